Context: an optimization exercise on an open-source flow, tuned for small area, a short achievable clock period and few clock cycles. The choices shown serve that exercise and are no tape-out recipe. The RTL was checked by simulation tests, not by an equivalence proof against the original design. Runs are listed by start time; runs that overlapped did not see each other's results, and the first one shown may already differ from the original design. Some runs may be left out. An edit can pass the tests and still lose a function that they never use. Power and IR drop assume default switching activity.

`config.mk`:
```
export PLATFORM = sky130hd
export DESIGN_NAME = movegen_top
export DESIGN_NICKNAME = movegen_top
export VERILOG_FILES = /design/flow/design.v
export SDC_FILE = /design/flow/constraint.sdc
export NUM_CORES = 4
export LEC_CHECK = 0
export CAP_MARGIN = 20
export CORE_MARGIN = 2
export CORE_UTILIZATION = 40
export SLEW_MARGIN = 20
```
`constraint.sdc`:
```
create_clock -name core_clock -period 9.0 [get_ports {clk}]
set_input_delay 1.8000 -clock core_clock [delete_from_list [all_inputs] [get_ports {clk}]]
set_output_delay 1.8000 -clock core_clock [all_outputs]
set_load 0.01 [all_outputs]
```
`design.v`:
```
package movegen_pkg;
  typedef logic [5:0] square_t;
  typedef logic [2:0] rank_t;
  typedef logic [2:0] piece_t;
  typedef logic [3:0] pos_data_t;
  typedef logic [9:0] stack_entry_t;
  typedef logic [17:0] uci_move_t;
  typedef logic [255:0] board_t;
  localparam int NUM_SQUARES = 64;
  localparam int COLOUR_BIT = 3;
  localparam int ENTRY_FULL = 9;
  localparam piece_t PIECE_NONE = 3'd0;
  localparam piece_t PIECE_KING = 3'd1;
  localparam piece_t PIECE_KNIGHT = 3'd5;
  localparam int STACK_DEPTH_DEFAULT = 16;
endpackage
module movegen_board_load (
  input  logic                  clk,
  input  logic                  i_rst_n,
  input  logic                  i_pos_valid,
  input  logic                  i_pos_sop,
  input  movegen_pkg::pos_data_t i_pos_data,
  output movegen_pkg::square_t   o_square,
  output movegen_pkg::board_t    o_board
);
  movegen_pkg::square_t square_q;
  movegen_pkg::board_t board_q;
  logic restart;
  assign restart = i_pos_valid & i_pos_sop;
  assign o_square = restart ? movegen_pkg::square_t'(0) : square_q;
  always_ff @(posedge clk or negedge i_rst_n) begin
    if (!i_rst_n) begin
      square_q <= '0;
    end else if (i_pos_valid) begin
      square_q <= movegen_pkg::square_t'(o_square + 1'b1);
    end
  end
  always_ff @(posedge clk) begin
    if (i_pos_valid) begin
      board_q[{o_square, 2'b00} +: 4] <= i_pos_data;
    end
  end
  assign o_board = board_q;
endmodule
module movegen_piece_stack #(
  parameter int STACK_DEPTH = movegen_pkg::STACK_DEPTH_DEFAULT
) (
  input  logic                      clk,
  input  logic                      i_rst_n,
  input  logic                      i_pos_valid,
  input  logic                      i_pos_sop,
  input  movegen_pkg::pos_data_t    i_pos_data,
  input  movegen_pkg::square_t      i_square,
  input  logic                      i_wtp,
  input  logic                      i_start,
  input  logic                      i_pop,
  output movegen_pkg::stack_entry_t o_head,
  output logic                      o_more
);
  movegen_pkg::stack_entry_t side_q [2][STACK_DEPTH];
  movegen_pkg::stack_entry_t move_q [STACK_DEPTH];
  logic                      occupied;
  logic                      restart;
  logic [1:0]                push;
  movegen_pkg::stack_entry_t new_entry;
  assign occupied = i_pos_data[2:0] != movegen_pkg::PIECE_NONE;
  assign restart = i_pos_valid & i_pos_sop;
  assign push[1] = i_pos_valid & occupied & i_pos_data[movegen_pkg::COLOUR_BIT];
  assign push[0] = i_pos_valid & occupied & ~i_pos_data[movegen_pkg::COLOUR_BIT];
  assign new_entry = {1'b1, i_pos_data[2:0], i_square};
  always_ff @(posedge clk or negedge i_rst_n) begin
    if (!i_rst_n) begin
      for (int c = 0; c < 2; c++) begin
        for (int k = 0; k < STACK_DEPTH; k++) begin
          side_q[c][k] <= '0;
        end
      end
    end else begin
      for (int c = 0; c < 2; c++) begin
        if (restart) begin
          for (int k = 1; k < STACK_DEPTH; k++) begin
            side_q[c][k] <= '0;
          end
          side_q[c][0] <= push[c] ? new_entry : '0;
        end else if (push[c]) begin
          for (int k = 1; k < STACK_DEPTH; k++) begin
            side_q[c][k] <= side_q[c][k-1];
          end
          side_q[c][0] <= new_entry;
        end
      end
    end
  end
  always_ff @(posedge clk or negedge i_rst_n) begin
    if (!i_rst_n) begin
      for (int k = 0; k < STACK_DEPTH; k++) begin
        move_q[k] <= '0;
      end
    end else if (i_start) begin
      for (int k = 0; k < STACK_DEPTH; k++) begin
        move_q[k] <= side_q[i_wtp][k];
      end
      if (!side_q[i_wtp][0][movegen_pkg::ENTRY_FULL]) begin
        move_q[0] <= {1'b1, movegen_pkg::PIECE_NONE, movegen_pkg::square_t'(0)};
      end
    end else if (i_pop) begin
      for (int k = 0; k < STACK_DEPTH - 1; k++) begin
        move_q[k] <= move_q[k+1];
      end
      move_q[STACK_DEPTH-1] <= '0;
    end
  end
  assign o_head = move_q[0];
  assign o_more = move_q[1][movegen_pkg::ENTRY_FULL];
endmodule
module movegen_leaper_targets (
  input  movegen_pkg::stack_entry_t          i_head,
  input  movegen_pkg::board_t                i_board,
  input  logic                               i_wtp,
  output logic [movegen_pkg::NUM_SQUARES-1:0] o_targets
);
  function automatic logic [2:0] abs_diff(input logic [2:0] a, input logic [2:0] b);
    abs_diff = (a > b) ? (a - b) : (b - a);
  endfunction
  movegen_pkg::piece_t piece;
  movegen_pkg::rank_t  from_rank;
  movegen_pkg::rank_t  from_file;
  logic                is_king;
  logic                is_knight;
  assign piece = i_head[8:6];
  assign from_rank = i_head[5:3];
  assign from_file = i_head[2:0];
  assign is_king = i_head[movegen_pkg::ENTRY_FULL] & (piece == movegen_pkg::PIECE_KING);
  assign is_knight = i_head[movegen_pkg::ENTRY_FULL] & (piece == movegen_pkg::PIECE_KNIGHT);
  always_comb begin
    movegen_pkg::square_t   sq;
    movegen_pkg::rank_t     dr;
    movegen_pkg::rank_t     df;
    movegen_pkg::pos_data_t code;
    logic                   king_hit;
    logic                   knight_hit;
    logic                   own_piece;
    o_targets = '0;
    for (int d = 0; d < movegen_pkg::NUM_SQUARES; d++) begin
      sq = movegen_pkg::square_t'(d);
      dr = abs_diff(sq[5:3], from_rank);
      df = abs_diff(sq[2:0], from_file);
      code = i_board[4*d +: 4];
      king_hit = (dr <= 3'd1) && (df <= 3'd1) && ((dr | df) != 3'd0);
      knight_hit = ((dr == 3'd1) && (df == 3'd2)) || ((dr == 3'd2) && (df == 3'd1));
      own_piece = (code[2:0] != movegen_pkg::PIECE_NONE) &&
                  (code[movegen_pkg::COLOUR_BIT] == i_wtp);
      o_targets[d] = ((is_king & king_hit) | (is_knight & knight_hit)) & ~own_piece;
    end
  end
endmodule
module movegen_dest_scan (
  input  logic                               clk,
  input  logic                               i_rst_n,
  input  logic                               i_start,
  input  logic [movegen_pkg::NUM_SQUARES-1:0] i_targets,
  output movegen_pkg::square_t               o_to,
  output logic                               o_gen,
  output logic                               o_piece_done
);
  localparam int REQ_W = movegen_pkg::NUM_SQUARES + 1;
  logic [REQ_W-1:0]   base_q;
  logic [REQ_W-1:0]   req;
  logic [REQ_W-1:0]   grant;
  assign req = {1'b1, i_targets};
  assign grant = req & ~(req - base_q);
  assign o_piece_done = grant[REQ_W-1];
  assign o_gen = |grant[REQ_W-2:0];
  always_comb begin
    o_to = '0;
    for (int s = 0; s < movegen_pkg::NUM_SQUARES; s++) begin
      if (grant[s]) begin
        o_to = o_to | movegen_pkg::square_t'(s);
      end
    end
  end
  always_ff @(posedge clk or negedge i_rst_n) begin
    if (!i_rst_n) begin
      base_q <= REQ_W'(1);
    end else if (i_start || o_piece_done) begin
      base_q <= REQ_W'(1);
    end else begin
      base_q <= grant << 1;
    end
  end
endmodule
module movegen_uci_out (
  input  logic                      clk,
  input  logic                      i_rst_n,
  input  movegen_pkg::stack_entry_t i_head,
  input  logic                      i_more,
  input  movegen_pkg::square_t      i_to,
  input  logic                      i_gen,
  input  logic                      i_piece_done,
  input  movegen_pkg::board_t       i_board,
  output logic                      o_uci_valid,
  output movegen_pkg::uci_move_t    o_uci_data,
  output logic                      o_uci_sop,
  output logic                      o_uci_eop
);
  movegen_pkg::piece_t    takes;
  movegen_pkg::uci_move_t move_word;
  movegen_pkg::uci_move_t buf_data;
  logic                   buf_valid;
  logic                   buf_sop;
  logic                   sop_done;
  logic                   last_done;
  logic                   release_buf;
  assign takes = i_board[{i_to, 2'b00} +: 3];
  assign move_word = {i_head[8:6], i_head[5:3], i_head[2:0], takes, i_to[5:3], i_to[2:0]};
  assign last_done = i_head[movegen_pkg::ENTRY_FULL] & ~i_more & i_piece_done;
  assign release_buf = i_gen | last_done;
  always_ff @(posedge clk) begin
    if (i_gen) begin
      buf_data <= move_word;
    end
    o_uci_data <= buf_data;
  end
  always_ff @(posedge clk or negedge i_rst_n) begin
    if (!i_rst_n) begin
      buf_valid <= 1'b0;
      buf_sop <= 1'b0;
      sop_done <= 1'b0;
      o_uci_valid <= 1'b0;
      o_uci_sop <= 1'b0;
      o_uci_eop <= 1'b0;
    end else begin
      if (i_gen) begin
        buf_sop <= ~sop_done;
      end
      if (release_buf) begin
        buf_valid <= i_gen;
        sop_done <= (sop_done | i_gen) & ~last_done;
      end
      o_uci_valid <= buf_valid & release_buf;
      o_uci_sop <= buf_valid & buf_sop & release_buf;
      o_uci_eop <= last_done;
    end
  end
endmodule
module movegen_top #(
  parameter int STACK_DEPTH = movegen_pkg::STACK_DEPTH_DEFAULT
) (
  input  logic                   clk,
  input  logic                   i_rst_n,
  input  logic                   i_pos_valid,
  input  logic                   i_pos_sop,
  input  movegen_pkg::pos_data_t i_pos_data,
  input  logic                   i_wtp,
  input  logic                   i_start,
  output logic                   o_uci_valid,
  output movegen_pkg::uci_move_t o_uci_data,
  output logic                   o_uci_sop,
  output logic                   o_uci_eop
);
  movegen_pkg::square_t               square;
  movegen_pkg::board_t                board;
  movegen_pkg::stack_entry_t          head;
  logic                               more;
  logic [movegen_pkg::NUM_SQUARES-1:0] targets;
  movegen_pkg::square_t               to_square;
  logic                               gen;
  logic                               piece_done;
  movegen_board_load u_board_load (
    .clk         (clk),
    .i_rst_n     (i_rst_n),
    .i_pos_valid (i_pos_valid),
    .i_pos_sop   (i_pos_sop),
    .i_pos_data  (i_pos_data),
    .o_square    (square),
    .o_board     (board)
  );
  movegen_piece_stack #(
    .STACK_DEPTH (STACK_DEPTH)
  ) u_piece_stack (
    .clk         (clk),
    .i_rst_n     (i_rst_n),
    .i_pos_valid (i_pos_valid),
    .i_pos_sop   (i_pos_sop),
    .i_pos_data  (i_pos_data),
    .i_square    (square),
    .i_wtp       (i_wtp),
    .i_start     (i_start),
    .i_pop       (piece_done),
    .o_head      (head),
    .o_more      (more)
  );
  movegen_leaper_targets u_leaper_targets (
    .i_head    (head),
    .i_board   (board),
    .i_wtp     (i_wtp),
    .o_targets (targets)
  );
  movegen_dest_scan u_dest_scan (
    .clk          (clk),
    .i_rst_n      (i_rst_n),
    .i_start      (i_start),
    .i_targets    (targets),
    .o_to         (to_square),
    .o_gen        (gen),
    .o_piece_done (piece_done)
  );
  movegen_uci_out u_uci_out (
    .clk          (clk),
    .i_rst_n      (i_rst_n),
    .i_head       (head),
    .i_more       (more),
    .i_to         (to_square),
    .i_gen        (gen),
    .i_piece_done (piece_done),
    .i_board      (board),
    .o_uci_valid  (o_uci_valid),
    .o_uci_data   (o_uci_data),
    .o_uci_sop    (o_uci_sop),
    .o_uci_eop    (o_uci_eop)
  );
endmodule
```
`run.sh`:
```
#!/bin/bash
# synth_recipe.tcl (not shown) runs the flow's synth.tcl, then flattens the netlist and writes it again
# the make line also repeats each setting of config.mk as NAME=value (left out here)
make -C /OpenROAD-flow-scripts/flow DESIGN_CONFIG=/design/flow/config.mk WORK_HOME=/design/flow/orfs CLKGATE_MAP_FILE= SYNTH_SCRIPT=/design/flow/synth_recipe.tcl finish
```
==> results of run 1 <==
-- area by class of cell --
type,count,area (um2),share of cell area (%)
clock inverter,39,494.2,0.9127
multi-input combinational,3743,23980,44.29
inverter,170,638.1,1.178
antenna,2,5.005,0.009243
tap,1612,2017,3.725
sequential,849,22530,41.60
clock buffer,142,2818,5.204
timing repair buffer,182,1667,3.078
-- sequential cells by signal (all words and copies together) (netlist names) --
register	flops
u_uci_out.buf_data	18
u_uci_out.o_uci_data	18
u_uci_out.o_uci_sop	1
u_uci_out.buf_valid	1
u_uci_out.buf_sop	1
u_uci_out.o_uci_valid	1
u_piece_stack.move_q	160
u_uci_out.sop_done	1
u_board_load.board_q	256
u_uci_out.o_uci_eop	1
u_piece_stack.side_q	320
u_dest_scan.base_q	65
u_board_load.square_q	6
-- worst max-delay path: cells and delay by family, from the launching register on --
| kind | cells | cell delay (ns) |
|---|---|---|
| simple gates | 10 | 3.27 |
| flops | 1 | 0.37 |
| buf+inv | 4 | 0.91 |
| fa+ha+maj | 2 | 0.74 |
| compound gates | 9 | 3.18 |
-- per-stage QoR --
stage | setup WS [ns] | area (um2) | hold WS (ns) | TNS (ns) | power (mW)
2_1_floorplan | 0.5805 | 48540 | 0.3233 | 0 | 9.972
3_3_place_gp | -0.1931 | 50820 | 0.3244 | -0.4735 | 12.72
3_5_place_dp | -0.2406 | 50820 | 0.3383 | -0.6483 | 12.67
4_1_cts | 0.3200 | 54130 | 0.3508 | 0 | 16.83
5_1_grt | 0.03175 | 54140 | 0.3733 | 0 | 17.76
6_report | 0.2837 | 54150 | 0.3465 | 0 | 16.87
-- synth_stat cells (12+ instances only) --
library cell  number  area [um2]
a32oi_1           22       192.7
nand2_1          855        3209
nand2b_1          29       181.4
mux2_2           264        2973
inv_1            168       630.6
o21ai_0          134       670.6
clkbuf_1         322        1209
edfxtp_1         274        8228
dfxtp_1           18       360.4
nor3_1           103       515.5
a21boi_0          46       345.3
nor2_1           193       724.4
a32o_1            12       120.1
nor2b_1          159       994.7
a22oi_1           42       315.3
o22a_1            12       105.1
o31ai_1           18       135.1
a21oi_1          585        2928
and3_1            26       162.7
mux2i_1          160        1602
a211oi_1         201        1509
or3_1             25       156.4
o211ai_1          70       525.5
nor3b_1           15       112.6
o21a_1            42       315.3
a21o_1            19       142.6
a22o_1            34       297.8
o22ai_1           33       206.5
buf_2             34       170.2
nand4_1           46       287.8
dfrtp_1          556       13910
a31oi_1           25       156.4
xnor2_1           59       516.8
a211o_1           47       411.6
and2_1            43       269.0
ha_1              97        1214
nand3_1           79       395.4
buf_1             16       60.06
xor2_1            57       499.2
nor4_1            15       93.84
-- routing by layer --
layer	vias to the layer above	routed length (um)	GRT usage, %
met5	-	93	0
met4	8	6044	9.248
met3	286	11350	4.352
met2	1487	72830	39.22
met1	20070	72170	36.06
li1	18400	-	-
-- repair_timing --
action,CTS,global route
resized for setup,1,2
endpoints found under the setup margin,2,3
setup buffers,0,0
cloned,0,0
-- cell families after synthesis --
group / count (synthesis) / share of synthesized area [%]
compound gates: 1446 / 19.24
xor+xnor: 116 / 2.093
fa+ha+maj: 98 / 2.542
buf+inv: 547 / 4.372
flops: 849 / 46.42
mux: 425 / 9.456
simple gates: 1658 / 15.88
-- worst min-delay path by stage --
stage	startpoint	endpoint	slack (ns)	cells after the start
global route	u_uci_out.buf_data[2]	u_uci_out.o_uci_data[2]	0.37	0
global placement	u_uci_out.buf_data[2]	u_uci_out.o_uci_data[2]	0.32	0
detailed placement	u_uci_out.buf_data[2]	u_uci_out.o_uci_data[2]	0.34	0
CTS	u_uci_out.buf_data[2]	u_uci_out.o_uci_data[2]	0.35	0
floorplan	u_uci_out.buf_data[0]	u_uci_out.o_uci_data[0]	0.32	0
finish	u_uci_out.buf_data[2]	u_uci_out.o_uci_data[2]	0.35	0
-- report_power, final --
group | leakage, nW | switching (mW) | total [mW] | internal [mW]
logic | 9.96 | 5.21 | 7.85 | 2.64
clock network | 1.60 | 1.74 | 4.08 | 2.34
registers | 10.4 | 0.359 | 4.94 | 4.58
total | 21.9 | 7.31 | 16.9 | 9.56
==> results_dict.tcl, run 1 <==
set metrics [dict create \
    status "timing/DRC/antenna clean" \
    fill_cells 11700 \
    netlist_area_um2 48540 \
    gr-usage-all-layers_pct 25.50 \
    syn-instance-count 5139 \
    wl_per_cell_um 24.11 \
    io_buffers 30 \
    crit_arrival_ns 9.30 \
    peakVddDrop_mv 0.6767 \
    r2r_slack_ns 0.28 \
    clock-sinks 849 \
    htreeDepth 3 \
    period_share_pct 96.85 \
    antenna_left 0 \
    hold_violations 0 \
    die-area_um2 124100 \
    crit_start "u_piece_stack.move_q[0][3]" \
    grt_pass1_vias 38520 \
    slew_headroom_pct 24.21 \
    crit_fanout 78 \
    r2r-end "u_uci_out.buf_data[6]" \
    synth_nets 5247 \
    clock_path_buffers 3 \
    coreArea_um2 120100 \
    dieWidth_um 352.3 \
    rr_worst_depth 25 \
    worst_pin_slew_ns 1.128 \
    drtPass1Iterations 6 \
    fin_nets 5151 \
    start_util_pct 40.40 \
    drc_errors 0 \
    skew_ns 0.06409 \
    rows 127 \
    synth_warnings 7 \
    synth-seq-cells 849 \
    synthFlopType "dfrtp_1" \
    overflow 0 \
    wirelength_mm 162.5 \
    rsz0062_at_grt "false" \
    cap_violations 0 \
    drtIter0Drc 4393 \
    numCtsBuffers 97 \
    setup_viol 0 \
    fp.dieH_um 352.3 \
    cts_hold_buf 0 \
    final_cell_mix "nand2_1 (854), a21oi_1 (585), dfrtp_1 (556), edfxtp_1 (274), mux2_2 (264)" \
    cpMaxStageDelayCell "or4_1" \
    crit_required_ns 9.58 \
    antenna_found_initial 10 \
    grt_max_degree 178 \
    slew_violations 0 \
    leakage_nw 21.92 \
    synth_edf_count 274 \
    post-route-util_pct 45.07 \
    root_buffer "clkbuf_16" \
    r2r_start "u_piece_stack.move_q[0][3]" \
    crit_end "u_uci_out.buf_data[6]" \
    ys_seq_area_share_pct 46.42 \
    endpoint_kind "flip-flop" \
    synth.distinct_cells 92 \
    critical_path_class "flip-flop to flip-flop" \
    syn2layout_area_growth_pct 11.56 \
    final_common_cell "nand2_1" \
    max_clock_freq_ghz 0.1147 \
    grt_pass1_wl_mm 245.5 \
    ioPinCount 31 \
    via_per_inst 5.973 \
    period_needed_ns 8.716 \
    p_per_area_nw_per_um2 311.6 \
    hold_class "flip-flop to flip-flop" \
    place_congestion 1.009 \
    cts_tree "done" \
    vias 40250 \
    async_flop_share_pct 65.61 \
    dp.cells 6556 \
    cts.clk_slew.worst_paths_ns 0.06 \
    slowest_delay_ns 0.53 \
    clkLatencyLatePin_ns 0.74 \
    avgSynthCellArea_um2 9.445 \
    dp_hpwl_mm 114.1 \
    worst_setup_path_start_kind "flip-flop" \
    stdcell_count 6739 \
    drive_above_1_share_pct 12.27 \
]
Testbench counts, summed over its fixed seeds: cycles 32,448.
==> run 2, diff against run 1 <==
==> design.v (replaced) <==
package movegen_pkg;
  typedef logic [5:0] square_t;
  typedef logic [2:0] rank_t;
  typedef logic [2:0] piece_t;
  typedef logic [3:0] pos_data_t;
  typedef logic [9:0] stack_entry_t;
  typedef logic [17:0] uci_move_t;
  typedef logic [255:0] board_t;
  localparam int NUM_SQUARES = 64;
  localparam int COLOUR_BIT = 3;
  localparam int ENTRY_FULL = 9;
  localparam piece_t PIECE_NONE = 3'd0;
  localparam piece_t PIECE_KING = 3'd1;
  localparam piece_t PIECE_KNIGHT = 3'd5;
  localparam int STACK_DEPTH_DEFAULT = 16;
endpackage
module movegen_board_load (
  input  logic                   clk,
  input  logic                   i_rst_n,
  input  logic                   i_pos_valid,
  input  logic                   i_pos_sop,
  input  movegen_pkg::pos_data_t i_pos_data,
  output movegen_pkg::board_t    o_board,
  output logic [1:0]             o_top_v,
  output logic [1:0][5:0]        o_top_sq,
  output logic [1:0]             o_top_kn
);
  logic [1:0]             top_v;
  logic [1:0][5:0]        top_sq;
  logic [1:0]             top_kn;
  logic                   valid_q;
  logic                   sop_q;
  movegen_pkg::pos_data_t data_q;
  movegen_pkg::board_t    board_q;
  movegen_pkg::square_t   count_q;
  movegen_pkg::square_t   square;
  logic                   leaper;
  logic [1:0]             hit;
  always_ff @(posedge clk or negedge i_rst_n) begin
    if (!i_rst_n) begin
      valid_q <= 1'b0;
    end else begin
      valid_q <= i_pos_valid;
    end
  end
  always_ff @(posedge clk) begin
    sop_q <= i_pos_sop;
    data_q <= i_pos_data;
  end
  always_ff @(posedge clk) begin
    if (valid_q) begin
      board_q <= {data_q, board_q[255:4]};
    end
  end
  assign o_board = board_q;
  assign square = sop_q ? movegen_pkg::square_t'(0) : count_q;
  always_ff @(posedge clk or negedge i_rst_n) begin
    if (!i_rst_n) begin
      count_q <= '0;
    end else if (valid_q) begin
      count_q <= movegen_pkg::square_t'(square + 1'b1);
    end
  end
  assign leaper = data_q[0] & ~data_q[1];
  assign hit[1] = valid_q & leaper & data_q[movegen_pkg::COLOUR_BIT];
  assign hit[0] = valid_q & leaper & ~data_q[movegen_pkg::COLOUR_BIT];
  always_ff @(posedge clk) begin
    for (int c = 0; c < 2; c++) begin
      if (valid_q & sop_q) begin
        top_v[c] <= hit[c];
      end else if (hit[c]) begin
        top_v[c] <= 1'b1;
      end
      if (hit[c]) begin
        top_sq[c] <= square;
        top_kn[c] <= data_q[2];
      end
    end
  end
  always_comb begin
    for (int c = 0; c < 2; c++) begin
      o_top_v[c] = top_v[c] | hit[c];
      o_top_sq[c] = hit[c] ? square : top_sq[c];
      o_top_kn[c] = hit[c] ? data_q[2] : top_kn[c];
    end
  end
endmodule
module movegen_piece_stack (
  input  movegen_pkg::board_t  i_board,
  input  logic [3:0]           i_side,
  input  logic [7:0]           i_rank_lt,
  input  logic [7:0]           i_rank_eq,
  input  logic [7:0]           i_file_lt,
  output logic                 o_found,
  output movegen_pkg::square_t o_square,
  output logic                 o_knight
);
  logic [7:0] lp [8];
  logic [7:0] any;
  movegen_pkg::rank_t hf [8];
  logic [7:0] kn;
  always_comb begin
    movegen_pkg::pos_data_t code;
    for (int r = 0; r < 8; r++) begin
      for (int f = 0; f < 8; f++) begin
        code = i_board[4*(8*r+f) +: 4];
        lp[r][f] = code[0] & ~code[1] & (code[movegen_pkg::COLOUR_BIT] == i_side[r/2]) &
                   (i_rank_lt[r] | (i_rank_eq[r] & i_file_lt[f]));
      end
    end
  end
  always_comb begin
    for (int r = 0; r < 8; r++) begin
      any[r] = |lp[r];
      hf[r][2] = |lp[r][7:4];
      hf[r][1] = lp[r][7] | lp[r][6] | (~(|lp[r][7:4]) & (lp[r][3] | lp[r][2]));
      hf[r][0] = lp[r][7] | (~lp[r][6] & lp[r][5]) |
                 (~(|lp[r][6:4]) & lp[r][3]) | (~(|lp[r][6:2]) & lp[r][1]);
      kn[r] = 1'b0;
      for (int f = 0; f < 8; f++) begin
        if (lp[r][f]) begin
          kn[r] = i_board[4*(8*r+f)+2];
        end
      end
    end
  end
  movegen_pkg::rank_t hr;
  always_comb begin
    hr[2] = |any[7:4];
    hr[1] = any[7] | any[6] | (~(|any[7:4]) & (any[3] | any[2]));
    hr[0] = any[7] | (~any[6] & any[5]) |
            (~(|any[6:4]) & any[3]) | (~(|any[6:2]) & any[1]);
    o_found = |any;
    o_square = {hr, hf[hr]};
    o_knight = kn[hr];
  end
endmodule
module movegen_leaper_targets (
  input  movegen_pkg::square_t i_square,
  input  logic                 i_knight,
  output logic [7:0]           o_onboard
);
  movegen_pkg::rank_t r;
  movegen_pkg::rank_t f;
  assign r = i_square[5:3];
  assign f = i_square[2:0];
  always_comb begin
    if (i_knight) begin
      o_onboard[0] = (r >= 3'd2) & (f >= 3'd1);
      o_onboard[1] = (r >= 3'd2) & (f <= 3'd6);
      o_onboard[2] = (r >= 3'd1) & (f >= 3'd2);
      o_onboard[3] = (r >= 3'd1) & (f <= 3'd5);
      o_onboard[4] = (r <= 3'd6) & (f >= 3'd2);
      o_onboard[5] = (r <= 3'd6) & (f <= 3'd5);
      o_onboard[6] = (r <= 3'd5) & (f >= 3'd1);
      o_onboard[7] = (r <= 3'd5) & (f <= 3'd6);
    end else begin
      o_onboard[0] = (r >= 3'd1) & (f >= 3'd1);
      o_onboard[1] = (r >= 3'd1);
      o_onboard[2] = (r >= 3'd1) & (f <= 3'd6);
      o_onboard[3] = (f >= 3'd1);
      o_onboard[4] = (f <= 3'd6);
      o_onboard[5] = (r <= 3'd6) & (f >= 3'd1);
      o_onboard[6] = (r <= 3'd6);
      o_onboard[7] = (r <= 3'd6) & (f <= 3'd6);
    end
  end
endmodule
module movegen_dest_scan (
  input  movegen_pkg::square_t i_square,
  input  logic                 i_knight,
  input  logic [7:0]           i_avail,
  output movegen_pkg::square_t o_to,
  output logic [7:0]           o_rest
);
  logic [7:0]         pick;
  movegen_pkg::rank_t r;
  movegen_pkg::rank_t f;
  movegen_pkg::rank_t rm2, rm1, rp1, rp2;
  movegen_pkg::rank_t fm2, fm1, fp1, fp2;
  logic [4:0]         rs;
  logic [4:0]         fs;
  assign pick = i_avail & ~(i_avail - 8'd1);
  assign o_rest = i_avail & ~pick;
  assign r = i_square[5:3];
  assign f = i_square[2:0];
  assign rm2 = r - 3'd2;
  assign rm1 = r - 3'd1;
  assign rp1 = r + 3'd1;
  assign rp2 = r + 3'd2;
  assign fm2 = f - 3'd2;
  assign fm1 = f - 3'd1;
  assign fp1 = f + 3'd1;
  assign fp2 = f + 3'd2;
  always_comb begin
    if (i_knight) begin
      rs = {pick[7] | pick[6], pick[5] | pick[4], 1'b0, pick[3] | pick[2], pick[1] | pick[0]};
      fs = {pick[5] | pick[3], pick[7] | pick[1], 1'b0, pick[6] | pick[0], pick[4] | pick[2]};
    end else begin
      rs = {1'b0, pick[7] | pick[6] | pick[5], pick[4] | pick[3], pick[2] | pick[1] | pick[0], 1'b0};
      fs = {1'b0, pick[7] | pick[4] | pick[2], pick[6] | pick[1], pick[5] | pick[3] | pick[0], 1'b0};
    end
  end
  assign o_to[5:3] = ({3{rs[0]}} & rm2) | ({3{rs[1]}} & rm1) | ({3{rs[2]}} & r) |
                     ({3{rs[3]}} & rp1) | ({3{rs[4]}} & rp2);
  assign o_to[2:0] = ({3{fs[0]}} & fm2) | ({3{fs[1]}} & fm1) | ({3{fs[2]}} & f) |
                     ({3{fs[3]}} & fp1) | ({3{fs[4]}} & fp2);
endmodule
module movegen_uci_out (
  input  logic                   clk,
  input  logic                   i_rst_n,
  input  logic                   i_start,
  input  logic                   i_side,
  input  logic                   i_valid,
  input  logic                   i_fin,
  input  logic                   i_knight,
  input  movegen_pkg::square_t   i_from,
  input  movegen_pkg::square_t   i_to,
  input  movegen_pkg::pos_data_t i_code,
  output logic                   o_uci_valid,
  output movegen_pkg::uci_move_t o_uci_data,
  output logic                   o_uci_sop,
  output logic                   o_uci_eop
);
  logic                   own;
  logic                   mv;
  movegen_pkg::uci_move_t word;
  movegen_pkg::uci_move_t pend_w;
  logic                   pend_v;
  logic                   first;
  logic                   out_pend;
  assign own = (i_code[2:0] != movegen_pkg::PIECE_NONE) &
               (i_code[movegen_pkg::COLOUR_BIT] == i_side);
  assign mv = i_valid & ~own;
  assign word = {i_knight ? movegen_pkg::PIECE_KNIGHT : movegen_pkg::PIECE_KING,
                 i_from, i_code[2:0], i_to};
  assign out_pend = pend_v & (mv | i_fin);
  always_ff @(posedge clk) begin
    if (mv) begin
      pend_w <= word;
    end
    o_uci_data <= pend_w;
  end
  always_ff @(posedge clk or negedge i_rst_n) begin
    if (!i_rst_n) begin
      pend_v <= 1'b0;
      first <= 1'b0;
      o_uci_valid <= 1'b0;
      o_uci_sop <= 1'b0;
      o_uci_eop <= 1'b0;
    end else if (i_start) begin
      pend_v <= 1'b0;
      first <= 1'b1;
      o_uci_valid <= 1'b0;
      o_uci_sop <= 1'b0;
      o_uci_eop <= 1'b0;
    end else begin
      o_uci_valid <= out_pend;
      o_uci_sop <= out_pend & first;
      o_uci_eop <= i_fin;
      if (out_pend) begin
        first <= 1'b0;
      end
      if (mv) begin
        pend_v <= 1'b1;
      end else if (i_fin) begin
        pend_v <= 1'b0;
      end
    end
  end
endmodule
module movegen_top #(
  parameter int STACK_DEPTH = movegen_pkg::STACK_DEPTH_DEFAULT
) (
  input  logic                   clk,
  input  logic                   i_rst_n,
  input  logic                   i_pos_valid,
  input  logic                   i_pos_sop,
  input  movegen_pkg::pos_data_t i_pos_data,
  input  logic                   i_wtp,
  input  logic                   i_start,
  output logic                   o_uci_valid,
  output movegen_pkg::uci_move_t o_uci_data,
  output logic                   o_uci_sop,
  output logic                   o_uci_eop
);
  movegen_pkg::board_t  board;
  logic [1:0]           top_v;
  logic [1:0][5:0]      top_sq;
  logic [1:0]           top_kn;
  movegen_board_load u_board_load (
    .clk         (clk),
    .i_rst_n     (i_rst_n),
    .i_pos_valid (i_pos_valid),
    .i_pos_sop   (i_pos_sop),
    .i_pos_data  (i_pos_data),
    .o_board     (board),
    .o_top_v     (top_v),
    .o_top_sq    (top_sq),
    .o_top_kn    (top_kn)
  );
  logic                 act;
  logic [7:0]           rank_lt_q;
  logic [7:0]           rank_eq_q;
  logic [7:0]           file_lt_q;
  logic [7:0]           first_rank_lt;
  logic [7:0]           first_rank_eq;
  logic [7:0]           first_file_lt;
  logic [7:0]           nxt_rank_lt;
  logic [7:0]           nxt_rank_eq;
  logic [7:0]           nxt_file_lt;
  logic                 side_a;
  logic                 side_b_n;
  logic                 side_c;
  logic                 side_d_n;
  logic [3:0]           side;
  assign side = {~side_d_n, side_c, ~side_b_n, side_a};
  logic                 nxt_fresh;
  logic                 nxt_found;
  movegen_pkg::square_t nxt_sq;
  logic                 nxt_kn;
  movegen_pkg::square_t cur_sq;
  logic                 cur_kn;
  logic [7:0]           rem_q;
  logic                 f_found;
  movegen_pkg::square_t f_sq;
  logic                 f_kn;
  movegen_piece_stack u_piece_stack (
    .i_board  (board),
    .i_side   (side),
    .i_rank_lt (rank_lt_q),
    .i_rank_eq (rank_eq_q),
    .i_file_lt (file_lt_q),
    .o_found  (f_found),
    .o_square (f_sq),
    .o_knight (f_kn)
  );
  logic [7:0]           nxt_ob;
  movegen_leaper_targets u_nxt_targets (
    .i_square  (nxt_sq),
    .i_knight  (nxt_kn),
    .o_onboard (nxt_ob)
  );
  logic                 first_v;
  movegen_pkg::square_t first_sq;
  logic                 first_kn;
  logic [7:0]           first_ob;
  assign first_v = top_v[i_wtp];
  assign first_sq = top_sq[i_wtp];
  assign first_kn = top_kn[i_wtp];
  movegen_leaper_targets u_first_targets (
    .i_square  (first_sq),
    .i_knight  (first_kn),
    .o_onboard (first_ob)
  );
  always_comb begin
    for (int i = 0; i < 8; i++) begin
      first_rank_lt[i] = first_v & (3'(i) < first_sq[5:3]);
      first_rank_eq[i] = first_v & (3'(i) == first_sq[5:3]);
      first_file_lt[i] = 3'(i) < first_sq[2:0];
      nxt_rank_lt[i] = 3'(i) < nxt_sq[5:3];
      nxt_rank_eq[i] = 3'(i) == nxt_sq[5:3];
      nxt_file_lt[i] = 3'(i) < nxt_sq[2:0];
    end
  end
  logic                 use_nxt;
  logic                 can;
  logic                 take;
  logic                 fin;
  movegen_pkg::square_t src_sq;
  logic                 src_kn;
  logic [7:0]           src_av;
  movegen_pkg::square_t to_sq;
  logic [7:0]           rest;
  assign use_nxt = (rem_q == 8'd0);
  assign src_sq = use_nxt ? nxt_sq : cur_sq;
  assign src_kn = use_nxt ? nxt_kn : cur_kn;
  assign src_av = use_nxt ? nxt_ob : rem_q;
  assign can = act & (~use_nxt | (nxt_fresh & nxt_found));
  assign take = can & use_nxt;
  assign fin = act & use_nxt & nxt_fresh & ~nxt_found;
  movegen_dest_scan u_dest_scan (
    .i_square (src_sq),
    .i_knight (src_kn),
    .i_avail  (src_av),
    .o_to     (to_sq),
    .o_rest   (rest)
  );
  always_ff @(posedge clk or negedge i_rst_n) begin
    if (!i_rst_n) begin
      act <= 1'b0;
      rem_q <= '0;
      nxt_fresh <= 1'b0;
      side_c <= 1'b0;
      side_d_n <= 1'b0;
    end else if (i_start) begin
      act <= 1'b1;
      rem_q <= first_v ? first_ob : 8'd0;
      nxt_fresh <= 1'b0;
      side_c <= i_wtp;
      side_d_n <= ~i_wtp;
    end else begin
      if (fin) begin
        act <= 1'b0;
      end
      if (can) begin
        rem_q <= rest;
      end
      nxt_fresh <= ~take;
    end
  end
  always_ff @(posedge clk) begin
    if (i_start) begin
      side_a <= i_wtp;
      side_b_n <= ~i_wtp;
      rank_lt_q <= first_rank_lt;
      rank_eq_q <= first_rank_eq;
      file_lt_q <= first_file_lt;
      cur_sq <= first_sq;
      cur_kn <= first_kn;
    end else begin
      if (take) begin
        rank_lt_q <= nxt_rank_lt;
        rank_eq_q <= nxt_rank_eq;
        file_lt_q <= nxt_file_lt;
      end
      if (can) begin
        cur_sq <= src_sq;
        cur_kn <= src_kn;
      end
    end
    nxt_found <= f_found;
    nxt_sq <= f_sq;
    nxt_kn <= f_kn;
  end
  logic                 d_v;
  logic                 d_fin;
  movegen_pkg::square_t d_to;
  movegen_pkg::square_t d_from;
  logic                 d_kn;
  logic                   r_v;
  logic                   r_fin;
  movegen_pkg::pos_data_t r_code;
  movegen_pkg::square_t   r_to;
  movegen_pkg::square_t   r_from;
  logic                   r_kn;
  always_ff @(posedge clk or negedge i_rst_n) begin
    if (!i_rst_n) begin
      d_v <= 1'b0;
      d_fin <= 1'b0;
      r_v <= 1'b0;
      r_fin <= 1'b0;
    end else if (i_start) begin
      d_v <= 1'b0;
      d_fin <= 1'b0;
      r_v <= 1'b0;
      r_fin <= 1'b0;
    end else begin
      d_v <= can;
      d_fin <= fin;
      r_v <= d_v;
      r_fin <= d_fin;
    end
  end
  always_ff @(posedge clk) begin
    d_to <= to_sq;
    d_from <= src_sq;
    d_kn <= src_kn;
    r_code <= board[{d_to, 2'b00} +: 4];
    r_to <= d_to;
    r_from <= d_from;
    r_kn <= d_kn;
  end
  movegen_uci_out u_uci_out (
    .clk         (clk),
    .i_rst_n     (i_rst_n),
    .i_start     (i_start),
    .i_side      (side_a),
    .i_valid     (r_v),
    .i_fin       (r_fin),
    .i_knight    (r_kn),
    .i_from      (r_from),
    .i_to        (r_to),
    .i_code      (r_code),
    .o_uci_valid (o_uci_valid),
    .o_uci_data  (o_uci_data),
    .o_uci_sop   (o_uci_sop),
    .o_uci_eop   (o_uci_eop)
  );
endmodule
==> flow/run.sh (new file) <==
#!/bin/bash
# The standard layout, with timing repair aimed below the clock period: the
# repair steps keep working on any path slower than 9.0 - SETUP_SLACK_MARGIN ns.
# The clock period, constraints and synthesis are the standard flow's own.
set -euo pipefail
export SETUP_SLACK_MARGIN=6.5
bash standard.sh > standard_flow.log 2>&1
==> standard.sh (new file) <==
#!/bin/bash
# synth_recipe.tcl (not shown) runs the flow's synth.tcl, then flattens the netlist and writes it again
# the make line also repeats each setting of config.mk as NAME=value (left out here)
make -C /OpenROAD-flow-scripts/flow DESIGN_CONFIG=/design/flow/config.mk WORK_HOME=/design/flow/orfs CLKGATE_MAP_FILE= SYNTH_SCRIPT=/design/flow/synth_recipe.tcl "${@:-finish}"
removed: run.sh
==> results_dict.tcl, run 2 <==
set metrics [dict create \
    synthFlopType "edfxtp_1" \
    cts_hold_buf 0 \
    netlist_area_um2 18850 \
    overflow 0 \
    cts_tree "done" \
    period_needed_ns 2.888 \
    leakage_nw 8.440 \
    syn-instance-count 1406 \
    cp_cell_sequence "buf_12 -> xor2_2 -> o22ai_1 -> a211oi_2 -> nand4_2 -> a311o_1 -> a31o_4 -> or4_4 -> nand3_2 -> a31oi_1" \
    crit_start "side_c" \
    fill_cells 3816 \
    crit_fanout 16 \
    fin_nets 1583 \
    via_per_inst 5.886 \
    hp-start "d_from[2]" \
    antenna_found_initial 0 \
    drtIter0Drc 1310 \
    fp.dieH_um 221.1 \
    final_cell_mix "edfxtp_1 (305), buf_4 (120), nand2_1 (93), mux4_2 (84), a21oi_1 (76)" \
    cap_violations 0 \
    slowest_delay_ns 0.45 \
    place_congestion 0.8996 \
    yosysMostFrequentCell "edfxtp_1" \
    synth.mux.area_fraction_pct 12.07 \
    gr-usage-all-layers_pct 19.73 \
    largestRegisters "u_board_load.board_q: 256 flops, u_uci_out.o_uci_data: 16 flops, u_uci_out.pend_w: 16 flops" \
    avgSynthCellArea_um2 13.41 \
    cpMaxStageDelayCell "or4_4" \
    slew_headroom_pct 25.74 \
    ioPinCount 31 \
    async_flop_share_pct 6.897 \
    period_share_pct 32.09 \
    vias 13000 \
    drive_above_1_share_pct 33.60 \
    worst-path-buf-inv 1 \
    status "timing/DRC/antenna clean" \
    p_per_area_nw_per_um2 291.7 \
    synth_common_cells "edfxtp_1 (305), nand2_1 (103), a21oi_1 (87)" \
    endpoint_kind "flip-flop" \
    total_power_mw 6.873 \
    die-area_um2 48890 \
    max_clock_freq_ghz 0.3462 \
    largest_reg_flops 256 \
    setup_viol 0 \
    post-route-util_pct 50.61 \
    crit_arrival_ns 3.34 \
    final_common_cell "edfxtp_1" \
    worst_pin_slew_ns 1.114 \
    syn2layout_area_growth_pct 24.98 \
    r2r_start "side_c" \
    dieWidth_um 221.1 \
    grt_util_met2_pct 30.09 \
    grt_pass1_vias 12530 \
    synth_comb_area_leader "multiplexers" \
    clock-sinks 406 \
    slew_violations 0 \
    grt_pass1_wl_mm 74.74 \
    synth-seq-cells 406 \
    hold_class "flip-flop to flip-flop" \
    cts.clk_slew.worst_paths_ns 0.06 \
    num_antenna_cells 0 \
    wl_per_cell_um 22.71 \
    synth.distinct_cells 84 \
    skew_ns 0.02466 \
    dp_hpwl_mm 30.86 \
    tns_ns 0 \
    clock_path_buffers 3 \
    drtPass1Iterations 5 \
    synth_edf_count 305 \
    peakVddDrop_mv 0.1828 \
    coreArea_um2 46560 \
    htreeDepth 2 \
    setup_slack_ns 6.112 \
    crit_required_ns 9.45 \
    wirelength_mm 50.14 \
    crit_family "compound AO/OA/AOI/OAI gates" \
    use_met3_pct 3.134 \
    ys_seq_area_share_pct 60.04 \
    drc_errors 0 \
    synth_nets 1421 \
    worst_setup_path_start_kind "flip-flop" \
    pre_cts_slack_ns 4.628 \
    yosys.area_share.simple_pct 11.67 \
    clkLatencyLatePin_ns 0.57 \
    numCtsBuffers 43 \
    root_buffer "clkbuf_16" \
    critical_path_class "flip-flop to flip-flop" \
    r2r_slack_ns 6.11 \
    io_buffers 28 \
    antenna_left 0 \
    regMostFlops "u_board_load.board_q" \
    grt_max_degree 180 \
    rows 79 \
    synth_warnings 8 \
    synth_area_leaders "edfxtp_1 (49%), mux4_2 (10%), dfxtp_1 (7.8%), dfrtp_1 (3.7%), a21oi_1 (2.3%)" \
    synth_top_area_share_pct 48.58 \
    hold_violations 0 \
    ff_latch_area_um2 11360 \
    start_util_pct 40.50 \
    multi_input_area_um2 8077 \
    rsz0062_at_grt "true" \
    synth-xor-area-share_pct 3.842 \
    grtUsageMet1_pct 28.59 \
    busiest_layer "met2" \
    synth-adder-area-share_pct 0.3318 \
    synth-compound-area-share_pct 9.311 \
    yosys.area.top_type "edfxtp_1" \
]
-- run 2: cell count changes in the layout (fill, tap and decap cells not counted), moves of 149 or more --
cell,delta
a211oi_1,-190
a21oi_1,-509
mux2i_1,-149
mux2_2,-250
nand2_1,-761
dfrtp_1,-531
-- run 2: worst paths after layout --
| check | cells past startpoint | endpoint |
|---|---|---|
| min reg2reg | 0 | r_from[2] |
| max in group asynchronous | 2 | u_board_load.valid_q |
| min | 0 | r_from[2] |
| max | 10 | nxt_sq[1] |
| max reg2reg | 10 | nxt_sq[1] |
| min in group asynchronous | 2 | u_uci_out.pend_v |
-- run 2: what timing repair did --
item | 4_1_cts | 5_1_grt
gates resized for setup | 243 | 102
gates cloned | 4 | 2
pin swaps | 51 | 43
setup buffers | 104 | 36
endpoints found under the setup margin | 126 | 49
-- run 2: metrics by stage --
step,hold WS (ns),instances,instance area (um2)
detailed placement,0.3143,1984,19770
global placement,0.3109,1984,19770
floorplan,0.3096,1406,19040
finish,0.3220,2208,23560
global route,0.3301,2208,23560
CTS,0.3255,2170,22780
-- run 2: cells by family (layout without fill, tap and decap cells) --
family,count (synthesis),in the layout
AO/OA/AOI/OAI,273,273
XOR/XNOR,72,72
adder cells (fa/ha/maj),5,5
buffers and inverters,112,306
flip-flops,406,406
multiplexers,120,120
other,2,2
AND/OR/NAND/NOR,416,417
-- run 2: routing by layer --
layer  vias to the layer above  routed length (um)  share of wire [%]
met3                       124                3812                7.6
met5                         -                   0                  0
li1                       5757                   -                  -
met1                      6563               21650                 43
met2                       553               22990                 46
met4                         0                1678                3.3
-- run 2: cell type report --
class,instances,share of cell area (%)
Clock inverter,16,0.7540
Clock buffer,62,5.267
Timing Repair Buffer,188,7.614
Sequential cell,406,48.19
Tap cell,607,3.223
Multi-Input combinational cell,889,34.28
Inverter,40,0.6743
-- run 2: power breakdown --
group | switching, mW | leakage [nW] | internal [mW] | total, mW
registers | 0.259 | 3.96 | 2.32 | 2.58
clock network | 0.742 | 0.695 | 1.05 | 1.79
logic | 1.33 | 3.78 | 1.17 | 2.50
total | 2.33 | 8.44 | 4.54 | 6.87
Testbench counts for the RTL of run 2, summed over its fixed seeds: cycles 29,871.
==> run 3, diff against run 2 <==
==> design.v (replaced) <==
package movegen_pkg;
  typedef logic [5:0] square_t;
  typedef logic [2:0] rank_t;
  typedef logic [2:0] piece_t;
  typedef logic [3:0] pos_data_t;
  typedef logic [9:0] stack_entry_t;
  typedef logic [17:0] uci_move_t;
  typedef logic [255:0] board_t;
  localparam int NUM_SQUARES = 64;
  localparam int COLOUR_BIT = 3;
  localparam int ENTRY_FULL = 9;
  localparam piece_t PIECE_NONE = 3'd0;
  localparam piece_t PIECE_KING = 3'd1;
  localparam piece_t PIECE_KNIGHT = 3'd5;
  localparam int STACK_DEPTH_DEFAULT = 16;
endpackage
module movegen_board_load (
  input  logic                   clk,
  input  logic                   i_rst_n,
  input  logic                   i_pos_valid,
  input  logic                   i_pos_sop,
  input  movegen_pkg::pos_data_t i_pos_data,
  output logic                   o_valid,
  output logic                   o_sop,
  output movegen_pkg::pos_data_t o_data,
  output movegen_pkg::square_t   o_square,
  output movegen_pkg::board_t    o_board
);
  logic                   valid_q;
  logic                   sop_q;
  movegen_pkg::pos_data_t data_q;
  movegen_pkg::board_t    board_q;
  movegen_pkg::square_t   count_q;
  always_ff @(posedge clk or negedge i_rst_n) begin
    if (!i_rst_n) begin
      valid_q <= 1'b0;
    end else begin
      valid_q <= i_pos_valid;
    end
  end
  always_ff @(posedge clk) begin
    sop_q <= i_pos_sop;
    data_q <= i_pos_data;
  end
  always_ff @(posedge clk) begin
    if (valid_q) begin
      board_q <= {data_q, board_q[255:4]};
    end
  end
  assign o_square = sop_q ? movegen_pkg::square_t'(0) : count_q;
  always_ff @(posedge clk) begin
    if (valid_q) begin
      count_q <= movegen_pkg::square_t'(o_square + 1'b1);
    end
  end
  assign o_valid = valid_q;
  assign o_sop = sop_q;
  assign o_data = data_q;
  assign o_board = board_q;
endmodule
module movegen_piece_stack (
  input  logic                   clk,
  input  logic                   i_valid,
  input  logic                   i_sop,
  input  movegen_pkg::pos_data_t i_data,
  input  movegen_pkg::square_t   i_square,
  output logic [1:0][2:0][6:0]   o_list,
  output logic [1:0][1:0]        o_count,
  output logic [1:0]             o_ovf,
  output logic [1:0]             o_first_v,
  output logic [1:0][6:0]        o_first
);
  logic [1:0][2:0][6:0] list_q;
  logic [1:0][1:0]      count_q;
  logic [1:0]           ovf_q;
  logic                 leaper;
  logic [1:0]           hit;
  logic [6:0]           entry;
  assign leaper = i_data[0] & ~i_data[1];
  assign hit[1] = i_valid & leaper & i_data[movegen_pkg::COLOUR_BIT];
  assign hit[0] = i_valid & leaper & ~i_data[movegen_pkg::COLOUR_BIT];
  assign entry = {i_data[2], i_square};
  always_ff @(posedge clk) begin
    for (int c = 0; c < 2; c++) begin
      if (i_valid & i_sop) begin
        count_q[c] <= {1'b0, hit[c]};
        ovf_q[c] <= 1'b0;
      end else if (hit[c]) begin
        if (count_q[c] == 2'd3) begin
          ovf_q[c] <= 1'b1;
        end else begin
          count_q[c] <= count_q[c] + 2'd1;
        end
      end
      if (hit[c]) begin
        list_q[c] <= {list_q[c][1:0], entry};
      end
    end
  end
  assign o_list = list_q;
  assign o_count = count_q;
  assign o_ovf = ovf_q;
  always_comb begin
    for (int c = 0; c < 2; c++) begin
      o_first_v[c] = hit[c] | (count_q[c] != 2'd0);
      o_first[c] = hit[c] ? entry : list_q[c][0];
    end
  end
endmodule
module movegen_leaper_targets (
  input  movegen_pkg::square_t i_square,
  input  logic                 i_knight,
  output logic [7:0]           o_onboard
);
  movegen_pkg::rank_t r;
  movegen_pkg::rank_t f;
  assign r = i_square[5:3];
  assign f = i_square[2:0];
  always_comb begin
    if (i_knight) begin
      o_onboard[0] = (r >= 3'd2) & (f >= 3'd1);
      o_onboard[1] = (r >= 3'd2) & (f <= 3'd6);
      o_onboard[2] = (r >= 3'd1) & (f >= 3'd2);
      o_onboard[3] = (r >= 3'd1) & (f <= 3'd5);
      o_onboard[4] = (r <= 3'd6) & (f >= 3'd2);
      o_onboard[5] = (r <= 3'd6) & (f <= 3'd5);
      o_onboard[6] = (r <= 3'd5) & (f >= 3'd1);
      o_onboard[7] = (r <= 3'd5) & (f <= 3'd6);
    end else begin
      o_onboard[0] = (r >= 3'd1) & (f >= 3'd1);
      o_onboard[1] = (r >= 3'd1);
      o_onboard[2] = (r >= 3'd1) & (f <= 3'd6);
      o_onboard[3] = (f >= 3'd1);
      o_onboard[4] = (f <= 3'd6);
      o_onboard[5] = (r <= 3'd6) & (f >= 3'd1);
      o_onboard[6] = (r <= 3'd6);
      o_onboard[7] = (r <= 3'd6) & (f <= 3'd6);
    end
  end
endmodule
module movegen_dest_scan (
  input  movegen_pkg::square_t i_square,
  input  logic                 i_knight,
  input  logic [7:0]           i_avail,
  output movegen_pkg::square_t o_to,
  output logic [7:0]           o_rest
);
  logic [7:0]         pick;
  movegen_pkg::rank_t r;
  movegen_pkg::rank_t f;
  movegen_pkg::rank_t rm2, rm1, rp1, rp2;
  movegen_pkg::rank_t fm2, fm1, fp1, fp2;
  logic [4:0]         rs;
  logic [4:0]         fs;
  assign pick = i_avail & ~(i_avail - 8'd1);
  assign o_rest = i_avail & ~pick;
  assign r = i_square[5:3];
  assign f = i_square[2:0];
  assign rm2 = r - 3'd2;
  assign rm1 = r - 3'd1;
  assign rp1 = r + 3'd1;
  assign rp2 = r + 3'd2;
  assign fm2 = f - 3'd2;
  assign fm1 = f - 3'd1;
  assign fp1 = f + 3'd1;
  assign fp2 = f + 3'd2;
  always_comb begin
    if (i_knight) begin
      rs = {pick[7] | pick[6], pick[5] | pick[4], 1'b0, pick[3] | pick[2], pick[1] | pick[0]};
      fs = {pick[5] | pick[3], pick[7] | pick[1], 1'b0, pick[6] | pick[0], pick[4] | pick[2]};
    end else begin
      rs = {1'b0, pick[7] | pick[6] | pick[5], pick[4] | pick[3], pick[2] | pick[1] | pick[0], 1'b0};
      fs = {1'b0, pick[7] | pick[4] | pick[2], pick[6] | pick[1], pick[5] | pick[3] | pick[0], 1'b0};
    end
  end
  assign o_to[5:3] = ({3{rs[0]}} & rm2) | ({3{rs[1]}} & rm1) | ({3{rs[2]}} & r) |
                     ({3{rs[3]}} & rp1) | ({3{rs[4]}} & rp2);
  assign o_to[2:0] = ({3{fs[0]}} & fm2) | ({3{fs[1]}} & fm1) | ({3{fs[2]}} & f) |
                     ({3{fs[3]}} & fp1) | ({3{fs[4]}} & fp2);
endmodule
module movegen_uci_out (
  input  logic                   clk,
  input  logic                   i_rst_n,
  input  logic                   i_start,
  input  logic                   i_side,
  input  logic                   i_valid,
  input  logic                   i_fin,
  input  logic                   i_knight,
  input  movegen_pkg::square_t   i_from,
  input  movegen_pkg::square_t   i_to,
  input  movegen_pkg::pos_data_t i_code,
  output logic                   o_uci_valid,
  output movegen_pkg::uci_move_t o_uci_data,
  output logic                   o_uci_sop,
  output logic                   o_uci_eop
);
  logic                   own;
  logic                   mv;
  movegen_pkg::uci_move_t word;
  movegen_pkg::uci_move_t pend_w;
  logic                   pend_v;
  logic                   first;
  logic                   out_pend;
  assign own = (i_code[2:0] != movegen_pkg::PIECE_NONE) &
               (i_code[movegen_pkg::COLOUR_BIT] == i_side);
  assign mv = i_valid & ~own;
  assign word = {i_knight ? movegen_pkg::PIECE_KNIGHT : movegen_pkg::PIECE_KING,
                 i_from, i_code[2:0], i_to};
  assign out_pend = pend_v & (mv | i_fin);
  always_ff @(posedge clk) begin
    if (mv) begin
      pend_w <= word;
    end
    o_uci_data <= pend_w;
  end
  always_ff @(posedge clk or negedge i_rst_n) begin
    if (!i_rst_n) begin
      pend_v <= 1'b0;
      first <= 1'b0;
      o_uci_valid <= 1'b0;
      o_uci_sop <= 1'b0;
      o_uci_eop <= 1'b0;
    end else if (i_start) begin
      pend_v <= 1'b0;
      first <= 1'b1;
      o_uci_valid <= 1'b0;
      o_uci_sop <= 1'b0;
      o_uci_eop <= 1'b0;
    end else begin
      o_uci_valid <= out_pend;
      o_uci_sop <= out_pend & first;
      o_uci_eop <= i_fin;
      if (out_pend) begin
        first <= 1'b0;
      end
      if (mv) begin
        pend_v <= 1'b1;
      end else if (i_fin) begin
        pend_v <= 1'b0;
      end
    end
  end
endmodule
module movegen_top #(
  parameter int STACK_DEPTH = movegen_pkg::STACK_DEPTH_DEFAULT
) (
  input  logic                   clk,
  input  logic                   i_rst_n,
  input  logic                   i_pos_valid,
  input  logic                   i_pos_sop,
  input  movegen_pkg::pos_data_t i_pos_data,
  input  logic                   i_wtp,
  input  logic                   i_start,
  output logic                   o_uci_valid,
  output movegen_pkg::uci_move_t o_uci_data,
  output logic                   o_uci_sop,
  output logic                   o_uci_eop
);
  logic                   ld_valid;
  logic                   ld_sop;
  movegen_pkg::pos_data_t ld_data;
  movegen_pkg::square_t   ld_square;
  movegen_pkg::board_t    board;
  movegen_board_load u_board_load (
    .clk         (clk),
    .i_rst_n     (i_rst_n),
    .i_pos_valid (i_pos_valid),
    .i_pos_sop   (i_pos_sop),
    .i_pos_data  (i_pos_data),
    .o_valid     (ld_valid),
    .o_sop       (ld_sop),
    .o_data      (ld_data),
    .o_square    (ld_square),
    .o_board     (board)
  );
  logic [1:0][2:0][6:0] list;
  logic [1:0][1:0]      count;
  logic [1:0]           ovf;
  logic [1:0]           first_v;
  logic [1:0][6:0]      first;
  movegen_piece_stack u_piece_stack (
    .clk       (clk),
    .i_valid   (ld_valid),
    .i_sop     (ld_sop),
    .i_data    (ld_data),
    .i_square  (ld_square),
    .o_list    (list),
    .o_count   (count),
    .o_ovf     (ovf),
    .o_first_v (first_v),
    .o_first   (first)
  );
  logic                 act;
  logic                 side_q;
  logic                 scan_q;
  logic [1:0]           idx_q;
  logic                 nxt_fresh;
  logic                 nxt_has;
  movegen_pkg::square_t nxt_sq;
  logic                 nxt_kn;
  movegen_pkg::square_t cur_sq;
  logic                 cur_kn;
  logic [7:0]           rem_q;
  movegen_pkg::square_t scan_sq;
  logic                 scan_more;
  logic                   d_v;
  logic                   d_probe;
  logic                   d_fin;
  movegen_pkg::square_t   d_to;
  movegen_pkg::square_t   d_from;
  logic                   d_kn;
  logic                   r_v;
  logic                   r_probe;
  logic                   r_fin;
  movegen_pkg::pos_data_t r_code;
  movegen_pkg::square_t   r_to;
  movegen_pkg::square_t   r_from;
  logic                   r_kn;
  logic [2:0][6:0]      side_list;
  logic [1:0]           side_count;
  logic                 side_ovf;
  logic                 nxt_has_c;
  logic [6:0]           nxt_c;
  assign side_list = list[side_q];
  assign side_count = count[side_q];
  assign side_ovf = ovf[side_q];
  assign nxt_c = idx_q[0] ? side_list[2] : side_list[1];
  assign nxt_has_c = ~idx_q[1] & (idx_q[0] ? (side_count == 2'd3) : side_count[1]);
  logic [7:0]           first_ob;
  logic [7:0]           nxt_ob;
  logic [7:0]           probe_ob;
  movegen_leaper_targets u_first_targets (
    .i_square  (first[i_wtp][5:0]),
    .i_knight  (first[i_wtp][6]),
    .o_onboard (first_ob)
  );
  movegen_leaper_targets u_nxt_targets (
    .i_square  (nxt_sq),
    .i_knight  (nxt_kn),
    .o_onboard (nxt_ob)
  );
  movegen_leaper_targets u_probe_targets (
    .i_square  (r_to),
    .i_knight  (r_code[2]),
    .o_onboard (probe_ob)
  );
  logic                 use_nxt;
  logic                 take;
  logic                 can;
  logic                 fin;
  logic                 go_scan;
  logic                 hit;
  logic                 s_take;
  logic                 s_issue;
  logic                 s_fin;
  movegen_pkg::square_t src_sq;
  logic                 src_kn;
  logic [7:0]           src_av;
  movegen_pkg::square_t to_sq;
  logic [7:0]           rest;
  assign use_nxt = (rem_q == 8'd0);
  assign take = act & ~scan_q & use_nxt & nxt_fresh & nxt_has;
  assign fin = act & ~scan_q & use_nxt & nxt_fresh & ~nxt_has & ~side_ovf;
  assign go_scan = act & ~scan_q & use_nxt & nxt_fresh & ~nxt_has & side_ovf;
  assign hit = r_probe & r_code[0] & ~r_code[1] & (r_code[movegen_pkg::COLOUR_BIT] == side_q);
  assign s_take = act & scan_q & use_nxt & hit;
  assign s_issue = act & scan_q & use_nxt & ~hit & scan_more;
  assign s_fin = act & scan_q & use_nxt & ~hit & ~scan_more & ~d_probe;
  assign src_sq = use_nxt ? nxt_sq : cur_sq;
  assign src_kn = use_nxt ? nxt_kn : cur_kn;
  assign src_av = use_nxt ? nxt_ob : rem_q;
  assign can = act & (~use_nxt | take);
  movegen_dest_scan u_dest_scan (
    .i_square (src_sq),
    .i_knight (src_kn),
    .i_avail  (src_av),
    .o_to     (to_sq),
    .o_rest   (rest)
  );
  always_ff @(posedge clk or negedge i_rst_n) begin
    if (!i_rst_n) begin
      act <= 1'b0;
      rem_q <= '0;
      nxt_fresh <= 1'b0;
      scan_q <= 1'b0;
    end else if (i_start) begin
      act <= 1'b1;
      rem_q <= first_v[i_wtp] ? first_ob : 8'd0;
      nxt_fresh <= 1'b0;
      scan_q <= 1'b0;
    end else begin
      if (fin | s_fin) begin
        act <= 1'b0;
      end
      if (go_scan) begin
        scan_q <= 1'b1;
      end
      if (s_take) begin
        rem_q <= probe_ob;
      end else if (can) begin
        rem_q <= rest;
      end
      nxt_fresh <= ~take;
    end
  end
  always_ff @(posedge clk) begin
    if (i_start) begin
      side_q <= i_wtp;
      idx_q <= 2'd0;
      cur_sq <= first[i_wtp][5:0];
      cur_kn <= first[i_wtp][6];
    end else begin
      if (take) begin
        idx_q <= idx_q + 2'd1;
      end
      if (s_take) begin
        cur_sq <= r_to;
        cur_kn <= r_code[2];
      end else if (can) begin
        cur_sq <= src_sq;
        cur_kn <= src_kn;
      end
    end
    if (go_scan) begin
      scan_sq <= cur_sq - 6'd1;
      scan_more <= (cur_sq != 6'd0);
    end else if (s_take) begin
      scan_sq <= r_to - 6'd1;
      scan_more <= (r_to != 6'd0);
    end else if (s_issue) begin
      scan_sq <= scan_sq - 6'd1;
      scan_more <= (scan_sq != 6'd0);
    end
    nxt_has <= nxt_has_c;
    nxt_sq <= nxt_c[5:0];
    nxt_kn <= nxt_c[6];
  end
  always_ff @(posedge clk or negedge i_rst_n) begin
    if (!i_rst_n) begin
      d_v <= 1'b0;
      d_probe <= 1'b0;
      d_fin <= 1'b0;
      r_v <= 1'b0;
      r_probe <= 1'b0;
      r_fin <= 1'b0;
    end else if (i_start) begin
      d_v <= 1'b0;
      d_probe <= 1'b0;
      d_fin <= 1'b0;
      r_v <= 1'b0;
      r_probe <= 1'b0;
      r_fin <= 1'b0;
    end else begin
      d_v <= can;
      d_probe <= s_issue;
      d_fin <= fin | s_fin;
      r_v <= d_v;
      r_probe <= d_probe & ~s_take;
      r_fin <= d_fin;
    end
  end
  always_ff @(posedge clk) begin
    d_to <= (scan_q & use_nxt) ? scan_sq : to_sq;
    d_from <= src_sq;
    d_kn <= src_kn;
    r_code <= board[{d_to, 2'b00} +: 4];
    r_to <= d_to;
    r_from <= d_from;
    r_kn <= d_kn;
  end
  movegen_uci_out u_uci_out (
    .clk         (clk),
    .i_rst_n     (i_rst_n),
    .i_start     (i_start),
    .i_side      (side_q),
    .i_valid     (r_v),
    .i_fin       (r_fin),
    .i_knight    (r_kn),
    .i_from      (r_from),
    .i_to        (r_to),
    .i_code      (r_code),
    .o_uci_valid (o_uci_valid),
    .o_uci_data  (o_uci_data),
    .o_uci_sop   (o_uci_sop),
    .o_uci_eop   (o_uci_eop)
  );
endmodule
==> results_dict.tcl, run 3 <==
set metrics [dict create \
    numCtsBuffers 44 \
    wl_per_cell_um 20.57 \
    cts.clk_slew.worst_paths_ns 0.06 \
    avgSynthCellArea_um2 17.68 \
    worst_pin_slew_ns 0.9538 \
    stdcell_count 1654 \
    drc_errors 0 \
    worst_setup_path_start_kind "flip-flop" \
    yosysMostFrequentCell "edfxtp_1" \
    clock_path_buffers 3 \
    grt_max_degree 75 \
    dp_hpwl_mm 18.72 \
    antenna_found_initial 0 \
    synth.distinct_cells 69 \
    cts_hold_buf 0 \
    rows 74 \
    r2r-end "scan_more" \
    r2r_slack_ns 6.17 \
    coreArea_um2 40920 \
    peakVddDrop_mv 0.1322 \
    drtPass1Iterations 6 \
    largestRegisters "u_board_load.board_q: 256 flops, u_piece_stack.list_q: 42 flops" \
    leakage_nw 7.333 \
    crit_fanout 1 \
    synthFlopType "edfxtp_1" \
    hp-start "d_from[0]" \
    ys_seq_area_share_pct 72.12 \
    num_antenna_cells 0 \
    ff_latch_area_um2 12020 \
    worst-path-buf-inv 1 \
    fin_nets 1108 \
    async_flop_share_pct 5.412 \
    period_share_pct 31.65 \
    r2r_start "side_q" \
    holdPathEnd "r_from[0]" \
    endpoint_kind "primary output" \
    overflow 0 \
    status "timing/DRC/antenna clean" \
    fp.dieH_um 207.9 \
    cts_tree "done" \
    drtIter0Drc 863 \
    slew_headroom_pct 36.41 \
    wirelength_mm 34.02 \
    tns_ns 0 \
    dp.cells 1473 \
    via_per_inst 5.446 \
    htreeDepth 2 \
    ioPinCount 31 \
    start_util_pct 40.65 \
    final_cell_mix "edfxtp_1 (337), mux4_2 (91), buf_4 (69), dfxtp_1 (58), clkbuf_16 (46)" \
    crit_family "flip-flops" \
    crit_arrival_ns 1.05 \
    grt_pass1_vias 9018 \
    synth_top_area_share_pct 60.83 \
    slowest_delay_ns 0.37 \
    syn2layout_area_growth_pct 24.95 \
    slew_violations 0 \
    hold_class "flip-flop to flip-flop" \
    netlist_area_um2 16630 \
    synth_common_cells "edfxtp_1 (337), mux4_2 (91), dfxtp_1 (65)" \
    die-area_um2 43230 \
    syn-instance-count 941 \
    crit_required_ns 7.20 \
    synth_nets 961 \
    largest_reg_flops 256 \
    final_common_cell "edfxtp_1" \
    grt_pass1_wl_mm 51.78 \
    synth_edf_count 337 \
    skew_ns 0.008347 \
    period_needed_ns 2.848 \
    io_buffers 28 \
    total_power_mw 6.107 \
    antenna_left 0 \
    critical_path_class "flip-flop to primary output" \
    clkLatencyLatePin_ns 0.55 \
    multi_input_area_um2 5230 \
    setup_viol 0 \
    root_buffer "clkbuf_16" \
    cpMaxStageDelayCell "dfrtp_1" \
    clock-sinks 425 \
    rsz0062_at_grt "true" \
    regMostFlops "u_board_load.board_q" \
    fill_cells 3299 \
    cp_cell_sequence "buf_2" \
    synth_warnings 6 \
    gr-usage-all-layers_pct 15.32 \
    p_per_area_nw_per_um2 293.8 \
    synth-seq-cells 425 \
    max_clock_freq_ghz 0.3511 \
    drive_above_1_share_pct 37.79 \
    cap_violations 0 \
    hold_ws_ns 0.3253 \
    place_congestion 0.8762 \
    vias 9008 \
    synth_area_leaders "edfxtp_1 (61%), mux4_2 (12%), dfxtp_1 (7.8%), dfrtp_1 (3.5%), mux2i_1 (2.1%)" \
    hold_violations 0 \
    rr_worst_depth 8 \
    yosys.area.top_type "edfxtp_1" \
    dieWidth_um 207.9 \
    min_path_cells 0 \
]
-- run 3: cell types whose count changed in the layout (fill, tap and decap cells not counted), moves of 22 or more --
| cell | delta |
|---|---|
| nand2_1 | -57 |
| buf_4 | -51 |
| a21oi_1 | -50 |
| nand2b_1 | -45 |
| nor3_1 | -35 |
| edfxtp_1 | +32 |
| nor2_1 | -28 |
| inv_1 | -22 |
| o22ai_1 | -22 |
-- run 3: through the flow --
stage                     instance area (um2)  utilization, %  worst slack [ns]
final                                   20780           50.79             6.152
after global routing                    20780           50.79             6.081
after CTS                               20080           49.06             6.116
after detailed placement                17640           43.10             4.842
after global placement                  17640           43.10             4.910
after floorplan                         16830               -             4.865
-- run 3: worst register-to-register path, delay by kind of cell (launching register included) --
family | cells | cell delay [ns]
xor gates and xnor gates | 1 | 0.20
buffers and inverters | 1 | 0.19
DFF | 1 | 0.50
muxes | 2 | 0.50
and+or+nand+nor | 4 | 1.15
-- run 3: logic make-up after synthesis --
group                    Yosys count  synth area share [%]
flip-flops                       425                 72.12
AND/OR/NAND/NOR                  171                 4.964
other                              2               0.04515
buffers and inverters             61                 1.519
XOR/XNOR                          17                0.8951
multiplexers                     129                 14.63
AO/OA/AOI/OAI                    126                 5.077
adder cells (fa/ha/maj)           10                0.7522
-- run 3: final cells by class --
cell class	count	share of cell area, %
clock buffer	66	5.990
multi-input combinational	458	25.16
sequential	425	57.81
tap	532	3.203
timing repair buffer	137	6.706
clock inverter	14	0.5719
inverter	22	0.5598
-- run 3: where the power goes --
group / internal [mW] / switching [mW] / leakage (nW) / total, mW
sequential: 2.36 / 0.200 / 4.10 / 2.56
combinational: 0.971 / 0.850 / 2.56 / 1.82
clock: 1.01 / 0.715 / 0.668 / 1.73
total: 4.34 / 1.77 / 7.33 / 6.11
-- run 3: worst max-delay path by stage --
stage | from | endpoint | slack, ns | cells after the start
3_5_place_dp | i_wtp | rem_q[2] | 4.84 | 7
5_1_grt | side_q | scan_more | 6.08 | 9
3_3_place_gp | i_wtp | rem_q[2] | 4.91 | 7
4_1_cts | u_uci_out.o_uci_valid | o_uci_valid | 6.12 | 1
6_report | u_uci_out.o_uci_valid | o_uci_valid | 6.15 | 1
2_1_floorplan | u_board_load.valid_q | rem_q[1] | 4.87 | 10
-- run 3: layer usage --
layer	GRT usage, %	up-vias	wire length [um]	part of all wire (%)
li1	-	4047	-	-
met1	22.32	4596	15240	45
met2	23.04	288	15780	46
met3	2.672	77	1869	5.5
met4	6.065	0	1126	3.3
met5	0	-	0	0
-- run 3: repair_timing --
item | CTS | global route
setup endpoints to repair | 153 | 62
pin swaps | 25 | 47
gates cloned | 6 | 3
resized for setup | 192 | 113
setup buffers | 60 | 32
Testbench counts for the RTL of run 3, summed over its fixed seeds: cycles 29,871.
==> run 4, diff against run 3 <==
--- a/config.mk
+++ b/config.mk
@@ -7,5 +7,7 @@
 export LEC_CHECK = 0
 export CAP_MARGIN = 20
 export CORE_MARGIN = 2
-export CORE_UTILIZATION = 40
+export CORE_UTILIZATION = 65
+export CTS_CLUSTER_DIAMETER = 100
+export CTS_CLUSTER_SIZE = 30
 export SLEW_MARGIN = 20
==> results_dict.tcl, run 4 <==
set metrics [dict create \
    status "timing/DRC/antenna clean" \
    design_area_um2 19510 \
    setup_viol 0 \
    worst-path-buf-inv 1 \
    synth_area_leaders "edfxtp_1 (61%), mux4_2 (12%), dfxtp_1 (7.8%), dfrtp_1 (3.5%), mux2i_1 (2.1%)" \
    cts.clk_slew.worst_paths_ns 0.11 \
    synth_common_cells "edfxtp_1 (337), mux4_2 (91), dfxtp_1 (65)" \
    endpoint_kind "primary output" \
    clock_path_buffers 3 \
    clkLatencyLatePin_ns 0.53 \
    numCtsBuffers 18 \
    dieWidth_um 164.0 \
    synthFlopType "edfxtp_1" \
    rows 58 \
    rr_worst_depth 10 \
    wirelength_mm 33.56 \
    ys_seq_area_share_pct 72.12 \
    grt_pass1_wl_mm 51.04 \
    total_power_mw 5.248 \
    cp_cell_sequence "buf_2" \
    r2r-end "scan_sq[5]" \
    worst_pin_slew_ns 1.086 \
    regMostFlops "u_board_load.board_q" \
    p_per_area_nw_per_um2 268.9 \
    gr-usage-all-layers_pct 24.87 \
    ioPinCount 31 \
    cap_violations 0 \
    hold_violations 0 \
    skew_ns 0.03234 \
    peakVddDrop_mv 0.2226 \
    period_needed_ns 2.848 \
    fp.dieH_um 164.0 \
    largest_reg_flops 256 \
    r2r_slack_ns 6.21 \
    min_path_cells 0 \
    syn-instance-count 941 \
    crit_arrival_ns 1.05 \
    rsz0062_at_grt "true" \
    clock-sinks 425 \
    drive_above_1_share_pct 34.03 \
    crit_start "u_uci_out.o_uci_sop" \
    grt_pass1_vias 8956 \
    crit_family "flip-flops" \
    hold_ws_ns 0.3364 \
    num_antenna_cells 0 \
    hold_class "flip-flop to flip-flop" \
    final_cell_mix "edfxtp_1 (337), mux4_2 (91), buf_4 (58), dfxtp_1 (52), nor2_1 (43)" \
    grtUsageMet1_pct 37.41 \
    crit_fanout 1 \
    period_share_pct 31.64 \
    synth_warnings 6 \
    grt_max_degree 90 \
    synth_edf_count 337 \
    wl_per_cell_um 24.18 \
    leakage_nw 6.847 \
    antenna_left 0 \
    yosys.area.top_type "edfxtp_1" \
    final_common_cell "edfxtp_1" \
    crit_required_ns 7.20 \
    syn2layout_area_growth_pct 17.31 \
    drtIter0Drc 960 \
    vias 9145 \
    cpMaxStageDelayCell "dfrtp_1" \
    cts_tree "done" \
    synth-seq-cells 425 \
    grt_util_met2_pct 39.32 \
    slew_headroom_pct 27.58 \
    cts_hold_buf 0 \
    synth.distinct_cells 69 \
    synth_nets 961 \
    htreeDepth 1 \
    drc_errors 0 \
    via_per_inst 6.589 \
    overflow 0 \
    tns_ns 0 \
    max_clock_freq_ghz 0.3511 \
    critical_path_class "flip-flop to primary output" \
    die-area_um2 26890 \
    slew_violations 0 \
    crit_end "o_uci_sop" \
    crit_cells 1 \
    root_buffer "clkbuf_16" \
    synth_top_area_share_pct 60.83 \
    worst_setup_path_start_kind "flip-flop" \
    largestRegisters "u_board_load.board_q: 256 flops, u_piece_stack.list_q: 42 flops" \
    yosysMostFrequentCell "edfxtp_1" \
    antenna_found_initial 0 \
    async_flop_share_pct 5.412 \
    start_util_pct 66.06 \
    r2r_start "rem_q[5]" \
    avgSynthCellArea_um2 17.68 \
    netlist_area_um2 16630 \
    io_buffers 28 \
    place_congestion 0.9139 \
    drtPass1Iterations 5 \
    coreArea_um2 25180 \
    dp_hpwl_mm 18.81 \
    fin_nets 1066 \
    use_met3_pct 3.030 \
    slowest_delay_ns 0.39 \
    post_dp_cell_area_um2 17340 \
    busiest_layer "met2" \
]
[run 4: changes by cell type in the layout (fill, tap and decap cells not counted), moves of 5 or more]
| cell | before | now |
|---|---|---|
| o21ai_0 | 8 | 15 |
| dfxtp_1 | 58 | 52 |
| buf_4 | 69 | 58 |
| dfxtp_2 | 5 | 12 |
| clkbuf_16 | 46 | 19 |
| clkbuf_1 | 17 | 12 |
| clkinv_2 | 8 | 0 |
| nand2_1 | 36 | 42 |
[run 4: what timing repair did]
action                                  4_1_cts  5_1_grt
pin swaps                                    31       39
gates cloned                                  7        1
resized for setup                           205       67
setup buffers                                55       28
endpoints found under the setup margin      291       64
[run 4: per-layer routing]
metal,up-vias,wire length (um)
li1,3928,-
met1,4676,13840
met2,436,16270
met3,105,2206
met4,0,1254
met5,-,0
[run 4: final cells by class]
cell class                      count  area [um2]
Clock buffer                       31       520.5
Clock inverter                      1       30.03
Fill cell                        1349        5668
Inverter                           22       125.1
Multi-Input combinational cell    459        5179
Sequential cell                   425       12020
Tap cell                          330       412.9
Timing Repair Buffer              119        1221
Timing Repair inverter              1       6.256
[run 4: how the worst min path moves through the flow]
stage	endpoint	start	slack, ns
floorplan	r_from[0]	d_from[0]	0.31
CTS	r_from[5]	d_from[5]	0.34
global route	r_from[4]	d_from[4]	0.34
global placement	r_from[5]	d_from[5]	0.31
detailed placement	r_from[5]	d_from[5]	0.31
finish	r_from[0]	d_from[0]	0.34
[run 4: logic make-up (layout without fill, tap and decap cells)]
family,Yosys count,count (layout),share of synthesized area [%]
XOR/XNOR,17,17,0.8951
other,2,2,0.04515
buffers and inverters,61,174,1.519
AO/OA/AOI/OAI,126,126,5.077
AND/OR/NAND/NOR,171,175,4.964
flip-flops,425,425,72.12
adder cells (fa/ha/maj),10,10,0.7522
multiplexers,129,129,14.63
[run 4: through the flow]
stage / setup WS, ns / utilization, % / cells
6_report: 6.152 / 77.49 / 1388
5_1_grt: 6.107 / 77.49 / 1388
4_1_cts: 6.128 / 75.49 / 1359
3_5_place_dp: 4.836 / 68.87 / 1265
3_3_place_gp: 5.004 / 68.87 / 1265
2_1_floorplan: 4.865 / - / 941
[run 4: where the power goes]
part / total, mW / switching [mW] / internal (mW) / leakage, nW
registers: 2.59 / 0.235 / 2.35 / 4.10
logic: 1.68 / 0.790 / 0.894 / 2.48
clock network: 0.974 / 0.565 / 0.408 / 0.260
==> run 5, diff against run 4 <==
--- a/design.v
+++ b/design.v
@@ -301,6 +301,7 @@
   movegen_pkg::square_t cur_sq;
   logic                 cur_kn;
   logic [7:0]           rem_q;
+  logic                 empty_q;
   movegen_pkg::square_t scan_sq;
   logic                 scan_more;
   logic                   d_v;
@@ -328,7 +329,6 @@
   assign nxt_has_c = ~idx_q[1] & (idx_q[0] ? (side_count == 2'd3) : side_count[1]);
   logic [7:0]           first_ob;
   logic [7:0]           nxt_ob;
-  logic [7:0]           probe_ob;
   movegen_leaper_targets u_first_targets (
     .i_square  (first[i_wtp][5:0]),
     .i_knight  (first[i_wtp][6]),
@@ -339,18 +339,12 @@
     .i_knight  (nxt_kn),
     .o_onboard (nxt_ob)
   );
-  movegen_leaper_targets u_probe_targets (
-    .i_square  (r_to),
-    .i_knight  (r_code[2]),
-    .o_onboard (probe_ob)
-  );
   logic                 use_nxt;
   logic                 take;
   logic                 can;
   logic                 fin;
   logic                 go_scan;
   logic                 hit;
-  logic                 s_take;
   logic                 s_issue;
   logic                 s_fin;
   movegen_pkg::square_t src_sq;
@@ -358,14 +352,13 @@
   logic [7:0]           src_av;
   movegen_pkg::square_t to_sq;
   logic [7:0]           rest;
-  assign use_nxt = (rem_q == 8'd0);
-  assign take = act & ~scan_q & use_nxt & nxt_fresh & nxt_has;
+  assign use_nxt = empty_q;
+  assign take = act & use_nxt & nxt_fresh & nxt_has;
   assign fin = act & ~scan_q & use_nxt & nxt_fresh & ~nxt_has & ~side_ovf;
   assign go_scan = act & ~scan_q & use_nxt & nxt_fresh & ~nxt_has & side_ovf;
   assign hit = r_probe & r_code[0] & ~r_code[1] & (r_code[movegen_pkg::COLOUR_BIT] == side_q);
-  assign s_take = act & scan_q & use_nxt & hit;
-  assign s_issue = act & scan_q & use_nxt & ~hit & scan_more;
-  assign s_fin = act & scan_q & use_nxt & ~hit & ~scan_more & ~d_probe;
+  assign s_issue = act & scan_q & use_nxt & ~nxt_has & ~hit & scan_more;
+  assign s_fin = act & scan_q & use_nxt & ~nxt_has & ~hit & ~scan_more & ~d_probe;
   assign src_sq = use_nxt ? nxt_sq : cur_sq;
   assign src_kn = use_nxt ? nxt_kn : cur_kn;
   assign src_av = use_nxt ? nxt_ob : rem_q;
@@ -381,11 +374,13 @@
     if (!i_rst_n) begin
       act <= 1'b0;
       rem_q <= '0;
+      empty_q <= 1'b1;
       nxt_fresh <= 1'b0;
       scan_q <= 1'b0;
     end else if (i_start) begin
       act <= 1'b1;
       rem_q <= first_v[i_wtp] ? first_ob : 8'd0;
+      empty_q <= ~first_v[i_wtp];
       nxt_fresh <= 1'b0;
       scan_q <= 1'b0;
     end else begin
@@ -395,12 +390,11 @@
       if (go_scan) begin
         scan_q <= 1'b1;
       end
-      if (s_take) begin
-        rem_q <= probe_ob;
-      end else if (can) begin
+      if (can) begin
         rem_q <= rest;
+        empty_q <= (rest == 8'd0);
       end
-      nxt_fresh <= ~take;
+      nxt_fresh <= scan_q | ~take;
     end
   end
   always_ff @(posedge clk) begin
@@ -413,10 +407,7 @@
       if (take) begin
         idx_q <= idx_q + 2'd1;
       end
-      if (s_take) begin
-        cur_sq <= r_to;
-        cur_kn <= r_code[2];
-      end else if (can) begin
+      if (can) begin
         cur_sq <= src_sq;
         cur_kn <= src_kn;
       end
@@ -424,16 +415,24 @@
     if (go_scan) begin
       scan_sq <= cur_sq - 6'd1;
       scan_more <= (cur_sq != 6'd0);
-    end else if (s_take) begin
-      scan_sq <= r_to - 6'd1;
-      scan_more <= (r_to != 6'd0);
+    end else if (scan_q & take) begin
+      scan_sq <= nxt_sq - 6'd1;
+      scan_more <= (nxt_sq != 6'd0);
     end else if (s_issue) begin
       scan_sq <= scan_sq - 6'd1;
       scan_more <= (scan_sq != 6'd0);
     end
-    nxt_has <= nxt_has_c;
-    nxt_sq <= nxt_c[5:0];
-    nxt_kn <= nxt_c[6];
+    if (!scan_q) begin
+      nxt_has <= nxt_has_c;
+      nxt_sq <= nxt_c[5:0];
+      nxt_kn <= nxt_c[6];
+    end else if (hit) begin
+      nxt_has <= 1'b1;
+      nxt_sq <= r_to;
+      nxt_kn <= r_code[2];
+    end else if (take) begin
+      nxt_has <= 1'b0;
+    end
   end
   always_ff @(posedge clk or negedge i_rst_n) begin
     if (!i_rst_n) begin
@@ -455,12 +454,12 @@
       d_probe <= s_issue;
       d_fin <= fin | s_fin;
       r_v <= d_v;
-      r_probe <= d_probe & ~s_take;
+      r_probe <= d_probe & ~hit;
       r_fin <= d_fin;
     end
   end
   always_ff @(posedge clk) begin
-    d_to <= (scan_q & use_nxt) ? scan_sq : to_sq;
+    d_to <= (scan_q & use_nxt & ~nxt_has) ? scan_sq : to_sq;
     d_from <= src_sq;
     d_kn <= src_kn;
     r_code <= board[{d_to, 2'b00} +: 4];
==> results_dict.tcl, run 5 <==
set metrics [dict create \
    peakVddDrop_mv 0.2232 \
    crit_cells 1 \
    drtPass1Iterations 5 \
    cp_cell_sequence "buf_2" \
    syn2layout_area_growth_pct 13.37 \
    synth-seq-cells 426 \
    skew_ns 0.01800 \
    worst_pin_slew_ns 0.9655 \
    clock_path_buffers 3 \
    drc_errors 0 \
    setup_viol 0 \
    drive_above_1_share_pct 29.84 \
    rr_worst_depth 7 \
    synth_edf_count 345 \
    drtIter0Drc 998 \
    fill_cells 1450 \
    vias 8776 \
    final_cell_mix "edfxtp_1 (345), mux4_2 (91), nand2_1 (58), buf_4 (48), dfxtp_1 (43)" \
    rows 58 \
    synth_nets 957 \
    leakage_nw 6.623 \
    wirelength_mm 33.54 \
    cts_tree "done" \
    overflow 0 \
    hold_violations 0 \
    endpoint_kind "primary output" \
    cap_violations 0 \
    synth_top_area_share_pct 61.64 \
    yosys.area.top_type "edfxtp_1" \
    post-route-util_pct 75.45 \
    period_needed_ns 2.836 \
    status "timing/DRC/antenna clean" \
    start_util_pct 66.55 \
    antenna_left 0 \
    hold_ws_ns 0.3355 \
    syn-instance-count 937 \
    async_flop_share_pct 5.634 \
    synth.distinct_cells 83 \
    worst-path-buf-inv 1 \
    slew_headroom_pct 35.63 \
    period_share_pct 31.51 \
    grt_pass1_wl_mm 50.47 \
    ys_seq_area_share_pct 72.01 \
    dp_hpwl_mm 19.83 \
    slowest_delay_ns 0.37 \
    largest_reg_flops 256 \
    clock-sinks 426 \
    ioPinCount 31 \
    dieWidth_um 164.8 \
    synth_area_leaders "edfxtp_1 (62%), mux4_2 (12%), dfxtp_1 (6.8%), dfrtp_1 (3.4%), mux2i_1 (2.2%)" \
    hold_class "flip-flop to flip-flop" \
    crit_family "flip-flops" \
    netlist_area_um2 16810 \
    crit_arrival_ns 1.04 \
    synth_common_cells "edfxtp_1 (345), mux4_2 (91), nand2_1 (60)" \
    die-area_um2 27160 \
    worst_setup_path_start_kind "flip-flop" \
    slew_violations 0 \
    numCtsBuffers 18 \
    crit_fanout 1 \
    fp.dieH_um 164.8 \
    gr-usage-all-layers_pct 24.79 \
    htreeDepth 1 \
    fin_nets 1030 \
    post_dp_cell_area_um2 17440 \
    rsz0062_at_grt "true" \
    io_buffers 28 \
    crit_required_ns 7.20 \
    min_path_cells 0 \
    place_congestion 0.9156 \
    cpMaxStageDelayCell "dfrtp_1" \
    largestRegisters "u_board_load.board_q: 256 flops, u_piece_stack.list_q: 42 flops" \
    total_power_mw 4.442 \
    final_common_cell "edfxtp_1" \
    synthFlopType "edfxtp_1" \
    grt_pass1_vias 8721 \
    grt_max_degree 101 \
    cts_hold_buf 0 \
    critical_path_class "flip-flop to primary output" \
    wl_per_cell_um 24.79 \
    regMostFlops "u_board_load.board_q" \
    root_buffer "clkbuf_16" \
    design_area_um2 19050 \
    max_clock_freq_ghz 0.3526 \
    synth_warnings 6 \
    cts.clk_slew.worst_paths_ns 0.11 \
    p_per_area_nw_per_um2 233.1 \
    avgSynthCellArea_um2 17.94 \
    via_per_inst 6.486 \
    antenna_found_initial 1 \
    yosysMostFrequentCell "edfxtp_1" \
    tns_ns 0 \
    clkLatencyLatePin_ns 0.53 \
    coreArea_um2 25250 \
]
-- run 5: power breakdown --
group | internal [mW] | switching [mW]
clock | 0.408 | 0.569
combinational | 0.548 | 0.465
sequential | 2.31 | 0.146
-- run 5: final cells by class --
| cell class | count | area [um2] | area share (%) |
|---|---|---|---|
| flip-flops and latches | 426 | 12130 | 63.66 |
| multi-input cells | 443 | 4837 | 25.39 |
| repair buffers | 94 | 967.2 | 5.076 |
| clock buffers | 30 | 516.7 | 2.712 |
| well taps | 330 | 412.9 | 2.167 |
| inverters | 26 | 151.4 | 0.7945 |
| clock inverters | 2 | 27.53 | 0.1445 |
| repair inverters | 1 | 8.758 | 0.04596 |
| diodes | 1 | 2.502 | 0.01313 |
-- run 5: repair_timing --
item | in CTS | in global routing
setup endpoints to repair | 247 | 49
pin swaps | 5 | 16
resized for setup | 140 | 65
setup buffers | 32 | 24
cloned | 1 | 2
-- run 5: layer usage --
layer,global-route usage [%],part of all wire (%),vias to the layer above,routed length [um]
li1,-,-,3834,-
met1,36.76,42,4558,14080
met2,39.86,49,338,16450
met3,4.445,7.2,44,2405
met4,4.822,1.8,2,587
met5,0,0.039,-,13
-- run 5: metrics by stage --
step | instances | setup WS [ns]
6_report | 1353 | 6.164
5_1_grt | 1352 | 6.114
4_1_cts | 1326 | 6.140
3_5_place_dp | 1261 | 5.000
3_3_place_gp | 1261 | 5.086
2_1_floorplan | 937 | 4.799
-- run 5: final timing paths --
kind,slack [ns],startpoint,to
setup / recovery,6.16,u_uci_out.o_uci_eop,o_uci_eop
hold / removal,0.34,d_from[2],r_from[2]
setup reg to reg,6.44,empty_q,d_to[2]
hold reg to reg,0.34,d_from[2],r_from[2]
max in group asynchronous,7.09,i_rst_n,empty_q
min in group asynchronous,1.62,i_rst_n,u_uci_out.pend_v
-- run 5: cell families after synthesis --
kind of cell    Yosys count  synth area share [%]
flops                   426                 72.01
simple gates            176                 5.271
mux                     132                 14.67
compound gates          106                 4.601
buf+inv                  68                 1.772
xor+xnor                 16                0.8338
fa+ha+maj                11                0.8040
other cells               2               0.04468
Testbench counts for the RTL of run 5, summed over its fixed seeds: cycles 29,871.
==> run 6, diff against run 5 <==
--- a/config.mk
+++ b/config.mk
@@ -8,6 +8,6 @@
 export CAP_MARGIN = 20
 export CORE_MARGIN = 2
 export CORE_UTILIZATION = 65
-export CTS_CLUSTER_DIAMETER = 100
-export CTS_CLUSTER_SIZE = 30
+export CTS_CLUSTER_DIAMETER = 80
+export CTS_CLUSTER_SIZE = 24
 export SLEW_MARGIN = 20
==> results_dict.tcl, run 6 <==
set metrics [dict create \
    synth.distinct_cells 83 \
    slew_headroom_pct 35.23 \
    grt_pass1_vias 8693 \
    largest_reg_flops 256 \
    cts.clk_slew.worst_paths_ns 0.09 \
    crit_family "flip-flops" \
    ff_latch_area_um2 12130 \
    netlist_area_um2 16810 \
    worst_setup_path_start_kind "flip-flop" \
    clock_path_buffers 3 \
    via_per_inst 6.522 \
    cts_tree "done" \
    post-route-util_pct 75.08 \
    hold_violations 0 \
    worst_pin_slew_ns 0.9715 \
    dieWidth_um 164.8 \
    critical_path_class "flip-flop to primary output" \
    multi_input_area_um2 4791 \
    crit_required_ns 7.20 \
    p_per_area_nw_per_um2 235.3 \
    total_power_mw 4.461 \
    slowest_delay_ns 0.37 \
    cpMaxStageDelayCell "dfrtp_1" \
    coreArea_um2 25250 \
    synth_top_area_share_pct 61.64 \
    cap_violations 0 \
    largestRegisters "u_board_load.board_q: 256 flops, u_piece_stack.list_q: 42 flops" \
    drtIter0Drc 1106 \
    regMostFlops "u_board_load.board_q" \
    synth_common_cells "edfxtp_1 (345), mux4_2 (91), nand2_1 (60)" \
    synthFlopType "edfxtp_1" \
    place_congestion 0.9156 \
    fp.dieH_um 164.8 \
    clkLatencyLatePin_ns 0.52 \
    max_clock_freq_ghz 0.3539 \
    fill_cells 1469 \
    antenna_left 0 \
    cts_hold_buf 0 \
    period_share_pct 31.40 \
    slew_violations 0 \
    crit_fanout 1 \
    design_area_um2 18960 \
    setup_viol 0 \
    grt_max_degree 101 \
    post_dp_cell_area_um2 17440 \
    drive_above_1_share_pct 28.67 \
    drtPass1Iterations 5 \
    htreeDepth 1 \
    rsz0062_at_grt "true" \
    yosysMostFrequentCell "edfxtp_1" \
    final_cell_mix "edfxtp_1 (345), mux4_2 (91), nand2_1 (58), dfxtp_1 (42), buf_4 (38)" \
    endpoint_kind "primary output" \
    hold_class "flip-flop to flip-flop" \
    crit_arrival_ns 1.03 \
    root_buffer "clkbuf_16" \
    gr-usage-all-layers_pct 24.74 \
    wirelength_mm 33.27 \
    rows 58 \
    synth_edf_count 345 \
    grt_pass1_wl_mm 50.43 \
    synth_warnings 6 \
    wl_per_cell_um 24.74 \
    numCtsBuffers 21 \
    ys_seq_area_share_pct 72.01 \
    hold_ws_ns 0.3313 \
    cp_cell_sequence "buf_2" \
    io_buffers 28 \
    leakage_nw 6.575 \
    final_common_cell "edfxtp_1" \
    dp_hpwl_mm 19.83 \
    start_util_pct 66.55 \
    avgSynthCellArea_um2 17.94 \
    peakVddDrop_mv 0.2303 \
    status "timing/DRC/antenna clean" \
    async_flop_share_pct 5.634 \
    clock-sinks 426 \
    fin_nets 1021 \
    num_antenna_cells 0 \
    drc_errors 0 \
    synth_nets 957 \
    syn2layout_area_growth_pct 12.81 \
    antenna_found_initial 0 \
    skew_ns 0.01026 \
    yosys.area.top_type "edfxtp_1" \
    tns_ns 0 \
    vias 8772 \
    worst-path-buf-inv 1 \
    die-area_um2 27160 \
    ioPinCount 31 \
    synth_area_leaders "edfxtp_1 (62%), mux4_2 (12%), dfxtp_1 (6.8%), dfrtp_1 (3.4%), mux2i_1 (2.2%)" \
    overflow 0 \
    period_needed_ns 2.826 \
    syn-instance-count 937 \
    synth-seq-cells 426 \
]
[run 6: cell counts after synthesis]
Identical to the previous run, type by type.
[run 6: final cells by class]
type                       instances  share of cell area (%)
sequential                       426                   63.98
multi-input combinational        443                   25.27
timing repair buffer              81                   4.500
clock buffer                      35                   3.049
tap                              330                   2.178
inverter                          26                  0.8051
clock inverter                     2                  0.1254
timing repair inverter             2                 0.09238
[run 6: where the power goes]
group          switching, mW  internal [mW]  leakage, nW
combinational          0.449          0.528         2.15
sequential             0.150           2.31         4.13
clock                  0.569          0.459        0.293
total                   1.17           3.29         6.57
[run 6: per-layer routing]
| metal | part of all wire (%) | GRT usage [%] |
|---|---|---|
| met1 | 43 | 36.88 |
| met2 | 49 | 39.54 |
| met3 | 6.5 | 4.545 |
| met4 | 1.8 | 4.743 |
| met5 | 0 | 0 |
[run 6: stage by stage]
step	worst slack (ns)	instances
CTS	6.159	1328
global route	6.134	1345
detailed placement	5.000	1261
finish	6.174	1345
floorplan	4.799	937
global placement	5.086	1261
[run 6: kinds of logic after synthesis]
logic type | Yosys count | share of synthesized area (%)
xor+xnor | 16 | 0.8338
other cells | 2 | 0.04468
compound gates | 106 | 4.601
mux | 132 | 14.67
buf+inv | 68 | 1.772
fa+ha+maj | 11 | 0.8040
flops | 426 | 72.01
simple gates | 176 | 5.271
[run 6: path summary, 6_finish.rpt]
path | startpoint | to | slack, ns | depth (start not counted)
min | d_from[4] | r_from[4] | 0.33 | 0
min in group asynchronous | i_rst_n | u_uci_out.pend_v | 1.63 | 2
max reg2reg | empty_q | d_to[2] | 6.48 | 7
max | u_uci_out.o_uci_eop | o_uci_eop | 6.17 | 1
max in group asynchronous | i_rst_n | empty_q | 7.07 | 2
min reg2reg | d_from[4] | r_from[4] | 0.33 | 0
[run 6: what timing repair did]
action	4_1_cts	5_1_grt
gates resized for setup	129	73
gates cloned	1	3
setup endpoints to repair	247	46
pin swaps	3	9
setup buffers	29	14
==> run 7, diff against run 6 <==
==> flow/run.sh (replaced) <==
#!/bin/bash
# The standard layout, with timing repair aimed below the clock period: the
# repair steps keep working on any path slower than 9.0 - SETUP_SLACK_MARGIN ns.
# The clock period, constraints and synthesis are the standard flow's own.
set -euo pipefail
export SETUP_SLACK_MARGIN=6.8
bash standard.sh > standard_flow.log 2>&1
==> results_dict.tcl, run 7 <==
set metrics [dict create \
    status "timing/DRC/antenna clean" \
    cts_tree "done" \
    dp.cells 1258 \
    ioPinCount 31 \
    power.internal_mw 3.357 \
    synth_nets 957 \
    start_util_pct 66.55 \
    io_buffers 28 \
    slew_violations 0 \
    antenna_left 0 \
    rsz0062_at_grt "true" \
    slowest_delay_ns 0.38 \
    hold_violations 0 \
    p_clk_share_pct 22.4 \
    switching_power_mw 1.223 \
    crit_family "flip-flops" \
    worst_pin_slew_ns 0.9239 \
    synth_edf_count 345 \
    regMostFlops "u_board_load.board_q" \
    grt_pass1_wl_mm 53.03 \
    period_share_pct 31.71 \
    antenna_found_initial 1 \
    yosysMostFrequentCell "edfxtp_1" \
    leakage_nw 6.772 \
    drive_above_1_share_pct 33.27 \
    tns_ns 0 \
    ys_seq_area_share_pct 72.01 \
    skew_ns 0.02772 \
    vias 9061 \
    clock_path_buffers 3 \
    stdcell_count 1370 \
    drtIter0Drc 1164 \
    final_common_cell "edfxtp_1" \
    synthFlopType "edfxtp_1" \
    clock-sinks 426 \
    hp-start "d_from[0]" \
    ff_latch_area_um2 12130 \
    overflow 0 \
    fin_nets 1045 \
    peakVddDrop_mv 0.2323 \
    cap_violations 0 \
    wl_per_cell_um 25.61 \
    grt_pass1_vias 9009 \
    wirelength_mm 35.08 \
    cpMaxStageDelayCell "dfrtp_1" \
    swShare_pct 26.70 \
    via_per_inst 6.614 \
    pre_cts_slack_ns 4.986 \
    die-area_um2 27160 \
    p_per_area_nw_per_um2 234.7 \
    worst_setup_path_start_kind "flip-flop" \
    drc_errors 0 \
    setup_slack_ns 6.146 \
    synth_warnings 6 \
    syn-instance-count 937 \
    largestRegisters "u_board_load.board_q: 256 flops, u_piece_stack.list_q: 42 flops" \
    synth_common_cells "edfxtp_1 (345), mux4_2 (91), nand2_1 (60)" \
    rows 58 \
    numCtsBuffers 21 \
    avgSynthCellArea_um2 17.94 \
    async_flop_share_pct 5.634 \
    cp_cell_sequence "buf_2" \
    r2r-end "d_to[4]" \
    synth_area_leaders "edfxtp_1 (62%), mux4_2 (12%), dfxtp_1 (6.8%), dfrtp_1 (3.4%), mux2i_1 (2.2%)" \
    period_needed_ns 2.854 \
    endpoint_kind "primary output" \
    grt_max_degree 177 \
    r2r_slack_ns 6.51 \
    synth-seq-cells 426 \
    drtPass1Iterations 5 \
    combPwrFrac_pct 23.9 \
    yosys.area.top_type "edfxtp_1" \
    r2r_start "empty_q" \
    synth.distinct_cells 83 \
    hold_class "flip-flop to flip-flop" \
    dieWidth_um 164.8 \
    syn2layout_area_growth_pct 16.08 \
    multi_input_area_um2 5012 \
    worst-path-buf-inv 1 \
    dp_hpwl_mm 19.13 \
    largest_reg_flops 256 \
    crit_cells 1 \
    max_clock_freq_ghz 0.3504 \
    holdPathEnd "r_from[0]" \
    cts_hold_buf 0 \
    num_antenna_cells 0 \
    coreArea_um2 25250 \
    synth_top_area_share_pct 61.64 \
    setup_viol 0 \
    rr_worst_depth 6 \
    crit_fanout 1 \
    fill_cells 1384 \
    cts.clk_slew.worst_paths_ns 0.09 \
    final_cell_mix "edfxtp_1 (345), mux4_2 (91), nand2_1 (52), dfxtp_1 (45), buf_4 (44)" \
    root_buffer "clkbuf_16" \
    htreeDepth 1 \
    netlist_area_um2 16810 \
    seqPwrFrac_pct 53.7 \
    min_path_cells 0 \
    critical_path_class "flip-flop to primary output" \
    clkLatencyLatePin_ns 0.54 \
    gr-usage-all-layers_pct 26.19 \
    fp.dieH_um 164.8 \
    place_congestion 0.9013 \
    crit_required_ns 7.20 \
    slew_headroom_pct 38.41 \
    crit_arrival_ns 1.05 \
]
[run 7: cell types whose count changed in the layout (fill, tap and decap cells not counted), moves of 4 or more]
cell     delta
a21oi_2     +6
o21ai_0     -6
nand2_1     -6
mux2i_1     -4
nand2_2     +4
a21oi_1     -6
buf_4       +6
buf_6       +6
buf_2       +5
[run 7: metrics by stage]
stage	power, mW	cell area (um2)	util, %	hold WS (ns)
floorplan	3.139	17070	-	0.3096
global placement	3.334	17490	69.26	0.3101
detailed placement	3.360	17490	69.26	0.3121
CTS	4.534	19200	76.04	0.3336
global route	4.737	19510	77.25	0.3360
finish	4.580	19510	77.25	0.3311
[run 7: kinds of logic after synthesis]
group,count (synthesis),share of synthesized area (%)
and+or+nand+nor,176,5.271
other,2,0.04468
adders and majority gates,11,0.8040
AOI/OAI and AO/OA,106,4.601
DFF,426,72.01
buffers and inverters,68,1.772
xor gates and xnor gates,16,0.8338
muxes,132,14.67
[run 7: final cells by class]
type	count	share of cell area, %
clock inverter	3	0.09620
tap	330	2.116
clock buffer	35	2.963
inverter	26	0.8337
multi-input combinational	443	25.69
sequential	426	62.17
timing repair buffer	105	6.041
timing repair inverter	2	0.08978
[run 7: what timing repair did]
action	4_1_cts	5_1_grt
setup buffers	53	12
endpoints found under the setup margin	351	55
cloned	7	2
gates resized for setup	213	39
pin swaps	31	21
[run 7: how the worst max path moves through the flow]
stage                                     start          end  slack, ns
after floorplan            u_board_load.valid_q     rem_q[6]       4.80
after global placement                    i_wtp     rem_q[6]       5.10
after detailed placement                  i_wtp     rem_q[6]       4.99
after CTS                 u_uci_out.o_uci_valid  o_uci_valid       6.13
after global routing      u_uci_out.o_uci_valid  o_uci_valid       6.12
final                     u_uci_out.o_uci_valid  o_uci_valid       6.15
[run 7: metal layers]
layer	routed length (um)	GRT usage, %	part of all wire [%]	vias up
met1	14670	39.54	42	4719
met3	2634	4.495	7.5	60
met4	812	5.692	2.3	2
met5	17	0	0.048	-
met2	16940	41.29	48	400
li1	-	-	-	3880
[run 7: power groups by stage]
stage	combinational [mW]	sequential [mW]	clock, mW
floorplan	0.722	2.42	0
global placement	0.813	2.52	0
detailed placement	0.830	2.53	0
CTS	1.04	2.45	1.04
global route	1.15	2.48	1.11
finish	1.09	2.46	1.03
[run 7: worst reg2reg max path, stage by stage (launching register included)]
cell	delay [ns]
dfstp_4	0.67
buf_12	0.13
buf_6	0.23
mux2i_2	0.41
ha_1	0.31
mux2_4	0.30
o32a_1	0.32
==> run 8, diff against run 7 <==
==> flow/run.sh (replaced) <==
#!/bin/bash
# The standard layout, with timing repair aimed below the clock period: the
# repair steps keep working on any path slower than 9.0 - SETUP_SLACK_MARGIN ns.
# The clock period, constraints and synthesis are the standard flow's own.
set -euo pipefail
export SETUP_SLACK_MARGIN=6.5
bash standard.sh > standard_flow.log 2>&1
--- a/config.mk
+++ b/config.mk
@@ -7,7 +7,7 @@
 export LEC_CHECK = 0
 export CAP_MARGIN = 20
 export CORE_MARGIN = 2
-export CORE_UTILIZATION = 65
+export CORE_UTILIZATION = 72
 export CTS_CLUSTER_DIAMETER = 80
 export CTS_CLUSTER_SIZE = 24
 export SLEW_MARGIN = 20
==> results_dict.tcl, run 8 <==
set metrics [dict create \
    status "timing/DRC/antenna clean" \
    grt_pass1_wl_mm 59.52 \
    max_clock_freq_ghz 0.3512 \
    critical_path_class "flip-flop to primary output" \
    rsz0062_at_grt "true" \
    cts_tree "done" \
    drtIter0Drc 1498 \
    wl_met1_mm 14.73 \
    cpMaxStageDelayCell "dfrtp_1" \
    yosysMostFrequentCell "edfxtp_1" \
    synth_warnings 6 \
    tns_ns 0 \
    clock_path_buffers 3 \
    synth_top_area_share_pct 61.64 \
    antenna_left 0 \
    yosys.area.top_type "edfxtp_1" \
    skew_ns 0.02074 \
    crit_arrival_ns 1.05 \
    syn2layout_area_growth_pct 14.62 \
    place_congestion 0.8992 \
    cts_hold_buf 0 \
    die-area_um2 24580 \
    slew_violations 0 \
    netlist_area_um2 16810 \
    p_per_area_nw_per_um2 240.9 \
    dp_hpwl_mm 21.37 \
    largestRegisters "u_board_load.board_q: 256 flops, u_piece_stack.list_q: 42 flops" \
    coreArea_um2 22780 \
    drc_errors 0 \
    setup_viol 0 \
    fp.dieH_um 156.8 \
    fin_nets 1046 \
    synth-seq-cells 426 \
    synth_common_cells "edfxtp_1 (345), mux4_2 (91), nand2_1 (60)" \
    largest_reg_flops 256 \
    synth.distinct_cells 83 \
    ff_latch_area_um2 12130 \
    final_cell_mix "edfxtp_1 (345), mux4_2 (91), buf_4 (60), nand2_1 (55), dfxtp_1 (48)" \
    ys_seq_area_share_pct 72.01 \
    htreeDepth 1 \
    via_per_inst 7.317 \
    worst-path-buf-inv 1 \
    clock-sinks 426 \
    post-route-util_pct 84.58 \
    drtPass1Iterations 5 \
    period_needed_ns 2.847 \
    worst_setup_path_start_kind "flip-flop" \
    synth_nets 957 \
    grt_pass1_vias 9543 \
    antenna_found_initial 1 \
    cap_violations 0 \
    hold_violations 0 \
    period_share_pct 31.64 \
    cp_cell_sequence "buf_6" \
    cts.clk_slew.worst_paths_ns 0.10 \
    total_power_mw 4.641 \
    top_layer "met5" \
    leakage_nw 6.707 \
    synthFlopType "edfxtp_1" \
    synth_edf_count 345 \
    syn-instance-count 937 \
    start_util_pct 73.79 \
    grt_max_degree 217 \
    wl_per_cell_um 32.57 \
    io_buffers 28 \
    fill_cells 940 \
    r2r_slack_ns 6.38 \
    wl_met3_mm 4.471 \
    ioPinCount 31 \
    async_flop_share_pct 5.634 \
    root_buffer "clkbuf_16" \
    hold_class "flip-flop to flip-flop" \
    clkLatencyLatePin_ns 0.55 \
    endpoint_kind "primary output" \
    regMostFlops "u_board_load.board_q" \
    overflow 0 \
    drive_above_1_share_pct 31.80 \
    final_common_cell "edfxtp_1" \
    gr-usage-all-layers_pct 33.28 \
    synth_area_leaders "edfxtp_1 (62%), mux4_2 (12%), dfxtp_1 (6.8%), dfrtp_1 (3.4%), mux2i_1 (2.2%)" \
    rows 55 \
    crit_family "flip-flops" \
    peakVddDrop_mv 0.2554 \
    wirelength_mm 44.13 \
    avgSynthCellArea_um2 17.94 \
    crit_required_ns 7.20 \
    multi_input_area_um2 4957 \
    vias 9915 \
    dr_wl_met2_mm 22.25 \
    slowest_delay_ns 0.39 \
    dieWidth_um 156.8 \
    worst_pin_slew_ns 1.084 \
    numCtsBuffers 21 \
    slew_headroom_pct 27.63 \
    crit_fanout 1 \
]
==> run 8: cell counts after synthesis <==
No cell type changed its count.
==> run 8: logic make-up (layout without fill, tap and decap cells) <==
kind of cell,count (synthesis),in the layout,synth area share (%)
mux,132,132,14.67
other cells,2,3,0.04468
simple gates,176,176,5.271
buf+inv,68,172,1.772
fa+ha+maj,11,11,0.8040
compound gates,106,106,4.601
flops,426,426,72.01
xor+xnor,16,16,0.8338
==> run 8: repair_timing <==
action,CTS,global route
pin swaps,14,19
cloned,2,3
setup endpoints to repair,69,57
gates resized for setup,147,79
setup buffers,49,19
==> run 8: where the power goes <==
part,leakage [nW],internal [mW],switching (mW)
Combinational,2.30,0.553,0.524
Clock,0.286,0.450,0.614
Sequential,4.13,2.31,0.194
Total,6.71,3.31,1.33
==> run 8: final timing paths <==
path | start | end | cells after the start
max | u_uci_out.o_uci_valid | o_uci_valid | 1
min | d_from[0] | r_from[0] | 0
max reg2reg | nxt_sq[0] | d_to[4] | 7
min reg2reg | d_from[0] | r_from[0] | 0
max in group asynchronous | i_rst_n | u_board_load.valid_q | 2
min in group asynchronous | i_rst_n | d_probe | 2
==> run 8: layer usage <==
layer  up-vias  global-route usage, %
met5         -                      0
met4         2                  10.27
met3       214                  6.120
met2       890                  57.14
met1      4948                  44.15
li1       3861                      -
==> run 8: metrics by stage <==
| stage | instances | cell area (um2) | worst slack [ns] | hold slack, ns |
|---|---|---|---|---|
| floorplan | 937 | 16880 | 4.799 | 0.3096 |
| global placement | 1242 | 17410 | 5.125 | 0.3134 |
| detailed placement | 1242 | 17410 | 5.040 | 0.3146 |
| CTS | 1331 | 18650 | 6.129 | 0.3330 |
| global route | 1354 | 19260 | 6.122 | 0.3399 |
| finish | 1355 | 19260 | 6.153 | 0.3339 |
==> run 8: final cells by class <==
class                           count  share of cell area [%]
Antenna cell                        1                 0.01299
Clock buffer                       36                   3.020
Timing Repair inverter              2                 0.07794
Timing Repair Buffer              106                   5.358
Tap cell                          313                   2.033
Multi-Input combinational cell    443                   25.73
Clock inverter                      2                 0.07794
Sequential cell                   426                   62.95
Inverter                           26                  0.7404
==> run 9, diff against run 8 <==
--- a/design.v
+++ b/design.v
@@ -197,7 +197,8 @@
   logic                   own;
   logic                   mv;
   movegen_pkg::uci_move_t word;
-  movegen_pkg::uci_move_t pend_w;
+  logic [15:0]            pend_w;
+  logic [15:0]            out_w;
   logic                   pend_v;
   logic                   first;
   logic                   out_pend;
@@ -209,10 +210,11 @@
   assign out_pend = pend_v & (mv | i_fin);
   always_ff @(posedge clk) begin
     if (mv) begin
-      pend_w <= word;
+      pend_w <= {word[17], word[14:0]};
     end
-    o_uci_data <= pend_w;
+    out_w <= pend_w;
   end
+  assign o_uci_data = {out_w[15], 2'b01, out_w[14:0]};
   always_ff @(posedge clk or negedge i_rst_n) begin
     if (!i_rst_n) begin
       pend_v <= 1'b0;
--- a/config.mk
+++ b/config.mk
@@ -7,7 +7,7 @@
 export LEC_CHECK = 0
 export CAP_MARGIN = 20
 export CORE_MARGIN = 2
-export CORE_UTILIZATION = 72
+export CORE_UTILIZATION = 65
 export CTS_CLUSTER_DIAMETER = 80
 export CTS_CLUSTER_SIZE = 24
 export SLEW_MARGIN = 20
==> results_dict.tcl, run 9 <==
set metrics [dict create \
    combPwrFrac_pct 22.7 \
    setup_viol 0 \
    rows 58 \
    synth_top_area_share_pct 61.78 \
    ioPinCount 31 \
    largestRegisters "u_board_load.board_q: 256 flops, u_piece_stack.list_q: 42 flops" \
    drc_errors 0 \
    grt_max_degree 215 \
    min_path_cells 0 \
    wirelength_mm 32.84 \
    critical_path_class "flip-flop to primary output" \
    clkLatencyLatePin_ns 0.52 \
    grt_pass1_wl_mm 50.43 \
    yosysMostFrequentCell "edfxtp_1" \
    max_clock_freq_ghz 0.3541 \
    hold_violations 0 \
    root_buffer "clkbuf_16" \
    synth_edf_count 345 \
    grt_pass1_vias 8737 \
    clock_path_buffers 3 \
    io_buffers 28 \
    p_clk_share_pct 22.5 \
    final_common_cell "edfxtp_1" \
    skew_ns 0.01157 \
    multi_input_area_um2 4681 \
    cts.clk_slew.worst_paths_ns 0.09 \
    worst_pin_slew_ns 1.132 \
    slew_headroom_pct 24.50 \
    regMostFlops "u_board_load.board_q" \
    synth.distinct_cells 75 \
    synth_warnings 6 \
    cpMaxStageDelayCell "dfrtp_1" \
    fill_cells 1467 \
    coreArea_um2 25250 \
    drive_above_1_share_pct 27.03 \
    tns_ns 0 \
    crit_required_ns 7.20 \
    numCtsBuffers 21 \
    slew_violations 0 \
    avgSynthCellArea_um2 17.67 \
    p_per_area_nw_per_um2 238.5 \
    gr-usage-all-layers_pct 24.66 \
    ys_seq_area_share_pct 72.17 \
    async_flop_share_pct 5.634 \
    syn2layout_area_growth_pct 12.35 \
    synth-seq-cells 426 \
    peakVddDrop_mv 0.2235 \
    dp_hpwl_mm 19.77 \
    die-area_um2 27100 \
    synthFlopType "edfxtp_1" \
    crit_fanout 1 \
    drtIter0Drc 912 \
    crit_cells 1 \
    netlist_area_um2 16770 \
    dieWidth_um 164.6 \
    place_congestion 0.8901 \
    seqPwrFrac_pct 54.8 \
    leakage_nw 6.546 \
    worst-path-buf-inv 1 \
    overflow 0 \
    hold_class "flip-flop to flip-flop" \
    swShare_pct 26.41 \
    cts_tree "done" \
    largest_reg_flops 256 \
    num_antenna_cells 0 \
    syn-instance-count 949 \
    wl_per_cell_um 24.04 \
    antenna_found_initial 1 \
    power.internal_mw 3.306 \
    period_needed_ns 2.824 \
    start_util_pct 66.40 \
    clock-sinks 426 \
    endpoint_kind "primary output" \
    rr_worst_depth 9 \
    synth_area_leaders "edfxtp_1 (62%), mux4_2 (12%), dfxtp_1 (6.8%), dfrtp_1 (3.4%), mux2i_1 (1.9%)" \
    drtPass1Iterations 6 \
    worst_setup_path_start_kind "flip-flop" \
    rsz0062_at_grt "true" \
    period_share_pct 31.38 \
    slowest_delay_ns 0.39 \
    switching_power_mw 1.186 \
    status "timing/DRC/antenna clean" \
    vias 8770 \
    fp.dieH_um 164.6 \
    cp_cell_sequence "buf_6" \
    synth_common_cells "edfxtp_1 (345), mux4_2 (91), nand2_1 (64)" \
    crit_arrival_ns 1.02 \
    htreeDepth 1 \
    hold_ws_ns 0.3331 \
    via_per_inst 6.420 \
    post-route-util_pct 74.60 \
    synth_nets 969 \
    ff_latch_area_um2 12130 \
    crit_family "flip-flops" \
    final_cell_mix "edfxtp_1 (345), mux4_2 (91), nand2_1 (63), buf_4 (53), dfxtp_1 (45)" \
    cap_violations 0 \
    yosys.area.top_type "edfxtp_1" \
    antenna_left 0 \
    fin_nets 1042 \
]
## run 9: cell count changes in the layout (fill, tap and decap cells not counted), moves of 5 or more
cell / change
nor3_1: +7
nand2_1: +8
a21oi_1: +14
buf_2: -5
o22ai_1: +5
nand2_2: -5
buf_4: -7
o21ai_1: -6
nor2_1: +8
mux2i_4: -7
## run 9: worst paths after layout
check | from | slack (ns) | to
min in group asynchronous | i_rst_n | 1.65 | rem_q[5]
max in group asynchronous | i_rst_n | 7.02 | empty_q
max | u_uci_out.o_uci_eop | 6.18 | o_uci_eop
min | d_kn | 0.33 | r_kn
min reg2reg | d_kn | 0.33 | r_kn
max reg2reg | nxt_sq[1] | 6.50 | d_to[3]
## run 9: worst register-to-register path: stages (launching register included)
cell and delay, ns:
edfxtp_1 0.52, or4_1 0.61, a41oi_4 0.25, buf_4 0.18, inv_1 0.05, nor2_1 0.18, a221o_1 0.26, nand3_1 0.11
o311ai_1 0.15, nand2_1 0.09
## run 9: kinds of logic (layout without fill, tap and decap cells)
family                   count (synthesis)  after routing  share of synthesized area (%)
AO/OA/AOI/OAI                          117            117                          4.708
XOR/XNOR                                15             15                         0.7834
other                                    2              2                        0.04478
adder cells (fa/ha/maj)                 11             11                         0.8058
AND/OR/NAND/NOR                        179            179                          5.133
flip-flops                             426            426                          72.17
buffers and inverters                   70            157                          1.798
multiplexers                           129            129                          14.56
## run 9: power groups by stage
stage                     Clock, mW  Combinational (mW)  Sequential, mW
after floorplan                   0               0.723            2.42
after global placement            0               0.852            2.53
after detailed placement          0               0.872            2.54
after CTS                      1.03               0.978            2.46
after global routing           1.10                1.09            2.48
final                          1.01                1.02            2.46
## run 9: area by class of cell
cell class,count,share of cell area [%]
Clock buffer,36,3.088
Timing Repair Buffer,95,4.808
Multi-Input combinational cell,453,24.84
Inverter,24,0.6176
Clock inverter,1,0.04649
Timing Repair inverter,1,0.03320
Sequential cell,426,64.37
Tap cell,330,2.192
## run 9: per-layer routing
layer,routed length [um],track usage (%),part of all wire [%],vias to the layer above
li1,-,-,-,3872
met3,1929,3.164,5.9,50
met4,728,5.415,2.2,2
met1,14390,38.43,44,4514
met5,19,0,0.058,-
met2,15770,38.44,48,332
## run 9: per-stage QoR
stage                     cells  worst slack (ns)  power (mW)  area, um2
final                      1366             6.176       4.493      18840
after CTS                  1344             6.151       4.470      18440
after global placement     1269             5.249       3.379      17390
after floorplan             949             4.992       3.144      16850
after global routing       1366             6.123       4.663      18840
after detailed placement   1269             5.216       3.409      17390
## run 9: repair_timing
item,in CTS,in global routing
hold buffers,0,0
gates resized for setup,131,47
pin swaps,6,15
setup buffers,36,20
cloned,2,2
endpoints found under the setup margin,68,49
Testbench counts for the RTL of run 9, summed over its fixed seeds: cycles 29,871.
==> run 10, diff against run 9 <==
--- a/design.v
+++ b/design.v
@@ -26,36 +26,22 @@
   output movegen_pkg::square_t   o_square,
   output movegen_pkg::board_t    o_board
 );
-  logic                   valid_q;
-  logic                   sop_q;
-  movegen_pkg::pos_data_t data_q;
   movegen_pkg::board_t    board_q;
   movegen_pkg::square_t   count_q;
-  always_ff @(posedge clk or negedge i_rst_n) begin
-    if (!i_rst_n) begin
-      valid_q <= 1'b0;
-    end else begin
-      valid_q <= i_pos_valid;
-    end
-  end
-  always_ff @(posedge clk) begin
-    sop_q <= i_pos_sop;
-    data_q <= i_pos_data;
-  end
   always_ff @(posedge clk) begin
-    if (valid_q) begin
-      board_q <= {data_q, board_q[255:4]};
+    if (i_pos_valid) begin
+      board_q <= {i_pos_data, board_q[255:4]};
     end
   end
-  assign o_square = sop_q ? movegen_pkg::square_t'(0) : count_q;
+  assign o_square = i_pos_sop ? movegen_pkg::square_t'(0) : count_q;
   always_ff @(posedge clk) begin
-    if (valid_q) begin
+    if (i_pos_valid) begin
       count_q <= movegen_pkg::square_t'(o_square + 1'b1);
     end
   end
-  assign o_valid = valid_q;
-  assign o_sop = sop_q;
-  assign o_data = data_q;
+  assign o_valid = i_pos_valid;
+  assign o_sop = i_pos_sop;
+  assign o_data = i_pos_data;
   assign o_board = board_q;
 endmodule
 module movegen_piece_stack (
@@ -102,8 +88,8 @@
   assign o_ovf = ovf_q;
   always_comb begin
     for (int c = 0; c < 2; c++) begin
-      o_first_v[c] = hit[c] | (count_q[c] != 2'd0);
-      o_first[c] = hit[c] ? entry : list_q[c][0];
+      o_first_v[c] = (count_q[c] != 2'd0);
+      o_first[c] = list_q[c][0];
     end
   end
 endmodule
==> results_dict.tcl, run 10 <==
set metrics [dict create \
    ioPinCount 31 \
    antenna_left 0 \
    busiest_layer "met2" \
    skew_ns 0.03452 \
    power.internal_mw 3.236 \
    worst_setup_path_start_kind "flip-flop" \
    worst_pin_slew_ns 0.7942 \
    final_common_cell "edfxtp_1" \
    via_per_inst 6.419 \
    drtIter0Drc 1060 \
    crit_arrival_ns 1.05 \
    async_flop_share_pct 5.476 \
    grt_pass1_wl_mm 48.40 \
    seqPwrFrac_pct 55.6 \
    ys_seq_area_share_pct 72.97 \
    use_met3_pct 3.896 \
    cts_hold_buf 0 \
    syn-instance-count 922 \
    root_buffer "clkbuf_16" \
    p_per_area_nw_per_um2 239.8 \
    cap_violations 0 \
    synth_edf_count 345 \
    crit_family "flip-flops" \
    io_buffers 28 \
    wirelength_mm 31.39 \
    fill_cells 1499 \
    largestRegisters "u_board_load.board_q: 256 flops, u_piece_stack.list_q: 42 flops" \
    die-area_um2 26540 \
    yosysMostFrequentCell "edfxtp_1" \
    stdcell_count 1321 \
    p_clk_share_pct 23.3 \
    combPwrFrac_pct 21.1 \
    setup_viol 0 \
    antenna_found_initial 0 \
    drtPass1Iterations 5 \
    status "timing/DRC/antenna clean" \
    cts.clk_slew.worst_paths_ns 0.09 \
    regMostFlops "u_board_load.board_q" \
    pre_cts_slack_ns 4.865 \
    overflow 0 \
    syn2layout_area_growth_pct 11.36 \
    cp_cell_sequence "buf_2" \
    grt_pass1_vias 8276 \
    dieWidth_um 162.9 \
    swShare_pct 26.18 \
    tns_ns 0 \
    num_antenna_cells 0 \
    htreeDepth 1 \
    multi_input_area_um2 4451 \
    final_cell_mix "edfxtp_1 (345), mux4_2 (91), nand2_1 (51), nor2_1 (51), dfxtp_1 (43)" \
    grt_max_degree 97 \
    period_share_pct 31.68 \
    total_power_mw 4.384 \
    gr-usage-all-layers_pct 24.12 \
    synth_common_cells "edfxtp_1 (345), mux4_2 (91), nand2_1 (55)" \
    endpoint_kind "primary output" \
    avgSynthCellArea_um2 17.80 \
    synth_top_area_share_pct 63.11 \
    numCtsBuffers 21 \
    worst-path-buf-inv 1 \
    fin_nets 996 \
    clkLatencyLatePin_ns 0.55 \
    hold_class "flip-flop to flip-flop" \
    hold_violations 0 \
    synthFlopType "edfxtp_1" \
    grt_util_met2_pct 37.73 \
    max_clock_freq_ghz 0.3508 \
    synth_nets 942 \
    slew_violations 0 \
    largest_reg_flops 256 \
    start_util_pct 65.75 \
    rsz0062_at_grt "true" \
    dp_hpwl_mm 19.11 \
    clock_path_buffers 3 \
    synth_warnings 6 \
    cpMaxStageDelayCell "dfrtp_1" \
    ff_latch_area_um2 12000 \
    drive_above_1_share_pct 25.93 \
    vias 8480 \
    grtUsageMet1_pct 37.10 \
    setup_slack_ns 6.149 \
    crit_fanout 1 \
    peakVddDrop_mv 0.2196 \
    synth.distinct_cells 64 \
    drc_errors 0 \
    clock-sinks 420 \
    crit_required_ns 7.20 \
    synth-seq-cells 420 \
    leakage_nw 6.335 \
    switching_power_mw 1.148 \
    slew_headroom_pct 47.05 \
    rows 58 \
    hold_ws_ns 0.3318 \
    place_congestion 0.8736 \
    netlist_area_um2 16410 \
    critical_path_class "flip-flop to primary output" \
    coreArea_um2 24960 \
    wl_per_cell_um 23.76 \
    fp.dieH_um 162.9 \
    yosys.area.top_type "edfxtp_1" \
    cts_tree "done" \
    period_needed_ns 2.851 \
    dp.cells 1240 \
    synth_area_leaders "edfxtp_1 (63%), mux4_2 (12%), dfxtp_1 (6.3%), dfrtp_1 (3.4%), mux2i_1 (1.7%)" \
    slowest_delay_ns 0.37 \
]
==> run 10: changes by cell type in the layout (fill, tap and decap cells not counted), moves of 4 or more <==
cell / delta
buf_4: -24
nand2_1: -12
buf_2: +10
buf_6: -9
nor2_1: +8
clkdlybuf4s50_1: -6
o21ai_0: -6
inv_1: -5
a31oi_1: +4
mux2_2: -4
==> run 10: timing repair <==
item	4_1_cts	5_1_grt
endpoints found under the setup margin	336	73
cloned	4	1
pin swaps	6	11
endpoints found under the hold margin	0	0
gates resized for setup	142	38
setup buffers	19	19
==> run 10: kinds of logic (layout without fill, tap and decap cells) <==
logic type	count (synthesis)	count (layout)	share of synthesized area, %
compound gates	108	108	4.147
xor+xnor	16	16	0.8538
fa+ha+maj	11	11	0.8309
buf+inv	65	133	1.715
flops	420	420	72.97
mux	121	121	14.33
other cells	2	2	0.04575
simple gates	179	180	5.107
==> run 10: path summary, 6_finish.rpt <==
check,to,from,slack [ns],cells after the start
max,o_uci_sop,u_uci_out.o_uci_sop,6.15,1
min,r_from[1],d_from[1],0.33,0
max reg2reg,d_to[0],empty_q,6.53,9
min reg2reg,r_from[1],d_from[1],0.33,0
max in group asynchronous,scan_q,i_rst_n,7.40,1
min in group asynchronous,rem_q[2],i_rst_n,1.22,1
==> run 10: power by group through the flow <==
| stage | Sequential (mW) | Combinational [mW] | Clock, mW |
|---|---|---|---|
| global route | 2.46 | 0.992 | 1.10 |
| floorplan | 2.37 | 0.704 | 0 |
| global placement | 2.51 | 0.810 | 0 |
| finish | 2.44 | 0.924 | 1.02 |
| CTS | 2.44 | 0.905 | 1.04 |
| detailed placement | 2.52 | 0.820 | 0 |
==> run 10: per-stage QoR <==
step | util [%] | instance area (um2)
global placement | 68.28 | 17050
floorplan | - | 16540
global route | 73.22 | 18280
detailed placement | 68.28 | 17050
CTS | 72.13 | 18010
finish | 73.22 | 18280
==> run 10: layout make-up <==
type | count | area share [%]
Clock buffer | 35 | 3.162
Clock inverter | 3 | 0.1301
Inverter | 20 | 0.4655
Multi-Input combinational cell | 438 | 24.35
Sequential cell | 420 | 65.63
Tap cell | 330 | 2.259
Timing Repair Buffer | 73 | 3.936
Timing Repair inverter | 2 | 0.06845
==> run 10: routing by layer <==
layer	vias to the layer above	wire, um
met5	-	0
met4	0	600
met3	42	2163
met2	297	15260
met1	4409	13360
li1	3732	-
Testbench counts for the RTL of run 10, summed over its fixed seeds: cycles 29,871.
==> run 11, diff against run 10 <==
==> flow/run.sh (replaced) <==
#!/bin/bash
# The standard layout, with timing repair aimed below the clock period: the
# repair steps keep working on any path slower than 9.0 - SETUP_SLACK_MARGIN ns.
# The clock period, constraints and synthesis are the standard flow's own.
set -euo pipefail
export SETUP_SLACK_MARGIN=6.35
bash standard.sh > standard_flow.log 2>&1
==> results_dict.tcl, run 11 <==
set metrics [dict create \
    status "timing/DRC/antenna clean" \
    crit_family "flip-flops" \
    rows 58 \
    grt_max_degree 75 \
    design_area_um2 18000 \
    vias 8349 \
    drtIter0Drc 1038 \
    synth_top_area_share_pct 63.11 \
    final_cell_mix "edfxtp_1 (345), mux4_2 (91), nor2_1 (53), nand2_1 (52), dfxtp_1 (44)" \
    synth_nets 942 \
    clkLatencyLatePin_ns 0.53 \
    worst_setup_path_start_kind "flip-flop" \
    max_clock_freq_ghz 0.3533 \
    synth.distinct_cells 64 \
    min_path_cells 0 \
    drc_errors 0 \
    holdPathEnd "r_from[2]" \
    synth_edf_count 345 \
    synth_area_leaders "edfxtp_1 (63%), mux4_2 (12%), dfxtp_1 (6.3%), dfrtp_1 (3.4%), mux2i_1 (1.7%)" \
    regMostFlops "u_board_load.board_q" \
    synth.mux.area_fraction_pct 14.33 \
    fin_nets 977 \
    synth_common_cells "edfxtp_1 (345), mux4_2 (91), nand2_1 (55)" \
    cp_cell_sequence "buf_2" \
    num_antenna_cells 0 \
    dp_hpwl_mm 19.02 \
    critical_path_class "flip-flop to primary output" \
    drtPass1Iterations 5 \
    endpoint_kind "primary output" \
    synth-adder-area-share_pct 0.8309 \
    p_per_area_nw_per_um2 242.7 \
    r2r_slack_ns 6.43 \
    yosys.area_share.simple_pct 5.107 \
    ys_seq_area_share_pct 72.97 \
    start_util_pct 65.75 \
    period_needed_ns 2.831 \
    hold_violations 0 \
    worst-path-buf-inv 1 \
    io_buffers 28 \
    rr_worst_depth 8 \
    numCtsBuffers 21 \
    overflow 0 \
    async_flop_share_pct 5.476 \
    r2r_start "empty_q" \
    rsz0062_at_grt "true" \
    cts.clk_slew.worst_paths_ns 0.09 \
    antenna_found_initial 0 \
    cts_hold_buf 0 \
    synth_comb_area_leader "multiplexers" \
    grt_pass1_vias 8210 \
    htreeDepth 1 \
    peakVddDrop_mv 0.1836 \
    crit_arrival_ns 1.03 \
    gr-usage-all-layers_pct 24.29 \
    coreArea_um2 24960 \
    leakage_nw 6.213 \
    synth_warnings 6 \
    wirelength_mm 31.19 \
    slowest_delay_ns 0.37 \
    syn2layout_area_growth_pct 9.688 \
    skew_ns 0.01818 \
    grt_pass1_wl_mm 48.42 \
    crit_start "u_uci_out.o_uci_sop" \
    worst_pin_slew_ns 0.9423 \
    avgSynthCellArea_um2 17.80 \
    clock_path_buffers 3 \
    tns_ns 0 \
    post_dp_cell_area_um2 17040 \
    die-area_um2 26540 \
    place_congestion 0.8617 \
    dieWidth_um 162.9 \
    synth-seq-cells 420 \
    hold_ws_ns 0.3332 \
    via_per_inst 6.417 \
    cts_tree "done" \
    hp-start "d_from[2]" \
    syn-instance-count 922 \
    period_share_pct 31.45 \
    drive_above_1_share_pct 22.25 \
    root_buffer "clkbuf_16" \
    cpMaxStageDelayCell "dfrtp_1" \
    slew_headroom_pct 37.18 \
    final_common_cell "edfxtp_1" \
    slew_violations 0 \
    antenna_left 0 \
    yosys.area.top_type "edfxtp_1" \
    ioPinCount 31 \
    largest_reg_flops 256 \
    yosysMostFrequentCell "edfxtp_1" \
    netlist_area_um2 16410 \
    clock-sinks 420 \
    crit_fanout 1 \
    wl_per_cell_um 23.97 \
    r2r-end "scan_more" \
    total_power_mw 4.369 \
    setup_viol 0 \
    largestRegisters "u_board_load.board_q: 256 flops, u_piece_stack.list_q: 42 flops" \
    synthFlopType "edfxtp_1" \
    fp.dieH_um 162.9 \
    crit_required_ns 7.20 \
    synth-compound-area-share_pct 4.147 \
    synth-xor-area-share_pct 0.8537 \
    cap_violations 0 \
    hold_class "flip-flop to flip-flop" \
]
## run 11: layer usage
metal	track usage [%]	up-vias	wire length (um)
met4	6.275	0	682
met3	3.438	46	2083
met5	0	-	0
li1	-	3685	-
met2	37.00	329	14710
met1	38.06	4289	13710
## run 11: area by class of cell
cell class,count,area (um2)
inverters,20,78.83
clock buffers,35,578.1
repair buffers,55,584.3
fillers,1534,6959
multi-input cells,438,4332
repair inverters,1,7.507
well taps,330,412.9
flip-flops and latches,420,11990
clock inverters,2,17.52
## run 11: worst max path at each step
| stage | cells after the start | to | slack [ns] |
|---|---|---|---|
| detailed placement | 7 | rem_q[4] | 4.98 |
| floorplan | 6 | rem_q[1] | 6.10 |
| global route | 1 | o_uci_sop | 6.13 |
| CTS | 1 | o_uci_sop | 6.14 |
| global placement | 7 | rem_q[4] | 5.02 |
| finish | 1 | o_uci_sop | 6.17 |
## run 11: metrics by stage
stage | setup WS (ns) | util [%] | std cells
floorplan | 6.104 | - | 922
global placement | 5.023 | 68.25 | 1243
detailed placement | 4.977 | 68.25 | 1243
CTS | 6.143 | 71.58 | 1296
global route | 6.129 | 72.12 | 1301
finish | 6.169 | 72.12 | 1301
## run 11: power breakdown
| group | switching [mW] | internal [mW] | leakage (nW) |
|---|---|---|---|
| clock | 0.555 | 0.446 | 0.284 |
| sequential | 0.120 | 2.28 | 4.07 |
| combinational | 0.464 | 0.509 | 1.86 |
| total | 1.14 | 3.23 | 6.21 |
## run 11: repair_timing
item	4_1_cts	5_1_grt
gates cloned	3	1
pin swaps	3	1
endpoints found under the setup margin	255	40
setup buffers	13	4
resized for setup	124	22
## run 11: cells by family (layout without fill, tap and decap cells)
family          count (synthesis)  count (layout)
compound gates                108             108
fa+ha+maj                      11              11
flops                         420             420
xor+xnor                       16              16
mux                           121             121
other cells                     2               2
buf+inv                        65             113
simple gates                  179             180
==> run 12, diff against run 11 <==
==> flow/run.sh (replaced) <==
#!/bin/bash
# The standard layout, with timing repair aimed below the clock period: the
# repair steps keep working on any path slower than 9.0 - SETUP_SLACK_MARGIN ns.
# The clock period, constraints and synthesis are the standard flow's own.
set -euo pipefail
export SETUP_SLACK_MARGIN=6.25
bash standard.sh > standard_flow.log 2>&1
==> results_dict.tcl, run 12 <==
set metrics [dict create \
    synthFlopType "edfxtp_1" \
    antenna_found_initial 0 \
    rr_worst_depth 8 \
    crit_family "flip-flops" \
    drive_above_1_share_pct 21.30 \
    place_congestion 0.8783 \
    cpMaxStageDelayCell "dfrtp_1" \
    overflow 0 \
    wirelength_mm 30.58 \
    leakage_nw 6.206 \
    async_flop_share_pct 5.476 \
    regMostFlops "u_board_load.board_q" \
    num_antenna_cells 0 \
    hold_ws_ns 0.3311 \
    fin_nets 979 \
    yosys.area.top_type "edfxtp_1" \
    final_cell_mix "edfxtp_1 (345), mux4_2 (91), nor2_1 (53), nand2_1 (52), dfxtp_1 (46)" \
    cp_cell_sequence "buf_2" \
    rows 58 \
    fp.dieH_um 162.9 \
    holdPathEnd "r_from[4]" \
    synth_top_area_share_pct 63.11 \
    largestRegisters "u_board_load.board_q: 256 flops, u_piece_stack.list_q: 42 flops" \
    max_clock_freq_ghz 0.3507 \
    cts_hold_buf 0 \
    use_met3_pct 3.132 \
    numCtsBuffers 21 \
    synth_edf_count 345 \
    hold_class "flip-flop to flip-flop" \
    wl_per_cell_um 23.49 \
    synth_area_leaders "edfxtp_1 (63%), mux4_2 (12%), dfxtp_1 (6.3%), dfrtp_1 (3.4%), mux2i_1 (1.7%)" \
    seqPwrFrac_pct 55.2 \
    r2r-end "d_to[1]" \
    grtUsageMet1_pct 37.58 \
    synth_warnings 6 \
    slowest_delay_ns 0.38 \
    crit_arrival_ns 1.05 \
    worst_setup_path_start_kind "flip-flop" \
    endpoint_kind "primary output" \
    cts_tree "done" \
    ioPinCount 31 \
    htreeDepth 1 \
    critical_path_class "flip-flop to primary output" \
    setup_viol 0 \
    crit_required_ns 7.20 \
    gr-usage-all-layers_pct 23.82 \
    min_path_cells 0 \
    power.internal_mw 3.223 \
    syn-instance-count 922 \
    dieWidth_um 162.9 \
    grt_util_met2_pct 36.63 \
    io_buffers 28 \
    swShare_pct 26.06 \
    netlist_area_um2 16410 \
    period_share_pct 31.68 \
    status "timing/DRC/antenna clean" \
    tns_ns 0 \
    slew_headroom_pct 37.93 \
    peakVddDrop_mv 0.1701 \
    worst_pin_slew_ns 0.9311 \
    via_per_inst 6.387 \
    die-area_um2 26540 \
    clkLatencyLatePin_ns 0.54 \
    final_common_cell "edfxtp_1" \
    hold_violations 0 \
    cap_violations 0 \
    syn2layout_area_growth_pct 9.109 \
    coreArea_um2 24960 \
    grt_pass1_wl_mm 48.24 \
    antenna_left 0 \
    grt_pass1_vias 8322 \
    drc_errors 0 \
    synth-seq-cells 420 \
    switching_power_mw 1.136 \
    busiest_layer "met1" \
    cts.clk_slew.worst_paths_ns 0.10 \
    rsz0062_at_grt "true" \
    synth_common_cells "edfxtp_1 (345), mux4_2 (91), nand2_1 (55)" \
    yosysMostFrequentCell "edfxtp_1" \
    grt_max_degree 108 \
    root_buffer "clkbuf_16" \
    combPwrFrac_pct 21.3 \
    r2r_slack_ns 6.34 \
    hp-start "d_from[4]" \
    p_per_area_nw_per_um2 243.3 \
    fill_cells 1601 \
    synth_nets 942 \
    avgSynthCellArea_um2 17.80 \
    start_util_pct 65.75 \
    slew_violations 0 \
    ys_seq_area_share_pct 72.97 \
    clock-sinks 420 \
    drtIter0Drc 942 \
    skew_ns 0.01918 \
    synth.distinct_cells 64 \
    r2r_start "empty_q" \
    crit_fanout 1 \
    period_needed_ns 2.852 \
    p_clk_share_pct 23.5 \
    drtPass1Iterations 5 \
    worst-path-buf-inv 1 \
    largest_reg_flops 256 \
    clock_path_buffers 3 \
    vias 8316 \
    dp_hpwl_mm 18.78 \
]
run 12: changes by cell type in the layout (fill, tap and decap cells not counted), moves of 2 or more:
cell | previous run | this run
a21oi_1 | 38 | 42
a21oi_2 | 4 | 0
buf_12 | 6 | 2
buf_4 | 16 | 20
buf_2 | 14 | 17
buf_6 | 9 | 7
buf_8 | 0 | 2
clkbuf_1 | 14 | 12
clkinv_4 | 2 | 0
dfxtp_1 | 44 | 46
dfxtp_2 | 7 | 5
mux2i_1 | 21 | 23
run 12: power groups by stage:
stage	registers, mW	logic (mW)	clock network (mW)
floorplan	2.37	0.701	0
global placement	2.44	0.879	0
detailed placement	2.45	0.895	0
CTS	2.41	0.911	1.05
global route	2.43	0.999	1.11
finish	2.40	0.930	1.02
run 12: timing repair:
item / in CTS / in global routing
setup buffers: 9 / 10
resized for setup: 109 / 26
endpoints found under the setup margin: 270 / 237
pin swaps: 2 / 0
gates cloned: 2 / 2
run 12: worst max-delay path by stage:
| stage | cells after the start | startpoint | slack, ns | to |
|---|---|---|---|---|
| after global routing | 1 | u_uci_out.o_uci_sop | 6.13 | o_uci_sop |
| after detailed placement | 7 | i_wtp | 4.92 | rem_q[4] |
| after CTS | 1 | u_uci_out.o_uci_sop | 6.13 | o_uci_sop |
| after global placement | 7 | i_wtp | 5.00 | rem_q[4] |
| final | 1 | u_uci_out.o_uci_sop | 6.15 | o_uci_sop |
| after floorplan | 6 | i_wtp | 6.10 | rem_q[1] |
run 12: kinds of logic after synthesis:
logic type                 synth area share [%]
AOI/OAI and AO/OA                         4.147
xor gates and xnor gates                 0.8538
adders and majority gates                0.8309
buffers and inverters                     1.715
DFF                                       72.97
muxes                                     14.33
other                                   0.04575
and+or+nand+nor                           5.107
run 12: metal layers:
layer  part of all wire (%)  wire length, um
met5                      0                0
met4                    1.6              495
met3                    5.6             1710
met2                     48            14790
met1                     44            13590
run 12: layout make-up:
| cell class | instances | area, um2 | share of cell area [%] |
|---|---|---|---|
| repair buffers | 57 | 539.3 | 3.011 |
| multi-input cells | 438 | 4275 | 23.87 |
| repair inverters | 1 | 7.507 | 0.04192 |
| clock inverters | 2 | 20.02 | 0.1118 |
| well taps | 330 | 412.9 | 2.305 |
| inverters | 20 | 78.83 | 0.4401 |
| clock buffers | 34 | 584.3 | 3.263 |
| flip-flops and latches | 420 | 11990 | 66.96 |
run 12: stage by stage:
stage                     utilization, %  area (um2)  power (mW)  std cells  setup slack (ns)
after floorplan                        -       16470       3.068        922             6.104
after global placement             68.12       17010       3.318       1243             5.003
after detailed placement           68.12       17010       3.344       1243             4.915
after CTS                          70.96       17710       4.366       1290             6.131
after global routing               71.74       17910       4.533       1302             6.128
final                              71.74       17910       4.358       1302             6.148
==> run 13, diff against run 12 <==
==> flow/run.sh (replaced) <==
#!/bin/bash
# The standard layout, with timing repair aimed below the clock period: the
# repair steps keep working on any path slower than 9.0 - SETUP_SLACK_MARGIN ns.
# The clock period, constraints and synthesis are the standard flow's own.
set -euo pipefail
export SETUP_SLACK_MARGIN=6.35
bash standard.sh > standard_flow.log 2>&1
--- a/config.mk
+++ b/config.mk
@@ -7,7 +7,7 @@
 export LEC_CHECK = 0
 export CAP_MARGIN = 20
 export CORE_MARGIN = 2
-export CORE_UTILIZATION = 65
+export CORE_UTILIZATION = 60
 export CTS_CLUSTER_DIAMETER = 80
 export CTS_CLUSTER_SIZE = 24
 export SLEW_MARGIN = 20
==> results_dict.tcl, run 13 <==
set metrics [dict create \
    synth-adder-area-share_pct 0.8309 \
    synth_edf_count 345 \
    design_area_um2 18060 \
    worst_setup_path_start_kind "flip-flop" \
    dieWidth_um 169.4 \
    post-route-util_pct 67.21 \
    synth_warnings 6 \
    place_congestion 0.8775 \
    synth_common_cells "edfxtp_1 (345), mux4_2 (91), nand2_1 (55)" \
    cts.clk_slew.worst_paths_ns 0.09 \
    antenna_left 0 \
    synth-seq-cells 420 \
    syn2layout_area_growth_pct 10.04 \
    cpMaxStageDelayCell "dfrtp_1" \
    slew_headroom_pct 35.82 \
    fin_nets 978 \
    post_dp_cell_area_um2 17050 \
    crit_family "flip-flops" \
    regMostFlops "u_board_load.board_q" \
    via_per_inst 6.305 \
    clock_path_buffers 3 \
    clkLatencyLatePin_ns 0.53 \
    crit_required_ns 7.20 \
    fp.dieH_um 169.4 \
    hold_violations 0 \
    drtIter0Drc 731 \
    overflow 0 \
    grt_pass1_wl_mm 47.39 \
    cap_violations 0 \
    peakVddDrop_mv 0.1395 \
    synth_area_leaders "edfxtp_1 (63%), mux4_2 (12%), dfxtp_1 (6.3%), dfrtp_1 (3.4%), mux2i_1 (1.7%)" \
    synth_comb_area_leader "multiplexers" \
    endpoint_kind "primary output" \
    synth-compound-area-share_pct 4.147 \
    ys_seq_area_share_pct 72.97 \
    pre_cts_slack_ns 4.371 \
    io_buffers 28 \
    dp_hpwl_mm 18.79 \
    period_share_pct 31.46 \
    period_needed_ns 2.831 \
    cp_cell_sequence "buf_2" \
    yosys.area.top_type "edfxtp_1" \
    syn-instance-count 922 \
    max_clock_freq_ghz 0.3532 \
    synthFlopType "edfxtp_1" \
    dp.cells 1254 \
    wirelength_mm 30.21 \
    netlist_area_um2 16410 \
    yosysMostFrequentCell "edfxtp_1" \
    drtPass1Iterations 4 \
    num_antenna_cells 0 \
    die-area_um2 28700 \
    setup_viol 0 \
    p_per_area_nw_per_um2 241.6 \
    wl_per_cell_um 22.99 \
    yosys.area_share.simple_pct 5.107 \
    antenna_found_initial 0 \
    status "timing/DRC/antenna clean" \
    setup_slack_ns 6.169 \
    synth_nets 942 \
    cts_tree "done" \
    worst-path-buf-inv 1 \
    start_util_pct 61.08 \
    hold_class "flip-flop to flip-flop" \
    stdcell_count 1314 \
    synth.mux.area_fraction_pct 14.33 \
    worst_pin_slew_ns 0.9627 \
    drive_above_1_share_pct 22.51 \
    coreArea_um2 26880 \
    slew_violations 0 \
    synth.distinct_cells 64 \
    drc_errors 0 \
    largest_reg_flops 256 \
    async_flop_share_pct 5.476 \
    final_common_cell "edfxtp_1" \
    cts_hold_buf 0 \
    root_buffer "clkbuf_16" \
    ioPinCount 31 \
    skew_ns 0.01832 \
    clock-sinks 420 \
    grt_pass1_vias 8140 \
    largestRegisters "u_board_load.board_q: 256 flops, u_piece_stack.list_q: 42 flops" \
    vias 8285 \
    slowest_delay_ns 0.37 \
    numCtsBuffers 21 \
    synth_top_area_share_pct 63.11 \
    rsz0062_at_grt "true" \
    grt_max_degree 69 \
    tns_ns 0 \
    leakage_nw 6.251 \
    final_cell_mix "edfxtp_1 (345), mux4_2 (91), nand2_1 (51), nor2_1 (51), dfxtp_1 (44)" \
    gr-usage-all-layers_pct 21.52 \
    critical_path_class "flip-flop to primary output" \
    crit_arrival_ns 1.03 \
    avgSynthCellArea_um2 17.80 \
    synth-xor-area-share_pct 0.8537 \
    htreeDepth 1 \
    rows 60 \
    crit_fanout 1 \
]
==> run 13: kinds of logic after synthesis <==
kind of cell / Yosys count
AOI/OAI and AO/OA: 108
and+or+nand+nor: 179
other: 2
adders and majority gates: 11
buffers and inverters: 65
xor gates and xnor gates: 16
DFF: 420
muxes: 121
==> run 13: routing by layer <==
metal / wire, um / vias up / track usage, %
li1: - / 3683 / -
met5: 0 / - / 0
met3: 1468 / 45 / 3.078
met4: 580 / 0 / 4.311
met2: 14160 / 243 / 33.20
met1: 14010 / 4314 / 33.70
==> run 13: power breakdown <==
group,switching (mW),leakage [nW],internal [mW]
clock,0.568,0.288,0.450
sequential,0.110,4.07,2.27
combinational,0.450,1.89,0.511
==> run 13: per-stage QoR <==
step | total power [mW] | hold slack, ns
2_1_floorplan | 3.070 | 0.3096
3_3_place_gp | 3.326 | 0.3109
3_5_place_dp | 3.342 | 0.3121
4_1_cts | 4.407 | 0.3328
5_1_grt | 4.544 | 0.3406
6_report | 4.364 | 0.3314
==> run 13: worst paths after layout <==
path	from	end	slack (ns)	cells after the start
max in group asynchronous	i_rst_n	empty_q	7.39	1
min in group asynchronous	i_rst_n	rem_q[2]	1.24	1
worst max-delay path	u_uci_out.o_uci_valid	o_uci_valid	6.17	1
worst max register to register	empty_q	d_to[2]	6.38	9
worst min register to register	d_from[2]	r_from[2]	0.33	0
worst min-delay path	d_from[2]	r_from[2]	0.33	0
==> run 13: layout make-up <==
type	count	area (um2)
repair inverters	1	7.507
well taps	341	426.7
multi-input cells	438	4329
clock inverters	2	25.02
repair buffers	56	619.3
flip-flops and latches	420	11990
clock buffers	36	581.8
fillers	1809	8813
inverters	20	78.83
==> run 13: timing repair <==
action                                 4_1_cts  5_1_grt
setup endpoints to repair                  246       74
gates resized for setup                    127       23
setup buffers                               17        0
endpoints found under the hold margin        0        0
pin swaps                                    3        0
gates cloned                                 5        0
==> run 14, diff against run 13 <==
--- a/config.mk
+++ b/config.mk
@@ -7,7 +7,8 @@
 export LEC_CHECK = 0
 export CAP_MARGIN = 20
 export CORE_MARGIN = 2
-export CORE_UTILIZATION = 60
+export CORE_UTILIZATION = 65
 export CTS_CLUSTER_DIAMETER = 80
 export CTS_CLUSTER_SIZE = 24
+export PLACE_DENSITY = 0.8
 export SLEW_MARGIN = 20
==> results_dict.tcl, run 14 <==
set metrics [dict create \
    status "timing/DRC/antenna clean" \
    final_cell_mix "edfxtp_1 (345), mux4_2 (91), nor2_1 (53), nand2_1 (51), dfxtp_1 (48)" \
    synthFlopType "edfxtp_1" \
    cp_cell_sequence "buf_2" \
    synth_warnings 6 \
    grt_pass1_wl_mm 47.73 \
    wirelength_mm 30.32 \
    num_antenna_cells 0 \
    hold_ws_ns 0.3318 \
    avgSynthCellArea_um2 17.80 \
    period_needed_ns 2.817 \
    p_clk_share_pct 23.9 \
    tns_ns 0 \
    place_congestion 0.9222 \
    gr-usage-all-layers_pct 23.73 \
    synth_nets 942 \
    drc_errors 0 \
    fp.dieH_um 162.9 \
    crit_arrival_ns 1.02 \
    rsz0062_at_grt "true" \
    regMostFlops "u_board_load.board_q" \
    largestRegisters "u_board_load.board_q: 256 flops, u_piece_stack.list_q: 42 flops" \
    drtIter0Drc 979 \
    wl_per_cell_um 23.20 \
    grt_max_degree 91 \
    synth_area_leaders "edfxtp_1 (63%), mux4_2 (12%), dfxtp_1 (6.3%), dfrtp_1 (3.4%), mux2i_1 (1.7%)" \
    clock-sinks 420 \
    crit_fanout 1 \
    slowest_delay_ns 0.36 \
    io_buffers 28 \
    leakage_nw 6.251 \
    fin_nets 982 \
    skew_ns 0.02636 \
    htreeDepth 1 \
    p_per_area_nw_per_um2 244.7 \
    worst_setup_path_start_kind "flip-flop" \
    r2r_slack_ns 6.43 \
    coreArea_um2 24960 \
    antenna_left 0 \
    ys_seq_area_share_pct 72.97 \
    clkLatencyLatePin_ns 0.54 \
    yosysMostFrequentCell "edfxtp_1" \
    period_share_pct 31.30 \
    peakVddDrop_mv 0.1710 \
    cpMaxStageDelayCell "dfrtp_1" \
    async_flop_share_pct 5.476 \
    crit_required_ns 7.20 \
    total_power_mw 4.408 \
    overflow 0 \
    vias 8345 \
    synth.distinct_cells 64 \
    combPwrFrac_pct 21.4 \
    hold_class "flip-flop to flip-flop" \
    cts.clk_slew.worst_paths_ns 0.09 \
    synth_top_area_share_pct 63.11 \
    root_buffer "clkbuf_16" \
    yosys.area.top_type "edfxtp_1" \
    clock_path_buffers 3 \
    endpoint_kind "primary output" \
    slew_headroom_pct 25.06 \
    dp_hpwl_mm 18.20 \
    switching_power_mw 1.143 \
    critical_path_class "flip-flop to primary output" \
    setup_viol 0 \
    post-route-util_pct 72.17 \
    hold_violations 0 \
    cts_hold_buf 0 \
    swShare_pct 25.92 \
    slew_violations 0 \
    via_per_inst 6.385 \
    seqPwrFrac_pct 54.7 \
    largest_reg_flops 256 \
    synth_common_cells "edfxtp_1 (345), mux4_2 (91), nand2_1 (55)" \
    cts_tree "done" \
    numCtsBuffers 21 \
    max_clock_freq_ghz 0.3550 \
    cap_violations 0 \
    dieWidth_um 162.9 \
    die-area_um2 26540 \
    final_common_cell "edfxtp_1" \
    ioPinCount 31 \
    start_util_pct 65.75 \
    syn-instance-count 922 \
    syn2layout_area_growth_pct 9.757 \
    worst-path-buf-inv 1 \
    crit_family "flip-flops" \
    synth-seq-cells 420 \
    drive_above_1_share_pct 22.11 \
    grt_pass1_vias 8251 \
    antenna_found_initial 0 \
    worst_pin_slew_ns 1.123 \
    design_area_um2 18020 \
    rows 58 \
    power.internal_mw 3.266 \
    post_dp_cell_area_um2 17030 \
    synth_edf_count 345 \
    netlist_area_um2 16410 \
    drtPass1Iterations 5 \
]
run 14: layer usage:
metal / vias up / track usage (%) / part of all wire, %
met5: - / 0 / 0
met4: 0 / 5.068 / 1.9
met3: 50 / 3.030 / 7.1
met2: 344 / 37.38 / 48
met1: 4256 / 36.71 / 43
li1: 3695 / - / -
run 14: cells by family (layout without fill, tap and decap cells):
group | after synthesis | count (layout) | synth area share [%]
flip-flops | 420 | 420 | 72.97
AND/OR/NAND/NOR | 179 | 180 | 5.107
multiplexers | 121 | 121 | 14.33
AO/OA/AOI/OAI | 108 | 108 | 4.147
buffers and inverters | 65 | 119 | 1.715
XOR/XNOR | 16 | 16 | 0.8538
adder cells (fa/ha/maj) | 11 | 11 | 0.8309
other | 2 | 2 | 0.04575
run 14: repair_timing:
action | 4_1_cts | 5_1_grt
endpoints found under the setup margin | 277 | 41
setup buffers | 14 | 10
gates resized for setup | 121 | 14
pin swaps | 2 | 1
cloned | 3 | 0
run 14: layout make-up:
type                    instances  area (um2)
flip-flops and latches        420       11990
fillers                      1495        6948
multi-input cells             438        4328
clock buffers                  35       578.1
repair buffers                 60       574.3
well taps                     330       412.9
inverters                      20       78.83
clock inverters                 3       47.55
repair inverters                1       7.507
run 14: final timing paths:
kind / start / end / cells past startpoint
hold / removal: d_from[5] / r_from[5] / 0
max in group asynchronous: i_rst_n / scan_q / 1
setup reg to reg: empty_q / d_to[3] / 7
hold reg to reg: d_from[5] / r_from[5] / 0
setup / recovery: u_uci_out.o_uci_eop / o_uci_eop / 1
min in group asynchronous: i_rst_n / d_v / 1
run 14: stage by stage:
step	setup slack (ns)	std cells
6_report	6.183	1307
2_1_floorplan	6.104	922
5_1_grt	6.148	1307
3_3_place_gp	5.053	1242
4_1_cts	6.171	1297
3_5_place_dp	5.016	1242
run 14: power groups by stage:
| stage | clock network (mW) | logic [mW] | registers [mW] |
|---|---|---|---|
| after floorplan | 0 | 0.702 | 2.37 |
| after global placement | 0 | 0.835 | 2.48 |
| after detailed placement | 0 | 0.846 | 2.49 |
| after CTS | 1.07 | 0.943 | 2.41 |
| after global routing | 1.14 | 1.02 | 2.43 |
| final | 1.05 | 0.945 | 2.41 |

what the ideal ports hide:
How much do the figures lean on ideal ports? The routed layouts below were timed once more, with nothing changed but the port constraints.
Step 1 sets driving cells, clkbuf_16 on the clock port and buf_2 on the other inputs (assumed; they add their load-dependent delay and slew).
Step 2 times the ports against the registers' clock, not the clock port: input delays grow and output delays shrink by t, the midpoint of the rising clock arrivals with the driver on.
a / b / c = ideal / step 1 / step 2; a / b = the first two.
run | t, ns | setup WS [ns] | worst setup path after step 2
run 1 | 0.790 | 0.284 / 0.284 / -0.054 | input to register
run 2 | 0.614 | 6.112 / 6.083 / 5.506 | input to register
run 3 | 0.597 | 6.152 / 6.098 / 5.815 | input to register
run 4 | 0.567 | 6.152 / 6.103 / 5.702 | input to register
run 5 | 0.570 | 6.164 / 6.113 / 5.868 | input to register
run 6 | 0.569 | 6.174 / 6.124 / 5.865 | input to register
run 7 | 0.581 | 6.146 / 6.095 / 5.838 | input to register
run 8 | 0.587 | 6.153 / 6.100 / 5.766 | input to register
run 9 | 0.566 | 6.176 / 6.126 / 5.990 | input to register
run 10 | 0.583 | 6.149 / 6.097 / 5.912 | input to register
run 11 | 0.567 | 6.169 / 6.120 / 5.793 | input to register
run 12 | 0.580 | 6.148 / 6.099 / 5.776 | input to register
run 13 | 0.575 | 6.169 / 6.120 / 5.780 | input to register
run 14 | 0.578 | 6.183 / 6.133 / 5.796 | input to register
Met with ideal ports but missed after step 2: setup timing in run 1. For run 2, which loses most, drivers alone change the setup slack by -0.029 ns; drivers and shift together by -0.606 ns.
